From an optimization exercise on the open Yosys and OpenROAD flow, aimed at small area and a short achievable clock period; shortcuts taken in it are not production practice.
At most, simulation tests tie the RTL to the original design; equivalence was not proved.
The runs stand in the order in which they began. Some may have run side by side, so a run need not build on the results above it, and the first need not be the original design.
Not every run is shown, and edits may drop behaviour that the tests do not exercise.
The RTL of runs 1, 2, 7, 8 and 13 was laid out without a check of its function.

`flow/config.mk`:
```
export PLATFORM = sky130hd
export DESIGN_NAME = scratchpad_mem
export DESIGN_NICKNAME = scratchpad_mem
export VERILOG_FILES = /design/flow/design.v
export SDC_FILE = /design/flow/constraint.sdc
export NUM_CORES = 4
export LEC_CHECK = 0
export CAP_MARGIN = 20
export CORE_MARGIN = 2
export CORE_UTILIZATION = 40
export SETUP_SLACK_MARGIN = 1.5
export SLEW_MARGIN = 20
```
`flow/constraint.sdc`:
```
create_clock -name core_clock -period 5.5 [get_ports {clk}]
set_input_delay 1.1000 -clock core_clock [delete_from_list [all_inputs] [get_ports {clk}]]
set_output_delay 1.1000 -clock core_clock [all_outputs]
set_load 0.01 [all_outputs]
```
`flow/design.v`:
```
`timescale 1ns/10ps
module store_lane_queue (
  input  logic                             clk,
  input  logic                             rst_n,
  input  logic                             addr_enq,
  input  logic [$clog2(64)-1:0] addr_idx,
  input  logic                             data_enq,
  input  logic [32-1:0]            data_elem,
  output logic                             addr_full,
  output logic                             data_full,
  output logic                             pair_req,
  output logic [$clog2(64)-1:0] head_idx,
  output logic [32-1:0]            head_elem,
  output logic                             deadlock_hit,
  input  logic                             pop
);
  localparam int IW = $clog2(64);
  logic [IW-1:0]         addr_q [4];
  logic [32-1:0] data_q [4];
  logic [1:0] addr_wp;
  logic [1:0] data_wp;
  logic [1:0] rp;
  logic [2:0] addr_cnt;
  logic [2:0] data_cnt;
  logic       addr_empty;
  logic       data_empty;
  logic [5:0] dl_cnt;
  always_ff @(posedge clk) begin
    for (int e = 0; e < 4; e++) begin
      if (addr_enq && addr_wp == 2'(e)) addr_q[e] <= addr_idx;
      if (data_enq && data_wp == 2'(e)) data_q[e] <= data_elem;
    end
  end
  always_ff @(posedge clk or negedge rst_n) begin
    if (!rst_n) begin
      addr_wp  <= '0;
      data_wp  <= '0;
      rp       <= '0;
      addr_cnt <= '0;
      data_cnt <= '0;
    end else begin
      if (addr_enq) addr_wp <= addr_wp + 2'd1;
      if (data_enq) data_wp <= data_wp + 2'd1;
      if (pop)      rp      <= rp + 2'd1;
      addr_cnt <= addr_cnt + 3'(addr_enq) - 3'(pop);
      data_cnt <= data_cnt + 3'(data_enq) - 3'(pop);
    end
  end
  assign addr_empty = (addr_cnt == '0);
  assign data_empty = (data_cnt == '0);
  assign addr_full  = addr_cnt[2];
  assign data_full  = data_cnt[2];
  assign pair_req   = !addr_empty && !data_empty;
  always_comb begin
    head_idx  = '0;
    head_elem = '0;
    for (int e = 0; e < 4; e++) begin
      head_idx  = head_idx  | (addr_q[e] & {IW{rp == 2'(e)}});
      head_elem = head_elem | (data_q[e] & {32{rp == 2'(e)}});
    end
  end
  always_ff @(posedge clk or negedge rst_n) begin
    if (!rst_n) begin
      dl_cnt <= '0;
    end else if (addr_empty ^ data_empty) begin
      if (!dl_cnt[5]) dl_cnt <= dl_cnt + 6'd1;
    end else begin
      dl_cnt <= '0;
    end
  end
  assign deadlock_hit = dl_cnt[5];
endmodule
`timescale 1ns/10ps
module scratchpad_array (
  input  logic                             clk,
  input  logic [64-1:0]         wr_oh,
  input  logic [32-1:0]            wr_elem,
  input  logic [$clog2(64)-1:0] rd_idx,
  output logic [32-1:0]            rd_elem
);
  logic [32-1:0] mem [64];
  logic [7:0]            rd_hi;
  logic [7:0]            rd_lo;
  always_ff @(posedge clk) begin
    for (int w = 0; w < 64; w++)
      if (wr_oh[w]) mem[w] <= wr_elem;
  end
  for (genvar i = 0; i < 8; i++) begin : g_dec
    assign rd_hi[i] = (rd_idx[5:3] == 3'(i));
    assign rd_lo[i] = (rd_idx[2:0] == 3'(i));
  end
  always_comb begin
    rd_elem = '0;
    for (int w = 0; w < 64; w++)
      rd_elem = rd_elem | (mem[w] & {32{rd_hi[w/8] & rd_lo[w%8]}});
  end
endmodule
`timescale 1ns/10ps
module error_latch (
  input  logic        clk,
  input  logic        rst_n,
  input  logic        tag_oob,
  input  logic        deadlock,
  output logic        error_valid,
  output logic [15:0] error_code
);
  logic [1:0] code;
  always_ff @(posedge clk or negedge rst_n) begin
    if (!rst_n) begin
      error_valid <= 1'b0;
      code        <= 2'd0;
    end else if (!error_valid && (tag_oob || deadlock)) begin
      error_valid <= 1'b1;
      code        <= tag_oob ? 2'd1 : 2'd2;
    end
  end
  assign error_code = {14'd0, code};
endmodule
`timescale 1ns/10ps
module scratchpad_mem (
  input  logic                            clk,
  input  logic                            rst_n,
  input  logic                            ld_addr_valid,
  output logic                            ld_addr_ready,
  input  logic [2+16-1:0] ld_addr_data,
  output logic                            ld_data_valid,
  input  logic                            ld_data_ready,
  output logic [2+32-1:0] ld_data_data,
  output logic                            ld_done_valid,
  input  logic                            ld_done_ready,
  output logic [2-1:0]            ld_done_data,
  input  logic                            st_addr_valid,
  output logic                            st_addr_ready,
  input  logic [2+16-1:0] st_addr_data,
  input  logic                            st_data_valid,
  output logic                            st_data_ready,
  input  logic [2+32-1:0] st_data_data,
  output logic                            st_done_valid,
  input  logic                            st_done_ready,
  output logic [2-1:0]            st_done_data,
  output logic                            error_valid,
  output logic [15:0]                     error_code
);
  localparam int IW = $clog2(64);
  localparam int NP = 3;
  localparam int EW = 32;
  logic [1:0]       ld_tag, sa_tag, sd_tag;
  logic             ld_ok, sa_ok, sd_ok;
  logic [NP-1:0]    addr_enq, data_enq, addr_full, data_full;
  logic [NP-1:0]    req, dl, pop, sel_oh;
  logic [IW-1:0]    head_idx  [NP];
  logic [EW-1:0]    head_elem [NP];
  logic [IW-1:0]    wr_idx;
  logic [EW-1:0]    wr_elem;
  logic [64-1:0] wr_oh;
  logic [EW-1:0]    rd_elem;
  assign ld_tag        = ld_addr_data[17:16];
  assign ld_ok         = !(ld_tag[1] && ld_tag[0]);
  assign ld_addr_ready = ld_ok && ld_data_ready && ld_done_ready;
  assign ld_data_valid = ld_addr_valid && ld_ok && ld_done_ready;
  assign ld_done_valid = ld_addr_valid && ld_ok && ld_data_ready;
  assign ld_data_data  = {ld_tag, rd_elem};
  assign ld_done_data  = ld_tag;
  assign sa_tag = st_addr_data[17:16];
  assign sd_tag = st_data_data[33:32];
  assign sa_ok  = !(sa_tag[1] && sa_tag[0]);
  assign sd_ok  = !(sd_tag[1] && sd_tag[0]);
  assign st_addr_ready = sa_ok && !addr_full[sa_tag];
  assign st_data_ready = sd_ok && !data_full[sd_tag];
  for (genvar i = 0; i < NP; i++) begin : g_lane
    assign addr_enq[i] = st_addr_valid && (sa_tag == 2'(i)) && !addr_full[i];
    assign data_enq[i] = st_data_valid && (sd_tag == 2'(i)) && !data_full[i];
    store_lane_queue lane_i (
      .clk, .rst_n,
      .addr_enq(addr_enq[i]), .addr_idx(st_addr_data[IW-1:0]),
      .data_enq(data_enq[i]), .data_elem(st_data_data[EW-1:0]),
      .addr_full(addr_full[i]), .data_full(data_full[i]),
      .pair_req(req[i]), .head_idx(head_idx[i]), .head_elem(head_elem[i]),
      .deadlock_hit(dl[i]), .pop(pop[i])
    );
  end
  assign sel_oh[0] = req[0];
  assign sel_oh[1] = req[1] && !req[0];
  assign sel_oh[2] = req[2] && !req[1] && !req[0];
  assign st_done_valid = |req;
  assign st_done_data  = {!req[0] && !req[1], !req[0] && req[1]};
  assign pop           = sel_oh & {NP{st_done_ready}};
  always_comb begin
    wr_idx  = '0;
    wr_elem = '0;
    for (int i = 0; i < NP; i++) begin
      wr_idx  = wr_idx  | (head_idx[i]  & {IW{sel_oh[i]}});
      wr_elem = wr_elem | (head_elem[i] & {EW{sel_oh[i]}});
    end
  end
  always_comb begin
    for (int w = 0; w < 64; w++)
      wr_oh[w] = st_done_ready && (|req) && (wr_idx == IW'(w));
  end
  scratchpad_array array_i (
    .clk, .wr_oh, .wr_elem, .rd_idx(ld_addr_data[IW-1:0]), .rd_elem
  );
  error_latch error_i (
    .clk, .rst_n,
    .tag_oob((ld_addr_valid && !ld_ok) || (st_addr_valid && !sa_ok) || (st_data_valid && !sd_ok)),
    .deadlock(|dl), .error_valid, .error_code
  );
endmodule
```
`flow/run.sh`:
```
#!/bin/bash
# synth_recipe.tcl (not shown) runs the flow's synth.tcl, then flattens the netlist and writes it again
# the make line also repeats each setting of config.mk as NAME=value (left out here)
make -C /OpenROAD-flow-scripts/flow DESIGN_CONFIG=/design/flow/config.mk WORK_HOME=/design/flow/orfs CLKGATE_MAP_FILE= SYNTH_SCRIPT=/design/flow/synth_recipe.tcl finish
```
==> results of run 1 <==
==> worst paths after layout <==
check                                        startpoint                      endpoint  depth (start not counted)  slack [ps]
setup / recovery                        ld_addr_data[2]              ld_data_data[25]                         12         660
hold / removal                                    rst_n        g_lane[2].lane_i.rp[1]                          2         380
setup reg to reg           g_lane[1].lane_i.data_cnt[1]            array_i.mem[23][2]                          9        1530
hold reg to reg            g_lane[2].lane_i.data_cnt[0]  g_lane[2].lane_i.data_cnt[0]                          1         500
max in group asynchronous                         rst_n    g_lane[0].lane_i.dl_cnt[0]                          2        4580
min in group core_clock    g_lane[2].lane_i.data_cnt[0]  g_lane[2].lane_i.data_cnt[0]                          1         500
==> layer usage <==
| metal | routed length [µm] | vias up | GRT usage [%] |
|---|---|---|---|
| met5 | 148 | - | 0 |
| met4 | 16100 | 20 | 10.1 |
| met3 | 44800 | 817 | 6.79 |
| met2 | 148000 | 4350 | 40.9 |
| met1 | 123000 | 30400 | 37.0 |
| li1 | - | 23600 | - |
==> worst register-to-register path, stage by stage, from the launching register on <==
cell and delay [ps]:
dfrtp_1 420, or3_1 380, ha_1 340, or3b_2 640, a21oi_1 240, a221o_1 250
nand2_2 360, buf_4 370, nor2_4 130, clkbuf_8 460
==> flip-flops by register name (all words and copies together) (netlist names) <==
signal,count
g_lane.lane_i.data_wp,6
g_lane.lane_i.addr_cnt,9
g_lane.lane_i.dl_cnt,18
g_lane.lane_i.data_q,384
error_i.error_valid,1
g_lane.lane_i.addr_q,72
g_lane.lane_i.addr_wp,6
g_lane.lane_i.rp,6
error_i.code,2
array_i.mem,2048
g_lane.lane_i.data_cnt,9
==> metrics by stage <==
stage          hold WS [ps]  worst slack (ps)
2_1_floorplan           452              1310
3_3_place_gp            479              -376
3_5_place_dp            485              -360
4_1_cts                 349               699
5_1_grt                 426               643
6_report                381               663
==> timing repair <==
item,in CTS,in global routing
gates resized for setup,529,150
setup buffers,178,53
setup endpoints to repair,763,459
gates cloned,9,2
hold endpoints to repair,0,0
pin swaps,182,140
==> cells in the mapped netlist (22+ instances only) <==
library cell and n:
nand4_1 114, nand2_1 299, o22ai_1 29, a221o_1 57, a22o_1 34, nor4_1 35, and2_1 40, o21ai_0 40
a221oi_1 33, a21oi_1 41, buf_1 63, ha_1 54, clkbuf_1 186, buf_4 22, and3_1 22, buf_2 44
xnor2_1 27, edfxtp_1 2504, nor2b_1 22, nand3_1 51, mux2i_1 68, a2bb2oi_1 39, dfrtp_1 57, o211ai_1 22
inv_1 46, nor2_1 159, nor3_1 39, o2bb2ai_1 27, a22oi_1 962
==> placed cells by master, fill, tap and decap left out, types with 22 or more instances in the layout <==
cell type        instances
mux2i_1                 67
a22o_1                  34
edfxtp_1              2504
a221oi_1                23
ha_1                    41
clkinv_2                43
dfrtp_1                 57
a22oi_2                 91
nor2_4                 126
and2_1                  26
a21oi_1                 40
nand3_1                 39
clkdlybuf4s50_1         62
inv_1                   46
nand4_1                114
nor3_2                  22
nor2_1                  33
a221o_2                 28
a2bb2oi_1               25
buf_6                  121
buf_4                  500
a221o_1                 28
buf_12                 189
a22oi_1                871
clkinv_1                61
o211ai_1                22
o21ai_0                 36
clkbuf_1                56
o2bb2ai_1               24
clkbuf_16              244
xnor2_1                 27
o22ai_1                 23
nand2_1                283
==> logic make-up (layout without fill, tap and decap cells) <==
| group | Yosys count | in the layout | share of synthesized area (%) |
|---|---|---|---|
| flops | 2561 | 2561 | 81.0 |
| mux | 80 | 80 | 0.862 |
| compound gates | 1365 | 1365 | 11.0 |
| simple gates | 847 | 849 | 4.39 |
| buf+inv | 362 | 1407 | 1.59 |
| other cells | 1 | 18 | 0.00396 |
| xor+xnor | 33 | 33 | 0.306 |
| fa+ha+maj | 60 | 60 | 0.841 |
==> layout make-up <==
cell class	count	area share (%)
Sequential cell	2561	65.0
Antenna cell	4	0.00849
Multi-Input combinational cell	2401	16.5
Clock inverter	146	1.17
Inverter	46	0.146
Clock buffer	298	5.31
Timing Repair Buffer	917	8.57
Tap cell	3150	3.34
==> results.py, run 1 <==
metrics = {
    "sta": {
        "skew_ps": 113,
        "slew_headroom_pct": 22.1,
        "hold_violations": 0,
        "clock.fmax_ghz": 0.207,
        "worst_pin_slew_ps": 1170,
        "slew_violations": 0,
        "setup_viol": 0,
        "min_period_over_period_pct": 87.9,
        "fin_setup_tns_ps": 0,
        "rsz0062_at_grt": "true",
        "period_minus_slack_ps": 4840,
    },
    "setup_path": {
        "start_kind": "input pin",
        "crit_buf_inv": 6,
        "cp_slowest_cell": "or4_4",
        "required_ps": 4400,
        "path_max_fanout": 8,
        "path_cells": "buf_12 -> buf_12 -> nand3b_1 -> buf_6 -> nor2_4 -> buf_4 -> a22oi_1 -> nand3_2 -> or4_4 -> buf_6 -> or4_4 -> buf_6",
        "crit_path_end_kind": "primary output",
        "cpPeakStageDelay_ps": 550,
        "critPathKind": "in2out",
        "worstPathArrival_ps": 3740,
        "critPathMostFrequentCell": "buf_6",
        "cp_top_family": "simple AND/OR/NAND/NOR gates",
    },
    "clocking": {
        "clk_path_buf_depth": 3,
        "cts_max_level": 4,
        "clock_latency_ps": 910,
        "tritoncts": "done",
        "numCtsBuffers": 239,
        "cts.sinks": 2561,
        "postCtsHoldBufs": 0,
        "clk_pin_slew_ps": 70,
        "root_buffer": "clkbuf_16",
    },
    "drt": {
        "wl_mm": 332,
        "drt_iter0_markers": 10500,
        "drt_first_pass_iters": 9,
        "ant_nets": 0,
        "wl_per_cell_um": 34.9,
        "vias": 59200,
        "drc": 0,
        "via_per_inst": 6.21,
    },
    "final_layout": {
        "postLayoutCoreUtil_pct": 50.1,
        "syn_to_final_growth_pct": 24.6,
        "seq_area_mm2": 0.0766,
        "design_area_mm2": 0.118,
        "multi_input_area_mm2": 0.0194,
        "finalNetCount": 6304,
        "drive_above_1_share_pct": 26.0,
        "fillers": 19000,
        "layout.cells.non_filler": 9523,
    },
    "yosys": {
        "synth_top_cell_by_area": "edfxtp_1",
        "ys_seq_elements": 2561,
        "synth_area_leaders": "edfxtp_1 (79%), a22oi_1 (7.6%), dfrtp_1 (1.5%)",
        "synth_area_mm2": 0.0946,
        "netlist_instances": 5309,
        "synth_warnings": 9,
        "yosysSeqAreaShare_pct": 81.0,
        "async_flop_share_pct": 2.23,
        "synth_cell_types": 66,
        "synth_flop_cell": "edfxtp_1",
        "syn_avg_cell_area_um2": 17.8,
        "synth-edff-count": 2504,
        "synthDominantCellAreaShare_pct": 79.5,
    },
    "die": {
        "die_w_um": 490,
        "chipHeight_um": 490,
        "fp.coreArea_mm2": 0.235,
        "num_rows": 178,
        "start_util_pct": 40.2,
        "dieArea_mm2": 0.240,
        "io_pins": 139,
    },
    "placement": {
        "place.gp.congestion": 0.912,
        "io_buffer_count": 104,
        "dpl_cell_area_mm2": 0.105,
        "placed_cells": 8833,
        "hpwl_mm": 201,
    },
    "global_route": {
        "grt_max_degree": 65,
        "antenna_found_initial": 21,
        "gr-usage-all-layers_pct": 26.8,
        "grt_overflow_total": 0,
        "grt_pass1_vias": 55700,
        "grt_pass1_wl_mm": 449,
    },
    "flow_run": {
        "drv_cap": 0,
    },
    "worst_hold_path": {
        "min_path_type": "in2async",
    },
    "status": {
        "outcome": "timing/DRC/antenna clean",
    },
}
Power of run 1 is not shown: the default activity estimate is doubtful for this run.
==> inputs of run 2 (changes only) <==
--- a/flow/config.mk
+++ b/flow/config.mk
@@ -10,3 +10,2 @@
 export CORE_UTILIZATION = 40
-export SETUP_SLACK_MARGIN = 1.5
 export SLEW_MARGIN = 20
==> results.py, run 2 <==
metrics = {
    "die": {
        "dieArea_mm2": 0.240,
        "io_pins": 139,
        "die_w_um": 490,
        "chipHeight_um": 490,
        "fp.coreArea_mm2": 0.235,
        "num_rows": 178,
        "start_util_pct": 40.2,
    },
    "final_layout": {
        "layout_commonest_cell": "edfxtp_1",
        "top_register": "array_i.mem",
        "mostFrequentLayoutCells": "edfxtp_1 (2504), a22oi_1 (958), buf_4 (445)",
        "reg_top3": "array_i.mem (2048), g_lane.lane_i.data_q (384), g_lane.lane_i.addr_q (72)",
        "largest_reg_flops": 2048,
        "drive_above_1_share_pct": 19.4,
        "syn_to_final_growth_pct": 20.2,
        "finalNetCount": 6074,
        "postLayoutCoreUtil_pct": 48.3,
    },
    "placement": {
        "hpwl_mm": 198,
        "pre_cts_ws_ps": -445,
        "io_buffer_count": 104,
        "place.gp.congestion": 0.904,
    },
    "global_route": {
        "grt_pass1_vias": 54700,
        "grt_overflow_total": 0,
        "gr-usage-all-layers_pct": 26.3,
        "grt_max_degree": 65,
        "antenna_found_initial": 20,
        "grt_pass1_wl_mm": 442,
    },
    "sta": {
        "period_minus_slack_ps": 5650,
        "setup_viol": 3,
        "rsz0062_at_grt": "true",
        "worst_pin_slew_ps": 1140,
        "slew_violations": 0,
        "skew_ps": 91.5,
        "slew_headroom_pct": 23.8,
        "clock.fmax_ghz": 0.177,
        "hold_violations": 0,
        "min_period_over_period_pct": 103,
        "setup_ws_ps": -154,
    },
    "yosys": {
        "synth_warnings": 9,
        "synth-edff-count": 2504,
        "synth_cell_types": 66,
        "yosysSeqAreaShare_pct": 81.0,
        "synth_area_leaders": "edfxtp_1 (79%), a22oi_1 (7.6%), dfrtp_1 (1.5%)",
        "async_flop_share_pct": 2.23,
        "syn_avg_cell_area_um2": 17.8,
        "netlist_instances": 5309,
        "synth_flop_cell": "edfxtp_1",
        "synth_area_mm2": 0.0946,
        "post-synth-top-count-cell": "edfxtp_1",
        "ys_seq_elements": 2561,
        "synth_top_cell_by_area": "edfxtp_1",
        "synth_commonest_cells": "edfxtp_1 (2504), a22oi_1 (962), nand2_1 (299), clkbuf_1 (186), nor2_1 (159)",
        "synthDominantCellAreaShare_pct": 79.5,
    },
    "flow_run": {
        "drv_cap": 0,
    },
    "drt": {
        "wl_mm": 325,
        "drt_first_pass_iters": 7,
        "wl_per_cell_um": 35.0,
        "drt_iter0_markers": 9855,
        "ant_nets": 0,
        "via_per_inst": 6.22,
        "vias": 57800,
        "drc": 0,
    },
    "clocking": {
        "clk_pin_slew_ps": 60,
        "numCtsBuffers": 240,
        "clk_path_buf_depth": 3,
        "cts.sinks": 2561,
        "root_buffer": "clkbuf_16",
        "cts_max_level": 4,
        "postCtsHoldBufs": 0,
        "clock_latency_ps": 900,
        "tritoncts": "done",
    },
    "setup_path": {
        "path_max_fanout": 14,
        "critPathKind": "in2out",
        "crit_path_end_kind": "primary output",
        "r2r_slack_ps": 1130,
        "worstPathArrival_ps": 4550,
        "start_kind": "input pin",
        "required_ps": 4400,
    },
    "worst_hold_path": {
        "min_path_type": "in2async",
    },
    "status": {
        "outcome": "complete, but fails checks",
        "failed_checks": "negative setup slack",
    },
}
-- run 2: cell counts after synthesis --
Identical to the previous run, type by type.
-- run 2: final timing paths --
kind / startpoint / to / cells past startpoint
hold / removal: rst_n / g_lane[2].lane_i.rp[1] / 2
max in group asynchronous: rst_n / g_lane[0].lane_i.addr_wp[0] / 2
hold reg to reg: g_lane[1].lane_i.addr_cnt[0] / g_lane[1].lane_i.addr_cnt[0] / 1
setup reg to reg: g_lane[1].lane_i.data_cnt[1] / array_i.mem[8][28] / 9
setup / recovery: ld_addr_data[5] / ld_data_data[1] / 14
min in group core_clock: g_lane[1].lane_i.addr_cnt[0] / g_lane[1].lane_i.addr_cnt[0] / 1
-- run 2: repair_timing --
item / in CTS / in global routing
setup endpoints to repair: 31 / 25
cloned: 1 / 0
pin swaps: 31 / 12
setup buffers: 23 / 9
gates resized for setup: 92 / 44
-- run 2: kinds of logic (layout without fill, tap and decap cells) --
kind of cell    count (synthesis)  count (layout)  synth area share [%]
other cells                     1              19               0.00396
buf+inv                       362            1179                  1.59
flops                        2561            2561                  81.0
xor+xnor                       33              33                 0.306
simple gates                  847             848                  4.39
fa+ha+maj                      60              60                 0.841
compound gates               1365            1365                  11.0
mux                            80              80                 0.862
-- run 2: final cells by class --
cell class,count,area [µm²]
Antenna cell,5,12.5
Clock buffer,314,6350
Clock inverter,132,1420
Fill cell,19500,122000
Inverter,46,173
Multi-Input combinational cell,2400,18100
Sequential cell,2561,76600
Tap cell,3150,3940
Timing Repair Buffer,687,7040
-- run 2: stage by stage --
stage | setup TNS (ps) | instances | hold WS, ps | cell area, µm²
floorplan | 0 | 5322 | 452 | 94700
global placement | -4950 | 8809 | 476 | 105000
detailed placement | -5240 | 8809 | 481 | 105000
CTS | -94.1 | 9278 | 354 | 113000
global route | -162 | 9291 | 407 | 114000
finish | -194 | 9295 | 381 | 114000
-- run 2: worst max-delay path, stage by stage --
cell	delay, ps
clkdlybuf4s50_1	450
buf_12	170
nand3b_2	100
buf_12	150
buf_4	170
nor2_4	100
buf_4	230
buf_12	160
a2bb2oi_1	270
nand4_1	220
nor2_4	230
nand4_1	400
buf_4	280
clkdlybuf4s50_1	470
-- run 2: routing by layer --
metal / share of wire, % / routed length [µm] / global-route usage [%]
met1: 37 / 121000 / 35.8
met3: 14 / 44500 / 7.67
met2: 45 / 147000 / 40.7
met5: 0.035 / 114 / 0
met4: 4.0 / 13100 / 8.88
Power of run 2 is not shown: the default activity estimate is doubtful for this run.
==> inputs of run 3 (changes only) <==
--- a/flow/design.v
+++ b/flow/design.v
@@ -22,4 +22,4 @@
   logic [1:0] rp;
-  logic [2:0] addr_cnt;
-  logic [2:0] data_cnt;
+  logic [3:0] addr_th;    
+  logic [3:0] data_th;
   logic       addr_empty;
@@ -38,4 +38,4 @@
       rp       <= '0;
-      addr_cnt <= '0;
-      data_cnt <= '0;
+      addr_th  <= '0;
+      data_th  <= '0;
     end else begin
@@ -44,10 +44,12 @@
       if (pop)      rp      <= rp + 2'd1;
-      addr_cnt <= addr_cnt + 3'(addr_enq) - 3'(pop);
-      data_cnt <= data_cnt + 3'(data_enq) - 3'(pop);
-    end
-  end
-  assign addr_empty = (addr_cnt == '0);
-  assign data_empty = (data_cnt == '0);
-  assign addr_full  = addr_cnt[2];
-  assign data_full  = data_cnt[2];
+      if (addr_enq && !pop)      addr_th <= {addr_th[2:0], 1'b1};
+      else if (!addr_enq && pop) addr_th <= {1'b0, addr_th[3:1]};
+      if (data_enq && !pop)      data_th <= {data_th[2:0], 1'b1};
+      else if (!data_enq && pop) data_th <= {1'b0, data_th[3:1]};
+    end
+  end
+  assign addr_empty = !addr_th[0];
+  assign data_empty = !data_th[0];
+  assign addr_full  = addr_th[3];
+  assign data_full  = data_th[3];
   assign pair_req   = !addr_empty && !data_empty;
@@ -80,5 +82,8 @@
 );
-  logic [32-1:0] mem [64];
-  logic [7:0]            rd_hi;
-  logic [7:0]            rd_lo;
+  localparam int EW = 32;
+  logic [EW-1:0] mem [64];
+  logic [5:0]    idx_n;
+  logic [7:0]    hi_n;
+  logic [7:0]    lo_n;
+  logic [64-1:0] wl;
   always_ff @(posedge clk) begin
@@ -87,11 +92,53 @@
   end
-  for (genvar i = 0; i < 8; i++) begin : g_dec
-    assign rd_hi[i] = (rd_idx[5:3] == 3'(i));
-    assign rd_lo[i] = (rd_idx[2:0] == 3'(i));
-  end
-  always_comb begin
-    rd_elem = '0;
-    for (int w = 0; w < 64; w++)
-      rd_elem = rd_elem | (mem[w] & {32{rd_hi[w/8] & rd_lo[w%8]}});
-  end
+  for (genvar k = 0; k < 6; k++) begin : g_inv
+    sp_inv inv_i (.a(rd_idx[k]), .y(idx_n[k]));
+  end
+  for (genvar i = 0; i < 8; i++) begin : g_pre
+    sp_nand3 lo_i (
+      .a(i[0] ? rd_idx[0] : idx_n[0]),
+      .b(i[1] ? rd_idx[1] : idx_n[1]),
+      .c(i[2] ? rd_idx[2] : idx_n[2]),
+      .y(lo_n[i])
+    );
+    sp_nand3 hi_i (
+      .a(i[0] ? rd_idx[3] : idx_n[3]),
+      .b(i[1] ? rd_idx[4] : idx_n[4]),
+      .c(i[2] ? rd_idx[5] : idx_n[5]),
+      .y(hi_n[i])
+    );
+  end
+  for (genvar w = 0; w < 64; w++) begin : g_wl
+    sp_nor2 wl_i (.a(hi_n[w/8]), .b(lo_n[w%8]), .y(wl[w]));
+  end
+  for (genvar b = 0; b < EW; b++) begin : g_bit
+    logic [7:0]  t1;
+    logic [3:0]  t2;
+    for (genvar j = 0; j < 8; j++) begin : g_l1
+      sp_ao8 g_i (
+        .s(wl[8*j +: 8]),
+        .d({mem[8*j+7][b], mem[8*j+6][b], mem[8*j+5][b], mem[8*j+4][b],
+            mem[8*j+3][b], mem[8*j+2][b], mem[8*j+1][b], mem[8*j][b]}),
+        .y(t1[j])
+      );
+    end
+    for (genvar j = 0; j < 4; j++) begin : g_l2
+      sp_nor2 g_i (.a(t1[2*j]), .b(t1[2*j+1]), .y(t2[j]));
+    end
+    sp_nand4 g_l3 (.a(t2[0]), .b(t2[1]), .c(t2[2]), .d(t2[3]), .y(rd_elem[b]));
+  end
+endmodule
+module sp_inv (input logic a, output logic y);
+  assign y = ~a;
+endmodule
+module sp_nor2 (input logic a, input logic b, output logic y);
+  assign y = ~(a | b);
+endmodule
+module sp_nand3 (input logic a, input logic b, input logic c, output logic y);
+  assign y = ~(a & b & c);
+endmodule
+module sp_nand4 (input logic a, input logic b, input logic c, input logic d, output logic y);
+  assign y = ~(a & b & c & d);
+endmodule
+module sp_ao8 (input logic [7:0] s, input logic [7:0] d, output logic y);
+  assign y = |(s & d);
 endmodule
@@ -195,5 +242,11 @@
   end
-  always_comb begin
-    for (int w = 0; w < 64; w++)
-      wr_oh[w] = st_done_ready && (|req) && (wr_idx == IW'(w));
+  logic [7:0] wr_hi, wr_lo;
+  logic       wr_go;
+  assign wr_go = st_done_ready && (|req);
+  for (genvar i = 0; i < 8; i++) begin : g_wdec
+    assign wr_hi[i] = (wr_idx[5:3] == 3'(i));
+    assign wr_lo[i] = wr_go && (wr_idx[2:0] == 3'(i));
+  end
+  for (genvar w = 0; w < 64; w++) begin : g_wsel
+    assign wr_oh[w] = wr_hi[w/8] && wr_lo[w%8];
   end
--- a/flow/config.mk
+++ b/flow/config.mk
@@ -10,2 +10,5 @@
 export CORE_UTILIZATION = 40
+export CTS_BUF_LIST = sky130_fd_sc_hd__clkbuf_4 sky130_fd_sc_hd__clkbuf_8
+export SETUP_SLACK_MARGIN = 1.5
 export SLEW_MARGIN = 20
+export SYNTH_HIERARCHICAL = 1
==> results.py, run 3 <==
metrics = {
    "clocking": {
        "postCtsHoldBufs": 0,
        "cts.sinks": 2567,
        "clk_path_buf_depth": 4,
        "clk_pin_slew_ps": 60,
        "cts_max_level": 5,
        "clock_latency_ps": 1080,
        "tritoncts": "done",
        "root_buffer": "clkbuf_8",
        "numCtsBuffers": 413,
    },
    "setup_path": {
        "r2r_cells": 9,
        "r2r_end": "array_i.mem[52][7]",
        "crit-reg2reg-launch": "g_lane[2].lane_i.rp[1]",
        "start_kind": "input pin",
        "worstPathArrival_ps": 3440,
        "required_ps": 4400,
        "critPathKind": "in2out",
        "path_max_fanout": 5,
        "crit_path_end_kind": "primary output",
        "r2r_slack_ps": 1890,
    },
    "sta": {
        "worst_pin_slew_ps": 1150,
        "period_minus_slack_ps": 4540,
        "slew_violations": 0,
        "setup_viol": 0,
        "slew_headroom_pct": 23.4,
        "skew_ps": 99.5,
        "rsz0062_at_grt": "true",
        "min_period_over_period_pct": 82.6,
        "clock.fmax_ghz": 0.220,
        "hold_violations": 0,
    },
    "final_layout": {
        "largest_reg_flops": 2048,
        "reg_top3": "array_i.mem (2048), g_lane.lane_i.data_q (384), g_lane.lane_i.addr_q (72)",
        "seq_area_mm2": 0.0768,
        "multi_input_area_mm2": 0.0182,
        "layout_commonest_cell": "edfxtp_1",
        "finalNetCount": 6172,
        "top_register": "array_i.mem",
        "drive_above_1_share_pct": 27.0,
        "mostFrequentLayoutCells": "edfxtp_1 (2504), a22oi_1 (1100), clkbuf_8 (419)",
        "fillers": 18800,
        "syn_to_final_growth_pct": 23.3,
        "design_area_mm2": 0.115,
    },
    "placement": {
        "io_buffer_count": 104,
        "place.gp.congestion": 0.800,
        "hpwl_mm": 144,
        "dpl_cell_area_mm2": 0.102,
    },
    "global_route": {
        "grt_pass1_vias": 53800,
        "grt_max_degree": 65,
        "grt_overflow_total": 0,
        "antenna_found_initial": 26,
        "gr-usage-all-layers_pct": 22.7,
        "grt_pass1_wl_mm": 385,
    },
    "drt": {
        "via_per_inst": 5.84,
        "wl_per_cell_um": 29.2,
        "wl_mm": 274,
        "ant_nets": 0,
        "drt_iter0_markers": 6434,
        "drc": 0,
        "drt_first_pass_iters": 6,
        "vias": 54900,
    },
    "die": {
        "dieArea_mm2": 0.236,
        "io_pins": 139,
        "die_w_um": 486,
        "chipHeight_um": 486,
        "start_util_pct": 40.3,
        "fp.coreArea_mm2": 0.230,
        "num_rows": 176,
    },
    "yosys": {
        "synth-edff-count": 2504,
        "syn_avg_cell_area_um2": 18.5,
        "synth_warnings": 15,
        "synth_flop_cell": "edfxtp_1",
        "synth_top_cell_by_area": "edfxtp_1",
        "synth_area_leaders": "edfxtp_1 (81%), a22oi_1 (10%), nand4_1 (2.0%)",
        "synth_cell_types": 40,
        "ys_seq_elements": 2567,
        "yosysSeqAreaShare_pct": 82.6,
        "async_flop_share_pct": 2.45,
        "synth_commonest_cells": "edfxtp_1 (2504), a22oi_1 (1287), nand4_1 (291), nor2_1 (263), nand2_1 (194)",
        "synth_area_mm2": 0.0929,
        "netlist_instances": 5008,
        "post-synth-top-count-cell": "edfxtp_1",
        "synthDominantCellAreaShare_pct": 80.9,
    },
    "worst_hold_path": {
        "min_path_type": "in2async",
    },
    "flow_run": {
        "drv_cap": 0,
    },
    "status": {
        "outcome": "timing/DRC/antenna clean",
    },
}
run 3: changes by cell type after synthesis, moves of 63 or more:
cell / before / now
a22oi_1: 962 / 1287
buf_1: 63 / 0
clkbuf_1: 186 / 13
nand2_1: 299 / 194
nand4_1: 114 / 291
nor2_1: 159 / 263
run 3: cell families (layout without fill, tap and decap cells):
family,Yosys count,count (layout),share of synthesized area (%)
multiplexers,17,17,0.183
AND/OR/NAND/NOR,857,867,4.62
other,1,22,0.00404
adder cells (fa/ha/maj),48,48,0.647
buffers and inverters,120,1440,0.738
XOR/XNOR,21,21,0.198
flip-flops,2567,2567,82.6
AO/OA/AOI/OAI,1377,1377,11.0
run 3: layout make-up:
class | instances | share of cell area [%]
Tap cell | 3026 | 3.31
Timing Repair Buffer | 685 | 6.84
Multi-Input combinational cell | 2344 | 15.9
Sequential cell | 2567 | 67.0
Antenna cell | 8 | 0.0175
Clock buffer | 541 | 5.83
Clock inverter | 179 | 0.960
Inverter | 35 | 0.127
run 3: through the flow:
stage	TNS, ps	worst slack (ps)	cells	hold WS (ps)	utilization [%]
final	0	957	9385	233	49.7
after floorplan	0	1660	5021	471	-
after global placement	-4760	-280	8446	488	44.2
after global routing	0	903	9382	221	49.7
after detailed placement	-1890	-226	8449	497	44.3
after CTS	0	1010	9361	159	49.4
run 3: modules after synthesis (local to each module, per instance):
module	flip-flops and latches	area, µm²	copies in the design	cells
error_latch	3	224	1	24
sp_nand4	0	6.26	32	1
sp_nand3	0	5.00	16	1
sp_inv	0	3.75	6	1
sp_ao8	0	36.3	256	5
store_lane_queue	172	6460	3	383
sp_nor2	0	3.75	192	1
scratchpad_mem	0	1470	1	261
scratchpad_array	2048	61500	1	2048
run 3: worst max-delay path, stage by stage:
cell and delay, ps:
buf_6 70, buf_12 120, clkinvlp_4 190, nand3_4 130, buf_6 120, buf_6 100
nor2_4 40, buf_12 130, buf_16 140, a22oi_2 120, nand4_1 300, nor2_1 240
buf_6 190, nand4_1 110, buf_4 170, buf_6 120
run 3: worst max-delay path by stage:
stage | from | to | slack [ps]
2_1_floorplan | ld_addr_data[2] | ld_data_data[0] | 1660
3_3_place_gp | ld_addr_data[2] | ld_data_data[25] | -280
3_5_place_dp | ld_addr_data[0] | ld_data_data[2] | -230
4_1_cts | ld_addr_data[0] | ld_data_data[13] | 1010
5_1_grt | ld_addr_data[0] | ld_data_data[30] | 900
6_report | ld_addr_data[1] | ld_data_data[13] | 960
run 3: metal layers:
metal | vias up | wire length (µm) | global-route usage, %
met1 | 28200 | 106000 | 29.9
met4 | 32 | 9340 | 7.95
met5 | - | 211 | 0
met3 | 528 | 25000 | 4.66
li1 | 23300 | - | -
met2 | 2775 | 134000 | 37.4
run 3: repair_timing:
| item | CTS | global route |
|---|---|---|
| pin swaps | 276 | 188 |
| cloned | 34 | 2 |
| hold endpoints to repair | 0 | 0 |
| setup buffers | 158 | 10 |
| gates resized for setup | 571 | 107 |
| endpoints found under the setup margin | 35 | 33 |
Power of run 3 is not shown: the default activity estimate is doubtful for this run.
==> inputs of run 4 (changes only) <==
--- a/flow/config.mk
+++ b/flow/config.mk
@@ -10,3 +10,2 @@
 export CORE_UTILIZATION = 40
-export CTS_BUF_LIST = sky130_fd_sc_hd__clkbuf_4 sky130_fd_sc_hd__clkbuf_8
 export SETUP_SLACK_MARGIN = 1.5
==> results.py, run 4 <==
metrics = {
    "yosys": {
        "synth_top_cell_by_area": "edfxtp_1",
        "post-synth-top-count-cell": "edfxtp_1",
        "synth_area_leaders": "edfxtp_1 (81%), a22oi_1 (10%), nand4_1 (2.0%)",
        "synth_commonest_cells": "edfxtp_1 (2504), a22oi_1 (1287), nand4_1 (291), nor2_1 (263), nand2_1 (194)",
        "synth_warnings": 15,
        "synth-edff-count": 2504,
        "synth_cell_types": 40,
        "yosysSeqAreaShare_pct": 82.6,
        "async_flop_share_pct": 2.45,
        "synth_area_mm2": 0.0929,
        "ys_seq_elements": 2567,
        "netlist_instances": 5008,
        "synthDominantCellAreaShare_pct": 80.9,
        "syn_avg_cell_area_um2": 18.5,
        "synth_flop_cell": "edfxtp_1",
    },
    "sta": {
        "slew_violations": 0,
        "setup_viol": 0,
        "setup_ws_ps": 903,
        "rsz0062_at_grt": "true",
        "period_minus_slack_ps": 4600,
        "skew_ps": 103,
        "worst_hold_slack_ps": 368,
        "min_period_over_period_pct": 83.6,
        "clock.fmax_ghz": 0.218,
        "slew_headroom_pct": 20.4,
        "worst_pin_slew_ps": 1190,
        "hold_violations": 0,
    },
    "worst_hold_path": {
        "min_path_type": "in2async",
    },
    "final_layout": {
        "drive_above_1_share_pct": 23.6,
        "top_register": "array_i.mem",
        "layout_commonest_cell": "edfxtp_1",
        "design_area_mm2": 0.115,
        "mostFrequentLayoutCells": "edfxtp_1 (2504), a22oi_1 (1111), buf_4 (338)",
        "reg_top3": "array_i.mem (2048), g_lane.lane_i.data_q (384), g_lane.lane_i.addr_q (72)",
        "seq_area_mm2": 0.0768,
        "fillers": 18500,
        "finalNetCount": 6055,
        "multi_input_area_mm2": 0.0182,
        "largest_reg_flops": 2048,
        "syn_to_final_growth_pct": 24.0,
    },
    "global_route": {
        "grt_pass1_wl_mm": 384,
        "gr-usage-all-layers_pct": 22.7,
        "grt_overflow_total": 0,
        "antenna_found_initial": 26,
        "grt_max_degree": 65,
        "grt_pass1_vias": 52600,
    },
    "placement": {
        "pre_cts_ws_ps": -226,
        "place.gp.congestion": 0.800,
        "hpwl_mm": 144,
        "dpl_cell_area_mm2": 0.102,
        "io_buffer_count": 104,
    },
    "die": {
        "num_rows": 176,
        "dieArea_mm2": 0.236,
        "start_util_pct": 40.3,
        "die_w_um": 486,
        "fp.coreArea_mm2": 0.230,
        "io_pins": 139,
        "chipHeight_um": 486,
    },
    "drt": {
        "vias": 54100,
        "wl_per_cell_um": 30.0,
        "drt_first_pass_iters": 5,
        "drt_iter0_markers": 6305,
        "drc": 0,
        "ant_nets": 0,
        "wl_mm": 274,
        "via_per_inst": 5.91,
    },
    "clocking": {
        "clock_latency_ps": 940,
        "postCtsHoldBufs": 0,
        "clk_path_buf_depth": 4,
        "tritoncts": "done",
        "cts.sinks": 2567,
        "root_buffer": "clkbuf_16",
        "cts_max_level": 5,
        "numCtsBuffers": 275,
        "clk_pin_slew_ps": 60,
    },
    "setup_path": {
        "r2r_slack_ps": 1770,
        "path_max_fanout": 7,
        "path_cells": "buf_6 -> buf_12 -> clkinvlp_4 -> nand3_4 -> buf_12 -> buf_12 -> buf_6 -> nor2_4 -> buf_12 -> buf_12 -> buf_16 -> a22oi_1 -> nand4_1 -> nor2_1 -> buf_4 -> nand4_1 -> buf_4 -> buf_2",
        "cp_slowest_cell": "nor2_1",
        "crit_path_end_kind": "primary output",
        "cpPeakStageDelay_ps": 200,
        "start_kind": "input pin",
        "critPathKind": "in2out",
        "critPathMostFrequentCell": "buf_12",
        "cp_top_family": "buffers and inverters",
        "required_ps": 4400,
        "worstPathArrival_ps": 3500,
        "crit_buf_inv": 12,
    },
    "flow_run": {
        "drv_cap": 0,
    },
    "status": {
        "outcome": "timing/DRC/antenna clean",
    },
}
## run 4: path summary, 6_finish.rpt
kind	start	to	cells after the start
worst max-delay path	ld_addr_data[1]	ld_data_data[2]	18
worst min-delay path	rst_n	g_lane[2].lane_i.data_th[1]	2
worst max register to register	g_lane[1].lane_i.addr_th[0]	array_i.mem[3][3]	6
worst min register to register	g_lane[2].lane_i.data_th[2]	g_lane[2].lane_i.data_th[2]	2
max in group asynchronous	rst_n	g_lane[1].lane_i.addr_wp[0]	2
min in group core_clock	g_lane[2].lane_i.data_th[2]	g_lane[2].lane_i.data_th[2]	2
## run 4: cell families after synthesis
logic type | after synthesis | synth area share [%]
simple gates | 857 | 4.62
mux | 17 | 0.183
xor+xnor | 21 | 0.198
flops | 2567 | 82.6
fa+ha+maj | 48 | 0.647
buf+inv | 120 | 0.738
other cells | 1 | 0.00404
compound gates | 1377 | 11.0
## run 4: Yosys stat by module, one instance, submodules excluded, a selection
module	flops+latches	cells inside	times used
scratchpad_array	2048	2048	1
store_lane_queue	172	383	3
scratchpad_mem	0	261	1
error_latch	3	24	1
sp_ao8	0	5	256
sp_nand4	0	1	32
sp_nand3	0	1	16
sp_nor2	0	1	192
## run 4: area by class of cell
type | instances | area share (%)
timing repair buffer | 706 | 7.08
clock buffer | 346 | 6.33
inverter | 35 | 0.126
tap | 3026 | 3.29
antenna | 8 | 0.0174
sequential | 2567 | 66.7
multi-input combinational | 2344 | 15.8
clock inverter | 114 | 0.724
## run 4: per-layer routing
layer  vias up  wire length [µm]  GRT usage, %
met5         -               192             0
met4        30             11200          8.30
met3       488             25100          4.54
met2      2506            132000          37.3
met1     28000            106000          29.9
li1      23000                 -             -
## run 4: per-stage QoR
step                      TNS, ps  util (%)  instances
after floorplan                 0         -       5021
after global placement      -4760      44.2       8446
after detailed placement    -1890      44.3       8449
after CTS                       0      49.6       9114
after global routing            0      50.0       9139
final                           0      50.0       9146
## run 4: repair_timing
item	CTS	global route
setup endpoints to repair	35	32
setup buffers	166	15
gates cloned	39	5
gates resized for setup	550	116
endpoints found under the hold margin	0	0
pin swaps	260	157
Power of run 4 is not shown: the default activity estimate is doubtful for this run.
==> inputs of run 5 (changes only) <==
--- a/flow/config.mk
+++ b/flow/config.mk
@@ -10,2 +10,5 @@
 export CORE_UTILIZATION = 40
+export CTS_BUF_LIST = sky130_fd_sc_hd__clkbuf_8
+export CTS_CLUSTER_DIAMETER = 60
+export CTS_CLUSTER_SIZE = 16
 export SETUP_SLACK_MARGIN = 1.5
==> results.py, run 5 <==
metrics = {
    "status": {
        "outcome": "timing/DRC/antenna clean",
    },
    "yosys": {
        "post-synth-top-count-cell": "edfxtp_1",
        "ys_seq_elements": 2567,
        "synth_area_leaders": "edfxtp_1 (81%), a22oi_1 (10%), nand4_1 (2.0%)",
        "synthDominantCellAreaShare_pct": 80.9,
        "syn_avg_cell_area_um2": 18.5,
        "yosysSeqAreaShare_pct": 82.6,
        "netlist_instances": 5008,
        "async_flop_share_pct": 2.45,
        "synth_top_cell_by_area": "edfxtp_1",
        "synth_commonest_cells": "edfxtp_1 (2504), a22oi_1 (1287), nand4_1 (291), nor2_1 (263), nand2_1 (194)",
        "synth_warnings": 15,
        "synth-edff-count": 2504,
        "synth_cell_types": 40,
        "synth_flop_cell": "edfxtp_1",
        "synth_area_mm2": 0.0929,
    },
    "die": {
        "start_util_pct": 40.3,
        "die_w_um": 486,
        "io_pins": 139,
        "chipHeight_um": 486,
        "fp.coreArea_mm2": 0.230,
        "num_rows": 176,
        "dieArea_mm2": 0.236,
    },
    "sta": {
        "hold_violations": 0,
        "skew_ps": 85.2,
        "min_period_over_period_pct": 84.4,
        "slew_headroom_pct": 20.9,
        "slew_violations": 0,
        "setup_viol": 0,
        "worst_pin_slew_ps": 1180,
        "rsz0062_at_grt": "true",
        "clock.fmax_ghz": 0.215,
        "period_minus_slack_ps": 4640,
    },
    "final_layout": {
        "top_register": "array_i.mem",
        "drive_above_1_share_pct": 22.5,
        "postLayoutCoreUtil_pct": 47.9,
        "largest_reg_flops": 2048,
        "design_area_mm2": 0.110,
        "finalNetCount": 6003,
        "reg_top3": "array_i.mem (2048), g_lane.lane_i.data_q (384), g_lane.lane_i.addr_q (72)",
        "mostFrequentLayoutCells": "edfxtp_1 (2504), a22oi_1 (1149), buf_4 (358)",
        "syn_to_final_growth_pct": 18.7,
        "layout_commonest_cell": "edfxtp_1",
    },
    "drt": {
        "wl_mm": 270,
        "wl_per_cell_um": 30.1,
        "drt_first_pass_iters": 6,
        "ant_nets": 0,
        "vias": 53500,
        "drc": 0,
        "via_per_inst": 5.96,
        "drt_iter0_markers": 6602,
    },
    "setup_path": {
        "r2r_end": "array_i.mem[51][5]",
        "crit_path_end_kind": "primary output",
        "r2r_cells": 9,
        "required_ps": 4400,
        "r2r_slack_ps": 1820,
        "critPathKind": "in2out",
        "path_max_fanout": 5,
        "startpoint": "ld_addr_data[0]",
        "worstPathArrival_ps": 3540,
        "crit-reg2reg-launch": "g_lane[2].lane_i.rp[0]",
        "start_kind": "input pin",
        "cp-endpoint": "ld_data_data[13]",
    },
    "worst_hold_path": {
        "min_path_type": "in2async",
    },
    "clocking": {
        "numCtsBuffers": 187,
        "root_buffer": "clkbuf_8",
        "postCtsHoldBufs": 0,
        "tritoncts": "done",
        "cts.sinks": 2567,
        "clk_path_buf_depth": 3,
        "cts_max_level": 4,
        "clk_pin_slew_ps": 100,
        "clock_latency_ps": 1010,
    },
    "global_route": {
        "gr-usage-all-layers_pct": 22.3,
        "grt_pass1_vias": 52100,
        "grt_max_degree": 65,
        "grt_pass1_wl_mm": 377,
        "antenna_found_initial": 25,
        "grt_overflow_total": 0,
    },
    "placement": {
        "place.gp.congestion": 0.800,
        "io_buffer_count": 104,
        "hpwl_mm": 144,
        "dpl_cell_area_mm2": 0.102,
    },
    "flow_run": {
        "drv_cap": 0,
    },
}
[run 5: cell counts after synthesis]
Identical to the previous run, type by type.
[run 5: modules after synthesis, one instance, submodules excluded]
module | cells | area, µm²
error_latch | 24 | 224
scratchpad_array | 2048 | 61500
scratchpad_mem | 261 | 1470
sp_ao8 | 5 | 36.3
sp_inv | 1 | 3.75
sp_nand3 | 1 | 5.00
sp_nand4 | 1 | 6.26
sp_nor2 | 1 | 3.75
store_lane_queue | 383 | 6460
[run 5: critical path, cell delays in order]
cell and delay [ps]:
buf_6 70, buf_12 120, clkinvlp_4 180, nand3_4 170, buf_6 110, buf_6 100, buf_6 110, nor2_4 50
buf_12 140, buf_16 130, a22oi_2 120, nand4_1 310, nor2_1 230, buf_6 190, nand4_1 100, buf_4 170
buf_6 120
[run 5: metal layers]
metal	part of all wire (%)	vias up	GRT usage, %
met2	49	2545	37.0
met4	3.3	30	7.18
met1	39	27800	29.7
met5	0.072	-	0
li1	-	22700	-
met3	8.7	415	3.97
[run 5: timing repair]
item	CTS	global route
setup buffers	209	15
gates resized for setup	562	89
setup endpoints to repair	35	32
endpoints found under the hold margin	0	0
pin swaps	227	132
cloned	30	7
[run 5: kinds of logic (layout without fill, tap and decap cells)]
group / count (synthesis) / in the layout / share of synthesized area [%]
DFF: 2567 / 2567 / 82.6
AOI/OAI and AO/OA: 1377 / 1377 / 11.0
and+or+nand+nor: 857 / 867 / 4.62
buffers and inverters: 120 / 1029 / 0.738
adders and majority gates: 48 / 48 / 0.647
xor gates and xnor gates: 21 / 21 / 0.198
muxes: 17 / 17 / 0.183
other: 1 / 23 / 0.00404
[run 5: through the flow]
step | instances | worst slack, ps | hold WS, ps | TNS [ps]
after CTS | 8940 | 875 | 209 | 0
after global placement | 8446 | -280 | 488 | -4760
after floorplan | 5021 | 1660 | 471 | 0
final | 8975 | 857 | 303 | 0
after global routing | 8970 | 818 | 270 | 0
after detailed placement | 8449 | -226 | 497 | -1890
[run 5: how the worst min path moves through the flow]
stage | end
global placement | g_lane[1].lane_i.data_th[1]
finish | g_lane[2].lane_i.rp[0]
detailed placement | g_lane[2].lane_i.data_th[2]
global route | g_lane[2].lane_i.rp[0]
floorplan | g_lane[0].lane_i.addr_th[2]
CTS | g_lane[2].lane_i.data_wp[1]
[run 5: final cells by class]
type,count,area [µm²]
Antenna cell,9,22.5
Tap cell,3026,3790
Timing Repair Buffer,742,8360
Clock inverter,60,576
Sequential cell,2567,76800
Multi-Input combinational cell,2344,18000
Inverter,35,148
Clock buffer,192,2640
Fill cell,19000,120000
Power of run 5 is not shown: the default activity estimate is doubtful for this run.
==> inputs of run 6 (changes only) <==
--- a/flow/config.mk
+++ b/flow/config.mk
@@ -10,5 +10,5 @@
 export CORE_UTILIZATION = 40
-export CTS_BUF_LIST = sky130_fd_sc_hd__clkbuf_8
-export CTS_CLUSTER_DIAMETER = 60
-export CTS_CLUSTER_SIZE = 16
+export CTS_BUF_LIST = sky130_fd_sc_hd__clkbuf_16
+export CTS_CLUSTER_DIAMETER = 80
+export CTS_CLUSTER_SIZE = 30
 export SETUP_SLACK_MARGIN = 1.5
==> results.py, run 6 <==
metrics = {
    "yosys": {
        "netlist_instances": 5008,
        "synth_commonest_cells": "edfxtp_1 (2504), a22oi_1 (1287), nand4_1 (291), nor2_1 (263), nand2_1 (194)",
        "synth-edff-count": 2504,
        "synth_comb_area_leader": "compound AO/OA/AOI/OAI gates",
        "synthDominantCellAreaShare_pct": 80.9,
        "syn_avg_cell_area_um2": 18.5,
        "yosysSeqAreaShare_pct": 82.6,
        "post-synth-top-count-cell": "edfxtp_1",
        "synth_cell_types": 40,
        "synth_flop_cell": "edfxtp_1",
        "synth_area_leaders": "edfxtp_1 (81%), a22oi_1 (10%), nand4_1 (2.0%)",
        "synth_area_mm2": 0.0929,
        "ys_seq_elements": 2567,
        "async_flop_share_pct": 2.45,
        "synth_top_cell_by_area": "edfxtp_1",
        "yosys.area_share.adder_pct": 0.647,
        "yosys.area_share.xor_xnor_pct": 0.198,
        "synth-compound-area-share_pct": 11.0,
        "synth_warnings": 15,
        "synth-simple-area-share_pct": 4.62,
        "synthMuxAreaShare_pct": 0.183,
    },
    "final_layout": {
        "postLayoutCoreUtil_pct": 48.3,
        "finalNetCount": 5920,
        "mostFrequentLayoutCells": "edfxtp_1 (2504), a22oi_1 (1101), buf_4 (345)",
        "syn_to_final_growth_pct": 19.8,
        "layout_commonest_cell": "edfxtp_1",
        "drive_above_1_share_pct": 22.7,
        "top_register": "array_i.mem",
        "reg_top3": "array_i.mem (2048), g_lane.lane_i.data_q (384), g_lane.lane_i.addr_q (72)",
        "largest_reg_flops": 2048,
    },
    "drt": {
        "wl_mm": 268,
        "wl_per_cell_um": 30.1,
        "drt_iter0_markers": 6407,
        "drt_first_pass_iters": 6,
        "vias": 53000,
        "via_per_inst": 5.95,
        "ant_nets": 0,
        "drc": 0,
    },
    "setup_path": {
        "crit_buf_inv": 12,
        "r2r_end": "array_i.mem[3][17]",
        "cpPeakStageDelay_ps": 230,
        "r2r_cells": 6,
        "critPathKind": "in2out",
        "r2r_slack_ps": 1800,
        "cp_slowest_cell": "a22oi_1",
        "path_cells": "buf_6 -> buf_12 -> clkinvlp_4 -> buf_6 -> nand3_4 -> buf_8 -> buf_6 -> nor2_4 -> buf_12 -> buf_12 -> buf_16 -> a22oi_1 -> nand4_1 -> nor2_2 -> buf_6 -> nand4_1 -> buf_4 -> buf_6",
        "crit-reg2reg-launch": "g_lane[0].lane_i.data_th[0]",
        "critPathMostFrequentCell": "buf_6",
        "worstPathArrival_ps": 3570,
        "cp_top_family": "buffers and inverters",
        "required_ps": 4400,
        "crit_path_end_kind": "primary output",
        "start_kind": "input pin",
        "path_max_fanout": 8,
    },
    "sta": {
        "setup_ws_ps": 830,
        "period_minus_slack_ps": 4670,
        "worst_pin_slew_ps": 1210,
        "setup_viol": 0,
        "hold_violations": 0,
        "fin_setup_tns_ps": 0,
        "slew_headroom_pct": 19.0,
        "min_period_over_period_pct": 84.9,
        "clock.fmax_ghz": 0.214,
        "slew_violations": 0,
        "rsz0062_at_grt": "true",
        "skew_ps": 61.8,
    },
    "global_route": {
        "gr-usage-all-layers_pct": 22.1,
        "antenna_found_initial": 22,
        "grt_pass1_vias": 51100,
        "grt_overflow_total": 0,
        "grt_pass1_wl_mm": 375,
        "grt_max_degree": 65,
    },
    "clocking": {
        "clk_path_buf_depth": 3,
        "numCtsBuffers": 113,
        "cts_max_level": 3,
        "clk_pin_slew_ps": 100,
        "postCtsHoldBufs": 0,
        "root_buffer": "clkbuf_16",
        "tritoncts": "done",
        "clock_latency_ps": 850,
        "cts.sinks": 2567,
    },
    "die": {
        "dieArea_mm2": 0.236,
        "num_rows": 176,
        "chipHeight_um": 486,
        "io_pins": 139,
        "start_util_pct": 40.3,
        "die_w_um": 486,
        "fp.coreArea_mm2": 0.230,
    },
    "placement": {
        "hpwl_mm": 144,
        "pre_cts_ws_ps": -226,
        "io_buffer_count": 104,
        "place.gp.congestion": 0.800,
    },
    "worst_hold_path": {
        "min_path_type": "in2async",
    },
    "flow_run": {
        "drv_cap": 0,
    },
    "status": {
        "outcome": "timing/DRC/antenna clean",
    },
}
[run 6: cell counts after synthesis]
No cell type changed its count.
[run 6: final cells by class]
cell class                 instances  area (µm²)
antenna                            9        22.5
timing repair buffer             733        8420
fill                           18900      119000
inverter                          35         145
clock buffer                     114        2850
multi-input combinational       2344       18200
clock inverter                    86        1070
tap                             3026        3790
sequential                      2567       76800
[run 6: logic make-up after synthesis]
logic type	count (synthesis)
and+or+nand+nor	857
AOI/OAI and AO/OA	1377
muxes	17
other	1
adders and majority gates	48
buffers and inverters	120
xor gates and xnor gates	21
DFF	2567
[run 6: through the flow]
| step | cell area [µm²] | instances | hold slack [ps] |
|---|---|---|---|
| 6_report | 111000 | 8914 | 456 |
| 5_1_grt | 111000 | 8906 | 489 |
| 4_1_cts | 110000 | 8877 | 454 |
| 2_1_floorplan | 93100 | 5021 | 471 |
| 3_3_place_gp | 102000 | 8446 | 488 |
| 3_5_place_dp | 102000 | 8449 | 497 |
[run 6: routing by layer]
metal	GRT usage (%)	up-vias	wire length, µm	part of all wire (%)
met4	6.53	26	9700	3.6
met5	0	-	171	0.064
met1	29.6	27800	106000	40
met3	3.59	365	21400	8.0
li1	-	22600	-	-
met2	37.1	2282	131000	49
[run 6: how the worst max path moves through the flow]
stage | start | end | slack [ps] | cells after the start
finish | ld_addr_data[0] | ld_data_data[30] | 830 | 18
global route | ld_addr_data[0] | ld_data_data[30] | 730 | 18
CTS | g_lane[0].lane_i.addr_th[0] | st_done_data[1] | 770 | 4
detailed placement | ld_addr_data[0] | ld_data_data[2] | -230 | 14
global placement | ld_addr_data[2] | ld_data_data[25] | -280 | 12
floorplan | ld_addr_data[2] | ld_data_data[0] | 1660 | 7
[run 6: worst reg2reg max path: stages, from the launching register on]
cell and delay (ps):
dfrtp_1 440, ha_4 450, or3_1 260, and2_1 500
nand4_4 550, nor2_4 820, buf_4 390
[run 6: timing repair]
item	CTS	global route
cloned	41	3
pin swaps	252	207
resized for setup	570	126
setup buffers	187	20
setup endpoints to repair	34	45
[run 6: modules after synthesis (local to each module, per instance)]
module / area (µm²) / flops+latches / cells
error_latch: 224 / 3 / 24
sp_nor2: 3.75 / 0 / 1
sp_inv: 3.75 / 0 / 1
sp_nand4: 6.26 / 0 / 1
store_lane_queue: 6460 / 172 / 383
scratchpad_mem: 1470 / 0 / 261
sp_nand3: 5.00 / 0 / 1
sp_ao8: 36.3 / 0 / 5
scratchpad_array: 61500 / 2048 / 2048
Power of run 6 is not shown: the default activity estimate is doubtful for this run.
==> inputs of run 7 (changes only) <==
--- a/flow/design.v
+++ b/flow/design.v
@@ -84,6 +84,5 @@
   logic [EW-1:0] mem [64];
-  logic [5:0]    idx_n;
-  logic [7:0]    hi_n;
-  logic [7:0]    lo_n;
-  logic [64-1:0] wl;
+  localparam int NC = 4;
+  localparam int DG = EW / NC;
+  logic [64-1:0] wl [NC];
   always_ff @(posedge clk) begin
@@ -92,21 +91,26 @@
   end
-  for (genvar k = 0; k < 6; k++) begin : g_inv
-    sp_inv inv_i (.a(rd_idx[k]), .y(idx_n[k]));
-  end
-  for (genvar i = 0; i < 8; i++) begin : g_pre
-    sp_nand3 lo_i (
-      .a(i[0] ? rd_idx[0] : idx_n[0]),
-      .b(i[1] ? rd_idx[1] : idx_n[1]),
-      .c(i[2] ? rd_idx[2] : idx_n[2]),
-      .y(lo_n[i])
-    );
-    sp_nand3 hi_i (
-      .a(i[0] ? rd_idx[3] : idx_n[3]),
-      .b(i[1] ? rd_idx[4] : idx_n[4]),
-      .c(i[2] ? rd_idx[5] : idx_n[5]),
-      .y(hi_n[i])
-    );
-  end
-  for (genvar w = 0; w < 64; w++) begin : g_wl
-    sp_nor2 wl_i (.a(hi_n[w/8]), .b(lo_n[w%8]), .y(wl[w]));
+  for (genvar c = 0; c < NC; c++) begin : g_dec
+    logic [5:0] idx_n;
+    logic [7:0] hi_n;
+    logic [7:0] lo_n;
+    for (genvar k = 0; k < 6; k++) begin : g_inv
+      sp_inv inv_i (.a(rd_idx[k]), .y(idx_n[k]));
+    end
+    for (genvar i = 0; i < 8; i++) begin : g_pre
+      sp_nand3 lo_i (
+        .a(i[0] ? rd_idx[0] : idx_n[0]),
+        .b(i[1] ? rd_idx[1] : idx_n[1]),
+        .c(i[2] ? rd_idx[2] : idx_n[2]),
+        .y(lo_n[i])
+      );
+      sp_nand3 hi_i (
+        .a(i[0] ? rd_idx[3] : idx_n[3]),
+        .b(i[1] ? rd_idx[4] : idx_n[4]),
+        .c(i[2] ? rd_idx[5] : idx_n[5]),
+        .y(hi_n[i])
+      );
+    end
+    for (genvar w = 0; w < 64; w++) begin : g_wl
+      sp_nor2 wl_i (.a(hi_n[w/8]), .b(lo_n[w%8]), .y(wl[c][w]));
+    end
   end
@@ -117,3 +121,3 @@
       sp_ao8 g_i (
-        .s(wl[8*j +: 8]),
+        .s(wl[b/DG][8*j +: 8]),
         .d({mem[8*j+7][b], mem[8*j+6][b], mem[8*j+5][b], mem[8*j+4][b],
@@ -232,3 +236,3 @@
   assign st_done_valid = |req;
-  assign st_done_data  = {!req[0] && !req[1], !req[0] && req[1]};
+  assign st_done_data  = {sel_oh[2], sel_oh[1]};
   assign pop           = sel_oh & {NP{st_done_ready}};
==> results.py, run 7 <==
metrics = {
    "placement": {
        "io_buffer_count": 104,
        "placed_cells": 8754,
        "dpl_cell_area_mm2": 0.102,
        "hpwl_mm": 153,
        "place.gp.congestion": 0.858,
    },
    "drt": {
        "wl_per_cell_um": 26.9,
        "drc": 0,
        "via_per_inst": 5.81,
        "wl_mm": 247,
        "drt_first_pass_iters": 5,
        "vias": 53400,
        "ant_nets": 0,
        "drt_iter0_markers": 6396,
    },
    "sta": {
        "min_period_over_period_pct": 82.0,
        "period_minus_slack_ps": 4510,
        "worst_pin_slew_ps": 1100,
        "slew_headroom_pct": 26.5,
        "clock.fmax_ghz": 0.222,
        "rsz0062_at_grt": "true",
        "setup_viol": 0,
        "slew_violations": 0,
        "skew_ps": 73.1,
        "fin_setup_tns_ps": 0,
        "hold_violations": 0,
    },
    "yosys": {
        "post-synth-top-count-cell": "edfxtp_1",
        "synth_warnings": 17,
        "synth_area_leaders": "edfxtp_1 (80%), a22oi_1 (10%), nand4_1 (1.9%)",
        "yosysSeqAreaShare_pct": 81.7,
        "synth_flop_cell": "edfxtp_1",
        "synthDominantCellAreaShare_pct": 80.1,
        "syn_avg_cell_area_um2": 17.8,
        "synth_top_cell_by_area": "edfxtp_1",
        "async_flop_share_pct": 2.45,
        "synth_commonest_cells": "edfxtp_1 (2504), a22oi_1 (1286), nor2_1 (455), nand4_1 (291), nand2_1 (195)",
        "synth-edff-count": 2504,
        "synth_cell_types": 45,
        "synth_area_mm2": 0.0939,
        "ys_seq_elements": 2567,
        "netlist_instances": 5267,
    },
    "setup_path": {
        "crit_path_end_kind": "primary output",
        "cpPeakStageDelay_ps": 310,
        "critPathKind": "in2out",
        "start_kind": "input pin",
        "worstPathArrival_ps": 3410,
        "path_max_fanout": 6,
        "cp_slowest_cell": "nand4_1",
        "path_cells": "buf_12 -> buf_12 -> clkinvlp_4 -> nand3_4 -> buf_8 -> buf_4 -> nor2_4 -> a22oi_1 -> nand4_1 -> nor2_2 -> nand4_1 -> buf_4 -> clkbuf_2",
        "required_ps": 4400,
    },
    "clocking": {
        "clk_pin_slew_ps": 100,
        "clock_latency_ps": 830,
        "cts_max_level": 3,
        "cts.sinks": 2567,
        "clk_path_buf_depth": 3,
        "tritoncts": "done",
        "numCtsBuffers": 109,
        "root_buffer": "clkbuf_16",
    },
    "final_layout": {
        "layout_commonest_cell": "edfxtp_1",
        "largest_reg_flops": 2048,
        "design_area_mm2": 0.112,
        "syn_to_final_growth_pct": 19.7,
        "finalNetCount": 6107,
        "mostFrequentLayoutCells": "edfxtp_1 (2504), a22oi_1 (1049), buf_4 (386)",
        "top_register": "array_i.mem",
        "multi_input_area_mm2": 0.0209,
        "reg_top3": "array_i.mem (2048), g_lane.lane_i.data_q (384), g_lane.lane_i.addr_q (72)",
        "seq_area_mm2": 0.0768,
        "fillers": 19300,
        "layout.cells.non_filler": 9189,
        "drive_above_1_share_pct": 25.0,
    },
    "die": {
        "num_rows": 177,
        "dieArea_mm2": 0.239,
        "chipHeight_um": 489,
        "fp.coreArea_mm2": 0.233,
        "start_util_pct": 40.3,
        "die_w_um": 489,
        "io_pins": 139,
    },
    "worst_hold_path": {
        "min_path_type": "in2async",
    },
    "status": {
        "outcome": "timing/DRC/antenna clean",
    },
    "global_route": {
        "gr-usage-all-layers_pct": 20.0,
        "grt_overflow_total": 0,
        "grt_max_degree": 65,
        "antenna_found_initial": 19,
        "grt_pass1_wl_mm": 352,
        "grt_pass1_vias": 51500,
    },
    "flow_run": {
        "drv_cap": 0,
    },
}
run 7: cell count changes after synthesis, moves of 6 or more:
cell	change
buf_4	+6
inv_1	+17
nand3_1	+48
nor2_1	+192
run 7: per-layer routing:
layer	GRT usage, %	vias up	wire [µm]
li1	-	23300	-
met1	27.7	27600	101000
met2	32.7	2107	119000
met3	4.28	305	22600
met4	4.18	26	4820
met5	0	-	166
run 7: cells by family after synthesis:
| logic type | count (synthesis) | synth area share [%] |
|---|---|---|
| flops | 2567 | 81.7 |
| compound gates | 1376 | 10.8 |
| simple gates | 1100 | 5.58 |
| buf+inv | 137 | 0.818 |
| fa+ha+maj | 48 | 0.639 |
| xor+xnor | 21 | 0.196 |
| mux | 17 | 0.183 |
| other cells | 1 | 0.00399 |
run 7: through the flow:
step | utilization, % | hold slack, ps | worst slack, ps
2_1_floorplan | - | 471 | 1990
3_3_place_gp | 43.8 | 490 | -164
3_5_place_dp | 43.8 | 495 | -216
4_1_cts | 46.7 | 449 | 575
5_1_grt | 48.3 | 528 | 954
6_report | 48.3 | 495 | 989
run 7: final timing paths:
check | endpoint | cells past startpoint | slack (ps) | startpoint
setup / recovery | ld_data_data[18] | 13 | 990 | ld_addr_data[2]
hold / removal | g_lane[2].lane_i.data_wp[1] | 2 | 490 | rst_n
setup reg to reg | array_i.mem[61][31] | 11 | 1740 | g_lane[2].lane_i.rp[1]
hold reg to reg | g_lane[0].lane_i.data_th[2] | 2 | 510 | g_lane[0].lane_i.data_th[2]
max in group asynchronous | g_lane[1].lane_i.rp[0] | 2 | 4450 | rst_n
min in group core_clock | g_lane[0].lane_i.data_th[2] | 2 | 510 | g_lane[0].lane_i.data_th[2]
run 7: worst max-delay path, delay by kind of cell:
kind	cells	cell delay, ps
and+or+nand+nor	5	950
AOI/OAI and AO/OA	1	200
buffers and inverters	7	1140
run 7: repair_timing:
| action | in CTS | in global routing |
|---|---|---|
| setup buffers | 73 | 159 |
| setup endpoints to repair | 35 | 170 |
| hold buffers | 0 | 0 |
| gates resized for setup | 649 | 497 |
| endpoints found under the hold margin | 0 | 0 |
| gates cloned | 6 | 0 |
| pin swaps | 96 | 281 |
run 7: layout make-up:
class,instances,area share (%)
flip-flops and latches,2567,68.3
multi-input cells,2576,18.6
diodes,2,0.00445
clock buffers,109,2.43
well taps,3132,3.49
repair buffers,675,6.20
clock inverters,76,0.819
inverters,52,0.224
run 7: per-module statistics from Yosys (local to each module, per instance):
module            cell area [µm²]  flops+latches
sp_ao8                       36.3              0
scratchpad_array            61500           2048
store_lane_queue             6470            172
sp_nand3                     5.00              0
scratchpad_mem               1450              0
error_latch                   224              3
sp_nand4                     6.26              0
sp_inv                       3.75              0
sp_nor2                      3.75              0
Power of run 7 is not shown: the default activity estimate is doubtful for this run.
==> inputs of run 8 (changes only) <==
--- a/flow/config.mk
+++ b/flow/config.mk
@@ -10,5 +10,5 @@
 export CORE_UTILIZATION = 40
-export CTS_BUF_LIST = sky130_fd_sc_hd__clkbuf_16
-export CTS_CLUSTER_DIAMETER = 80
-export CTS_CLUSTER_SIZE = 30
+export CTS_BUF_LIST = sky130_fd_sc_hd__clkbuf_8
+export CTS_CLUSTER_DIAMETER = 60
+export CTS_CLUSTER_SIZE = 16
 export SETUP_SLACK_MARGIN = 1.5
==> results.py, run 8 <==
metrics = {
    "status": {
        "outcome": "timing/DRC/antenna clean",
    },
    "setup_path": {
        "cpPeakStageDelay_ps": 330,
        "crit_path_end_kind": "primary output",
        "critPathKind": "in2out",
        "r2r_slack_ps": 1770,
        "required_ps": 4400,
        "path_cells": "buf_12 -> buf_12 -> clkinvlp_4 -> nand3_4 -> buf_8 -> nor2_4 -> buf_6 -> a22oi_2 -> nand4_1 -> nor2_4 -> nand4_1 -> buf_6 -> buf_6",
        "start_kind": "input pin",
        "critPathMostFrequentCell": "buf_6",
        "path_max_fanout": 5,
        "cp_slowest_cell": "nand4_1",
        "worstPathArrival_ps": 3400,
    },
    "drt": {
        "drt_first_pass_iters": 8,
        "vias": 53700,
        "wl_per_cell_um": 27.1,
        "ant_nets": 0,
        "drt_iter0_markers": 6639,
        "drc": 0,
        "via_per_inst": 5.83,
        "wl_mm": 250,
    },
    "worst_hold_path": {
        "min_path_type": "in2async",
    },
    "sta": {
        "clock.fmax_ghz": 0.222,
        "worst_pin_slew_ps": 1100,
        "hold_violations": 0,
        "rsz0062_at_grt": "true",
        "period_minus_slack_ps": 4500,
        "min_period_over_period_pct": 81.7,
        "skew_ps": 97.5,
        "setup_viol": 0,
        "slew_headroom_pct": 26.3,
        "slew_violations": 0,
    },
    "yosys": {
        "synth_area_leaders": "edfxtp_1 (80%), a22oi_1 (10%), nand4_1 (1.9%)",
        "synthDominantCellAreaShare_pct": 80.1,
        "syn_avg_cell_area_um2": 17.8,
        "synth_flop_cell": "edfxtp_1",
        "ys_seq_elements": 2567,
        "post-synth-top-count-cell": "edfxtp_1",
        "synth_cell_types": 45,
        "synth_area_mm2": 0.0939,
        "synth_warnings": 17,
        "yosysSeqAreaShare_pct": 81.7,
        "synth-edff-count": 2504,
        "synth_commonest_cells": "edfxtp_1 (2504), a22oi_1 (1286), nor2_1 (455), nand4_1 (291), nand2_1 (195)",
        "synth_top_cell_by_area": "edfxtp_1",
        "async_flop_share_pct": 2.45,
        "netlist_instances": 5267,
    },
    "placement": {
        "hpwl_mm": 153,
        "io_buffer_count": 104,
        "dpl_cell_area_mm2": 0.102,
        "place.gp.congestion": 0.858,
    },
    "clocking": {
        "cts.sinks": 2567,
        "cts_max_level": 4,
        "numCtsBuffers": 185,
        "postCtsHoldBufs": 0,
        "clk_path_buf_depth": 3,
        "clk_pin_slew_ps": 100,
        "clock_latency_ps": 1000,
        "root_buffer": "clkbuf_8",
        "tritoncts": "done",
    },
    "die": {
        "fp.coreArea_mm2": 0.233,
        "die_w_um": 489,
        "dieArea_mm2": 0.239,
        "io_pins": 139,
        "num_rows": 177,
        "chipHeight_um": 489,
        "start_util_pct": 40.3,
    },
    "final_layout": {
        "layout_commonest_cell": "edfxtp_1",
        "top_register": "array_i.mem",
        "design_area_mm2": 0.111,
        "mostFrequentLayoutCells": "edfxtp_1 (2504), a22oi_1 (1118), buf_4 (345)",
        "syn_to_final_growth_pct": 18.3,
        "largest_reg_flops": 2048,
        "drive_above_1_share_pct": 23.7,
        "finalNetCount": 6141,
        "reg_top3": "array_i.mem (2048), g_lane.lane_i.data_q (384), g_lane.lane_i.addr_q (72)",
    },
    "global_route": {
        "gr-usage-all-layers_pct": 20.4,
        "grt_pass1_vias": 52500,
        "grt_pass1_wl_mm": 358,
        "grt_max_degree": 65,
        "antenna_found_initial": 24,
        "grt_overflow_total": 0,
    },
    "flow_run": {
        "drv_cap": 0,
    },
}
[run 8: cell counts after synthesis]
No cell type changed its count.
[run 8: layer usage]
layer | up-vias | share of wire (%) | track usage, % | routed length (µm)
met5 | - | 0.085 | 0 | 213
met4 | 32 | 2.2 | 5.11 | 5390
met3 | 356 | 8.7 | 4.10 | 21700
met2 | 2199 | 48 | 33.0 | 120000
met1 | 27800 | 41 | 28.4 | 103000
li1 | 23300 | - | - | -
[run 8: worst paths after layout]
check,startpoint,to,cells after the start
max,ld_addr_data[0],ld_data_data[18],13
min,rst_n,error_i.code[0],2
max reg2reg,g_lane[2].lane_i.rp[0],array_i.mem[45][17],10
min reg2reg,g_lane[0].lane_i.data_th[2],g_lane[0].lane_i.data_th[2],2
max in group asynchronous,rst_n,g_lane[2].lane_i.dl_cnt[2],2
min in group core_clock,g_lane[0].lane_i.data_th[2],g_lane[0].lane_i.data_th[2],2
[run 8: per-module statistics from Yosys, one instance, submodules excluded, excerpt]
module / cell area [µm²] / times used / flip-flops and latches
error_latch: 224 / 1 / 3
sp_nand4: 6.26 / 32 / 0
store_lane_queue: 6470 / 3 / 172
sp_inv: 3.75 / 24 / 0
sp_nand3: 5.00 / 64 / 0
scratchpad_mem: 1450 / 1 / 0
[run 8: worst max-delay path: cells and delay by family]
family / cells / cell delay [ps]
simple gates: 5 / 950
compound gates: 1 / 180
buf+inv: 7 / 1130
[run 8: repair_timing]
item | 4_1_cts | 5_1_grt
setup endpoints to repair | 35 | 170
setup buffers | 116 | 73
cloned | 7 | 0
pin swaps | 162 | 185
resized for setup | 828 | 244
[run 8: logic make-up (layout without fill, tap and decap cells)]
| group | count (synthesis) | count (layout) | synth area share, % |
|---|---|---|---|
| simple gates | 1100 | 1100 | 5.58 |
| fa+ha+maj | 48 | 48 | 0.639 |
| buf+inv | 137 | 932 | 0.818 |
| flops | 2567 | 2567 | 81.7 |
| other cells | 1 | 20 | 0.00399 |
| mux | 17 | 17 | 0.183 |
| xor+xnor | 21 | 21 | 0.196 |
| compound gates | 1376 | 1376 | 10.8 |
[run 8: final cells by class]
class / count / area, µm²
well taps: 3132 / 3920
clock buffers: 189 / 2600
clock inverters: 58 / 379
fillers: 19500 / 122000
repair buffers: 633 / 6740
diodes: 6 / 15.0
inverters: 52 / 251
flip-flops and latches: 2567 / 76800
multi-input cells: 2576 / 20500
[run 8: through the flow]
step / TNS (ps) / cells / worst slack, ps / utilization, % / hold slack, ps
finish: 0 / 9213 / 1000 / 47.7 / 304
global route: 0 / 9211 / 958 / 47.7 / 292
CTS: 0 / 9124 / 1060 / 46.9 / 217
detailed placement: -543 / 8754 / -216 / 43.8 / 495
global placement: -245 / 8753 / -164 / 43.8 / 490
floorplan: 0 / 5280 / 1990 / - / 471
Power of run 8 is not shown: the default activity estimate is doubtful for this run.
==> inputs of run 9 (changes only) <==
--- a/flow/design.v
+++ b/flow/design.v
@@ -77,3 +77,4 @@
   input  logic                             clk,
-  input  logic [64-1:0]         wr_oh,
+  input  logic [7:0]                       wr_hi_n,
+  input  logic [7:0]                       wr_lo_n,
   input  logic [32-1:0]            wr_elem,
@@ -87,5 +88,11 @@
   logic [64-1:0] wl [NC];
-  always_ff @(posedge clk) begin
-    for (int w = 0; w < 64; w++)
-      if (wr_oh[w]) mem[w] <= wr_elem;
+  for (genvar c = 0; c < NC; c++) begin : g_wen
+    logic [64-1:0] we;
+    for (genvar w = 0; w < 64; w++) begin : g_we
+      sp_nor2 we_i (.a(wr_hi_n[w/8]), .b(wr_lo_n[w%8]), .y(we[w]));
+    end
+    always_ff @(posedge clk) begin
+      for (int w = 0; w < 64; w++)
+        if (we[w]) mem[w][c*DG +: DG] <= wr_elem[c*DG +: DG];
+    end
   end
@@ -205,3 +212,2 @@
   logic [EW-1:0]    wr_elem;
-  logic [64-1:0] wr_oh;
   logic [EW-1:0]    rd_elem;
@@ -246,3 +252,3 @@
   end
-  logic [7:0] wr_hi, wr_lo;
+  logic [7:0] wr_hi_n, wr_lo_n;
   logic       wr_go;
@@ -250,10 +256,7 @@
   for (genvar i = 0; i < 8; i++) begin : g_wdec
-    assign wr_hi[i] = (wr_idx[5:3] == 3'(i));
-    assign wr_lo[i] = wr_go && (wr_idx[2:0] == 3'(i));
-  end
-  for (genvar w = 0; w < 64; w++) begin : g_wsel
-    assign wr_oh[w] = wr_hi[w/8] && wr_lo[w%8];
+    assign wr_hi_n[i] = !(wr_idx[5:3] == 3'(i));
+    assign wr_lo_n[i] = !(wr_go && (wr_idx[2:0] == 3'(i)));
   end
   scratchpad_array array_i (
-    .clk, .wr_oh, .wr_elem, .rd_idx(ld_addr_data[IW-1:0]), .rd_elem
+    .clk, .wr_hi_n, .wr_lo_n, .wr_elem, .rd_idx(ld_addr_data[IW-1:0]), .rd_elem
   );
==> results.py, run 9 <==
metrics = {
    "yosys": {
        "synth_area_mm2": 0.0946,
        "synth_top_cell_by_area": "edfxtp_1",
        "synthDominantCellAreaShare_pct": 79.5,
        "syn_avg_cell_area_um2": 17.3,
        "synth_flop_cell": "edfxtp_1",
        "async_flop_share_pct": 2.45,
        "ys_seq_elements": 2567,
        "synth_area_leaders": "edfxtp_1 (79%), a22oi_1 (10%), nor2_1 (2.6%)",
        "yosysSeqAreaShare_pct": 81.2,
        "synth_cell_types": 39,
        "post-synth-top-count-cell": "edfxtp_1",
        "synth_warnings": 17,
        "synth_commonest_cells": "edfxtp_1 (2504), a22oi_1 (1288), nor2_1 (646), nand4_1 (295), nand2_1 (194)",
        "netlist_instances": 5458,
        "synth-edff-count": 2504,
    },
    "sta": {
        "skew_ps": 84.0,
        "slew_headroom_pct": 21.5,
        "worst_pin_slew_ps": 1180,
        "fin_setup_tns_ps": 0,
        "slew_violations": 0,
        "min_period_over_period_pct": 79.4,
        "worst_hold_slack_ps": 299,
        "setup_viol": 0,
        "hold_violations": 0,
        "rsz0062_at_grt": "true",
        "clock.fmax_ghz": 0.229,
        "period_minus_slack_ps": 4370,
    },
    "clocking": {
        "root_buffer": "clkbuf_8",
        "clk_path_buf_depth": 3,
        "tritoncts": "done",
        "cts.sinks": 2567,
        "cts_max_level": 4,
        "clk_pin_slew_ps": 90,
        "clock_latency_ps": 1040,
        "numCtsBuffers": 190,
    },
    "placement": {
        "place.gp.congestion": 0.845,
        "hpwl_mm": 151,
        "io_buffer_count": 104,
    },
    "drt": {
        "drc": 0,
        "ant_nets": 0,
        "vias": 54000,
        "drt_first_pass_iters": 6,
        "drt_iter0_markers": 6191,
        "wl_mm": 251,
        "via_per_inst": 5.85,
        "wl_per_cell_um": 27.2,
    },
    "global_route": {
        "gr-usage-all-layers_pct": 20.3,
        "grt_max_degree": 65,
        "grt_pass1_vias": 53400,
        "grt_pass1_wl_mm": 363,
        "antenna_found_initial": 24,
        "grt_overflow_total": 0,
    },
    "final_layout": {
        "top_register": "array_i.mem",
        "mostFrequentLayoutCells": "edfxtp_1 (2504), a22oi_1 (1006), nand4_1 (295)",
        "largest_reg_flops": 2048,
        "reg_top3": "array_i.mem (2048), g_lane.lane_i.data_q (384), g_lane.lane_i.addr_q (72)",
        "syn_to_final_growth_pct": 16.5,
        "drive_above_1_share_pct": 23.6,
        "finalNetCount": 6138,
        "layout_commonest_cell": "edfxtp_1",
        "postLayoutCoreUtil_pct": 46.9,
    },
    "die": {
        "fp.coreArea_mm2": 0.235,
        "dieArea_mm2": 0.240,
        "io_pins": 139,
        "chipHeight_um": 490,
        "start_util_pct": 40.2,
        "num_rows": 178,
        "die_w_um": 490,
    },
    "setup_path": {
        "path_max_fanout": 10,
        "crit_path_end_kind": "primary output",
        "required_ps": 4400,
        "critPathKind": "in2out",
        "worstPathArrival_ps": 3270,
        "start_kind": "input pin",
    },
    "flow_run": {
        "drv_cap": 0,
    },
    "status": {
        "outcome": "timing/DRC/antenna clean",
    },
    "worst_hold_path": {
        "min_path_type": "in2async",
    },
}
-- run 9: changes by cell type in the layout (fill, tap and decap cells not counted), sizes merged, moves of 3 or more --
| cell | previous run | this run |
|---|---|---|
| nor2 | 455 | 646 |
| clkinv | 14 | 21 |
| bufbuf | 2 | 5 |
| clkdlybuf4s15 | 6 | 0 |
| inv | 77 | 67 |
| buf | 557 | 363 |
| bufinv | 1 | 5 |
| clkbuf | 190 | 194 |
-- run 9: what timing repair did --
action	4_1_cts	5_1_grt
resized for setup	1039	194
setup buffers	76	25
pin swaps	238	190
setup endpoints to repair	1324	933
hold buffers	0	0
hold endpoints to repair	0	0
gates cloned	9	0
-- run 9: layout make-up --
| cell class | instances | area [µm²] |
|---|---|---|
| Antenna cell | 4 | 10.0 |
| Clock buffer | 193 | 2660 |
| Clock inverter | 59 | 591 |
| Fill cell | 19800 | 125000 |
| Inverter | 53 | 248 |
| Multi-Input combinational cell | 2766 | 21500 |
| Sequential cell | 2567 | 76800 |
| Tap cell | 3150 | 3940 |
| Timing Repair Buffer | 434 | 4530 |
-- run 9: cell families after synthesis --
| family | after synthesis | synth area share, % |
|---|---|---|
| flops | 2567 | 81.2 |
| xor+xnor | 21 | 0.194 |
| fa+ha+maj | 48 | 0.635 |
| other cells | 1 | 0.00396 |
| compound gates | 1377 | 10.8 |
| buf+inv | 138 | 0.845 |
| mux | 17 | 0.180 |
| simple gates | 1289 | 6.24 |
-- run 9: critical path, cell delays in order --
cell	delay, ps
buf_16	130
buf_16	190
nand3_1	140
buf_6	170
nor2_1	80
buf_4	180
a22oi_1	240
nand4_1	190
nor2_1	180
buf_4	160
nand4_1	240
buf_2	240
-- run 9: stage by stage --
| stage | area, µm² | setup slack, ps | cells |
|---|---|---|---|
| 5_1_grt | 110000 | 1070 | 9224 |
| 6_report | 110000 | 1130 | 9226 |
| 4_1_cts | 109000 | 1160 | 9192 |
| 3_3_place_gp | 101000 | 12.4 | 8852 |
| 2_1_floorplan | 94600 | 2190 | 5471 |
| 3_5_place_dp | 101000 | 13.4 | 8855 |
-- run 9: worst paths after layout --
kind / start / endpoint / slack, ps / cells past startpoint
worst min register to register: g_lane[2].lane_i.data_th[2] / g_lane[2].lane_i.data_th[2] / 520 / 2
worst max register to register: g_lane[2].lane_i.rp[0] / array_i.mem[13][30] / 1670 / 9
worst min-delay path: rst_n / g_lane[1].lane_i.dl_cnt[3] / 300 / 2
max in group asynchronous: rst_n / g_lane[1].lane_i.rp[1] / 4630 / 2
worst max-delay path: ld_addr_data[3] / ld_data_data[12] / 1130 / 12
min in group core_clock: g_lane[2].lane_i.data_th[2] / g_lane[2].lane_i.data_th[2] / 520 / 2
-- run 9: per-layer routing --
layer / global-route usage, % / wire length, µm / up-vias
li1: - / - / 23500
met1: 28.7 / 104000 / 27700
met2: 32.4 / 118000 / 2297
met3: 3.31 / 20400 / 414
met4: 6.42 / 8150 / 20
met5: 0 / 131 / -
-- run 9: Yosys stat by module (local to each module, per instance) --
| module | copies in the design | cells | flip-flops and latches |
|---|---|---|---|
| sp_ao8 | 256 | 5 | 0 |
| scratchpad_array | 1 | 2048 | 2048 |
| sp_inv | 24 | 1 | 0 |
| error_latch | 1 | 24 | 3 |
| sp_nand4 | 32 | 1 | 0 |
| scratchpad_mem | 1 | 197 | 0 |
| sp_nand3 | 64 | 1 | 0 |
| store_lane_queue | 3 | 383 | 172 |
| sp_nor2 | 640 | 1 | 0 |
Power of run 9 is not shown: the default activity estimate is doubtful for this run.
==> inputs of run 10 (changes only) <==
--- a/flow/config.mk
+++ b/flow/config.mk
@@ -13,2 +13,3 @@
 export CTS_CLUSTER_SIZE = 16
+export PLACE_DENSITY = 0.7
 export SETUP_SLACK_MARGIN = 1.5
==> results.py, run 10 <==
metrics = {
    "status": {
        "outcome": "timing/DRC/antenna clean",
    },
    "yosys": {
        "synth_area_mm2": 0.0946,
        "synth-edff-count": 2504,
        "synth-compound-area-share_pct": 10.8,
        "async_flop_share_pct": 2.45,
        "synth_cell_types": 39,
        "synth_top_cell_by_area": "edfxtp_1",
        "ys_seq_elements": 2567,
        "synth_comb_area_leader": "compound AO/OA/AOI/OAI gates",
        "netlist_instances": 5458,
        "yosys.area_share.adder_pct": 0.635,
        "post-synth-top-count-cell": "edfxtp_1",
        "synthMuxAreaShare_pct": 0.180,
        "synth_flop_cell": "edfxtp_1",
        "synth_area_leaders": "edfxtp_1 (79%), a22oi_1 (10%), nor2_1 (2.6%)",
        "synthDominantCellAreaShare_pct": 79.5,
        "synth-simple-area-share_pct": 6.24,
        "synth_commonest_cells": "edfxtp_1 (2504), a22oi_1 (1288), nor2_1 (646), nand4_1 (295), nand2_1 (194)",
        "synth_warnings": 17,
        "syn_avg_cell_area_um2": 17.3,
        "yosysSeqAreaShare_pct": 81.2,
        "yosys.area_share.xor_xnor_pct": 0.194,
    },
    "setup_path": {
        "required_ps": 4400,
        "crit_buf_inv": 5,
        "path_max_fanout": 8,
        "critPathKind": "in2out",
        "worstPathArrival_ps": 3310,
        "cp_top_family": "simple AND/OR/NAND/NOR gates",
        "path_cells": "buf_12 -> buf_16 -> buf_8 -> clkinvlp_4 -> nand3_4 -> nor2_2 -> a22oi_1 -> nand4_1 -> nor2_2 -> nand4_1 -> clkdlybuf4s15_2",
        "start_kind": "input pin",
        "cpPeakStageDelay_ps": 300,
        "cp_slowest_cell": "a22oi_1",
        "crit_path_end_kind": "primary output",
    },
    "sta": {
        "period_minus_slack_ps": 4410,
        "fin_setup_tns_ps": 0,
        "slew_headroom_pct": 15.2,
        "slew_violations": 0,
        "clock.fmax_ghz": 0.227,
        "skew_ps": 64.8,
        "min_period_over_period_pct": 80.1,
        "rsz0062_at_grt": "true",
        "setup_viol": 0,
        "worst_pin_slew_ps": 1270,
        "hold_violations": 0,
    },
    "flow_run": {
        "drv_cap": 0,
    },
    "final_layout": {
        "mostFrequentLayoutCells": "edfxtp_1 (2504), a22oi_1 (970), nor2_2 (344)",
        "top_register": "array_i.mem",
        "syn_to_final_growth_pct": 16.0,
        "reg_top3": "array_i.mem (2048), g_lane.lane_i.data_q (384), g_lane.lane_i.addr_q (72)",
        "drive_above_1_share_pct": 25.1,
        "largest_reg_flops": 2048,
        "layout_commonest_cell": "edfxtp_1",
        "finalNetCount": 6107,
    },
    "clocking": {
        "clk_path_buf_depth": 3,
        "cts_max_level": 4,
        "numCtsBuffers": 183,
        "tritoncts": "done",
        "clock_latency_ps": 1030,
        "clk_pin_slew_ps": 100,
        "root_buffer": "clkbuf_8",
        "cts.sinks": 2567,
    },
    "drt": {
        "wl_mm": 248,
        "vias": 54900,
        "wl_per_cell_um": 27.0,
        "drt_first_pass_iters": 8,
        "ant_nets": 0,
        "via_per_inst": 5.98,
        "drt_iter0_markers": 7235,
        "drc": 0,
    },
    "die": {
        "num_rows": 178,
        "dieArea_mm2": 0.240,
        "start_util_pct": 40.2,
        "chipHeight_um": 490,
        "io_pins": 139,
        "die_w_um": 490,
        "fp.coreArea_mm2": 0.235,
    },
    "placement": {
        "hpwl_mm": 146,
        "place.gp.congestion": 0.864,
        "io_buffer_count": 104,
    },
    "global_route": {
        "grt_pass1_vias": 53400,
        "antenna_found_initial": 37,
        "grt_overflow_total": 0,
        "grt_max_degree": 65,
        "grt_pass1_wl_mm": 353,
        "gr-usage-all-layers_pct": 19.7,
    },
    "worst_hold_path": {
        "min_path_type": "in2async",
    },
}
[run 10: cell counts after synthesis]
No cell type changed its count.
[run 10: modules after synthesis, one instance, submodules excluded]
module / cells inside / copies in the design / cell area [µm²] / flip-flops and latches
error_latch: 24 / 1 / 224 / 3
scratchpad_array: 2048 / 1 / 61500 / 2048
scratchpad_mem: 197 / 1 / 1170 / 0
sp_ao8: 5 / 256 / 36.3 / 0
sp_inv: 1 / 24 / 3.75 / 0
sp_nand3: 1 / 64 / 5.00 / 0
sp_nand4: 1 / 32 / 6.26 / 0
sp_nor2: 1 / 640 / 3.75 / 0
store_lane_queue: 383 / 3 / 6470 / 172
[run 10: layout make-up]
| class | count | area [µm²] |
|---|---|---|
| clock inverter | 34 | 269 |
| antenna | 14 | 35.0 |
| sequential | 2567 | 76800 |
| fill | 19300 | 125000 |
| tap | 3150 | 3940 |
| inverter | 53 | 274 |
| multi-input combinational | 2766 | 21700 |
| timing repair buffer | 410 | 4090 |
| clock buffer | 191 | 2630 |
[run 10: logic make-up after synthesis]
group,after synthesis
AO/OA/AOI/OAI,1377
AND/OR/NAND/NOR,1289
adder cells (fa/ha/maj),48
other,1
flip-flops,2567
XOR/XNOR,21
multiplexers,17
buffers and inverters,138
[run 10: metal layers]
layer	vias up	share of wire [%]	wire length [µm]	global-route usage, %
met1	27900	38	93800	26.0
met3	496	9.7	24100	3.75
li1	23400	-	-	-
met2	3057	48	120000	31.9
met5	-	0.072	178	0
met4	28	4.1	10100	8.66
[run 10: final timing paths]
| check | start | to | slack, ps | cells after the start |
|---|---|---|---|---|
| hold reg to reg | g_lane[1].lane_i.addr_th[2] | g_lane[1].lane_i.addr_th[2] | 520 | 2 |
| setup / recovery | ld_addr_data[3] | ld_data_data[20] | 1090 | 11 |
| setup reg to reg | g_lane[2].lane_i.rp[0] | array_i.mem[48][26] | 1560 | 9 |
| hold / removal | rst_n | error_i.code[0] | 280 | 2 |
| max in group asynchronous | rst_n | g_lane[0].lane_i.rp[0] | 4640 | 2 |
| min in group core_clock | g_lane[1].lane_i.addr_th[2] | g_lane[1].lane_i.addr_th[2] | 520 | 2 |
[run 10: repair_timing]
item                                    in CTS  in global routing
endpoints found under the setup margin    1004               1510
cloned                                       6                  0
setup buffers                               46                 54
pin swaps                                  209                222
hold buffers                                 0                  0
gates resized for setup                    852                465
[run 10: through the flow]
stage	util, %	setup slack (ps)	hold WS [ps]	instances	cell area (µm²)
floorplan	-	2190	471	5471	94600
global placement	43.0	2.82	490	8838	101000
detailed placement	43.0	-63.3	504	8839	101000
CTS	45.6	1120	226	9116	107000
global route	46.6	1070	289	9179	110000
finish	46.6	1090	282	9185	110000
Power of run 10 is not shown: the default activity estimate is doubtful for this run.
==> inputs of run 11 (changes only) <==
--- a/flow/config.mk
+++ b/flow/config.mk
@@ -13,4 +13,3 @@
 export CTS_CLUSTER_SIZE = 16
-export PLACE_DENSITY = 0.7
-export SETUP_SLACK_MARGIN = 1.5
+export SETUP_SLACK_MARGIN = 2.0
 export SLEW_MARGIN = 20
==> results.py, run 11 <==
metrics = {
    "setup_path": {
        "critPathKind": "in2out",
        "r2r_end": "array_i.mem[54][22]",
        "path_max_fanout": 8,
        "cp_top_family": "buffers and inverters",
        "worstPathArrival_ps": 3280,
        "crit-reg2reg-launch": "g_lane[2].lane_i.rp[0]",
        "required_ps": 4400,
        "r2r_slack_ps": 2040,
        "path_cells": "buf_12 -> buf_16 -> buf_12 -> clkinvlp_4 -> buf_4 -> nand3_4 -> nor2_4 -> a22oi_2 -> nand4_1 -> nor2_2 -> buf_4 -> nand4_1 -> buf_2",
        "cpPeakStageDelay_ps": 260,
        "r2r_cells": 11,
        "crit_path_end_kind": "primary output",
        "cp_slowest_cell": "a22oi_2",
        "crit_buf_inv": 7,
        "start_kind": "input pin",
    },
    "clocking": {
        "numCtsBuffers": 190,
        "tritoncts": "done",
        "root_buffer": "clkbuf_8",
        "clk_path_buf_depth": 3,
        "cts.sinks": 2567,
        "clock_latency_ps": 1040,
        "cts_max_level": 4,
        "clk_pin_slew_ps": 90,
        "postCtsHoldBufs": 0,
    },
    "final_layout": {
        "finalNetCount": 6185,
        "drive_above_1_share_pct": 27.8,
        "syn_to_final_growth_pct": 18.9,
        "layout_commonest_cell": "edfxtp_1",
        "design_area_mm2": 0.112,
        "largest_reg_flops": 2048,
        "top_register": "array_i.mem",
        "mostFrequentLayoutCells": "edfxtp_1 (2504), a22oi_1 (955), a22oi_2 (334)",
        "reg_top3": "array_i.mem (2048), g_lane.lane_i.data_q (384), g_lane.lane_i.addr_q (72)",
        "postLayoutCoreUtil_pct": 47.8,
    },
    "yosys": {
        "yosysSeqAreaShare_pct": 81.2,
        "async_flop_share_pct": 2.45,
        "synth_top_cell_by_area": "edfxtp_1",
        "synth_commonest_cells": "edfxtp_1 (2504), a22oi_1 (1288), nor2_1 (646), nand4_1 (295), nand2_1 (194)",
        "ys_seq_elements": 2567,
        "synth_warnings": 17,
        "syn_avg_cell_area_um2": 17.3,
        "synthDominantCellAreaShare_pct": 79.5,
        "post-synth-top-count-cell": "edfxtp_1",
        "synth_area_mm2": 0.0946,
        "synth_flop_cell": "edfxtp_1",
        "synth_area_leaders": "edfxtp_1 (79%), a22oi_1 (10%), nor2_1 (2.6%)",
        "synth-edff-count": 2504,
        "netlist_instances": 5458,
        "synth_cell_types": 39,
    },
    "placement": {
        "dpl_cell_area_mm2": 0.101,
        "hpwl_mm": 151,
        "place.gp.congestion": 0.845,
        "io_buffer_count": 104,
        "pre_cts_ws_ps": 13.4,
    },
    "flow_run": {
        "drv_cap": 0,
    },
    "drt": {
        "vias": 54300,
        "wl_mm": 255,
        "wl_per_cell_um": 27.5,
        "drt_iter0_markers": 6107,
        "via_per_inst": 5.85,
        "ant_nets": 0,
        "drc": 0,
        "drt_first_pass_iters": 6,
    },
    "sta": {
        "skew_ps": 82.8,
        "fin_setup_tns_ps": 0,
        "clock.fmax_ghz": 0.228,
        "slew_headroom_pct": 17.2,
        "period_minus_slack_ps": 4380,
        "hold_violations": 0,
        "worst_pin_slew_ps": 1240,
        "slew_violations": 0,
        "setup_viol": 0,
        "min_period_over_period_pct": 79.7,
        "setup_ws_ps": 1120,
        "rsz0062_at_grt": "true",
    },
    "die": {
        "die_w_um": 490,
        "num_rows": 178,
        "dieArea_mm2": 0.240,
        "chipHeight_um": 490,
        "fp.coreArea_mm2": 0.235,
        "start_util_pct": 40.2,
        "io_pins": 139,
    },
    "status": {
        "outcome": "timing/DRC/antenna clean",
    },
    "global_route": {
        "grt_overflow_total": 0,
        "grt_pass1_wl_mm": 366,
        "met2_usage_pct": 32.8,
        "grt_max_degree": 65,
        "grt_busiest_layer": "met2",
        "antenna_found_initial": 24,
        "use_met1_pct": 28.8,
        "grt_pass1_vias": 53600,
        "gr-usage-all-layers_pct": 20.5,
        "grt_use_met3_pct": 3.45,
    },
    "worst_hold_path": {
        "min_path_type": "in2async",
    },
}
-- run 11: area by class of cell --
| cell class | count | area, µm² |
|---|---|---|
| fillers | 19600 | 123000 |
| flip-flops and latches | 2567 | 76800 |
| multi-input cells | 2768 | 23000 |
| repair buffers | 479 | 5230 |
| well taps | 3150 | 3940 |
| clock buffers | 193 | 2660 |
| clock inverters | 59 | 591 |
| inverters | 53 | 270 |
| diodes | 4 | 10.0 |
-- run 11: worst max-delay path by stage --
| stage | start | to | slack [ps] | depth (start not counted) |
|---|---|---|---|---|
| floorplan | g_lane[1].lane_i.rp[0] | array_i.mem[0][3] | 2190 | 8 |
| global placement | ld_addr_data[2] | ld_data_data[3] | 10 | 11 |
| detailed placement | ld_addr_data[2] | ld_data_data[3] | 10 | 11 |
| CTS | ld_addr_data[3] | ld_data_data[12] | 1200 | 12 |
| global route | ld_addr_data[2] | ld_data_data[12] | 1070 | 12 |
| finish | ld_addr_data[5] | ld_data_data[0] | 1120 | 13 |
-- run 11: logic make-up after synthesis --
| family | share of synthesized area (%) |
|---|---|
| other cells | 0.00396 |
| simple gates | 6.24 |
| mux | 0.180 |
| buf+inv | 0.845 |
| flops | 81.2 |
| xor+xnor | 0.194 |
| compound gates | 10.8 |
| fa+ha+maj | 0.635 |
-- run 11: per-stage QoR --
step | hold slack, ps | std cells
5_1_grt | 315 | 9271
6_report | 297 | 9273
3_5_place_dp | 495 | 8855
3_3_place_gp | 491 | 8852
2_1_floorplan | 471 | 5471
4_1_cts | 241 | 9198
-- run 11: per-layer routing --
layer | up-vias | routed length [µm]
li1 | 23600 | -
met1 | 28000 | 105000
met2 | 2235 | 121000
met3 | 400 | 20300
met4 | 20 | 7680
met5 | - | 122
-- run 11: Yosys stat by module, one instance, submodules excluded --
module	area, µm²	cells inside	flops+latches	times used
sp_nor2	3.75	1	0	640
scratchpad_mem	1170	197	0	1
error_latch	224	24	3	1
sp_ao8	36.3	5	0	256
sp_nand3	5.00	1	0	64
sp_inv	3.75	1	0	24
scratchpad_array	61500	2048	2048	1
sp_nand4	6.26	1	0	32
store_lane_queue	6470	383	172	3
-- run 11: timing repair --
action	in CTS	in global routing
pin swaps	229	256
gates resized for setup	1227	435
setup buffers	78	65
cloned	13	1
endpoints found under the setup margin	2103	1571
Power of run 11 is not shown: the default activity estimate is doubtful for this run.
==> inputs of run 12 (changes only) <==
--- a/flow/config.mk
+++ b/flow/config.mk
@@ -13,3 +13,4 @@
 export CTS_CLUSTER_SIZE = 16
-export SETUP_SLACK_MARGIN = 2.0
+export GPL_ROUTABILITY_DRIVEN = 0
+export SETUP_SLACK_MARGIN = 1.5
 export SLEW_MARGIN = 20
==> results.py, run 12 <==
metrics = {
    "yosys": {
        "synth-edff-count": 2504,
        "synth_area_mm2": 0.0946,
        "synth_top_cell_by_area": "edfxtp_1",
        "synthDominantCellAreaShare_pct": 79.5,
        "synth_flop_cell": "edfxtp_1",
        "yosysSeqAreaShare_pct": 81.2,
        "async_flop_share_pct": 2.45,
        "netlist_instances": 5458,
        "synth_area_leaders": "edfxtp_1 (79%), a22oi_1 (10%), nor2_1 (2.6%)",
        "synth_warnings": 17,
        "synth_cell_types": 39,
        "ys_seq_elements": 2567,
        "post-synth-top-count-cell": "edfxtp_1",
        "synth_commonest_cells": "edfxtp_1 (2504), a22oi_1 (1288), nor2_1 (646), nand4_1 (295), nand2_1 (194)",
        "syn_avg_cell_area_um2": 17.3,
    },
    "setup_path": {
        "path_max_fanout": 10,
        "crit_path_end_kind": "primary output",
        "path_cells": "buf_16 -> buf_16 -> nand3_1 -> buf_6 -> nor2_1 -> buf_4 -> a22oi_1 -> nand4_1 -> nor2_1 -> buf_4 -> nand4_1 -> buf_2",
        "worstPathArrival_ps": 3270,
        "required_ps": 4400,
        "critPathKind": "in2out",
        "cp_top_family": "buffers and inverters",
        "cpPeakStageDelay_ps": 240,
        "cp_slowest_cell": "a22oi_1",
        "crit_buf_inv": 6,
        "start_kind": "input pin",
    },
    "global_route": {
        "grt_use_met3_pct": 3.31,
        "grt_pass1_wl_mm": 363,
        "antenna_found_initial": 24,
        "grt_overflow_total": 0,
        "gr-usage-all-layers_pct": 20.3,
        "grt_max_degree": 65,
        "grt_pass1_vias": 53400,
        "grt_busiest_layer": "met2",
        "use_met1_pct": 28.7,
        "met2_usage_pct": 32.4,
    },
    "die": {
        "dieArea_mm2": 0.240,
        "num_rows": 178,
        "io_pins": 139,
        "start_util_pct": 40.2,
        "chipHeight_um": 490,
        "die_w_um": 490,
        "fp.coreArea_mm2": 0.235,
    },
    "final_layout": {
        "mostFrequentLayoutCells": "edfxtp_1 (2504), a22oi_1 (1006), nand4_1 (295)",
        "drive_above_1_share_pct": 23.6,
        "finalNetCount": 6138,
        "multi_input_area_mm2": 0.0215,
        "seq_area_mm2": 0.0768,
        "largest_reg_flops": 2048,
        "fillers": 19800,
        "top_register": "array_i.mem",
        "postLayoutCoreUtil_pct": 46.9,
        "syn_to_final_growth_pct": 16.5,
        "layout_commonest_cell": "edfxtp_1",
        "reg_top3": "array_i.mem (2048), g_lane.lane_i.data_q (384), g_lane.lane_i.addr_q (72)",
    },
    "placement": {
        "hpwl_mm": 151,
        "io_buffer_count": 104,
    },
    "flow_run": {
        "drv_cap": 0,
    },
    "sta": {
        "clock.fmax_ghz": 0.229,
        "rsz0062_at_grt": "true",
        "fin_setup_tns_ps": 0,
        "slew_headroom_pct": 21.5,
        "slew_violations": 0,
        "setup_viol": 0,
        "hold_violations": 0,
        "skew_ps": 84.0,
        "period_minus_slack_ps": 4370,
        "min_period_over_period_pct": 79.4,
        "worst_pin_slew_ps": 1180,
    },
    "clocking": {
        "tritoncts": "done",
        "cts.sinks": 2567,
        "cts_max_level": 4,
        "clk_pin_slew_ps": 90,
        "clock_latency_ps": 1040,
        "root_buffer": "clkbuf_8",
        "clk_path_buf_depth": 3,
        "numCtsBuffers": 190,
        "postCtsHoldBufs": 0,
    },
    "drt": {
        "drt_first_pass_iters": 6,
        "via_per_inst": 5.85,
        "wl_per_cell_um": 27.2,
        "wl_mm": 251,
        "ant_nets": 0,
        "drc": 0,
        "vias": 54000,
        "drt_iter0_markers": 6191,
    },
    "worst_hold_path": {
        "min_path_type": "in2async",
    },
    "status": {
        "outcome": "timing/DRC/antenna clean",
    },
}
[run 12: cell count changes in the layout (fill, tap and decap cells not counted), moves of 9 or more]
cell and change:
a22oi_1 +51, nor2_2 -12, nor2_4 -142, clkdlybuf4s50_1 +9
buf_6 -13, buf_12 -12, a22oi_2 -51, nor2_1 +154
buf_4 -10, nand3_1 +9
[run 12: layer usage]
| metal | routed length (µm) | vias up |
|---|---|---|
| met5 | 131 | - |
| met4 | 8150 | 20 |
| met3 | 20400 | 414 |
| met2 | 118000 | 2297 |
| met1 | 104000 | 27700 |
| li1 | - | 23500 |
[run 12: per-stage QoR]
stage,instance area [µm²],hold slack (ps),worst slack (ps),cells
after floorplan,94600,471,2190,5471
after global placement,101000,491,12.4,8852
after detailed placement,101000,495,13.4,8855
after CTS,109000,241,1160,9192
after global routing,110000,315,1070,9224
final,110000,299,1130,9226
[run 12: final timing paths]
kind	cells after the start	slack [ps]	from	end
max	12	1130	ld_addr_data[3]	ld_data_data[12]
min	2	300	rst_n	g_lane[1].lane_i.dl_cnt[3]
max reg2reg	9	1670	g_lane[2].lane_i.rp[0]	array_i.mem[13][30]
min reg2reg	2	520	g_lane[2].lane_i.data_th[2]	g_lane[2].lane_i.data_th[2]
max in group asynchronous	2	4630	rst_n	g_lane[1].lane_i.rp[1]
min in group core_clock	2	520	g_lane[2].lane_i.data_th[2]	g_lane[2].lane_i.data_th[2]
[run 12: cell families (layout without fill, tap and decap cells)]
kind of cell,count (synthesis),count (layout),share of synthesized area (%)
buffers and inverters,138,739,0.845
xor gates and xnor gates,21,21,0.194
other,1,18,0.00396
and+or+nand+nor,1289,1289,6.24
muxes,17,17,0.180
adders and majority gates,48,48,0.635
DFF,2567,2567,81.2
AOI/OAI and AO/OA,1377,1377,10.8
[run 12: area by class of cell]
cell class	count	share of cell area [%]
clock inverters	59	0.536
repair buffers	434	4.11
clock buffers	193	2.41
well taps	3150	3.58
flip-flops and latches	2567	69.6
inverters	53	0.225
diodes	4	0.00908
multi-input cells	2766	19.5
[run 12: repair_timing]
item	4_1_cts	5_1_grt
setup buffers	76	25
cloned	9	0
gates resized for setup	1039	194
endpoints found under the setup margin	1324	933
pin swaps	238	190
[run 12: per-module statistics from Yosys, one instance, submodules excluded]
module            cell area, µm²  copies in the design  flops+latches
sp_ao8                      36.3                   256              0
store_lane_queue            6470                     3            172
sp_nand3                    5.00                    64              0
error_latch                  224                     1              3
scratchpad_mem              1170                     1              0
sp_inv                      3.75                    24              0
sp_nand4                    6.26                    32              0
scratchpad_array           61500                     1           2048
sp_nor2                     3.75                   640              0
Power of run 12 is not shown: the default activity estimate is doubtful for this run.
==> inputs of run 13 (changes only) <==
--- a/flow/design.v
+++ b/flow/design.v
@@ -87,3 +87,4 @@
   localparam int DG = EW / NC;
-  logic [64-1:0] wl [NC];
+  logic [7:0] rd_lo [NC];
+  logic [7:0] rd_hi [NC];
   for (genvar c = 0; c < NC; c++) begin : g_wen
@@ -100,4 +101,2 @@
     logic [5:0] idx_n;
-    logic [7:0] hi_n;
-    logic [7:0] lo_n;
     for (genvar k = 0; k < 6; k++) begin : g_inv
@@ -106,17 +105,14 @@
     for (genvar i = 0; i < 8; i++) begin : g_pre
-      sp_nand3 lo_i (
-        .a(i[0] ? rd_idx[0] : idx_n[0]),
-        .b(i[1] ? rd_idx[1] : idx_n[1]),
-        .c(i[2] ? rd_idx[2] : idx_n[2]),
-        .y(lo_n[i])
+      sp_nor3 lo_i (
+        .a(i[0] ? idx_n[0] : rd_idx[0]),
+        .b(i[1] ? idx_n[1] : rd_idx[1]),
+        .c(i[2] ? idx_n[2] : rd_idx[2]),
+        .y(rd_lo[c][i])
       );
-      sp_nand3 hi_i (
-        .a(i[0] ? rd_idx[3] : idx_n[3]),
-        .b(i[1] ? rd_idx[4] : idx_n[4]),
-        .c(i[2] ? rd_idx[5] : idx_n[5]),
-        .y(hi_n[i])
+      sp_nor3 hi_i (
+        .a(i[0] ? idx_n[3] : rd_idx[3]),
+        .b(i[1] ? idx_n[4] : rd_idx[4]),
+        .c(i[2] ? idx_n[5] : rd_idx[5]),
+        .y(rd_hi[c][i])
       );
-    end
-    for (genvar w = 0; w < 64; w++) begin : g_wl
-      sp_nor2 wl_i (.a(hi_n[w/8]), .b(lo_n[w%8]), .y(wl[c][w]));
     end
@@ -125,6 +121,5 @@
     logic [7:0]  t1;
-    logic [3:0]  t2;
     for (genvar j = 0; j < 8; j++) begin : g_l1
       sp_ao8 g_i (
-        .s(wl[b/DG][8*j +: 8]),
+        .s(rd_lo[b/DG]),
         .d({mem[8*j+7][b], mem[8*j+6][b], mem[8*j+5][b], mem[8*j+4][b],
@@ -134,6 +129,3 @@
     end
-    for (genvar j = 0; j < 4; j++) begin : g_l2
-      sp_nor2 g_i (.a(t1[2*j]), .b(t1[2*j+1]), .y(t2[j]));
-    end
-    sp_nand4 g_l3 (.a(t2[0]), .b(t2[1]), .c(t2[2]), .d(t2[3]), .y(rd_elem[b]));
+    sp_ao8 g_l2 (.s(rd_hi[b/DG]), .d(t1), .y(rd_elem[b]));
   end
@@ -145,2 +137,5 @@
   assign y = ~(a | b);
+endmodule
+module sp_nor3 (input logic a, input logic b, input logic c, output logic y);
+  assign y = ~(a | b | c);
 endmodule
--- a/flow/config.mk
+++ b/flow/config.mk
@@ -13,3 +13,2 @@
 export CTS_CLUSTER_SIZE = 16
-export GPL_ROUTABILITY_DRIVEN = 0
 export SETUP_SLACK_MARGIN = 1.5
==> results.py, run 13 <==
metrics = {
    "status": {
        "outcome": "timing/DRC/antenna clean",
    },
    "drt": {
        "via_per_inst": 6.10,
        "wl_met1_mm": 110,
        "drc": 0,
        "wl_met3_mm": 27.7,
        "ant_nets": 0,
        "routed.top_layer": "met5",
        "vias": 55200,
        "wl_per_cell_um": 30.7,
        "wl_mm": 278,
        "wl_met2_mm": 131,
        "drt_first_pass_iters": 6,
        "drt_iter0_markers": 6735,
    },
    "worst_hold_path": {
        "min_path_type": "in2async",
    },
    "sta": {
        "skew_ps": 80.9,
        "min_period_over_period_pct": 79.8,
        "slew_violations": 0,
        "worst_pin_slew_ps": 1290,
        "slew_headroom_pct": 13.7,
        "setup_ws_ps": 1110,
        "fin_setup_tns_ps": 0,
        "hold_violations": 0,
        "setup_viol": 0,
        "rsz0062_at_grt": "true",
        "clock.fmax_ghz": 0.228,
        "period_minus_slack_ps": 4390,
    },
    "final_layout": {
        "top_register": "array_i.mem",
        "layout_commonest_cell": "edfxtp_1",
        "drive_above_1_share_pct": 23.6,
        "reg_top3": "array_i.mem (2048), g_lane.lane_i.data_q (384), g_lane.lane_i.addr_q (72)",
        "syn_to_final_growth_pct": 18.3,
        "largest_reg_flops": 2048,
        "fillers": 19400,
        "seq_area_mm2": 0.0768,
        "postLayoutCoreUtil_pct": 47.5,
        "finalNetCount": 5957,
        "multi_input_area_mm2": 0.0203,
        "mostFrequentLayoutCells": "edfxtp_1 (2504), a22oi_1 (1028), a22oi_2 (389)",
    },
    "global_route": {
        "grt_pass1_vias": 54000,
        "grt_pass1_wl_mm": 386,
        "grt_overflow_total": 0,
        "grt_max_degree": 65,
        "gr-usage-all-layers_pct": 22.0,
        "antenna_found_initial": 32,
    },
    "placement": {
        "place.gp.congestion": 0.819,
        "hpwl_mm": 141,
        "io_buffer_count": 104,
        "pre_cts_ws_ps": 317,
    },
    "yosys": {
        "netlist_instances": 5202,
        "syn_avg_cell_area_um2": 18.2,
        "ys_seq_elements": 2567,
        "synth_area_leaders": "edfxtp_1 (80%), a22oi_1 (11%), nand4_1 (2.0%)",
        "synth-edff-count": 2504,
        "synth_commonest_cells": "edfxtp_1 (2504), a22oi_1 (1416), nand4_1 (295), nor2_1 (262), nand2_1 (194)",
        "synth_cell_types": 40,
        "synthDominantCellAreaShare_pct": 79.6,
        "post-synth-top-count-cell": "edfxtp_1",
        "async_flop_share_pct": 2.45,
        "synth_top_cell_by_area": "edfxtp_1",
        "synth_area_mm2": 0.0944,
        "yosysSeqAreaShare_pct": 81.3,
        "synth_warnings": 18,
        "synth_flop_cell": "edfxtp_1",
    },
    "die": {
        "dieArea_mm2": 0.240,
        "chipHeight_um": 490,
        "io_pins": 139,
        "fp.coreArea_mm2": 0.235,
        "die_w_um": 490,
        "num_rows": 178,
        "start_util_pct": 40.2,
    },
    "clocking": {
        "clk_path_buf_depth": 3,
        "clk_pin_slew_ps": 100,
        "numCtsBuffers": 186,
        "cts.sinks": 2567,
        "clock_latency_ps": 1010,
        "cts_max_level": 4,
        "root_buffer": "clkbuf_8",
        "tritoncts": "done",
    },
    "setup_path": {
        "worstPathArrival_ps": 3290,
        "critPathKind": "in2out",
        "path_max_fanout": 8,
        "crit_path_end_kind": "primary output",
        "required_ps": 4400,
        "start_kind": "input pin",
    },
    "flow_run": {
        "drv_cap": 0,
    },
}
run 13: stage by stage:
step,hold WS [ps],instance area (µm²),instances
6_report,275,112000,9058
5_1_grt,302,112000,9057
4_1_cts,221,109000,8985
3_5_place_dp,507,101000,8579
3_3_place_gp,491,101000,8578
2_1_floorplan,471,94700,5215
run 13: logic make-up after synthesis:
group | share of synthesized area [%]
adder cells (fa/ha/maj) | 0.636
multiplexers | 0.180
flip-flops | 81.3
AND/OR/NAND/NOR | 5.06
other | 0.00397
AO/OA/AOI/OAI | 11.8
XOR/XNOR | 0.195
buffers and inverters | 0.855
run 13: cell type report:
class,instances,share of cell area (%)
Multi-Input combinational cell,2510,18.2
Tap cell,3150,3.53
Inverter,53,0.218
Sequential cell,2567,68.7
Timing Repair Buffer,513,6.47
Clock inverter,61,0.469
Antenna cell,15,0.0336
Clock buffer,189,2.33
run 13: final timing paths:
path                                               endpoint                         from  cells past startpoint  slack [ps]
worst min-delay path             g_lane[2].lane_i.dl_cnt[3]                        rst_n                      2         270
min in group core_clock         g_lane[1].lane_i.addr_th[2]  g_lane[1].lane_i.addr_th[2]                      2         520
worst max register to register          array_i.mem[17][14]  g_lane[1].lane_i.data_th[0]                      9        1510
worst max-delay path                       ld_data_data[23]              ld_addr_data[0]                     12        1110
worst min register to register  g_lane[1].lane_i.addr_th[2]  g_lane[1].lane_i.addr_th[2]                      2         520
max in group asynchronous        g_lane[1].lane_i.dl_cnt[4]                        rst_n                      2        4660
run 13: Yosys stat by module, one instance, submodules excluded:
| module | area [µm²] | flops+latches | copies in the design | cells inside |
|---|---|---|---|---|
| sp_nor2 | 3.75 | 0 | 256 | 1 |
| sp_ao8 | 36.3 | 0 | 288 | 5 |
| sp_nor3 | 10.0 | 0 | 64 | 1 |
| error_latch | 224 | 3 | 1 | 24 |
| scratchpad_mem | 1170 | 0 | 1 | 197 |
| store_lane_queue | 6470 | 172 | 3 | 383 |
| scratchpad_array | 61500 | 2048 | 1 | 2048 |
| sp_inv | 3.75 | 0 | 24 | 1 |
run 13: layer usage:
metal | GRT usage, % | vias to the layer above
met2 | 34.8 | 2876
met1 | 30.0 | 28700
met4 | 7.70 | 20
met3 | 4.71 | 458
met5 | 0 | -
li1 | - | 23200
run 13: what timing repair did:
item,4_1_cts,5_1_grt
setup endpoints to repair,1060,1372
pin swaps,244,203
setup buffers,87,27
gates resized for setup,623,330
cloned,69,26
hold buffers,0,0
run 13: worst max-delay path: stages:
cell	delay (ps)
buf_16	140
clkinvlp_4	120
buf_12	120
nor3_4	40
buf_12	140
buf_12	150
buf_16	150
a22oi_1	220
nand4_1	240
a22oi_1	340
nand4_1	270
buf_2	230
Power of run 13 is not shown: the default activity estimate is doubtful for this run.
==> inputs of run 14 (changes only) <==
--- a/flow/design.v
+++ b/flow/design.v
@@ -87,4 +87,3 @@
   localparam int DG = EW / NC;
-  logic [7:0] rd_lo [NC];
-  logic [7:0] rd_hi [NC];
+  logic [64-1:0] wl [NC];
   for (genvar c = 0; c < NC; c++) begin : g_wen
@@ -101,2 +100,4 @@
     logic [5:0] idx_n;
+    logic [7:0] hi_n;
+    logic [7:0] lo_n;
     for (genvar k = 0; k < 6; k++) begin : g_inv
@@ -105,14 +106,17 @@
     for (genvar i = 0; i < 8; i++) begin : g_pre
-      sp_nor3 lo_i (
-        .a(i[0] ? idx_n[0] : rd_idx[0]),
-        .b(i[1] ? idx_n[1] : rd_idx[1]),
-        .c(i[2] ? idx_n[2] : rd_idx[2]),
-        .y(rd_lo[c][i])
+      sp_nand3 lo_i (
+        .a(i[0] ? rd_idx[0] : idx_n[0]),
+        .b(i[1] ? rd_idx[1] : idx_n[1]),
+        .c(i[2] ? rd_idx[2] : idx_n[2]),
+        .y(lo_n[i])
       );
-      sp_nor3 hi_i (
-        .a(i[0] ? idx_n[3] : rd_idx[3]),
-        .b(i[1] ? idx_n[4] : rd_idx[4]),
-        .c(i[2] ? idx_n[5] : rd_idx[5]),
-        .y(rd_hi[c][i])
+      sp_nand3 hi_i (
+        .a(i[0] ? rd_idx[3] : idx_n[3]),
+        .b(i[1] ? rd_idx[4] : idx_n[4]),
+        .c(i[2] ? rd_idx[5] : idx_n[5]),
+        .y(hi_n[i])
       );
+    end
+    for (genvar w = 0; w < 64; w++) begin : g_wl
+      sp_nor2 wl_i (.a(hi_n[w/8]), .b(lo_n[w%8]), .y(wl[c][w]));
     end
@@ -121,5 +125,6 @@
     logic [7:0]  t1;
+    logic [3:0]  t2;
     for (genvar j = 0; j < 8; j++) begin : g_l1
       sp_ao8 g_i (
-        .s(rd_lo[b/DG]),
+        .s(wl[b/DG][8*j +: 8]),
         .d({mem[8*j+7][b], mem[8*j+6][b], mem[8*j+5][b], mem[8*j+4][b],
@@ -129,3 +134,6 @@
     end
-    sp_ao8 g_l2 (.s(rd_hi[b/DG]), .d(t1), .y(rd_elem[b]));
+    for (genvar j = 0; j < 4; j++) begin : g_l2
+      sp_nor2 g_i (.a(t1[2*j]), .b(t1[2*j+1]), .y(t2[j]));
+    end
+    sp_nand4 g_l3 (.a(t2[0]), .b(t2[1]), .c(t2[2]), .d(t2[3]), .y(rd_elem[b]));
   end
@@ -137,5 +145,2 @@
   assign y = ~(a | b);
-endmodule
-module sp_nor3 (input logic a, input logic b, input logic c, output logic y);
-  assign y = ~(a | b | c);
 endmodule
--- a/flow/config.mk
+++ b/flow/config.mk
@@ -13,3 +13,3 @@
 export CTS_CLUSTER_SIZE = 16
-export SETUP_SLACK_MARGIN = 1.5
+export SETUP_SLACK_MARGIN = 1.0
 export SLEW_MARGIN = 20
==> results.py, run 14 <==
metrics = {
    "final_layout": {
        "largest_reg_flops": 2048,
        "layout.cells.non_filler": 9176,
        "drive_above_1_share_pct": 18.4,
        "layout_commonest_cell": "edfxtp_1",
        "reg_top3": "array_i.mem (2048), g_lane.lane_i.data_q (384), g_lane.lane_i.addr_q (72)",
        "mostFrequentLayoutCells": "edfxtp_1 (2504), a22oi_1 (1183), nor2_1 (311)",
        "top_register": "array_i.mem",
        "syn_to_final_growth_pct": 14.1,
        "finalNetCount": 6091,
        "postLayoutCoreUtil_pct": 45.9,
    },
    "drt": {
        "drt_first_pass_iters": 6,
        "via_per_inst": 5.83,
        "vias": 53500,
        "ant_nets": 0,
        "wl_per_cell_um": 27.3,
        "drc": 0,
        "wl_mm": 250,
        "drt_iter0_markers": 5916,
    },
    "placement": {
        "place.gp.congestion": 0.848,
        "hpwl_mm": 150,
        "io_buffer_count": 104,
        "placed_cells": 8863,
    },
    "sta": {
        "hold_violations": 0,
        "clock.fmax_ghz": 0.215,
        "slew_headroom_pct": 24.2,
        "slew_violations": 0,
        "setup_viol": 0,
        "worst_pin_slew_ps": 1130,
        "period_minus_slack_ps": 4650,
        "worst_hold_slack_ps": 273,
        "rsz0062_at_grt": "true",
        "skew_ps": 59.1,
        "min_period_over_period_pct": 84.5,
    },
    "yosys": {
        "synth_commonest_cells": "edfxtp_1 (2504), a22oi_1 (1288), nor2_1 (646), nand4_1 (295), nand2_1 (194)",
        "post-synth-top-count-cell": "edfxtp_1",
        "ys_seq_elements": 2567,
        "synth_warnings": 17,
        "synth_area_mm2": 0.0946,
        "synthDominantCellAreaShare_pct": 79.5,
        "synth_area_leaders": "edfxtp_1 (79%), a22oi_1 (10%), nor2_1 (2.6%)",
        "syn_avg_cell_area_um2": 17.3,
        "async_flop_share_pct": 2.45,
        "netlist_instances": 5458,
        "synth_cell_types": 39,
        "synth_top_cell_by_area": "edfxtp_1",
        "synth_flop_cell": "edfxtp_1",
        "synth-edff-count": 2504,
        "yosysSeqAreaShare_pct": 81.2,
    },
    "clocking": {
        "root_buffer": "clkbuf_8",
        "tritoncts": "done",
        "cts.sinks": 2567,
        "clk_pin_slew_ps": 100,
        "clk_path_buf_depth": 3,
        "numCtsBuffers": 186,
        "clock_latency_ps": 1030,
        "cts_max_level": 4,
    },
    "global_route": {
        "grt_pass1_wl_mm": 359,
        "grt_pass1_vias": 52800,
        "antenna_found_initial": 19,
        "gr-usage-all-layers_pct": 20.2,
        "grt_overflow_total": 0,
        "grt_max_degree": 65,
    },
    "die": {
        "die_w_um": 490,
        "chipHeight_um": 490,
        "dieArea_mm2": 0.240,
        "num_rows": 178,
        "start_util_pct": 40.2,
        "fp.coreArea_mm2": 0.235,
        "io_pins": 139,
    },
    "setup_path": {
        "start_kind": "input pin",
        "startpoint": "ld_addr_data[0]",
        "critPathKind": "in2out",
        "path_cells": "buf_4 -> buf_12 -> inv_1 -> nand3_1 -> buf_6 -> nor2_2 -> a22oi_1 -> nand4_1 -> nor2_2 -> nand4_1 -> dlygate4sd2_1",
        "cp_top_family": "buffers and inverters",
        "required_ps": 4400,
        "crit_buf_inv": 5,
        "cp-endpoint": "ld_data_data[26]",
        "crit_path_end_kind": "primary output",
        "cp_slowest_cell": "dlygate4sd2_1",
        "crit-reg2reg-launch": "g_lane[0].lane_i.addr_th[0]",
        "path_max_fanout": 9,
        "worstPathArrival_ps": 3550,
        "r2r_cells": 6,
        "r2r_slack_ps": 1270,
        "r2r_end": "array_i.mem[27][9]",
        "cpPeakStageDelay_ps": 390,
        "critical_path_depth": 11,
    },
    "worst_hold_path": {
        "min_path_type": "in2async",
    },
    "flow_run": {
        "drv_cap": 0,
    },
    "status": {
        "outcome": "timing/DRC/antenna clean",
    },
}
## run 14: worst min-delay path by stage
stage / start / end / slack (ps) / cells after the start
2_1_floorplan: g_lane[0].lane_i.addr_th[2] / g_lane[0].lane_i.addr_th[2] / 470 / 2
3_3_place_gp: g_lane[1].lane_i.data_th[2] / g_lane[1].lane_i.data_th[2] / 490 / 2
3_5_place_dp: g_lane[2].lane_i.addr_th[1] / g_lane[2].lane_i.addr_th[1] / 500 / 2
4_1_cts: rst_n / g_lane[0].lane_i.addr_th[3] / 190 / 2
5_1_grt: rst_n / g_lane[0].lane_i.addr_th[3] / 310 / 2
6_report: rst_n / g_lane[0].lane_i.addr_th[3] / 270 / 2
## run 14: Yosys stat by module, one instance, submodules excluded, excerpt
module,cell area (µm²),copies in the design,flip-flops and latches
sp_nand4,6.26,32,0
sp_inv,3.75,24,0
sp_ao8,36.3,256,0
error_latch,224,1,3
store_lane_queue,6470,3,172
sp_nor2,3.75,640,0
scratchpad_array,61500,1,2048
## run 14: per-layer routing
layer  share of wire, %  up-vias  track usage, %
li1                   -    23400               -
met1                 41    27600            28.2
met2                 47     2152            32.0
met3                7.9      409            3.39
met4                3.2       10            6.89
met5              0.026        -               0
## run 14: logic make-up (layout without fill, tap and decap cells)
| kind of cell | count (synthesis) | after routing | share of synthesized area (%) |
|---|---|---|---|
| DFF | 2567 | 2567 | 81.2 |
| AOI/OAI and AO/OA | 1377 | 1377 | 10.8 |
| and+or+nand+nor | 1289 | 1289 | 6.24 |
| buffers and inverters | 138 | 685 | 0.845 |
| adders and majority gates | 48 | 48 | 0.635 |
| xor gates and xnor gates | 21 | 21 | 0.194 |
| muxes | 17 | 17 | 0.180 |
| other | 1 | 22 | 0.00396 |
## run 14: layout make-up
class / instances / area [µm²]
Fill cell: 20200 / 127000
Sequential cell: 2567 / 76800
Multi-Input combinational cell: 2766 / 20300
Tap cell: 3150 / 3940
Timing Repair Buffer: 391 / 3680
Clock buffer: 187 / 2570
Clock inverter: 54 / 480
Inverter: 53 / 236
Antenna cell: 8 / 20.0
## run 14: repair_timing
item | 4_1_cts | 5_1_grt
hold endpoints to repair | 0 | 0
setup buffers | 16 | 38
resized for setup | 619 | 198
gates cloned | 7 | 0
pin swaps | 69 | 105
hold buffers | 0 | 0
setup endpoints to repair | 32 | 32
## run 14: through the flow
step | setup TNS [ps] | cell area [µm²] | setup slack (ps)
2_1_floorplan | 0 | 94600 | 1100
3_3_place_gp | 0 | 101000 | 6.57
3_5_place_dp | -1.41 | 101000 | -1.41
4_1_cts | 0 | 107000 | 800
5_1_grt | 0 | 108000 | 749
6_report | 0 | 108000 | 854
Power of run 14 is not shown: the default activity estimate is doubtful for this run.
==> inputs of run 15 (changes only) <==
--- a/flow/config.mk
+++ b/flow/config.mk
@@ -13,3 +13,3 @@
 export CTS_CLUSTER_SIZE = 16
-export SETUP_SLACK_MARGIN = 1.0
+export SETUP_SLACK_MARGIN = 1.2
 export SLEW_MARGIN = 20
==> results.py, run 15 <==
metrics = {
    "yosys": {
        "ys_seq_elements": 2567,
        "yosys.area_share.xor_xnor_pct": 0.194,
        "synth_comb_area_leader": "compound AO/OA/AOI/OAI gates",
        "synth_area_leaders": "edfxtp_1 (79%), a22oi_1 (10%), nor2_1 (2.6%)",
        "synth-compound-area-share_pct": 10.8,
        "post-synth-top-count-cell": "edfxtp_1",
        "yosysSeqAreaShare_pct": 81.2,
        "synth_flop_cell": "edfxtp_1",
        "synth_top_cell_by_area": "edfxtp_1",
        "synth_cell_types": 39,
        "netlist_instances": 5458,
        "synthDominantCellAreaShare_pct": 79.5,
        "synth_commonest_cells": "edfxtp_1 (2504), a22oi_1 (1288), nor2_1 (646), nand4_1 (295), nand2_1 (194)",
        "synth-edff-count": 2504,
        "synth_area_mm2": 0.0946,
        "synth-simple-area-share_pct": 6.24,
        "async_flop_share_pct": 2.45,
        "yosys.area_share.adder_pct": 0.635,
        "syn_avg_cell_area_um2": 17.3,
        "synth_warnings": 17,
        "synthMuxAreaShare_pct": 0.180,
    },
    "setup_path": {
        "crit_path_end_kind": "primary output",
        "worstPathArrival_ps": 3280,
        "required_ps": 4400,
        "crit-reg2reg-launch": "g_lane[1].lane_i.rp[1]",
        "cp_slowest_cell": "bufbuf_16",
        "path_max_fanout": 8,
        "start_kind": "input pin",
        "cp_top_family": "buffers and inverters",
        "path_cells": "buf_6 -> bufbuf_16 -> nand3_1 -> buf_4 -> nor2_4 -> a22oi_2 -> nand4_1 -> nor2_4 -> buf_4 -> nand4_1 -> clkbuf_2",
        "crit_buf_inv": 5,
        "startpoint": "ld_addr_data[0]",
        "cpPeakStageDelay_ps": 300,
        "critPathKind": "in2out",
    },
    "drt": {
        "wl_mm": 252,
        "ant_nets": 0,
        "wl_per_cell_um": 27.5,
        "drt_first_pass_iters": 5,
        "vias": 53600,
        "drc": 0,
        "drt_iter0_markers": 6366,
        "via_per_inst": 5.86,
    },
    "global_route": {
        "grt_pass1_wl_mm": 363,
        "grt_max_degree": 65,
        "antenna_found_initial": 37,
        "gr-usage-all-layers_pct": 20.4,
        "grt_overflow_total": 0,
        "grt_pass1_vias": 53000,
    },
    "final_layout": {
        "syn_to_final_growth_pct": 14.7,
        "finalNetCount": 6054,
        "fillers": 19900,
        "mostFrequentLayoutCells": "edfxtp_1 (2504), a22oi_1 (1100), nor2_1 (300)",
        "drive_above_1_share_pct": 19.8,
        "largest_reg_flops": 2048,
        "reg_top3": "array_i.mem (2048), g_lane.lane_i.data_q (384), g_lane.lane_i.addr_q (72)",
        "top_register": "array_i.mem",
        "layout_commonest_cell": "edfxtp_1",
    },
    "worst_hold_path": {
        "min_path_type": "in2async",
    },
    "status": {
        "outcome": "timing/DRC/antenna clean",
    },
    "placement": {
        "hpwl_mm": 148,
        "place.gp.congestion": 0.833,
        "io_buffer_count": 104,
    },
    "die": {
        "die_w_um": 490,
        "io_pins": 139,
        "fp.coreArea_mm2": 0.235,
        "start_util_pct": 40.2,
        "num_rows": 178,
        "chipHeight_um": 490,
        "dieArea_mm2": 0.240,
    },
    "clocking": {
        "clk_pin_slew_ps": 100,
        "clock_latency_ps": 990,
        "clk_path_buf_depth": 3,
        "tritoncts": "done",
        "root_buffer": "clkbuf_8",
        "cts.sinks": 2567,
        "cts_max_level": 4,
        "postCtsHoldBufs": 0,
        "numCtsBuffers": 189,
    },
    "sta": {
        "worst_pin_slew_ps": 1190,
        "slew_violations": 0,
        "fin_setup_tns_ps": 0,
        "period_minus_slack_ps": 4380,
        "rsz0062_at_grt": "true",
        "min_period_over_period_pct": 79.6,
        "clock.fmax_ghz": 0.229,
        "skew_ps": 76.7,
        "slew_headroom_pct": 20.5,
        "hold_violations": 0,
        "setup_viol": 0,
    },
    "flow_run": {
        "drv_cap": 0,
    },
}
## run 15: cell counts after synthesis
Identical to the previous run, type by type.
## run 15: final cells by class
type / count / area, µm² / area share [%]
Tap cell: 3150 / 3940 / 3.63
Inverter: 53 / 248 / 0.228
Clock buffer: 195 / 2680 / 2.47
Clock inverter: 61 / 548 / 0.505
Multi-Input combinational cell: 2766 / 20700 / 19.1
Timing Repair Buffer: 351 / 3600 / 3.32
Sequential cell: 2567 / 76800 / 70.7
Antenna cell: 16 / 40.0 / 0.0369
## run 15: timing repair
item,CTS,global route
gates resized for setup,810,179
gates cloned,10,0
setup buffers,39,25
pin swaps,161,142
endpoints found under the setup margin,33,38
endpoints found under the hold margin,0,0
## run 15: cells by family (layout without fill, tap and decap cells)
kind of cell | count (synthesis) | after routing
compound gates | 1377 | 1377
flops | 2567 | 2567
mux | 17 | 17
buf+inv | 138 | 660
fa+ha+maj | 48 | 48
simple gates | 1289 | 1289
xor+xnor | 21 | 21
other cells | 1 | 30
## run 15: worst paths after layout
kind                                                     to  slack [ps]  cells past startpoint
worst max-delay path                       ld_data_data[28]        1120                     11
worst min-delay path            g_lane[0].lane_i.data_th[0]         290                      2
worst max register to register          array_i.mem[36][12]        1420                      9
worst min register to register  g_lane[2].lane_i.data_th[1]         510                      2
max in group asynchronous        g_lane[0].lane_i.dl_cnt[2]        4640                      2
min in group core_clock         g_lane[2].lane_i.data_th[1]         510                      2
## run 15: stage by stage
stage,setup slack (ps),std cells,hold WS (ps),cell area [µm²],utilization [%]
floorplan,1240,5471,471,94600,-
global placement,118,8808,488,101000,42.9
detailed placement,134,8811,507,101000,43.0
CTS,763,9116,225,108000,45.7
global route,1100,9155,301,109000,46.1
finish,1120,9159,290,109000,46.1
## run 15: modules after synthesis (local to each module, per instance), excerpt
| module | area, µm² | times used | flops+latches | cells inside |
|---|---|---|---|---|
| error_latch | 224 | 1 | 3 | 24 |
| scratchpad_array | 61500 | 1 | 2048 | 2048 |
| sp_inv | 3.75 | 24 | 0 | 1 |
| sp_nand3 | 5.00 | 64 | 0 | 1 |
| sp_nor2 | 3.75 | 640 | 0 | 1 |
| store_lane_queue | 6470 | 3 | 172 | 383 |
## run 15: routing by layer
layer / wire [µm] / GRT usage, %
met2: 120000 / 32.6
met4: 8500 / 7.12
met5: 154 / 0
met3: 20200 / 3.49
met1: 103000 / 28.3
## run 15: worst register-to-register path, delay by kind of cell (launching register included)
| family | cells | cell delay, ps |
|---|---|---|
| compound gates | 3 | 1060 |
| fa+ha+maj | 1 | 590 |
| buf+inv | 2 | 600 |
| flops | 1 | 420 |
| simple gates | 3 | 1050 |
Power of run 15 is not shown: the default activity estimate is doubtful for this run.
==> inputs of run 16 (changes only) <==
--- a/flow/config.mk
+++ b/flow/config.mk
@@ -13,3 +13,3 @@
 export CTS_CLUSTER_SIZE = 16
-export SETUP_SLACK_MARGIN = 1.2
+export SETUP_SLACK_MARGIN = 1.3
 export SLEW_MARGIN = 20
==> results.py, run 16 <==
metrics = {
    "yosys": {
        "netlist_instances": 5458,
        "synth_top_cell_by_area": "edfxtp_1",
        "async_flop_share_pct": 2.45,
        "synth-simple-area-share_pct": 6.24,
        "synth_area_mm2": 0.0946,
        "yosys.area_share.adder_pct": 0.635,
        "synthMuxAreaShare_pct": 0.180,
        "synthDominantCellAreaShare_pct": 79.5,
        "synth_flop_cell": "edfxtp_1",
        "synth_comb_area_leader": "compound AO/OA/AOI/OAI gates",
        "synth-compound-area-share_pct": 10.8,
        "synth_commonest_cells": "edfxtp_1 (2504), a22oi_1 (1288), nor2_1 (646), nand4_1 (295), nand2_1 (194)",
        "synth_cell_types": 39,
        "synth_area_leaders": "edfxtp_1 (79%), a22oi_1 (10%), nor2_1 (2.6%)",
        "syn_avg_cell_area_um2": 17.3,
        "ys_seq_elements": 2567,
        "synth-edff-count": 2504,
        "synth_warnings": 17,
        "post-synth-top-count-cell": "edfxtp_1",
        "yosys.area_share.xor_xnor_pct": 0.194,
        "yosysSeqAreaShare_pct": 81.2,
    },
    "drt": {
        "wl_mm": 252,
        "via_per_inst": 5.86,
        "vias": 54200,
        "routed.top_layer": "met5",
        "wl_met2_mm": 119,
        "drt_iter0_markers": 6021,
        "drt_first_pass_iters": 8,
        "ant_nets": 0,
        "drc": 0,
        "wl_per_cell_um": 27.2,
        "wl_met3_mm": 20.3,
        "wl_met1_mm": 105,
    },
    "setup_path": {
        "r2r_slack_ps": 1370,
        "path_max_fanout": 8,
        "r2r_cells": 9,
        "critPathMostFrequentCell": "nand4_1",
        "required_ps": 4400,
        "cp_top_family": "simple AND/OR/NAND/NOR gates",
        "crit_path_end_kind": "primary output",
        "path_cells": "buf_12 -> buf_16 -> clkinvlp_4 -> nand3_4 -> nor2_4 -> a22oi_1 -> nand4_1 -> nor2_2 -> buf_6 -> nand4_1 -> buf_2",
        "cp_slowest_cell": "a22oi_1",
        "cp-endpoint": "ld_data_data[15]",
        "crit-reg2reg-launch": "g_lane[0].lane_i.rp[1]",
        "r2r_end": "array_i.mem[56][11]",
        "start_kind": "input pin",
        "critPathKind": "in2out",
        "worstPathArrival_ps": 3260,
        "cpPeakStageDelay_ps": 350,
        "startpoint": "ld_addr_data[2]",
        "critical_path_depth": 11,
        "crit_buf_inv": 5,
    },
    "placement": {
        "io_buffer_count": 104,
        "place.gp.congestion": 0.845,
        "hpwl_mm": 151,
    },
    "final_layout": {
        "fillers": 19800,
        "multi_input_area_mm2": 0.0218,
        "reg_top3": "array_i.mem (2048), g_lane.lane_i.data_q (384), g_lane.lane_i.addr_q (72)",
        "seq_area_mm2": 0.0768,
        "mostFrequentLayoutCells": "edfxtp_1 (2504), a22oi_1 (958), a22oi_2 (331)",
        "top_register": "array_i.mem",
        "layout_commonest_cell": "edfxtp_1",
        "drive_above_1_share_pct": 24.4,
        "largest_reg_flops": 2048,
        "finalNetCount": 6168,
        "syn_to_final_growth_pct": 17.3,
    },
    "sta": {
        "slew_headroom_pct": 21.2,
        "period_minus_slack_ps": 4360,
        "fin_setup_tns_ps": 0,
        "skew_ps": 85.0,
        "slew_violations": 0,
        "rsz0062_at_grt": "true",
        "clock.fmax_ghz": 0.229,
        "worst_pin_slew_ps": 1180,
        "min_period_over_period_pct": 79.3,
        "hold_violations": 0,
        "setup_viol": 0,
    },
    "global_route": {
        "grt_pass1_vias": 53300,
        "grt_pass1_wl_mm": 362,
        "gr-usage-all-layers_pct": 20.3,
        "antenna_found_initial": 24,
        "grt_max_degree": 65,
        "grt_overflow_total": 0,
    },
    "flow_run": {
        "drv_cap": 0,
    },
    "clocking": {
        "clk_path_buf_depth": 3,
        "numCtsBuffers": 190,
        "tritoncts": "done",
        "cts_max_level": 4,
        "cts.sinks": 2567,
        "clk_pin_slew_ps": 90,
        "clock_latency_ps": 1040,
        "root_buffer": "clkbuf_8",
    },
    "die": {
        "num_rows": 178,
        "die_w_um": 490,
        "fp.coreArea_mm2": 0.235,
        "chipHeight_um": 490,
        "dieArea_mm2": 0.240,
        "start_util_pct": 40.2,
        "io_pins": 139,
    },
    "status": {
        "outcome": "timing/DRC/antenna clean",
    },
    "worst_hold_path": {
        "min_path_type": "in2async",
    },
}
==> run 16: cell families after synthesis <==
family / Yosys count
other cells: 1
compound gates: 1377
fa+ha+maj: 48
flops: 2567
mux: 17
buf+inv: 138
simple gates: 1289
xor+xnor: 21
==> run 16: worst register-to-register path, cell delays in order, from the launching register on <==
cell and delay [ps]:
dfrtp_1 420, inv_1 130, ha_2 550, a22oi_1 190, nand2_1 90, inv_1 50
a22oi_1 580, nand3_2 620, buf_4 480, nor2_1 690
==> run 16: area by class of cell <==
type | instances | share of cell area [%]
multi-input combinational | 2766 | 19.7
tap | 3150 | 3.55
inverter | 53 | 0.244
sequential | 2567 | 69.2
timing repair buffer | 464 | 4.36
antenna | 6 | 0.0135
clock inverter | 59 | 0.532
clock buffer | 193 | 2.39
==> run 16: worst min path at each step <==
stage                                      from  cells after the start                           to  slack, ps
floorplan           g_lane[0].lane_i.addr_th[2]                      2  g_lane[0].lane_i.addr_th[2]        470
global placement    g_lane[0].lane_i.addr_th[2]                      2  g_lane[0].lane_i.addr_th[2]        490
detailed placement  g_lane[2].lane_i.data_th[2]                      2  g_lane[2].lane_i.data_th[2]        490
CTS                                       rst_n                      2       g_lane[0].lane_i.rp[1]        240
global route                              rst_n                      2   g_lane[1].lane_i.dl_cnt[3]        320
finish                                    rst_n                      2   g_lane[1].lane_i.dl_cnt[3]        300
==> run 16: routing by layer <==
metal	up-vias	GRT usage, %
met5	-	0
met3	435	3.36
li1	23500	-
met4	20	6.26
met1	28000	28.6
met2	2257	32.4
==> run 16: modules after synthesis (local to each module, per instance) <==
module | cell area (µm²) | times used | flip-flops and latches | cells
error_latch | 224 | 1 | 3 | 24
scratchpad_array | 61500 | 1 | 2048 | 2048
scratchpad_mem | 1170 | 1 | 0 | 197
sp_ao8 | 36.3 | 256 | 0 | 5
sp_inv | 3.75 | 24 | 0 | 1
sp_nand3 | 5.00 | 64 | 0 | 1
sp_nand4 | 6.26 | 32 | 0 | 1
sp_nor2 | 3.75 | 640 | 0 | 1
store_lane_queue | 6470 | 3 | 172 | 383
==> run 16: through the flow <==
stage                     utilization [%]  hold WS [ps]  instance area (µm²)  setup WS, ps  std cells
after floorplan                         -           471                94600          2190       5471
after global placement               43.1           491               101000          12.4       8852
after detailed placement             43.1           495               101000          13.4       8855
after CTS                            46.2           241               109000          1200       9172
after global routing                 47.2           315               111000          1080       9255
final                                47.2           299               111000          1140       9258
==> run 16: timing repair <==
item	4_1_cts	5_1_grt
endpoints found under the hold margin	0	0
cloned	9	0
pin swaps	229	237
setup buffers	56	75
gates resized for setup	980	328
setup endpoints to repair	435	499
hold buffers	0	0
Power of run 16 is not shown: the default activity estimate is doubtful for this run.
==> inputs of run 17 (changes only) <==
--- a/flow/config.mk
+++ b/flow/config.mk
@@ -9,3 +9,3 @@
 export CORE_MARGIN = 2
-export CORE_UTILIZATION = 40
+export CORE_UTILIZATION = 50
 export CTS_BUF_LIST = sky130_fd_sc_hd__clkbuf_8
@@ -13,3 +13,3 @@
 export CTS_CLUSTER_SIZE = 16
-export SETUP_SLACK_MARGIN = 1.3
+export SETUP_SLACK_MARGIN = 1.2
 export SLEW_MARGIN = 20
==> results.py, run 17 <==
metrics = {
    "die": {
        "start_util_pct": 50.4,
        "fp.coreArea_mm2": 0.188,
        "dieArea_mm2": 0.193,
        "io_pins": 139,
        "die_w_um": 439,
        "chipHeight_um": 439,
        "num_rows": 159,
    },
    "worst_hold_path": {
        "min_path_type": "in2async",
    },
    "final_layout": {
        "syn_to_final_growth_pct": 14.4,
        "largest_reg_flops": 2048,
        "mostFrequentLayoutCells": "edfxtp_1 (2504), a22oi_1 (1122), nand4_1 (295)",
        "fillers": 14100,
        "layout_commonest_cell": "edfxtp_1",
        "finalNetCount": 6092,
        "reg_top3": "array_i.mem (2048), g_lane.lane_i.data_q (384), g_lane.lane_i.addr_q (72)",
        "top_register": "array_i.mem",
        "drive_above_1_share_pct": 20.8,
    },
    "yosys": {
        "synth_area_leaders": "edfxtp_1 (79%), a22oi_1 (10%), nor2_1 (2.6%)",
        "synth_flop_cell": "edfxtp_1",
        "yosysSeqAreaShare_pct": 81.2,
        "syn_avg_cell_area_um2": 17.3,
        "async_flop_share_pct": 2.45,
        "synthDominantCellAreaShare_pct": 79.5,
        "post-synth-top-count-cell": "edfxtp_1",
        "netlist_instances": 5458,
        "synth_area_mm2": 0.0946,
        "synth_warnings": 17,
        "ys_seq_elements": 2567,
        "synth_commonest_cells": "edfxtp_1 (2504), a22oi_1 (1288), nor2_1 (646), nand4_1 (295), nand2_1 (194)",
        "synth_cell_types": 39,
        "synth-edff-count": 2504,
        "synth_top_cell_by_area": "edfxtp_1",
    },
    "setup_path": {
        "crit_path_end_kind": "primary output",
        "r2r_end": "array_i.mem[4][16]",
        "r2r_cells": 10,
        "path_max_fanout": 8,
        "worstPathArrival_ps": 3300,
        "startpoint": "ld_addr_data[1]",
        "cp-endpoint": "ld_data_data[29]",
        "start_kind": "input pin",
        "r2r_slack_ps": 1280,
        "critPathKind": "in2out",
        "crit-reg2reg-launch": "g_lane[0].lane_i.rp[0]",
        "required_ps": 4400,
    },
    "drt": {
        "wl_mm": 246,
        "drt_first_pass_iters": 8,
        "drc": 0,
        "via_per_inst": 6.26,
        "ant_nets": 0,
        "drt_iter0_markers": 6356,
        "wl_per_cell_um": 28.9,
        "vias": 53300,
    },
    "sta": {
        "skew_ps": 60.6,
        "rsz0062_at_grt": "true",
        "slew_headroom_pct": 14.8,
        "setup_ws_ps": 1100,
        "clock.fmax_ghz": 0.227,
        "period_minus_slack_ps": 4400,
        "hold_violations": 0,
        "worst_pin_slew_ps": 1280,
        "fin_setup_tns_ps": 0,
        "slew_violations": 0,
        "setup_viol": 0,
        "min_period_over_period_pct": 80.1,
    },
    "global_route": {
        "antenna_found_initial": 16,
        "grt_overflow_total": 0,
        "grt_max_degree": 65,
        "gr-usage-all-layers_pct": 25.1,
        "grt_pass1_vias": 51900,
        "grt_pass1_wl_mm": 352,
    },
    "placement": {
        "pre_cts_ws_ps": 43.0,
        "place.gp.congestion": 0.838,
        "hpwl_mm": 147,
        "io_buffer_count": 104,
    },
    "clocking": {
        "cts_max_level": 4,
        "root_buffer": "clkbuf_8",
        "cts.sinks": 2567,
        "numCtsBuffers": 185,
        "tritoncts": "done",
        "postCtsHoldBufs": 0,
        "clk_path_buf_depth": 3,
        "clk_pin_slew_ps": 90,
        "clock_latency_ps": 1000,
    },
    "status": {
        "outcome": "timing/DRC/antenna clean",
    },
    "flow_run": {
        "drv_cap": 0,
    },
}
-- run 17: worst min path at each step --
stage                           startpoint                     endpoint  slack [ps]  cells after the start
3_3_place_gp   g_lane[2].lane_i.data_th[2]  g_lane[2].lane_i.data_th[2]         490                      2
5_1_grt                              rst_n  g_lane[2].lane_i.addr_wp[0]         320                      2
2_1_floorplan  g_lane[0].lane_i.addr_th[2]  g_lane[0].lane_i.addr_th[2]         470                      2
4_1_cts                              rst_n  g_lane[2].lane_i.addr_wp[0]         230                      2
6_report                             rst_n       g_lane[0].lane_i.rp[0]         300                      2
3_5_place_dp   g_lane[2].lane_i.data_th[2]  g_lane[2].lane_i.data_th[2]         500                      2
-- run 17: what timing repair did --
item,4_1_cts,5_1_grt
pin swaps,169,144
cloned,7,0
setup endpoints to repair,118,544
setup buffers,58,34
gates resized for setup,854,239
-- run 17: Yosys stat by module, one instance, submodules excluded, a selection --
| module | cells inside | area, µm² | times used | flip-flops and latches |
|---|---|---|---|---|
| scratchpad_array | 2048 | 61500 | 1 | 2048 |
| sp_ao8 | 5 | 36.3 | 256 | 0 |
| sp_nand4 | 1 | 6.26 | 32 | 0 |
| sp_nand3 | 1 | 5.00 | 64 | 0 |
| sp_inv | 1 | 3.75 | 24 | 0 |
| sp_nor2 | 1 | 3.75 | 640 | 0 |
-- run 17: kinds of logic after synthesis --
logic type	share of synthesized area [%]
DFF	81.2
AOI/OAI and AO/OA	10.8
and+or+nand+nor	6.24
buffers and inverters	0.845
adders and majority gates	0.635
xor gates and xnor gates	0.194
muxes	0.180
other	0.00396
-- run 17: critical path: stages --
cell and delay, ps:
buf_12 100, buf_16 170, clkinvlp_4 230, nand3_4 160
buf_6 110, nor2_1 40, buf_6 150, a22oi_1 240
nand4_1 250, nor2_4 220, nand4_1 260, buf_2 230
-- run 17: metrics by stage --
stage | instance area (µm²) | instances | hold WS, ps | utilization (%)
2_1_floorplan | 94600 | 5471 | 471 | -
3_3_place_gp | 100000 | 8172 | 488 | 53.4
3_5_place_dp | 100000 | 8172 | 496 | 53.4
4_1_cts | 107000 | 8478 | 233 | 56.9
5_1_grt | 108000 | 8516 | 317 | 57.6
6_report | 108000 | 8520 | 298 | 57.6
-- run 17: layout make-up --
cell class	count	area, µm²	share of cell area (%)
timing repair buffer	393	4010	3.70
tap	2495	3120	2.89
antenna	5	12.5	0.0116
multi-input combinational	2766	21000	19.4
clock buffer	191	2630	2.43
clock inverter	50	450	0.416
inverter	53	263	0.243
sequential	2567	76800	70.9
-- run 17: layer usage --
metal  part of all wire, %  track usage [%]  wire (µm)
met3                   7.9             4.09      19500
met2                    48             40.5     118000
met1                    41             35.8     102000
met4                   2.6             6.56       6500
met5                 0.049                0        121
Power of run 17 is not shown: the default activity estimate is doubtful for this run.
==> inputs of run 18 (changes only) <==
--- a/flow/config.mk
+++ b/flow/config.mk
@@ -9,3 +9,3 @@
 export CORE_MARGIN = 2
-export CORE_UTILIZATION = 50
+export CORE_UTILIZATION = 40
 export CTS_BUF_LIST = sky130_fd_sc_hd__clkbuf_8
@@ -13,2 +13,3 @@
 export CTS_CLUSTER_SIZE = 16
+export PLACE_DENSITY = 0.7
 export SETUP_SLACK_MARGIN = 1.2
==> results.py, run 18 <==
metrics = {
    "yosys": {
        "post-synth-top-count-cell": "edfxtp_1",
        "netlist_instances": 5458,
        "synth_area_mm2": 0.0946,
        "synth_top_cell_by_area": "edfxtp_1",
        "synthDominantCellAreaShare_pct": 79.5,
        "synth_warnings": 17,
        "async_flop_share_pct": 2.45,
        "synth-edff-count": 2504,
        "yosysSeqAreaShare_pct": 81.2,
        "synth_cell_types": 39,
        "synth_area_leaders": "edfxtp_1 (79%), a22oi_1 (10%), nor2_1 (2.6%)",
        "synth_commonest_cells": "edfxtp_1 (2504), a22oi_1 (1288), nor2_1 (646), nand4_1 (295), nand2_1 (194)",
        "synth_flop_cell": "edfxtp_1",
        "syn_avg_cell_area_um2": 17.3,
        "ys_seq_elements": 2567,
    },
    "placement": {
        "hpwl_mm": 147,
        "placed_cells": 8805,
        "io_buffer_count": 104,
        "place.gp.congestion": 0.856,
        "pre_cts_ws_ps": 44.8,
    },
    "setup_path": {
        "crit_path_end_kind": "primary output",
        "start_kind": "input pin",
        "critPathKind": "in2out",
        "required_ps": 4400,
        "path_max_fanout": 7,
        "worstPathArrival_ps": 3480,
        "r2r_cells": 10,
    },
    "global_route": {
        "antenna_found_initial": 28,
        "grt_pass1_vias": 53300,
        "use_met1_pct": 25.8,
        "grt_busiest_layer": "met2",
        "grt_pass1_wl_mm": 351,
        "grt_overflow_total": 0,
        "gr-usage-all-layers_pct": 19.5,
        "met2_usage_pct": 31.8,
        "grt_max_degree": 65,
        "grt_use_met3_pct": 3.83,
    },
    "final_layout": {
        "fillers": 19200,
        "reg_top3": "array_i.mem (2048), g_lane.lane_i.data_q (384), g_lane.lane_i.addr_q (72)",
        "drive_above_1_share_pct": 21.3,
        "layout.cells.non_filler": 9189,
        "mostFrequentLayoutCells": "edfxtp_1 (2504), a22oi_1 (1069), nand4_1 (295)",
        "largest_reg_flops": 2048,
        "top_register": "array_i.mem",
        "finalNetCount": 6116,
        "layout_commonest_cell": "edfxtp_1",
        "syn_to_final_growth_pct": 16.0,
    },
    "clocking": {
        "postCtsHoldBufs": 0,
        "tritoncts": "done",
        "clk_path_buf_depth": 3,
        "clk_pin_slew_ps": 100,
        "numCtsBuffers": 183,
        "cts_max_level": 4,
        "cts.sinks": 2567,
        "clock_latency_ps": 1030,
        "root_buffer": "clkbuf_8",
    },
    "die": {
        "fp.coreArea_mm2": 0.235,
        "io_pins": 139,
        "die_w_um": 490,
        "start_util_pct": 40.2,
        "chipHeight_um": 490,
        "num_rows": 178,
        "dieArea_mm2": 0.240,
    },
    "status": {
        "outcome": "timing/DRC/antenna clean",
    },
    "sta": {
        "slew_violations": 0,
        "slew_headroom_pct": 26.4,
        "setup_viol": 0,
        "period_minus_slack_ps": 4580,
        "rsz0062_at_grt": "true",
        "fin_setup_tns_ps": 0,
        "clock.fmax_ghz": 0.218,
        "hold_violations": 0,
        "worst_pin_slew_ps": 1100,
        "skew_ps": 68.7,
        "min_period_over_period_pct": 83.3,
        "setup_ws_ps": 919,
    },
    "drt": {
        "wl_mm": 245,
        "ant_nets": 0,
        "drt_iter0_markers": 7145,
        "via_per_inst": 5.94,
        "drc": 0,
        "wl_per_cell_um": 26.6,
        "vias": 54600,
        "drt_first_pass_iters": 6,
    },
    "flow_run": {
        "drv_cap": 0,
    },
    "worst_hold_path": {
        "min_path_type": "in2async",
    },
}
[run 18: cell families (layout without fill, tap and decap cells)]
logic type | count (synthesis) | after routing | share of synthesized area (%)
AO/OA/AOI/OAI | 1377 | 1377 | 10.8
XOR/XNOR | 21 | 21 | 0.194
adder cells (fa/ha/maj) | 48 | 48 | 0.635
buffers and inverters | 138 | 698 | 0.845
flip-flops | 2567 | 2567 | 81.2
multiplexers | 17 | 17 | 0.180
other | 1 | 22 | 0.00396
AND/OR/NAND/NOR | 1289 | 1289 | 6.24
[run 18: final timing paths]
path                                        startpoint                     endpoint  slack [ps]
setup reg to reg                g_lane[0].lane_i.rp[0]           array_i.mem[46][8]        1400
max in group asynchronous                        rst_n  g_lane[2].lane_i.data_wp[0]        4600
min in group core_clock    g_lane[2].lane_i.data_th[2]  g_lane[2].lane_i.data_th[2]         520
hold reg to reg            g_lane[2].lane_i.data_th[2]  g_lane[2].lane_i.data_th[2]         520
setup / recovery                       ld_addr_data[2]             ld_data_data[16]         920
hold / removal                                   rst_n              error_i.code[0]         300
[run 18: timing repair]
action | in CTS | in global routing
pin swaps | 143 | 213
resized for setup | 845 | 361
setup buffers | 64 | 74
setup endpoints to repair | 34 | 135
cloned | 8 | 0
endpoints found under the hold margin | 0 | 0
[run 18: through the flow]
stage,cell area (µm²),utilization [%],hold WS (ps)
after floorplan,94600,-,471
after global placement,101000,42.9,488
after detailed placement,101000,42.9,500
after CTS,107000,45.7,235
after global routing,110000,46.7,311
final,110000,46.7,300
[run 18: per-layer routing]
layer / wire (µm) / part of all wire (%)
met1: 93000 / 38
met2: 119000 / 49
met3: 22800 / 9.3
met4: 9920 / 4.1
met5: 126 / 0.051
[run 18: critical path, stage by stage]
cell	delay, ps
buf_12	120
buf_16	170
buf_6	130
clkinvlp_4	200
nand3_4	170
buf_4	170
nor2_4	80
buf_6	120
a22oi_1	250
nand4_1	260
nor2_4	240
nand4_1	220
buf_2	210
[run 18: area by class of cell]
class / count / area [µm²] / area share [%]
sequential: 2567 / 76800 / 70.0
multi-input combinational: 2766 / 21400 / 19.5
timing repair buffer: 419 / 4470 / 4.08
tap: 3150 / 3940 / 3.59
clock buffer: 188 / 2590 / 2.36
clock inverter: 38 / 295 / 0.269
inverter: 53 / 259 / 0.236
antenna: 8 / 20.0 / 0.0182
[run 18: per-module statistics from Yosys, one instance, submodules excluded, excerpt]
module            cell area (µm²)  cells inside  times used
scratchpad_array            61500          2048           1
store_lane_queue             6470           383           3
scratchpad_mem               1170           197           1
sp_ao8                       36.3             5         256
sp_nand4                     6.26             1          32
sp_nand3                     5.00             1          64
sp_nor2                      3.75             1         640
sp_inv                       3.75             1          24
Power of run 18 is not shown: the default activity estimate is doubtful for this run.
==> inputs of run 19 (changes only) <==
--- a/flow/design.v
+++ b/flow/design.v
@@ -19,7 +19,6 @@
   logic [32-1:0] data_q [4];
-  logic [1:0] addr_wp;
-  logic [1:0] data_wp;
-  logic [1:0] rp;
-  logic [3:0] addr_th;    
-  logic [3:0] data_th;
+  logic [2:0] addr_wp;
+  logic [2:0] data_wp;
+  logic [2:0] rp;
+  logic [1:0] head;
   logic       addr_empty;
@@ -29,4 +28,4 @@
     for (int e = 0; e < 4; e++) begin
-      if (addr_enq && addr_wp == 2'(e)) addr_q[e] <= addr_idx;
-      if (data_enq && data_wp == 2'(e)) data_q[e] <= data_elem;
+      if (addr_enq && addr_wp[1:0] == 2'(e)) addr_q[e] <= addr_idx;
+      if (data_enq && data_wp[1:0] == 2'(e)) data_q[e] <= data_elem;
     end
@@ -38,19 +37,14 @@
       rp       <= '0;
-      addr_th  <= '0;
-      data_th  <= '0;
     end else begin
-      if (addr_enq) addr_wp <= addr_wp + 2'd1;
-      if (data_enq) data_wp <= data_wp + 2'd1;
-      if (pop)      rp      <= rp + 2'd1;
-      if (addr_enq && !pop)      addr_th <= {addr_th[2:0], 1'b1};
-      else if (!addr_enq && pop) addr_th <= {1'b0, addr_th[3:1]};
-      if (data_enq && !pop)      data_th <= {data_th[2:0], 1'b1};
-      else if (!data_enq && pop) data_th <= {1'b0, data_th[3:1]};
-    end
-  end
-  assign addr_empty = !addr_th[0];
-  assign data_empty = !data_th[0];
-  assign addr_full  = addr_th[3];
-  assign data_full  = data_th[3];
+      if (addr_enq) addr_wp <= addr_wp + 3'd1;
+      if (data_enq) data_wp <= data_wp + 3'd1;
+      if (pop)      rp      <= rp + 3'd1;
+    end
+  end
+  assign addr_empty = (addr_wp == rp);
+  assign data_empty = (data_wp == rp);
+  assign addr_full  = (addr_wp == {!rp[2], rp[1:0]});
+  assign data_full  = (data_wp == {!rp[2], rp[1:0]});
   assign pair_req   = !addr_empty && !data_empty;
+  assign head = rp[1:0];
   always_comb begin
@@ -59,4 +53,4 @@
     for (int e = 0; e < 4; e++) begin
-      head_idx  = head_idx  | (addr_q[e] & {IW{rp == 2'(e)}});
-      head_elem = head_elem | (data_q[e] & {32{rp == 2'(e)}});
+      head_idx  = head_idx  | (addr_q[e] & {IW{head == 2'(e)}});
+      head_elem = head_elem | (data_q[e] & {32{head == 2'(e)}});
     end
--- a/flow/config.mk
+++ b/flow/config.mk
@@ -13,3 +13,2 @@
 export CTS_CLUSTER_SIZE = 16
-export PLACE_DENSITY = 0.7
 export SETUP_SLACK_MARGIN = 1.2
==> results.py, run 19 <==
metrics = {
    "status": {
        "outcome": "timing/DRC/antenna clean",
    },
    "clocking": {
        "cts_max_level": 4,
        "clk_pin_slew_ps": 100,
        "tritoncts": "done",
        "numCtsBuffers": 185,
        "clock_latency_ps": 980,
        "cts.sinks": 2552,
        "clk_path_buf_depth": 3,
        "root_buffer": "clkbuf_8",
    },
    "yosys": {
        "synth_warnings": 17,
        "synth_flop_cell": "edfxtp_1",
        "async_flop_share_pct": 1.88,
        "synth-edff-count": 2504,
        "synth_top_cell_by_area": "edfxtp_1",
        "synth_area_leaders": "edfxtp_1 (80%), a22oi_1 (10%), nor2_1 (2.6%)",
        "synth_cell_types": 39,
        "synth_commonest_cells": "edfxtp_1 (2504), a22oi_1 (1288), nor2_1 (646), nand4_1 (295), nand2_1 (173)",
        "synth_area_mm2": 0.0940,
        "synthDominantCellAreaShare_pct": 80.0,
        "netlist_instances": 5410,
        "ys_seq_elements": 2552,
        "syn_avg_cell_area_um2": 17.4,
        "yosysSeqAreaShare_pct": 81.2,
        "post-synth-top-count-cell": "edfxtp_1",
    },
    "die": {
        "die_w_um": 489,
        "num_rows": 178,
        "dieArea_mm2": 0.239,
        "io_pins": 139,
        "fp.coreArea_mm2": 0.235,
        "start_util_pct": 40.1,
        "chipHeight_um": 489,
    },
    "sta": {
        "slew_headroom_pct": 19.2,
        "min_period_over_period_pct": 82.3,
        "rsz0062_at_grt": "true",
        "setup_ws_ps": 973,
        "period_minus_slack_ps": 4530,
        "skew_ps": 76.3,
        "worst_pin_slew_ps": 1210,
        "clock.fmax_ghz": 0.221,
        "hold_violations": 0,
        "setup_viol": 0,
        "worst_hold_slack_ps": 447,
        "fin_setup_tns_ps": 0,
        "slew_violations": 0,
    },
    "drt": {
        "drt_first_pass_iters": 6,
        "drc": 0,
        "routed.top_layer": "met5",
        "ant_nets": 0,
        "wl_met2_mm": 122,
        "wl_met1_mm": 103,
        "vias": 53700,
        "wl_per_cell_um": 27.3,
        "wl_mm": 251,
        "via_per_inst": 5.83,
        "wl_met3_mm": 19.3,
        "drt_iter0_markers": 6477,
    },
    "final_layout": {
        "syn_to_final_growth_pct": 16.9,
        "layout_commonest_cell": "edfxtp_1",
        "drive_above_1_share_pct": 23.3,
        "top_register": "array_i.mem",
        "largest_reg_flops": 2048,
        "design_area_mm2": 0.110,
        "reg_top3": "array_i.mem (2048), g_lane.lane_i.data_q (384), g_lane.lane_i.addr_q (72)",
        "finalNetCount": 6116,
        "mostFrequentLayoutCells": "edfxtp_1 (2504), a22oi_1 (1043), nand4_1 (295)",
    },
    "setup_path": {
        "cp_top_family": "simple AND/OR/NAND/NOR gates",
        "cp_slowest_cell": "bufbuf_16",
        "crit_buf_inv": 5,
        "startpoint": "ld_addr_data[0]",
        "critPathKind": "in2out",
        "worstPathArrival_ps": 3430,
        "start_kind": "input pin",
        "path_cells": "buf_12 -> buf_12 -> bufbuf_16 -> nand3_2 -> buf_6 -> nor2_4 -> a22oi_1 -> nand4_1 -> nor2_1 -> nand4_1 -> buf_6",
        "required_ps": 4400,
        "path_max_fanout": 10,
        "cpPeakStageDelay_ps": 310,
        "crit_path_end_kind": "primary output",
        "crit-reg2reg-launch": "g_lane[0].lane_i.rp[1]",
    },
    "global_route": {
        "antenna_found_initial": 12,
        "grt_overflow_total": 0,
        "grt_max_degree": 65,
        "grt_pass1_wl_mm": 358,
        "gr-usage-all-layers_pct": 20.4,
        "grt_pass1_vias": 52600,
    },
    "placement": {
        "dpl_cell_area_mm2": 0.101,
        "pre_cts_ws_ps": -81.3,
        "hpwl_mm": 148,
        "io_buffer_count": 104,
        "place.gp.congestion": 0.839,
    },
    "flow_run": {
        "drv_cap": 0,
    },
    "worst_hold_path": {
        "min_path_type": "in2async",
    },
}
-- run 19: cell types whose count changed in the layout (fill, tap and decap cells not counted), moves of 25 or more --
| cell | previous run | this run |
|---|---|---|
| a22oi_2 | 220 | 246 |
| nor2_4 | 217 | 191 |
| nor2_1 | 294 | 265 |
| nor2_2 | 135 | 190 |
| a22oi_1 | 1069 | 1043 |
| buf_6 | 54 | 79 |
-- run 19: path summary, 6_finish.rpt --
check                                         endpoint  cells past startpoint  slack (ps)
max                                    ld_data_data[5]                     11         970
min                        g_lane[2].lane_i.data_wp[0]                      2         450
max reg2reg                        array_i.mem[56][23]                      9        1330
min reg2reg                g_lane[1].lane_i.addr_wp[2]                      1         500
max in group asynchronous   g_lane[0].lane_i.dl_cnt[4]                      4        4500
min in group core_clock    g_lane[1].lane_i.addr_wp[2]                      1         500
-- run 19: cells by family after synthesis --
logic type / after synthesis / share of synthesized area [%]
AOI/OAI and AO/OA: 1353 / 10.7
DFF: 2552 / 81.2
buffers and inverters: 135 / 0.802
xor gates and xnor gates: 48 / 0.447
muxes: 5 / 0.0532
adders and majority gates: 42 / 0.559
other: 1 / 0.00399
and+or+nand+nor: 1274 / 6.22
-- run 19: Yosys stat by module, one instance, submodules excluded --
| module | area [µm²] | times used | flops+latches | cells inside |
|---|---|---|---|---|
| scratchpad_array | 61500 | 1 | 2048 | 2048 |
| sp_nand4 | 6.26 | 32 | 0 | 1 |
| sp_nand3 | 5.00 | 64 | 0 | 1 |
| sp_ao8 | 36.3 | 256 | 0 | 5 |
| scratchpad_mem | 1170 | 1 | 0 | 197 |
| sp_nor2 | 3.75 | 640 | 0 | 1 |
| store_lane_queue | 6280 | 3 | 167 | 367 |
| sp_inv | 3.75 | 24 | 0 | 1 |
| error_latch | 224 | 1 | 3 | 24 |
-- run 19: layout make-up --
| class | count | area [µm²] |
|---|---|---|
| Timing Repair Buffer | 471 | 5000 |
| Multi-Input combinational cell | 2736 | 21300 |
| Clock buffer | 192 | 2640 |
| Inverter | 50 | 255 |
| Antenna cell | 4 | 10.0 |
| Tap cell | 3150 | 3940 |
| Fill cell | 19600 | 125000 |
| Sequential cell | 2552 | 76400 |
| Clock inverter | 54 | 395 |
-- run 19: metrics by stage --
stage / instances / utilization [%]
3_3_place_gp: 8813 / 43.0
2_1_floorplan: 5423 / -
6_report: 9209 / 46.9
4_1_cts: 9128 / 45.9
5_1_grt: 9208 / 46.9
3_5_place_dp: 8815 / 43.0
-- run 19: metal layers --
layer | track usage [%] | up-vias
li1 | - | 23400
met2 | 33.6 | 2299
met4 | 5.74 | 16
met1 | 28.3 | 27600
met5 | 0 | -
met3 | 3.09 | 400
-- run 19: timing repair --
action | in CTS | in global routing
endpoints found under the setup margin | 355 | 1889
endpoints found under the hold margin | 1 | 0
cloned | 9 | 0
setup buffers | 57 | 77
resized for setup | 881 | 386
hold buffers | 1 | 0
pin swaps | 154 | 203
Power of run 19 is not shown: the default activity estimate is doubtful for this run.
==> inputs of run 20 (changes only) <==
--- a/flow/config.mk
+++ b/flow/config.mk
@@ -13,3 +13,3 @@
 export CTS_CLUSTER_SIZE = 16
-export SETUP_SLACK_MARGIN = 1.2
+export SETUP_SLACK_MARGIN = 1.5
 export SLEW_MARGIN = 20
==> results.py, run 20 <==
metrics = {
    "status": {
        "outcome": "timing/DRC/antenna clean",
    },
    "sta": {
        "fin_setup_tns_ps": 0,
        "hold_violations": 0,
        "setup_viol": 0,
        "slew_violations": 0,
        "worst_hold_slack_ps": 422,
        "skew_ps": 77.9,
        "min_period_over_period_pct": 82.0,
        "clock.fmax_ghz": 0.222,
        "slew_headroom_pct": 16.3,
        "setup_ws_ps": 991,
        "period_minus_slack_ps": 4510,
        "rsz0062_at_grt": "true",
        "worst_pin_slew_ps": 1260,
    },
    "placement": {
        "io_buffer_count": 104,
        "place.gp.congestion": 0.839,
        "pre_cts_ws_ps": -81.3,
        "hpwl_mm": 148,
        "placed_cells": 8815,
    },
    "setup_path": {
        "path_cells": "buf_12 -> buf_12 -> buf_6 -> buf_12 -> clkinvlp_4 -> nand3_2 -> buf_8 -> nor2_4 -> a22oi_2 -> nand4_1 -> nor2_2 -> buf_4 -> nand4_1 -> buf_4",
        "cpPeakStageDelay_ps": 230,
        "start_kind": "input pin",
        "worstPathArrival_ps": 3410,
        "path_max_fanout": 8,
        "cp_top_family": "buffers and inverters",
        "r2r_slack_ps": 1490,
        "critPathMostFrequentCell": "buf_12",
        "required_ps": 4400,
        "critPathKind": "in2out",
        "crit_buf_inv": 8,
        "cp_slowest_cell": "nand4_1",
        "crit_path_end_kind": "primary output",
    },
    "yosys": {
        "ys_seq_elements": 2552,
        "synth_top_cell_by_area": "edfxtp_1",
        "synth_area_leaders": "edfxtp_1 (80%), a22oi_1 (10%), nor2_1 (2.6%)",
        "netlist_instances": 5410,
        "async_flop_share_pct": 1.88,
        "synth_flop_cell": "edfxtp_1",
        "synth_cell_types": 39,
        "synth_area_mm2": 0.0940,
        "synthDominantCellAreaShare_pct": 80.0,
        "synth-edff-count": 2504,
        "post-synth-top-count-cell": "edfxtp_1",
        "yosysSeqAreaShare_pct": 81.2,
        "synth_warnings": 17,
        "synth_commonest_cells": "edfxtp_1 (2504), a22oi_1 (1288), nor2_1 (646), nand4_1 (295), nand2_1 (173)",
        "syn_avg_cell_area_um2": 17.4,
    },
    "final_layout": {
        "syn_to_final_growth_pct": 17.7,
        "top_register": "array_i.mem",
        "reg_top3": "array_i.mem (2048), g_lane.lane_i.data_q (384), g_lane.lane_i.addr_q (72)",
        "layout_commonest_cell": "edfxtp_1",
        "mostFrequentLayoutCells": "edfxtp_1 (2504), a22oi_1 (983), nor2_2 (308)",
        "drive_above_1_share_pct": 26.7,
        "largest_reg_flops": 2048,
        "layout.cells.non_filler": 9237,
        "finalNetCount": 6141,
    },
    "clocking": {
        "clk_path_buf_depth": 3,
        "clock_latency_ps": 1010,
        "tritoncts": "done",
        "numCtsBuffers": 185,
        "clk_pin_slew_ps": 100,
        "cts.sinks": 2552,
        "root_buffer": "clkbuf_8",
        "cts_max_level": 4,
    },
    "drt": {
        "drt_iter0_markers": 5951,
        "wl_mm": 251,
        "ant_nets": 0,
        "wl_per_cell_um": 27.2,
        "drc": 0,
        "vias": 53700,
        "via_per_inst": 5.81,
        "drt_first_pass_iters": 5,
    },
    "global_route": {
        "antenna_found_initial": 11,
        "gr-usage-all-layers_pct": 20.4,
        "grt_max_degree": 65,
        "grt_overflow_total": 0,
        "grt_pass1_vias": 52600,
        "grt_pass1_wl_mm": 358,
    },
    "die": {
        "chipHeight_um": 489,
        "die_w_um": 489,
        "dieArea_mm2": 0.239,
        "num_rows": 178,
        "start_util_pct": 40.1,
        "io_pins": 139,
        "fp.coreArea_mm2": 0.235,
    },
    "flow_run": {
        "drv_cap": 0,
    },
    "worst_hold_path": {
        "min_path_type": "in2async",
    },
}
run 20: cell counts after synthesis:
Identical to the previous run, type by type.
run 20: path summary, 6_finish.rpt:
kind | depth (start not counted) | startpoint | endpoint
min in group core_clock | 1 | g_lane[1].lane_i.data_wp[2] | g_lane[1].lane_i.data_wp[2]
hold reg to reg | 1 | g_lane[1].lane_i.data_wp[2] | g_lane[1].lane_i.data_wp[2]
setup reg to reg | 10 | g_lane[2].lane_i.rp[0] | array_i.mem[2][25]
setup / recovery | 14 | ld_addr_data[0] | ld_data_data[0]
max in group asynchronous | 4 | rst_n | g_lane[2].lane_i.dl_cnt[2]
hold / removal | 2 | rst_n | g_lane[2].lane_i.data_wp[0]
run 20: logic make-up after synthesis:
logic type	Yosys count	share of synthesized area, %
flip-flops	2552	81.2
AND/OR/NAND/NOR	1274	6.22
other	1	0.00399
XOR/XNOR	48	0.447
AO/OA/AOI/OAI	1353	10.7
adder cells (fa/ha/maj)	42	0.559
buffers and inverters	135	0.802
multiplexers	5	0.0532
run 20: timing repair:
action	4_1_cts	5_1_grt
hold buffers	1	0
resized for setup	784	635
setup buffers	67	92
cloned	9	0
endpoints found under the hold margin	1	0
setup endpoints to repair	2740	3901
pin swaps	116	245
run 20: stage by stage:
stage / util, % / cell area, µm²
floorplan: - / 94100
global placement: 43.0 / 101000
detailed placement: 43.0 / 101000
CTS: 45.8 / 107000
global route: 47.2 / 111000
finish: 47.2 / 111000
run 20: per-module statistics from Yosys, one instance, submodules excluded:
module            area, µm²  flip-flops and latches  cells inside
error_latch             224                       3            24
scratchpad_array      61500                    2048          2048
scratchpad_mem         1170                       0           197
sp_ao8                 36.3                       0             5
sp_inv                 3.75                       0             1
sp_nand3               5.00                       0             1
sp_nand4               6.26                       0             1
sp_nor2                3.75                       0             1
store_lane_queue       6280                     167           367
run 20: worst register-to-register path: stages, from the launching register on:
cell and delay (ps):
dfrtp_2 440, buf_4 170, xnor2_1 170, nand3_1 190, ha_4 230, buf_4 170, nand3b_1 120, a22o_1 400
nand3_2 590, buf_4 560, nor2_1 600
run 20: routing by layer:
layer | vias up | global-route usage [%] | routed length [µm] | share of wire, %
met3 | 414 | 3.23 | 18700 | 7.4
li1 | 23400 | - | - | -
met1 | 27700 | 28.1 | 103000 | 41
met2 | 2149 | 33.6 | 122000 | 48
met5 | - | 0 | 115 | 0.046
met4 | 16 | 5.66 | 7630 | 3.0
run 20: layout make-up:
type,count,area (µm²)
fill,19500,124000
sequential,2552,76400
multi-input combinational,2736,22000
timing repair buffer,496,5050
tap,3150,3940
clock buffer,192,2640
clock inverter,54,395
inverter,50,250
antenna,7,17.5
Power of run 20 is not shown: the default activity estimate is doubtful for this run.
==> inputs of run 21 (changes only) <==
--- a/flow/design.v
+++ b/flow/design.v
@@ -19,6 +19,7 @@
   logic [32-1:0] data_q [4];
-  logic [2:0] addr_wp;
-  logic [2:0] data_wp;
-  logic [2:0] rp;
-  logic [1:0] head;
+  logic [1:0] addr_wp;
+  logic [1:0] data_wp;
+  logic [1:0] rp;
+  logic [3:0] addr_th;    
+  logic [3:0] data_th;
   logic       addr_empty;
@@ -28,4 +29,4 @@
     for (int e = 0; e < 4; e++) begin
-      if (addr_enq && addr_wp[1:0] == 2'(e)) addr_q[e] <= addr_idx;
-      if (data_enq && data_wp[1:0] == 2'(e)) data_q[e] <= data_elem;
+      if (addr_enq && addr_wp == 2'(e)) addr_q[e] <= addr_idx;
+      if (data_enq && data_wp == 2'(e)) data_q[e] <= data_elem;
     end
@@ -37,14 +38,19 @@
       rp       <= '0;
+      addr_th  <= '0;
+      data_th  <= '0;
     end else begin
-      if (addr_enq) addr_wp <= addr_wp + 3'd1;
-      if (data_enq) data_wp <= data_wp + 3'd1;
-      if (pop)      rp      <= rp + 3'd1;
-    end
-  end
-  assign addr_empty = (addr_wp == rp);
-  assign data_empty = (data_wp == rp);
-  assign addr_full  = (addr_wp == {!rp[2], rp[1:0]});
-  assign data_full  = (data_wp == {!rp[2], rp[1:0]});
+      if (addr_enq) addr_wp <= addr_wp + 2'd1;
+      if (data_enq) data_wp <= data_wp + 2'd1;
+      if (pop)      rp      <= rp + 2'd1;
+      if (addr_enq && !pop)      addr_th <= {addr_th[2:0], 1'b1};
+      else if (!addr_enq && pop) addr_th <= {1'b0, addr_th[3:1]};
+      if (data_enq && !pop)      data_th <= {data_th[2:0], 1'b1};
+      else if (!data_enq && pop) data_th <= {1'b0, data_th[3:1]};
+    end
+  end
+  assign addr_empty = !addr_th[0];
+  assign data_empty = !data_th[0];
+  assign addr_full  = addr_th[3];
+  assign data_full  = data_th[3];
   assign pair_req   = !addr_empty && !data_empty;
-  assign head = rp[1:0];
   always_comb begin
@@ -53,4 +59,4 @@
     for (int e = 0; e < 4; e++) begin
-      head_idx  = head_idx  | (addr_q[e] & {IW{head == 2'(e)}});
-      head_elem = head_elem | (data_q[e] & {32{head == 2'(e)}});
+      head_idx  = head_idx  | (addr_q[e] & {IW{rp == 2'(e)}});
+      head_elem = head_elem | (data_q[e] & {32{rp == 2'(e)}});
     end
--- a/flow/config.mk
+++ b/flow/config.mk
@@ -13,3 +13,3 @@
 export CTS_CLUSTER_SIZE = 16
-export SETUP_SLACK_MARGIN = 1.5
+export SETUP_SLACK_MARGIN = 1.1
 export SLEW_MARGIN = 20
==> results.py, run 21 <==
metrics = {
    "die": {
        "start_util_pct": 40.2,
        "die_w_um": 490,
        "num_rows": 178,
        "chipHeight_um": 490,
        "io_pins": 139,
        "fp.coreArea_mm2": 0.235,
        "dieArea_mm2": 0.240,
    },
    "yosys": {
        "synth_warnings": 17,
        "post-synth-top-count-cell": "edfxtp_1",
        "syn_avg_cell_area_um2": 17.3,
        "synthDominantCellAreaShare_pct": 79.5,
        "synth_area_leaders": "edfxtp_1 (79%), a22oi_1 (10%), nor2_1 (2.6%)",
        "synth_top_cell_by_area": "edfxtp_1",
        "synth_commonest_cells": "edfxtp_1 (2504), a22oi_1 (1288), nor2_1 (646), nand4_1 (295), nand2_1 (194)",
        "async_flop_share_pct": 2.45,
        "netlist_instances": 5458,
        "synth-edff-count": 2504,
        "ys_seq_elements": 2567,
        "synth_flop_cell": "edfxtp_1",
        "synth_area_mm2": 0.0946,
        "yosysSeqAreaShare_pct": 81.2,
        "synth_cell_types": 39,
    },
    "global_route": {
        "grt_overflow_total": 0,
        "gr-usage-all-layers_pct": 20.5,
        "grt_max_degree": 65,
        "antenna_found_initial": 33,
        "grt_pass1_vias": 52800,
        "grt_pass1_wl_mm": 364,
    },
    "setup_path": {
        "cp-endpoint": "ld_data_data[22]",
        "required_ps": 4400,
        "r2r_slack_ps": 1270,
        "worstPathArrival_ps": 3390,
        "r2r_end": "array_i.mem[21][14]",
        "crit-reg2reg-launch": "g_lane[2].lane_i.rp[0]",
        "r2r_cells": 9,
        "startpoint": "ld_addr_data[4]",
        "path_max_fanout": 8,
        "crit_path_end_kind": "primary output",
        "start_kind": "input pin",
        "critPathKind": "in2out",
    },
    "clocking": {
        "clk_path_buf_depth": 3,
        "cts.sinks": 2567,
        "cts_max_level": 4,
        "root_buffer": "clkbuf_8",
        "clock_latency_ps": 1040,
        "postCtsHoldBufs": 0,
        "tritoncts": "done",
        "clk_pin_slew_ps": 90,
        "numCtsBuffers": 187,
    },
    "final_layout": {
        "layout.cells.non_filler": 9183,
        "layout_commonest_cell": "edfxtp_1",
        "syn_to_final_growth_pct": 14.4,
        "finalNetCount": 6082,
        "fillers": 20100,
        "top_register": "array_i.mem",
        "mostFrequentLayoutCells": "edfxtp_1 (2504), a22oi_1 (1139), nor2_1 (304)",
        "reg_top3": "array_i.mem (2048), g_lane.lane_i.data_q (384), g_lane.lane_i.addr_q (72)",
        "largest_reg_flops": 2048,
        "drive_above_1_share_pct": 19.3,
        "postLayoutCoreUtil_pct": 46.0,
    },
    "placement": {
        "placed_cells": 8843,
        "place.gp.congestion": 0.849,
        "io_buffer_count": 104,
        "hpwl_mm": 151,
    },
    "worst_hold_path": {
        "min_path_type": "in2async",
    },
    "sta": {
        "skew_ps": 90.1,
        "fin_setup_tns_ps": 0,
        "clock.fmax_ghz": 0.223,
        "hold_violations": 0,
        "worst_pin_slew_ps": 1140,
        "period_minus_slack_ps": 4490,
        "slew_violations": 0,
        "rsz0062_at_grt": "true",
        "slew_headroom_pct": 23.9,
        "setup_viol": 0,
        "min_period_over_period_pct": 81.6,
    },
    "drt": {
        "drt_iter0_markers": 6538,
        "wl_mm": 255,
        "drc": 0,
        "vias": 54100,
        "ant_nets": 0,
        "drt_first_pass_iters": 6,
        "via_per_inst": 5.89,
        "wl_per_cell_um": 27.8,
    },
    "flow_run": {
        "drv_cap": 0,
    },
    "status": {
        "outcome": "timing/DRC/antenna clean",
    },
}
## run 21: changes by cell type in the layout (fill, tap and decap cells not counted), sizes merged, moves of 5 or more
cell,before,now
buf,421,283
o21ai,46,70
nand2,173,194
xnor2,33,12
inv,60,77
dfrtp,48,63
mux2i,5,17
clkbuf,192,201
bufbuf,2,10
diode,7,14
ha,42,48
nand3,86,80
xor2,15,9
dlymetal6s2s,9,4
## run 21: metrics by stage
step | instance area [µm²] | hold WS, ps | setup WS (ps)
after floorplan | 94600 | 471 | 1180
after global placement | 101000 | 488 | 7.11
after detailed placement | 101000 | 498 | -39.1
after CTS | 107000 | 221 | 756
after global routing | 108000 | 288 | 991
final | 108000 | 273 | 1010
## run 21: critical path, cell delays in order
cell and delay [ps]:
buf_8 140, buf_12 190, buf_12 150, clkinvlp_4 160, nand3_4 200, buf_4 150, nor2_4 60, a22oi_1 220
nand4_1 230, nor2_2 240, nand4_1 220, clkdlybuf4s15_2 280
## run 21: how the worst min path moves through the flow
stage	startpoint	to	slack [ps]	cells after the start
after detailed placement	g_lane[1].lane_i.data_th[2]	g_lane[1].lane_i.data_th[2]	500	2
after global routing	rst_n	g_lane[2].lane_i.data_th[0]	290	2
final	rst_n	error_i.error_valid	270	2
after CTS	rst_n	g_lane[2].lane_i.addr_th[2]	220	2
after floorplan	g_lane[0].lane_i.addr_th[2]	g_lane[0].lane_i.addr_th[2]	470	2
after global placement	g_lane[0].lane_i.addr_th[2]	g_lane[0].lane_i.addr_th[2]	490	2
## run 21: layout make-up
type	count	area, µm²	area share (%)
antenna	14	35.0	0.0324
clock buffer	187	2570	2.38
clock inverter	65	458	0.423
inverter	53	255	0.236
multi-input combinational	2766	20400	18.8
sequential	2567	76800	71.0
tap	3150	3940	3.64
timing repair buffer	381	3760	3.48
## run 21: per-module statistics from Yosys, one instance, submodules excluded
module	flops+latches	copies in the design	cells
sp_nand4	0	32	1
scratchpad_mem	0	1	197
scratchpad_array	2048	1	2048
store_lane_queue	172	3	383
sp_ao8	0	256	5
sp_inv	0	24	1
sp_nor2	0	640	1
sp_nand3	0	64	1
error_latch	3	1	24
## run 21: cell families after synthesis
family                   synth area share [%]
flip-flops                               81.2
AO/OA/AOI/OAI                            10.8
AND/OR/NAND/NOR                          6.24
buffers and inverters                   0.845
adder cells (fa/ha/maj)                 0.635
XOR/XNOR                                0.194
multiplexers                            0.180
other                                 0.00396
## run 21: what timing repair did
item,4_1_cts,5_1_grt
gates resized for setup,647,229
pin swaps,90,123
setup buffers,29,31
setup endpoints to repair,32,58
cloned,12,0
endpoints found under the hold margin,0,0
## run 21: layer usage
layer | GRT usage, % | wire length (µm) | up-vias
li1 | - | - | 23400
met4 | 6.03 | 7440 | 26
met3 | 3.49 | 21500 | 425
met5 | 0 | 168 | -
met2 | 32.9 | 121000 | 2409
met1 | 28.8 | 105000 | 27900
Power of run 21 is not shown: the default activity estimate is doubtful for this run.
==> inputs of run 22 (changes only) <==
--- a/flow/config.mk
+++ b/flow/config.mk
@@ -12,4 +12,4 @@
 export CTS_CLUSTER_DIAMETER = 60
-export CTS_CLUSTER_SIZE = 16
-export SETUP_SLACK_MARGIN = 1.1
+export CTS_CLUSTER_SIZE = 18
+export SETUP_SLACK_MARGIN = 1.2
 export SLEW_MARGIN = 20
==> results.py, run 22 <==
metrics = {
    "sta": {
        "clock.fmax_ghz": 0.229,
        "rsz0062_at_grt": "true",
        "fin_setup_tns_ps": 0,
        "slew_headroom_pct": 19.3,
        "setup_ws_ps": 1140,
        "hold_violations": 0,
        "period_minus_slack_ps": 4360,
        "skew_ps": 73.7,
        "slew_violations": 0,
        "worst_pin_slew_ps": 1210,
        "min_period_over_period_pct": 79.3,
        "setup_viol": 0,
    },
    "drt": {
        "wl_mm": 252,
        "drt_first_pass_iters": 5,
        "ant_nets": 0,
        "drt_iter0_markers": 6369,
        "drc": 0,
        "via_per_inst": 5.84,
        "wl_per_cell_um": 27.4,
        "vias": 53700,
    },
    "yosys": {
        "yosysSeqAreaShare_pct": 81.2,
        "syn_avg_cell_area_um2": 17.3,
        "netlist_instances": 5458,
        "synth_flop_cell": "edfxtp_1",
        "synth-edff-count": 2504,
        "synth_top_cell_by_area": "edfxtp_1",
        "ys_seq_elements": 2567,
        "synth_area_leaders": "edfxtp_1 (79%), a22oi_1 (10%), nor2_1 (2.6%)",
        "post-synth-top-count-cell": "edfxtp_1",
        "synthDominantCellAreaShare_pct": 79.5,
        "async_flop_share_pct": 2.45,
        "synth_area_mm2": 0.0946,
        "synth_warnings": 17,
        "synth_cell_types": 39,
        "synth_commonest_cells": "edfxtp_1 (2504), a22oi_1 (1288), nor2_1 (646), nand4_1 (295), nand2_1 (194)",
    },
    "die": {
        "num_rows": 178,
        "die_w_um": 490,
        "chipHeight_um": 490,
        "fp.coreArea_mm2": 0.235,
        "io_pins": 139,
        "start_util_pct": 40.2,
        "dieArea_mm2": 0.240,
    },
    "final_layout": {
        "reg_top3": "array_i.mem (2048), g_lane.lane_i.data_q (384), g_lane.lane_i.addr_q (72)",
        "top_register": "array_i.mem",
        "postLayoutCoreUtil_pct": 46.3,
        "layout_commonest_cell": "edfxtp_1",
        "largest_reg_flops": 2048,
        "drive_above_1_share_pct": 20.4,
        "syn_to_final_growth_pct": 15.2,
        "finalNetCount": 6076,
        "mostFrequentLayoutCells": "edfxtp_1 (2504), a22oi_1 (1087), nor2_1 (297)",
    },
    "global_route": {
        "gr-usage-all-layers_pct": 20.5,
        "grt_pass1_wl_mm": 363,
        "grt_pass1_vias": 52900,
        "antenna_found_initial": 35,
        "grt_overflow_total": 0,
        "grt_max_degree": 65,
    },
    "status": {
        "outcome": "timing/DRC/antenna clean",
    },
    "clocking": {
        "clock_latency_ps": 1010,
        "clk_pin_slew_ps": 120,
        "tritoncts": "done",
        "cts_max_level": 4,
        "postCtsHoldBufs": 0,
        "cts.sinks": 2567,
        "root_buffer": "clkbuf_8",
        "clk_path_buf_depth": 3,
        "numCtsBuffers": 174,
    },
    "worst_hold_path": {
        "min_path_type": "in2async",
    },
    "setup_path": {
        "worstPathArrival_ps": 3260,
        "start_kind": "input pin",
        "startpoint": "ld_addr_data[2]",
        "r2r_cells": 9,
        "r2r_slack_ps": 1370,
        "crit-reg2reg-launch": "g_lane[1].lane_i.rp[0]",
        "r2r_end": "array_i.mem[57][21]",
        "crit_path_end_kind": "primary output",
        "required_ps": 4400,
        "path_max_fanout": 7,
        "critPathKind": "in2out",
    },
    "placement": {
        "io_buffer_count": 104,
        "pre_cts_ws_ps": 134,
        "place.gp.congestion": 0.833,
        "hpwl_mm": 148,
    },
    "flow_run": {
        "drv_cap": 0,
    },
}
run 22: cells by family (layout without fill, tap and decap cells):
kind of cell	after synthesis	after routing	synth area share, %
fa+ha+maj	48	48	0.635
buf+inv	138	694	0.845
flops	2567	2567	81.2
mux	17	17	0.180
simple gates	1289	1289	6.24
other cells	1	36	0.00396
compound gates	1377	1377	10.8
xor+xnor	21	21	0.194
run 22: critical path, stage by stage:
cell and delay, ps:
buf_8 130, buf_12 190, inv_1 150, nand3_2 180, buf_6 180, nor2_4 70, buf_6 120, buf_6 110
a22oi_2 180, nand4_1 230, nor2_2 230, nand4_1 170, buf_2 180
run 22: what timing repair did:
action,in CTS,in global routing
cloned,11,0
setup endpoints to repair,32,35
pin swaps,155,143
setup buffers,63,37
gates resized for setup,840,198
run 22: cell type report:
cell class / instances / area, µm²
Fill cell: 19900 / 126000
Clock inverter: 73 / 586
Tap cell: 3150 / 3940
Antenna cell: 22 / 55.1
Sequential cell: 2567 / 76800
Multi-Input combinational cell: 2766 / 20900
Clock buffer: 180 / 2480
Timing Repair Buffer: 388 / 4020
Inverter: 53 / 240
run 22: worst max-delay path by stage:
| stage | end | slack [ps] | depth (start not counted) |
|---|---|---|---|
| after floorplan | array_i.mem[0][0] | 1240 | 7 |
| after global placement | ld_data_data[28] | 120 | 11 |
| after detailed placement | ld_data_data[28] | 130 | 11 |
| after CTS | ld_data_data[28] | 750 | 11 |
| after global routing | ld_data_data[31] | 1100 | 13 |
| final | ld_data_data[31] | 1140 | 13 |
run 22: metal layers:
| metal | part of all wire, % | vias to the layer above | GRT usage, % | wire length, µm |
|---|---|---|---|---|
| met5 | 0.058 | - | 0 | 147 |
| met4 | 3.5 | 24 | 7.19 | 8830 |
| met3 | 8.0 | 428 | 3.36 | 20200 |
| met2 | 47 | 2297 | 32.7 | 120000 |
| met1 | 41 | 27600 | 28.4 | 103000 |
| li1 | - | 23400 | - | - |
run 22: modules after synthesis (local to each module, per instance):
module,cells,flip-flops and latches
sp_nand4,1,0
sp_ao8,5,0
error_latch,24,3
store_lane_queue,383,172
sp_nor2,1,0
scratchpad_array,2048,2048
scratchpad_mem,197,0
sp_inv,1,0
sp_nand3,1,0
run 22: per-stage QoR:
stage                     cell area (µm²)  cells  hold WS, ps
after floorplan                     94600   5471          471
after global placement             101000   8808          488
after detailed placement           101000   8811          507
after CTS                          108000   9138          236
after global routing               109000   9196          302
final                              109000   9199          299
Power of run 22 is not shown: the default activity estimate is doubtful for this run.

## port drivers added, routing unchanged
Ports are ideal in the flow. The routed layouts listed here were re-timed in OpenROAD.
Step 1 assumes that a clkbuf_16 drives the clock port and a buf_2 every other input.
Step 2 times the ports against the registers' clock, not the clock port: input delays grow and output delays shrink by t, the midpoint of the rising clock arrivals with the driver on.
a / b / c = ideal / step 1 / step 2; a / b = the first two.
run	shift t [ns]	setup WS [ns]	worst hold slack (ns)	latest minus earliest clock arrival (ns)
run 1	0.939	0.663 / 0.595 / 0.595	0.381 / 0.316 / 0.501	0.116 / 0.116
run 2	0.944	-0.154 / -0.180 / -0.180	0.381 / 0.314 / 0.496	0.095 / 0.095
run 3	1.119	0.957 / 0.894 / 0.894	0.233 / 0.161 / 0.512	0.100 / 0.100
run 4	0.984	0.903 / 0.806 / 0.806	0.368 / 0.291 / 0.508	0.104 / 0.104
run 5	1.052	0.857 / 0.727 / 0.727	0.303 / 0.231 / 0.521	0.091 / 0.091
run 6	0.905	0.830 / 0.787 / 0.787	0.456 / 0.382 / 0.518	0.069 / 0.069
run 7	0.875	0.989 / 0.922 / 0.922	0.495 / 0.433 / 0.513	0.076 / 0.076
run 8	1.028	1.004 / 0.938 / 0.938	0.304 / 0.243 / 0.513	0.098 / 0.097
run 9	1.081	1.133 / 1.060 / 1.060	0.299 / 0.235 / 0.519	0.087 / 0.088
run 10	1.074	1.095 / 1.032 / 1.032	0.282 / 0.216 / 0.520	0.077 / 0.077
run 11	1.084	1.118 / 1.052 / 1.052	0.297 / 0.231 / 0.517	0.086 / 0.086
run 12	1.081	1.133 / 1.060 / 1.060	0.299 / 0.235 / 0.519	0.087 / 0.088
run 13	1.054	1.113 / 0.923 / 0.923	0.275 / 0.212 / 0.521	0.083 / 0.083
run 14	1.082	0.854 / 0.820 / 0.820	0.273 / 0.218 / 0.511	0.076 / 0.076
run 15	1.040	1.124 / 1.069 / 1.069	0.290 / 0.227 / 0.513	0.088 / 0.089
run 16	1.085	1.139 / 1.075 / 1.075	0.299 / 0.233 / 0.518	0.089 / 0.088
run 17	1.046	1.096 / 1.036 / 1.036	0.298 / 0.245 / 0.512	0.061 / 0.061
run 18	1.075	0.919 / 0.859 / 0.859	0.300 / 0.240 / 0.519	0.069 / 0.069
run 19	1.028	0.973 / 0.925 / 0.925	0.447 / 0.384 / 0.496	0.082 / 0.081
run 20	1.053	0.991 / 0.926 / 0.926	0.422 / 0.360 / 0.495	0.084 / 0.084
run 21	1.084	1.012 / 0.954 / 0.930	0.273 / 0.209 / 0.519	0.097 / 0.098
run 22	1.055	1.136 / 1.081 / 1.081	0.299 / 0.235 / 0.517	0.077 / 0.078
The setup slack of run 13, which loses most, moves by -0.190 ns with the drivers and by -0.190 ns with both steps.
